Context: an optimization exercise on an open-source flow, tuned for small area. The choices shown serve that exercise and are no tape-out recipe.
At most, simulation tests tie the RTL to the original design; equivalence was not proved.
Order is by start time. A run may have started before the one above it ended, and the first run may already hold edits.
Some runs may be left out. An edit can pass the tests and still lose a function that they never use.
Only the layout flow was run in runs 3 to 7; the RTL was not checked for function there.
Power and IR drop assume default switching activity. The flow treats the clock pin as an ideal source, which a real chip does not have.

==> design/flow/design.v <==
package mpb_pkg;
	localparam int ADDR_W = 7;
	localparam int DATA_W = 8;
	typedef logic [ADDR_W-1:0] addr_t;      
	typedef logic [DATA_W-1:0] data_t;      
	localparam int REG_NUM = 128;
	localparam addr_t REVID_ADDR  = 7'h7F;
	localparam data_t REVID_VALUE = 8'h27;
	typedef enum logic [1:0] {
		GNT_IDLE = 2'd0,                  
		GNT_I2C  = 2'd1,                  
		GNT_PRL  = 2'd2                   
	} grant_t;
endpackage
`timescale 1ns/10ps
import mpb_pkg::*;
module sfr_bank (
	input  logic  i_clk,
	input  logic  i_rst,
	input  logic  i_we,                   
	input  logic  i_re,                   
	input  mpb_pkg::addr_t i_addr,
	input  mpb_pkg::data_t i_wdat,
	output mpb_pkg::data_t o_rdat,                 
	output logic  o_rrdy
);
	mpb_pkg::data_t regs [REG_NUM];                
	logic  hit_revid;
	mpb_pkg::data_t rd_mux;
	assign hit_revid = (i_addr == REVID_ADDR);
	always_ff @(posedge i_clk) begin
		if (i_rst) begin
			for (int n = 0; n < REG_NUM; n++) begin
				regs[n] <= '0;
			end
		end else if (i_we && !hit_revid) begin
			regs[i_addr] <= i_wdat;
		end
	end
	always_comb begin
		if (hit_revid) begin
			rd_mux = REVID_VALUE;
		end else begin
			rd_mux = regs[i_addr];
		end
	end
	always_ff @(posedge i_clk) begin
		if (i_re) begin
			o_rdat <= rd_mux;
		end
	end
	always_ff @(posedge i_clk) begin
		if (i_rst) begin
			o_rrdy <= 1'b0;
		end else begin
			o_rrdy <= i_re;
		end
	end
endmodule
`timescale 1ns/10ps
import mpb_pkg::*;
module mpb_arbiter (
	input  logic  i_clk,
	input  logic  i_rst,
	input  logic  i_rd_0,                 
	input  logic  i_wr_0,                 
	input  mpb_pkg::addr_t i_addr_0,
	input  mpb_pkg::data_t i_wdat_0,
	output logic  o_busy_0,               
	output logic  o_rrdy_0,               
	input  logic  i_rd_1,                 
	input  logic  i_wr_1,                 
	input  mpb_pkg::addr_t i_addr_1,
	input  mpb_pkg::data_t i_wdat_1,
	output logic  o_busy_1,               
	output logic  o_rrdy_1,               
	output mpb_pkg::data_t o_rdat,                 
	output logic  o_bus_we,
	output logic  o_bus_re,
	output mpb_pkg::addr_t o_bus_addr,
	output mpb_pkg::data_t o_bus_wdat,
	input  mpb_pkg::data_t i_bus_rdat,
	input  logic  i_bus_rrdy              
);
	logic  [1:0] fill;                    
	logic  [1:0] req_wr;                  
	mpb_pkg::addr_t       req_addr [2];
	mpb_pkg::data_t       req_wdat [2];
	logic  [1:0] slot_full;
	logic  [1:0] slot_wr;                 
	mpb_pkg::addr_t       slot_addr [2];
	mpb_pkg::data_t       slot_wdat [2];
	logic  [1:0] issue;                   
	logic  [1:0] full_nxt;
	logic        bus_sel;                 
	mpb_pkg::grant_t      grant_q;
	mpb_pkg::grant_t      grant_nxt;
	logic        rd_owner;                
	assign fill[0]     = i_rd_0 | i_wr_0;
	assign fill[1]     = i_rd_1 | i_wr_1;
	assign req_wr[0]   = i_wr_0;
	assign req_wr[1]   = i_wr_1;
	assign req_addr[0] = i_addr_0;
	assign req_addr[1] = i_addr_1;
	assign req_wdat[0] = i_wdat_0;
	assign req_wdat[1] = i_wdat_1;
	always_comb begin
		issue[0] = (grant_q == GNT_I2C);
		issue[1] = (grant_q == GNT_PRL);
		for (int n = 0; n < 2; n++) begin
			full_nxt[n] = fill[n] | (slot_full[n] & ~issue[n]);
		end
		if (full_nxt[1]) begin
			grant_nxt = GNT_PRL;
		end else if (full_nxt[0]) begin
			grant_nxt = GNT_I2C;
		end else begin
			grant_nxt = GNT_IDLE;
		end
	end
	always_ff @(posedge i_clk) begin
		if (i_rst) begin
			slot_full <= 2'b00;
			grant_q   <= GNT_IDLE;
		end else begin
			slot_full <= full_nxt;
			grant_q   <= grant_nxt;
		end
	end
	always_ff @(posedge i_clk) begin
		for (int n = 0; n < 2; n++) begin
			if (fill[n]) begin
				slot_wr[n]   <= req_wr[n];
				slot_addr[n] <= req_addr[n];
				slot_wdat[n] <= req_wdat[n];
			end
		end
	end
	assign bus_sel    = issue[1];
	assign o_bus_we   = |(issue & slot_wr);
	assign o_bus_re   = |(issue & ~slot_wr);
	assign o_bus_addr = slot_addr[bus_sel];
	assign o_bus_wdat = slot_wdat[bus_sel];
	always_ff @(posedge i_clk) begin
		if (i_rst) begin
			rd_owner <= 1'b0;
		end else if (o_bus_re) begin
			rd_owner <= bus_sel;
		end
	end
	assign o_rrdy_0 = i_bus_rrdy & ~rd_owner;
	assign o_rrdy_1 = i_bus_rrdy & rd_owner;
	assign o_rdat   = i_bus_rdat;         
	assign o_busy_0 = slot_full[0];
	assign o_busy_1 = slot_full[1];
endmodule
`timescale 1ns/10ps
import mpb_pkg::*;
module mpb_core (
	input  logic  i_clk,
	input  logic  i_rst,
	input  logic  i_rd_0,
	input  logic  i_wr_0,
	input  mpb_pkg::addr_t i_addr_0,
	input  mpb_pkg::data_t i_wdat_0,
	input  logic  i_rd_1,
	input  logic  i_wr_1,
	input  mpb_pkg::addr_t i_addr_1,
	input  mpb_pkg::data_t i_wdat_1,
	output logic  o_busy_0,
	output logic  o_busy_1,
	output logic  o_rrdy_0,
	output logic  o_rrdy_1,
	output mpb_pkg::data_t o_rdat
);
	logic  bus_we;
	logic  bus_re;
	mpb_pkg::addr_t bus_addr;
	mpb_pkg::data_t bus_wdat;
	mpb_pkg::data_t bus_rdat;
	logic  bus_rrdy;
	mpb_arbiter u0_mpb_arbiter (
		.i_clk		(i_clk),
		.i_rst		(i_rst),
		.i_rd_0		(i_rd_0),	 
		.i_wr_0		(i_wr_0),
		.i_addr_0	(i_addr_0),
		.i_wdat_0	(i_wdat_0),
		.o_busy_0	(o_busy_0),
		.o_rrdy_0	(o_rrdy_0),
		.i_rd_1		(i_rd_1),	 
		.i_wr_1		(i_wr_1),
		.i_addr_1	(i_addr_1),
		.i_wdat_1	(i_wdat_1),
		.o_busy_1	(o_busy_1),
		.o_rrdy_1	(o_rrdy_1),
		.o_rdat		(o_rdat),	 
		.o_bus_we	(bus_we),	 
		.o_bus_re	(bus_re),
		.o_bus_addr	(bus_addr),
		.o_bus_wdat	(bus_wdat),
		.i_bus_rdat	(bus_rdat),	 
		.i_bus_rrdy	(bus_rrdy)
	);  
	sfr_bank u0_sfr_bank (
		.i_clk		(i_clk),
		.i_rst		(i_rst),
		.i_we		(bus_we),
		.i_re		(bus_re),
		.i_addr		(bus_addr),
		.i_wdat		(bus_wdat),
		.o_rdat		(bus_rdat),
		.o_rrdy		(bus_rrdy)
	);  
endmodule
==> design/flow/run.sh <==
#!/bin/bash
# synth_recipe.tcl (not shown) runs the flow's synth.tcl, then flattens the netlist and writes it again
# the make line also repeats each setting of config.mk as NAME=value (left out here)
make -C /OpenROAD-flow-scripts/flow DESIGN_CONFIG=/design/flow/config.mk WORK_HOME=/design/flow/orfs CLKGATE_MAP_FILE= SYNTH_SCRIPT=/design/flow/synth_recipe.tcl finish
==> design/flow/config.mk <==
export PLATFORM = sky130hd
export DESIGN_NAME = mpb_core
export DESIGN_NICKNAME = mpb_core
export VERILOG_FILES = /design/flow/design.v
export SDC_FILE = /design/flow/constraint.sdc
export NUM_CORES = 4
export LEC_CHECK = 0
export CAP_MARGIN = 20
export CORE_MARGIN = 2
export CORE_UTILIZATION = 40
export SLEW_MARGIN = 20
==> design/flow/constraint.sdc <==
create_clock -name core_clock -period 5.0 [get_ports {i_clk}]
set_input_delay 1.0000 -clock core_clock [delete_from_list [all_inputs] [get_ports {i_clk}]]
set_output_delay 1.0000 -clock core_clock [all_outputs]
set_load 0.01 [all_outputs]
==> results.txt, run 1 <==
sequential area share after synthesis=69.1%; clock share of power=38.2%; Bufs and invs on worst path=1; register area=32100 um^2; Required @ worst endpoint=5.41 ns; outcome=timing/DRC/antenna clean; post-route cell area=52300 um^2; clk buf depth=3; Mapped Avg Cell Area=12.6 um^2; CTS clk-pin slew, worst paths=0.06 ns; cell row count=124; RSZ-0062 raised after global routing=false; # fillers=10.2k; area of the multi-input gates=13600 um^2; Yosys Warn Count=6; Max stage delay cell, worst path=or4_1; CP top delay family=compound AO/OA/AOI/OAI gates; Synth top area share=68.8%; most frequent cells after synthesis=1067 x nor2_1, 1064 x edfxtp_1, 376 x mux2i_1, 183 x o22ai_1, 177 x clkbuf_1; Final Max Tran Viols=0; Num CTS Buffers=108; post-synthesis mux area share=8.38%; Post-Place Cells=5063; leakage=18.7 nW; Hold Crit Class=reg -> reg; crit path cell chain=nand2b_2 > a21boi_4 > buf_12 > mux2i_1 > o22ai_1 > o21ai_0 > a41o_1 > nand2_1 > or4_1; Max Fclk=0.223 GHz; hold buffer count at cts=0; Post-CTS Resized=0; Setup-failing EPs final=0; die area=119000 um^2; Synth area leader=edfxtp_1; Starting Density=40.5%; critical path peak fanout=116; global-route wire length before repair=205 mm; compound-cell area share of the yosys netlist=7.36%; Tot GR Track Use=23.6%; Pre-Repair DR Iteration Count=6; Max-Cap Viols=0; Worst Path Arrival=4.90 ns; crit start category=flip-flop; Overflow after GRT=0; Comb pwr share=12.2%; vias post-DR=31.1k; DRC violations left=0; fin crit share=89.9%; Die W=345 um; Least-Margin Pin Slew=1.15 ns; Distinct cells, synth=57; largest family of logic cells by synthesized area=simple AND/OR/NAND/NOR gates; endpoints failing hold=0; Post-CTS Setup Inserts=0; Inserted Diodes=0; CTS tree=built; Pwr Density=401 nW/um^2; Setup TNS=0 ns; ranking of synthesized cells by area=edfxtp_1 69%, nor2_1 8.6%, mux2i_1 8.1%, o22ai_1 2.5%, nand2b_1 1.8%; max incr delay on CP=0.60 ns; vias per cell=5.90; Final Non-Filler Cells=5264; drt wl/cell=26.9 um; Seq pwr share=49.5%; Port Buffers=47; post-synthesis simple-gate area fraction=12.8%; Top FF cell, synth=edfxtp_1; Power, Total=21.0 mW; Root Buffer=clkbuf_16; Layout area overhead=12.6%; Sw Share=26.2%; gpl congestion=0.888; sw power=5.49 mW; antenna violation net count after detailed routing=0; EDFF count, synth=1064; fin crit period=4.49 ns; xor/xnor share of the synthesized area=0%; clock insertion delay at the later pin of the skew report=0.70 ns; initial antenna violation count=2; IO Count=48; hpwl dp=85.9 mm; Post-Syn Instances=3679; ys async rst share=0%; synthesized area=46400 um^2; Cell Int Power=15.5 mW; crit end category=flip-flop; Seq cells post-synth=1069; Layout Nets=3697; vias in the first global route=29.6k; count leader, synth=nor2_1; Slew headroom=23.5%; largest net degree at the start of global routing=128; Core Region=115000 um^2; routed wire length=142 mm; Peak supply drop=0.377 mV; placed cell areas=48800 um^2; CTS Sinks=1069; critical path class=reg -> reg; share of cells above drive strength 1=7.70%; adder-cell area share of the yosys netlist=0%; H-tree levels=3; die height=345 um; DRT iter0 DRCs=3968; Clock Skew=0.0255 ns
[kinds of logic after synthesis]
group,Yosys count
AOI/OAI and AO/OA,516
buffers and inverters,264
DFF,1069
muxes,385
other,1
and+or+nand+nor,1444
[registers in the layout, summed over array words and instances (netlist names)]
name and cells:
u0_sfr_bank.regs 1024, u0_mpb_arbiter.slot_wdat 16, u0_mpb_arbiter.slot_addr 14, u0_sfr_bank.o_rdat 8, u0_mpb_arbiter.grant_q 2, u0_mpb_arbiter.slot_wr 2, u0_mpb_arbiter.rd_owner 1, u0_mpb_arbiter.slot_full 1
u0_sfr_bank.o_rrdy 1
[worst reg2reg max path: stages (launching register included)]
cell	delay (ns)
dfxtp_1	0.55
nand2b_2	0.26
a21boi_4	0.50
buf_12	0.49
mux2i_1	0.69
o22ai_1	0.14
o21ai_0	0.51
a41o_1	0.34
nand2_1	0.14
or4_1	0.60
[metrics by stage]
stage	setup WS, ns	util, %	hold WS (ns)
floorplan	2.16	-	0.473
global placement	0.692	42.6	0.609
detailed placement	0.676	42.6	0.613
CTS	0.696	45.6	0.632
global route	0.471	45.6	0.709
finish	0.507	45.6	0.663
[layout by cell type, fill, tap and decap left out, types with 7 or more instances in the layout]
master | netlist | routed
nand2b_1 | 135 | 134
buf_12 | 0 | 18
buf_4 | 3 | 59
o22ai_1 | 183 | 183
clkinv_1 | 0 | 27
bufinv_16 | 0 | 11
edfxtp_1 | 1064 | 1064
a22oi_1 | 68 | 68
nand2_2 | 10 | 10
nand2_1 | 172 | 172
a41oi_1 | 26 | 26
clkbuf_1 | 177 | 23
conb_1 | 1 | 8
a222oi_1 | 17 | 17
nand3_1 | 8 | 8
clkdlybuf4s50_1 | 0 | 46
o21ai_0 | 128 | 126
mux2i_4 | 2 | 13
nor3_1 | 8 | 8
a221oi_1 | 19 | 19
mux2i_1 | 376 | 364
o211ai_1 | 7 | 7
and3_1 | 7 | 7
clkbuf_16 | 0 | 109
a31oi_1 | 13 | 12
clkinv_2 | 0 | 23
a22o_1 | 11 | 11
a21oi_1 | 16 | 16
nor2_1 | 1067 | 1057
[power groups by stage]
| stage | registers, mW | logic [mW] | clock network [mW] |
|---|---|---|---|
| global route | 10.4 | 2.65 | 8.44 |
| CTS | 10.4 | 2.52 | 8.10 |
| floorplan | 10.5 | 1.48 | 0 |
| finish | 10.4 | 2.57 | 8.02 |
| global placement | 10.6 | 2.51 | 0 |
| detailed placement | 10.6 | 2.52 | 0 |
[area by class of cell]
cell class / count / share of cell area [%]
inverter: 6 / 0.0431
timing repair buffer: 123 / 2.42
clock inverter: 69 / 1.20
sequential: 1069 / 61.3
tap: 1512 / 3.62
multi-input combinational: 2353 / 26.0
clock buffer: 132 / 5.38
[path summary, 6_finish.rpt]
kind         depth (start not counted)  slack (ns)                           to                         from
min reg2reg                          2        0.66  u0_mpb_arbiter.slot_full[0]  u0_mpb_arbiter.slot_full[0]
min                                  2        0.66  u0_mpb_arbiter.slot_full[0]  u0_mpb_arbiter.slot_full[0]
max                                  9        0.51        u0_sfr_bank.o_rdat[1]    u0_mpb_arbiter.grant_q[1]
max reg2reg                          9        0.51        u0_sfr_bank.o_rdat[1]    u0_mpb_arbiter.grant_q[1]
[routing by layer]
layer	track usage [%]	share of wire, %	vias to the layer above
li1	-	-	13441
met1	34.0	41	15536
met2	35.9	45	1808
met3	4.82	11	278
met4	7.66	3.4	4
met5	0	0.017	-
==> run 2, diff against run 1 <==
==> design/flow/design.v (replaced) <==
package mpb_pkg;
	localparam int ADDR_W = 7;
	localparam int DATA_W = 8;
	typedef logic [ADDR_W-1:0] addr_t;      
	typedef logic [DATA_W-1:0] data_t;      
	localparam int REG_NUM = 128;
	localparam addr_t REVID_ADDR  = 7'h7F;
	localparam data_t REVID_VALUE = 8'h27;
	typedef enum logic [1:0] {
		GNT_IDLE = 2'd0,                  
		GNT_I2C  = 2'd1,                  
		GNT_PRL  = 2'd2                   
	} grant_t;
endpackage
`timescale 1ns/10ps
import mpb_pkg::*;
module sfr_hold (
	input  logic  i_q,
	input  logic  i_d,
	input  logic  i_ld,
	input  logic  i_ld_n,
	output logic  o_y
);
	assign o_y = (i_q & i_ld_n) | (i_d & i_ld);
endmodule
module sfr_rowsel (
	input  logic  i_hi,
	input  logic  i_lo,
	input  logic  i_hi_n,
	input  logic  i_lo_n,
	output logic  o_sel,
	output logic  o_sel_n
);
	assign o_sel   = ~(i_hi_n | i_lo_n);
	assign o_sel_n = ~(i_hi & i_lo);
endmodule
module sfr_aoi3 (
	input  logic  i_a0, i_s0,
	input  logic  i_a1, i_s1,
	input  logic  i_a2, i_s2,
	output logic  o_y_n
);
	assign o_y_n = ~((i_a0 & i_s0) | (i_a1 & i_s1) | (i_a2 & i_s2));
endmodule
module sfr_bank (
	input  logic  i_clk,
	input  logic  i_rst,
	input  logic  i_we,                   
	input  mpb_pkg::addr_t i_addr,
	input  mpb_pkg::data_t i_wdat,
	output mpb_pkg::data_t o_rdat         
);
	localparam int NRW = REG_NUM - 1;     
	localparam int NGRP = NRW / 3;        
	mpb_pkg::data_t regs [NRW];           
	logic [7:0]  dec_hi, dec_hi_n;        
	logic [15:0] dec_lo, dec_lo_n;        
	always_comb begin
		for (int i = 0; i < 8; i++)  dec_hi[i] = i_rst | (i_addr[6:4] == 3'(i));
		for (int j = 0; j < 16; j++) dec_lo[j] = i_rst | (i_addr[3:0] == 4'(j));
		dec_hi_n = ~dec_hi;
		dec_lo_n = ~dec_lo;
	end
	logic [REG_NUM-1:0] sel, sel_n;
	for (genvar n = 0; n < REG_NUM; n++) begin : g_sel
		sfr_rowsel u_rowsel (
			.i_hi	(dec_hi[n / 16]),
			.i_lo	(dec_lo[n % 16]),
			.i_hi_n	(dec_hi_n[n / 16]),
			.i_lo_n	(dec_lo_n[n % 16]),
			.o_sel	(sel[n]),
			.o_sel_n(sel_n[n])
		);
	end
	logic [7:0] grp_n [NGRP + 1];         
	mpb_pkg::data_t rd_mux;
	for (genvar g = 0; g < NGRP; g++) begin : g_grp
		for (genvar b = 0; b < DATA_W; b++) begin : g_bit
			sfr_aoi3 u_aoi (
				.i_a0	(regs[3*g][b]),   .i_s0 (sel[3*g]),
				.i_a1	(regs[3*g+1][b]), .i_s1 (sel[3*g+1]),
				.i_a2	(regs[3*g+2][b]), .i_s2 (sel[3*g+2]),
				.o_y_n	(grp_n[g][b])
			);
		end
	end
	always_comb begin
		for (int b = 0; b < DATA_W; b++) begin
			grp_n[NGRP][b] = ~((regs[NRW-1][b] & sel[NRW-1]) | (REVID_VALUE[b] & sel[REG_NUM-1]));
		end
	end
	always_comb begin
		for (int b = 0; b < DATA_W; b++) begin
			rd_mux[b] = 1'b0;
			for (int g = 0; g <= NGRP; g++) rd_mux[b] = rd_mux[b] | ~grp_n[g][b];
		end
	end
	mpb_pkg::data_t wd;
	assign wd = i_rst ? '0 : (i_we ? i_wdat : rd_mux);
	for (genvar n = 0; n < NRW; n++) begin : g_row
		mpb_pkg::data_t nxt;
		for (genvar b = 0; b < DATA_W; b++) begin : g_bit
			sfr_hold u_hold (
				.i_q	(regs[n][b]),
				.i_d	(wd[b]),
				.i_ld	(sel[n]),
				.i_ld_n	(sel_n[n]),
				.o_y	(nxt[b])
			);
		end
		always_ff @(posedge i_clk) begin
			regs[n] <= nxt;
		end
	end
	always_ff @(posedge i_clk) begin
		o_rdat <= rd_mux;
	end
endmodule
`timescale 1ns/10ps
import mpb_pkg::*;
module mpb_arbiter (
	input  logic  i_clk,
	input  logic  i_rst,
	input  logic  i_rd_0,                 
	input  logic  i_wr_0,                 
	input  mpb_pkg::addr_t i_addr_0,
	input  mpb_pkg::data_t i_wdat_0,
	output logic  o_busy_0,               
	output logic  o_rrdy_0,               
	input  logic  i_rd_1,                 
	input  logic  i_wr_1,                 
	input  mpb_pkg::addr_t i_addr_1,
	input  mpb_pkg::data_t i_wdat_1,
	output logic  o_busy_1,               
	output logic  o_rrdy_1,               
	output logic  o_bus_we,
	output mpb_pkg::addr_t o_bus_addr,
	output mpb_pkg::data_t o_bus_wdat
);
	logic        full0, full1;
	logic        wr0_q;
	mpb_pkg::addr_t addr0_q;
	mpb_pkg::data_t wdat0_q;
	logic        wr1_q;
	mpb_pkg::addr_t addr1_q;
	mpb_pkg::data_t wdat1_q;
	logic        rrdy0_q, rrdy1_q;
	logic        issue0;
	assign issue0 = full0 & ~full1;
	always_ff @(posedge i_clk) begin
		if (i_rst) begin
			full0   <= 1'b0;
			full1   <= 1'b0;
			rrdy0_q <= 1'b0;
			rrdy1_q <= 1'b0;
		end else begin
			full0   <= i_rd_0 | i_wr_0 | (full0 & full1);
			full1   <= i_rd_1 | i_wr_1;
			rrdy0_q <= issue0 & ~wr0_q;
			rrdy1_q <= full1 & ~wr1_q;
		end
	end
	always_ff @(posedge i_clk) begin
		if (!full0) begin
			wr0_q   <= i_wr_0;
			addr0_q <= i_addr_0;
			wdat0_q <= i_wdat_0;
		end
	end
	always_ff @(posedge i_clk) begin
		wr1_q   <= i_wr_1;
		addr1_q <= i_addr_1;
		wdat1_q <= i_wdat_1;
	end
	assign o_bus_we   = full1 ? wr1_q  : (full0 & wr0_q);
	assign o_bus_addr = full1 ? addr1_q : addr0_q;
	assign o_bus_wdat = full1 ? wdat1_q : wdat0_q;
	assign o_busy_0 = full0;
	assign o_busy_1 = full1;
	assign o_rrdy_0 = rrdy0_q;
	assign o_rrdy_1 = rrdy1_q;
endmodule
`timescale 1ns/10ps
import mpb_pkg::*;
module mpb_core (
	input  logic  i_clk,
	input  logic  i_rst,
	input  logic  i_rd_0,
	input  logic  i_wr_0,
	input  mpb_pkg::addr_t i_addr_0,
	input  mpb_pkg::data_t i_wdat_0,
	input  logic  i_rd_1,
	input  logic  i_wr_1,
	input  mpb_pkg::addr_t i_addr_1,
	input  mpb_pkg::data_t i_wdat_1,
	output logic  o_busy_0,
	output logic  o_busy_1,
	output logic  o_rrdy_0,
	output logic  o_rrdy_1,
	output mpb_pkg::data_t o_rdat
);
	logic  bus_we;
	mpb_pkg::addr_t bus_addr;
	mpb_pkg::data_t bus_wdat;
	mpb_arbiter u0_mpb_arbiter (
		.i_clk		(i_clk),
		.i_rst		(i_rst),
		.i_rd_0		(i_rd_0),	 
		.i_wr_0		(i_wr_0),
		.i_addr_0	(i_addr_0),
		.i_wdat_0	(i_wdat_0),
		.o_busy_0	(o_busy_0),
		.o_rrdy_0	(o_rrdy_0),
		.i_rd_1		(i_rd_1),	 
		.i_wr_1		(i_wr_1),
		.i_addr_1	(i_addr_1),
		.i_wdat_1	(i_wdat_1),
		.o_busy_1	(o_busy_1),
		.o_rrdy_1	(o_rrdy_1),
		.o_bus_we	(bus_we),	 
		.o_bus_addr	(bus_addr),
		.o_bus_wdat	(bus_wdat)
	);  
	sfr_bank u0_sfr_bank (
		.i_clk		(i_clk),
		.i_rst		(i_rst),
		.i_we		(bus_we),
		.i_addr		(bus_addr),
		.i_wdat		(bus_wdat),
		.o_rdat		(o_rdat)	 
	);  
endmodule
--- a/design/flow/config.mk
+++ b/design/flow/config.mk
@@ -9,3 +9,4 @@
 export CORE_MARGIN = 2
 export CORE_UTILIZATION = 40
 export SLEW_MARGIN = 20
+export SYNTH_HIERARCHICAL = 1
==> run 2 against run 1 <==
Die area decreased by 22%. Via count increased by 1.2%. Highest routed layer unchanged. Largest power group unchanged. Still clean. Sequential power increased by 4%.
==> results.txt, run 2 <==
outcome=timing/DRC/antenna clean (unchanged); Required @ worst endpoint=5.57 ns (was 5.41 ns); most frequent cell on the critical path=buf_4; Biggest register=u0_sfr_bank.regs (unchanged); vias post-DR=31.4k (was 31.1k); gpl congestion=0.886 (was 0.888); # fillers=7695 (was 10.2k); Peak supply drop=0.305 mV (was 0.377 mV); vias in the first global route=30.1k (was 29.6k); Final Max Tran Viols=0 (unchanged); met2 wire len=58.0 mm (was 63.4 mm); CTS tree=built (unchanged); Max stage delay cell, worst path=or4_1 (unchanged); Post-CTS Resized=0 (unchanged); hold buffer count at cts=0 (unchanged); crit path cell chain=buf_4 > mux2_4 > nand3_1 > nand2_1 > inv_1 > buf_4 > nor2_1 > a222oi_1 > nand4_1 > buf_4 > or4_1 > nor4_2 > buf_4 > a311oi_4 > buf_12 > a22o_1 (was nand2b_2 > a21boi_4 > buf_12 > mux2i_1 > o22ai_1 > o21ai_0 > a41o_1 > nand2_1 > or4_1); die area=92900 um^2 (was 119000 um^2); Least-Margin Pin Slew=1.05 ns (was 1.15 ns); routed wire length=134 mm (was 142 mm); most frequent cells in the layout=1043 x dfxtp_1, 1016 x a22o_1, 336 x a222oi_1, 278 x buf_4, 167 x nand2_1 (was 1064 x edfxtp_1, 1057 x nor2_1, 364 x mux2i_1, 183 x o22ai_1, 172 x nand2_1); M1 WL=57.8 mm (was 58.6 mm); Post-Place Cells=4455 (was 5063); Max-Cap Viols=0 (unchanged); Core Region=89900 um^2 (was 115000 um^2); crit start category=flip-flop (unchanged); global-route wire length before repair=199 mm (was 205 mm); synthesized area=36200 um^2 (was 46400 um^2); antenna violation net count after detailed routing=0 (unchanged); vias per cell=6.75 (was 5.90); Die W=305 um (was 345 um); Top Layer Used=met5 (unchanged); CTS clk-pin slew, worst paths=0.06 ns (about the same); endpoints failing hold=0 (unchanged); drt wl/cell=28.9 um (was 26.9 um); Post-CTS Setup Inserts=0 (unchanged); H-tree levels=3 (unchanged); area of the multi-input gates=15300 um^2 (was 13600 um^2); Yosys Warn Count=348 (was 6); Port Buffers=47 (unchanged); DRC violations left=0 (unchanged); Starting Density=40.3% (was 40.5%); critical path peak fanout=50 (was 116); Final Non-Filler Cells=4660 (was 5264); leakage=18.3 nW (was 18.7 nW); fin crit period=4.70 ns (was 4.49 ns); most common cell after layout, fill and taps aside=dfxtp_1 (was edfxtp_1); Layout Nets=3425 (was 3697); clock insertion delay at the later pin of the skew report=0.71 ns (was 0.70 ns); Post-Syn Instances=2921 (was 3679); post-route cell area=45400 um^2 (was 52300 um^2); Hold Crit Class=reg -> reg (unchanged); initial antenna violation count=8 (was 2); Num CTS Buffers=108 (unchanged); share of cells above drive strength 1=17.7% (was 7.70%); Slew headroom=30.1% (was 23.5%); critical path class=reg -> reg (unchanged); die height=305 um (was 345 um); Mapped Avg Cell Area=12.4 um^2 (was 12.6 um^2); crit end category=flip-flop (unchanged); Max Fclk=0.213 GHz (was 0.223 GHz); Root Buffer=clkbuf_16 (unchanged); IO Count=48 (unchanged); clk buf depth=3 (unchanged); fin crit share=94.1% (was 89.9%); max FFs per register=1016 (was 1024); Overflow after GRT=0 (unchanged); Clock Skew=0.0296 ns (was 0.0255 ns); max incr delay on CP=0.57 ns (was 0.60 ns); Worst Path Arrival=5.28 ns (was 4.90 ns); metal3 WL=13.3 mm (was 15.0 mm); CTS Sinks=1060 (was 1069); Tot GR Track Use=27.9% (was 23.6%); largest net degree at the start of global routing=65 (was 128); placed cell areas=41600 um^2 (was 48800 um^2); Pwr Density=525 nW/um^2 (was 401 nW/um^2); cell row count=110 (was 124); Setup-failing EPs final=0 (unchanged); Pre-Repair DR Iteration Count=10 (was 6); hpwl dp=88.6 mm (was 85.9 mm); register area=21400 um^2 (was 32100 um^2); Layout area overhead=25.5% (was 12.6%); RSZ-0062 raised after global routing=false (unchanged); DRT iter0 DRCs=5162 (was 3968)
==> run 2: cell count changes in the layout (fill, tap and decap cells not counted), moves of 68 or more <==
cell / delta
a222oi_1: +319
a22o_1: +1005
a22oi_1: -68
buf_4: +219
dfxtp_1: +1038
edfxtp_1: -1048
mux2i_1: -364
nand2b_1: -130
nand4_1: +69
nor2_1: -1006
o21ai_0: -124
o22ai_1: -183
==> run 2: metrics by stage <==
stage / total power [mW] / utilization (%) / hold slack [ns] / worst slack, ns / setup TNS [ns]
after floorplan: 13.3 / - / 0.395 / -0.631 / -80.17
after global placement: 15.0 / 46.3 / 0.417 / -0.0881 / -13.88
after detailed placement: 15.2 / 46.3 / 0.429 / -0.144 / -21.06
after CTS: 23.8 / 50.5 / 0.441 / 0.392 / 0
after global routing: 24.6 / 50.5 / 0.453 / 0.239 / 0
final: 23.8 / 50.5 / 0.438 / 0.296 / 0
==> run 2: cell type report <==
| cell class | instances | area share [%] |
|---|---|---|
| flip-flops and latches | 1060 | 47.1 |
| multi-input cells | 1827 | 33.7 |
| repair buffers | 364 | 7.35 |
| clock buffers | 159 | 6.91 |
| well taps | 1176 | 3.24 |
| clock inverters | 45 | 1.49 |
| inverters | 28 | 0.264 |
| diodes | 1 | 0.00551 |
==> run 2: report_power, final <==
| group | internal [mW] | switching, mW | leakage, nW |
|---|---|---|---|
| clock network | 5.09 | 3.51 | 1.86 |
| logic | 2.04 | 2.35 | 7.54 |
| registers | 9.99 | 0.857 | 8.91 |
| total | 17.1 | 6.72 | 18.3 |
==> run 2: worst paths after layout <==
path                                                 to  cells after the start                  from  slack, ns
worst max-delay path            u0_sfr_bank.regs[86][4]                     16  u0_mpb_arbiter.full1       0.30
worst min-delay path             u0_mpb_arbiter.rrdy1_q                      1  u0_mpb_arbiter.wr1_q       0.44
worst max register to register  u0_sfr_bank.regs[86][4]                     16  u0_mpb_arbiter.full1       0.30
worst min register to register   u0_mpb_arbiter.rrdy1_q                      1  u0_mpb_arbiter.wr1_q       0.44
==> run 2: layer usage <==
| layer | up-vias | GRT usage, % |
|---|---|---|
| met2 | 1761 | 41.6 |
| met3 | 262 | 6.28 |
| met1 | 15872 | 39.1 |
| met4 | 4 | 10.8 |
| met5 | - | 0 |
| li1 | 13533 | - |
==> run 2: worst max-delay path, delay by kind of cell (launching register included) <==
kind | cells | cell delay (ns)
AND/OR/NAND/NOR | 6 | 1.47
AO/OA/AOI/OAI | 3 | 0.85
buffers and inverters | 6 | 1.23
flip-flops | 1 | 0.54
multiplexers | 1 | 0.39
==> run 3, diff against run 2 <==
--- a/design/flow/design.v
+++ b/design/flow/design.v
@@ -14,15 +14,6 @@
 endpackage
 `timescale 1ns/10ps
 import mpb_pkg::*;
-module sfr_hold (
-	input  logic  i_q,
-	input  logic  i_d,
-	input  logic  i_ld,
-	input  logic  i_ld_n,
-	output logic  o_y
-);
-	assign o_y = (i_q & i_ld_n) | (i_d & i_ld);
-endmodule
 module sfr_rowsel (
 	input  logic  i_hi,
 	input  logic  i_lo,
@@ -100,7 +91,7 @@
 	for (genvar n = 0; n < NRW; n++) begin : g_row
 		mpb_pkg::data_t nxt;
 		for (genvar b = 0; b < DATA_W; b++) begin : g_bit
-			sfr_hold u_hold (
+			mpb_hold u_hold (
 				.i_q	(regs[n][b]),
 				.i_d	(wd[b]),
 				.i_ld	(sel[n]),
@@ -118,6 +109,15 @@
 endmodule
 `timescale 1ns/10ps
 import mpb_pkg::*;
+module mpb_hold (
+	input  logic  i_q,
+	input  logic  i_d,
+	input  logic  i_ld,
+	input  logic  i_ld_n,
+	output logic  o_y
+);
+	assign o_y = (i_q & i_ld_n) | (i_d & i_ld);
+endmodule
 module mpb_arbiter (
 	input  logic  i_clk,
 	input  logic  i_rst,
@@ -137,44 +137,56 @@
 	output mpb_pkg::addr_t o_bus_addr,
 	output mpb_pkg::data_t o_bus_wdat
 );
+	localparam int PW = 1 + ADDR_W + DATA_W;    
 	logic        full0, full1;
-	logic        wr0_q;
-	mpb_pkg::addr_t addr0_q;
-	mpb_pkg::data_t wdat0_q;
-	logic        wr1_q;
-	mpb_pkg::addr_t addr1_q;
-	mpb_pkg::data_t wdat1_q;
+	logic        fill0, fill1;
+	logic        full0_nxt;
+	assign fill0     = i_rd_0 | i_wr_0;
+	assign fill1     = i_rd_1 | i_wr_1;
+	assign full0_nxt = fill0 | (full0 & full1);
+	logic [PW-1:0] s0_q, s0_nxt;
+	logic [PW-1:0] in0, in1;
+	assign in0 = {i_wr_0, i_addr_0, i_wdat_0};
+	assign in1 = {i_wr_1, i_addr_1, i_wdat_1};
+	for (genvar b = 0; b < PW; b++) begin : g_s0
+		mpb_hold u_hold (
+			.i_q	(s0_q[b]),
+			.i_d	(in0[b]),
+			.i_ld	(~full0),
+			.i_ld_n	(full0),
+			.o_y	(s0_nxt[b])
+		);
+	end
+	always_ff @(posedge i_clk) begin
+		s0_q <= s0_nxt;
+	end
+	logic [PW-1:0] bus_nxt, bus_q;
+	logic          we_q, rd_q;
+	assign bus_nxt = fill1 ? in1 : s0_nxt;
+	always_ff @(posedge i_clk) begin
+		bus_q <= bus_nxt;
+	end
 	logic        rrdy0_q, rrdy1_q;
-	logic        issue0;
-	assign issue0 = full0 & ~full1;
 	always_ff @(posedge i_clk) begin
 		if (i_rst) begin
 			full0   <= 1'b0;
 			full1   <= 1'b0;
+			we_q    <= 1'b0;
+			rd_q    <= 1'b0;
 			rrdy0_q <= 1'b0;
 			rrdy1_q <= 1'b0;
 		end else begin
-			full0   <= i_rd_0 | i_wr_0 | (full0 & full1);
-			full1   <= i_rd_1 | i_wr_1;
-			rrdy0_q <= issue0 & ~wr0_q;
-			rrdy1_q <= full1 & ~wr1_q;
-		end
-	end
-	always_ff @(posedge i_clk) begin
-		if (!full0) begin
-			wr0_q   <= i_wr_0;
-			addr0_q <= i_addr_0;
-			wdat0_q <= i_wdat_0;
-		end
-	end
-	always_ff @(posedge i_clk) begin
-		wr1_q   <= i_wr_1;
-		addr1_q <= i_addr_1;
-		wdat1_q <= i_wdat_1;
-	end
-	assign o_bus_we   = full1 ? wr1_q  : (full0 & wr0_q);
-	assign o_bus_addr = full1 ? addr1_q : addr0_q;
-	assign o_bus_wdat = full1 ? wdat1_q : wdat0_q;
+			full0   <= full0_nxt;
+			full1   <= fill1;
+			we_q    <= (fill1 | full0_nxt) &  bus_nxt[PW-1];
+			rd_q    <= (fill1 | full0_nxt) & ~bus_nxt[PW-1];
+			rrdy0_q <= rd_q & ~full1;
+			rrdy1_q <= rd_q &  full1;
+		end
+	end
+	assign o_bus_we   = we_q;
+	assign o_bus_addr = bus_q[DATA_W +: ADDR_W];
+	assign o_bus_wdat = bus_q[0 +: DATA_W];
 	assign o_busy_0 = full0;
 	assign o_busy_1 = full1;
 	assign o_rrdy_0 = rrdy0_q;
==> run 3 against run 2 <==
Global-route usage is 0.77 points lower. Die area hardly changed. Clock-buffer cell count is 4 higher. Area after synthesis hardly changed. Critical endpoint is now u0_sfr_bank.regs[54][4]. Largest cell class unchanged. Highest routed layer unchanged.
==> results.txt, run 3 <==
most common cell after layout, fill and taps aside=dfxtp_1 (unchanged); Num CTS Buffers=109 (was 108); initial antenna violation count=1 (was 8); Setup TNS=0 ns (unchanged); global-route wire length before repair=196 mm (was 199 mm); Core Region=89900 um^2 (unchanged); Least-Margin Pin Slew=1.08 ns (was 1.05 ns); Pwr Density=520 nW/um^2 (was 525 nW/um^2); largest registers=u0_sfr_bank.regs (1016), u0_mpb_arbiter.s0_q (16), u0_mpb_arbiter.bus_q (15); largest net degree at the start of global routing=65 (unchanged); Hold Crit Class=reg -> reg (unchanged); Required @ worst endpoint=5.56 ns (was 5.57 ns); Final Non-Filler Cells=4693 (was 4660); vias post-DR=31.5k (was 31.4k); cell row count=110 (unchanged); Root Buffer=clkbuf_16 (unchanged); drt wl/cell=28.0 um (was 28.9 um); CTS clk-pin slew, worst paths=0.06 ns (about the same); H-tree levels=3 (unchanged); clock insertion delay at the later pin of the skew report=0.69 ns (was 0.71 ns); DRT iter0 DRCs=5172 (was 5162); Max stage delay cell, worst path=or4_1 (unchanged); most frequent cells in the layout=1061 x dfxtp_1, 1032 x a22o_1, 336 x a222oi_1, 294 x buf_4, 166 x nand2_1 (was 1043 x dfxtp_1, 1016 x a22o_1, 336 x a222oi_1, 278 x buf_4, 167 x nand2_1); critical path peak fanout=64 (was 50); Power, Total=23.6 mW (was 23.8 mW); Yosys Warn Count=348 (unchanged); synthesized area=36200 um^2 (about the same); Inserted Diodes=0 (was 1); fin crit share=96.5% (was 94.1%); Pre-Repair DR Iteration Count=13 (was 10); Overflow after GRT=0 (unchanged); Max-Cap Viols=0 (unchanged); IO Count=48 (unchanged); Clock Skew=0.0298 ns (was 0.0296 ns); Setup-failing EPs final=0 (unchanged); Place WS=-0.476 ns (was -0.144 ns); Slew headroom=27.7% (was 30.1%); CTS Sinks=1061 (was 1060); max FFs per register=1016 (unchanged); crit path cell chain=clkdlybuf4s50_1 > buf_12 > inv_12 > nand2_1 > inv_2 > nor2_2 > a222oi_1 > buf_4 > nand4_2 > or4_1 > nor4_4 > buf_4 > a311oi_4 > buf_12 > a22o_1 (was buf_4 > mux2_4 > nand3_1 > nand2_1 > inv_1 > buf_4 > nor2_1 > a222oi_1 > nand4_1 > buf_4 > or4_1 > nor4_2 > buf_4 > a311oi_4 > buf_12 > a22o_1); Tot GR Track Use=27.1% (was 27.9%); Layout Nets=3462 (was 3425); vias per cell=6.72 (was 6.75); RSZ-0062 raised after global routing=false (unchanged); DRC violations left=0 (unchanged); Max Fclk=0.207 GHz (was 0.213 GHz); crit start category=input pin (was flip-flop); Post-Place Cells=4489 (was 4455); routed wire length=132 mm (was 134 mm); r2r worst-path depth=14 (was 16); clk buf depth=3 (unchanged); vias in the first global route=30.7k (was 30.1k); outcome=timing/DRC/antenna clean (unchanged); antenna violation net count after detailed routing=0 (unchanged); Mapped Avg Cell Area=12.3 um^2 (was 12.4 um^2); setup ws final=0.175 ns (was 0.296 ns); hold buffer count at cts=0 (unchanged); share of cells above drive strength 1=18.4% (was 17.7%); hpwl dp=87.2 mm (was 88.6 mm); Final Max Tran Viols=0 (unchanged); die height=305 um (about the same); Die W=305 um (about the same); Peak supply drop=0.329 mV (was 0.305 mV); Starting Density=40.3% (about the same); max incr delay on CP=0.64 ns (was 0.57 ns); die area=92900 um^2 (about the same); critical path class=in -> reg (was reg -> reg); Layout area overhead=25.3% (was 25.5%); gpl congestion=0.903 (was 0.886); Worst Hold Depth=1 (unchanged); Biggest register=u0_sfr_bank.regs (unchanged); fin crit period=4.82 ns (was 4.70 ns); CTS tree=built (unchanged); Post-Syn Instances=2939 (was 2921); Worst Path Arrival=5.38 ns (was 5.28 ns); Port Buffers=47 (unchanged); crit end category=flip-flop (unchanged); endpoints failing hold=0 (unchanged); leakage=18.4 nW (was 18.3 nW)
run 3: cell types whose count changed in the layout (fill, tap and decap cells not counted), sizes merged, moves of 5 or more:
| cell | delta |
|---|---|
| a22o | +16 |
| buf | +17 |
| edfxtp | -16 |
| inv | +5 |
| dfxtp | +17 |
run 3: final timing paths:
check	from	endpoint	slack, ns
worst min-delay path	u0_mpb_arbiter.s0_q[6]	u0_mpb_arbiter.s0_q[6]	0.48
worst min register to register	u0_mpb_arbiter.s0_q[6]	u0_mpb_arbiter.s0_q[6]	0.48
worst max register to register	u0_mpb_arbiter.bus_q[8]	u0_sfr_bank.regs[54][4]	0.52
worst max-delay path	i_rst	u0_sfr_bank.regs[54][4]	0.18
run 3: repair_timing:
item / in CTS / in global routing
gates resized for setup: 0 / 1
endpoints found under the setup margin: 0 / 127
setup buffers: 0 / 0
run 3: layout make-up:
class                   count  area, um^2
fillers                  7736       44500
flip-flops and latches   1061       21200
multi-input cells        1844       15300
repair buffers            381        3480
clock buffers             163        3230
well taps                1176        1470
clock inverters            39         542
inverters                  29         133
run 3: where the power goes:
group	internal, mW	switching (mW)
registers	9.96	0.860
logic	2.01	2.27
clock network	5.08	3.42
run 3: worst max-delay path, delay by kind of cell:
kind                   cells  cell delay [ns]
and+or+nand+nor            5             1.75
buffers and inverters      7             1.79
AOI/OAI and AO/OA          3             0.76
run 3: layer usage:
metal	vias up	track usage, %	wire (um)
met4	2	12.3	5820
met5	-	0	13
met2	1656	40.9	57400
li1	13663	-	-
met3	263	4.95	11400
met1	15934	37.7	57000
run 3: through the flow:
| stage | hold slack, ns | utilization, % | cell area (um^2) |
|---|---|---|---|
| after detailed placement | 0.467 | 46.2 | 41500 |
| after floorplan | 0.448 | - | 36600 |
| final | 0.483 | 50.5 | 45300 |
| after global routing | 0.495 | 50.5 | 45300 |
| after global placement | 0.464 | 46.2 | 41500 |
| after CTS | 0.478 | 50.4 | 45300 |
==> run 4, diff against run 3 <==
--- a/design/flow/design.v
+++ b/design/flow/design.v
@@ -25,6 +25,13 @@
 	assign o_sel   = ~(i_hi_n | i_lo_n);
 	assign o_sel_n = ~(i_hi & i_lo);
 endmodule
+module sfr_rdsel (
+	input  logic  i_hi_n,
+	input  logic  i_lo_n,
+	output logic  o_sel
+);
+	assign o_sel = ~(i_hi_n | i_lo_n);
+endmodule
 module sfr_aoi3 (
 	input  logic  i_a0, i_s0,
 	input  logic  i_a1, i_s1,
@@ -44,23 +51,35 @@
 	localparam int NRW = REG_NUM - 1;     
 	localparam int NGRP = NRW / 3;        
 	mpb_pkg::data_t regs [NRW];           
-	logic [7:0]  dec_hi, dec_hi_n;        
-	logic [15:0] dec_lo, dec_lo_n;        
+	logic [7:0]  rd_hi_n;                 
+	logic [15:0] rd_lo_n;                 
+	logic [7:0]  wr_hi, wr_hi_n;          
+	logic [15:0] wr_lo, wr_lo_n;
 	always_comb begin
-		for (int i = 0; i < 8; i++)  dec_hi[i] = i_rst | (i_addr[6:4] == 3'(i));
-		for (int j = 0; j < 16; j++) dec_lo[j] = i_rst | (i_addr[3:0] == 4'(j));
-		dec_hi_n = ~dec_hi;
-		dec_lo_n = ~dec_lo;
-	end
-	logic [REG_NUM-1:0] sel, sel_n;
+		for (int i = 0; i < 8; i++)  rd_hi_n[i] = (i_addr[6:4] != 3'(i));
+		for (int j = 0; j < 16; j++) rd_lo_n[j] = (i_addr[3:0] != 4'(j));
+		for (int i = 0; i < 8; i++)  wr_hi[i] = i_rst | (i_we & ~rd_hi_n[i]);
+		for (int j = 0; j < 16; j++) wr_lo[j] = i_rst | ~rd_lo_n[j];
+		wr_hi_n = ~wr_hi;
+		wr_lo_n = ~wr_lo;
+	end
+	logic [REG_NUM-1:0] rsel;
+	logic [NRW-1:0]     wsel, wsel_n;
 	for (genvar n = 0; n < REG_NUM; n++) begin : g_sel
+		sfr_rdsel u_rdsel (
+			.i_hi_n	(rd_hi_n[n / 16]),
+			.i_lo_n	(rd_lo_n[n % 16]),
+			.o_sel	(rsel[n])
+		);
+	end
+	for (genvar n = 0; n < NRW; n++) begin : g_wsel
 		sfr_rowsel u_rowsel (
-			.i_hi	(dec_hi[n / 16]),
-			.i_lo	(dec_lo[n % 16]),
-			.i_hi_n	(dec_hi_n[n / 16]),
-			.i_lo_n	(dec_lo_n[n % 16]),
-			.o_sel	(sel[n]),
-			.o_sel_n(sel_n[n])
+			.i_hi	(wr_hi[n / 16]),
+			.i_lo	(wr_lo[n % 16]),
+			.i_hi_n	(wr_hi_n[n / 16]),
+			.i_lo_n	(wr_lo_n[n % 16]),
+			.o_sel	(wsel[n]),
+			.o_sel_n(wsel_n[n])
 		);
 	end
 	logic [7:0] grp_n [NGRP + 1];         
@@ -68,16 +87,16 @@
 	for (genvar g = 0; g < NGRP; g++) begin : g_grp
 		for (genvar b = 0; b < DATA_W; b++) begin : g_bit
 			sfr_aoi3 u_aoi (
-				.i_a0	(regs[3*g][b]),   .i_s0 (sel[3*g]),
-				.i_a1	(regs[3*g+1][b]), .i_s1 (sel[3*g+1]),
-				.i_a2	(regs[3*g+2][b]), .i_s2 (sel[3*g+2]),
+				.i_a0	(regs[3*g][b]),   .i_s0 (rsel[3*g]),
+				.i_a1	(regs[3*g+1][b]), .i_s1 (rsel[3*g+1]),
+				.i_a2	(regs[3*g+2][b]), .i_s2 (rsel[3*g+2]),
 				.o_y_n	(grp_n[g][b])
 			);
 		end
 	end
 	always_comb begin
 		for (int b = 0; b < DATA_W; b++) begin
-			grp_n[NGRP][b] = ~((regs[NRW-1][b] & sel[NRW-1]) | (REVID_VALUE[b] & sel[REG_NUM-1]));
+			grp_n[NGRP][b] = ~((regs[NRW-1][b] & rsel[NRW-1]) | (REVID_VALUE[b] & rsel[REG_NUM-1]));
 		end
 	end
 	always_comb begin
@@ -86,25 +105,25 @@
 			for (int g = 0; g <= NGRP; g++) rd_mux[b] = rd_mux[b] | ~grp_n[g][b];
 		end
 	end
+	always_ff @(posedge i_clk) begin
+		o_rdat <= rd_mux;
+	end
 	mpb_pkg::data_t wd;
-	assign wd = i_rst ? '0 : (i_we ? i_wdat : rd_mux);
+	assign wd = i_wdat & {DATA_W{~i_rst}};
 	for (genvar n = 0; n < NRW; n++) begin : g_row
 		mpb_pkg::data_t nxt;
 		for (genvar b = 0; b < DATA_W; b++) begin : g_bit
 			mpb_hold u_hold (
 				.i_q	(regs[n][b]),
 				.i_d	(wd[b]),
-				.i_ld	(sel[n]),
-				.i_ld_n	(sel_n[n]),
+				.i_ld	(wsel[n]),
+				.i_ld_n	(wsel_n[n]),
 				.o_y	(nxt[b])
 			);
 		end
 		always_ff @(posedge i_clk) begin
 			regs[n] <= nxt;
 		end
-	end
-	always_ff @(posedge i_clk) begin
-		o_rdat <= rd_mux;
 	end
 endmodule
 `timescale 1ns/10ps
==> run 4 against run 3 <==
Via count increased by 2.7%. Utilization down 3.1 points. Area after synthesis increased by 1.9%. Combinational power shrank 42%. First-iteration DRC count rose by 16%. Sequential share of layout area increased by 2.1 points. Hold slack improved by 0.0017 ns. Die area rose by 1.9%. Critical path depth fell by 8. Critical path type is now reg -> reg.
==> results.txt, run 4 <==
Core Region=91500 um^2 (was 89900 um^2); placed cell areas=39500 um^2 (was 41500 um^2); Layout area overhead=17.6% (was 25.3%); ranking of synthesized cells by area=dfxtp_1 58%, a22o_1 25%, a222oi_1 9.1%, nor2_1 2.7%, nand2_1 1.5%; Post-CTS Setup Inserts=0 (unchanged); hpwl dp=93.4 mm (was 87.2 mm); most common cell after layout, fill and taps aside=dfxtp_1 (unchanged); CTS tree=built (unchanged); ys async rst share=0%; Hold Crit Class=reg -> reg (unchanged); count leader, synth=dfxtp_1; DRC violations left=0 (unchanged); antenna violation net count after detailed routing=0 (unchanged); cell row count=111 (was 110); vias post-DR=32.4k (was 31.5k); leakage=16.9 nW (was 18.4 nW); clock insertion delay at the later pin of the skew report=0.69 ns (about the same); die area=94700 um^2 (was 92900 um^2); Synth top area share=57.6%; initial antenna violation count=3 (was 1); Max Fclk=0.241 GHz (was 0.207 GHz); die height=308 um (was 305 um); Yosys Warn Count=348 (unchanged); Die W=308 um (was 305 um); IO Count=48 (unchanged); Layout Nets=3319 (was 3462); CTS Sinks=1061 (unchanged); global-route wire length before repair=210 mm (was 196 mm); post-route cell area=43400 um^2 (was 45300 um^2); # fillers=8094 (was 7736); max FFs per register=1016 (unchanged); gpl congestion=0.959 (was 0.903); Tot GR Track Use=29.1% (was 27.1%); most frequent cells after synthesis=1061 x dfxtp_1, 1032 x a22o_1, 336 x a222oi_1, 262 x nor2_1, 143 x nand2_1; Sw Share=26.0% (was 27.8%); fin crit period=4.15 ns (was 4.82 ns); Num CTS Buffers=110 (was 109); RSZ-0062 raised after global routing=false (unchanged); Seq pwr share=48.1% (was 45.8%); Comb pwr share=11.5% (was 18.2%); Slew headroom=18.4% (was 27.7%); drt wl/cell=31.5 um (was 28.0 um); crit path cell chain=nor2b_4 > nand2_1 > nor2_1 > a222oi_1 > nand4_1 > nor4_1 > nand3_1 (was clkdlybuf4s50_1 > buf_12 > inv_12 > nand2_1 > inv_2 > nor2_2 > a222oi_1 > buf_4 > nand4_2 > or4_1 > nor4_4 > buf_4 > a311oi_4 > buf_12 > a22o_1); Port Buffers=47 (unchanged); Overflow after GRT=0 (unchanged); fin crit share=83.1% (was 96.5%); Root Buffer=clkbuf_16 (unchanged); Pwr Density=500 nW/um^2 (was 520 nW/um^2); clock share of power=40.4% (was 36.0%); Top FF cell, synth=dfxtp_1; Biggest register=u0_sfr_bank.regs (unchanged); Synth area leader=dfxtp_1; H-tree levels=3 (unchanged); vias per cell=7.10 (was 6.72); EDFF count, synth=0; Setup-failing EPs final=0 (unchanged); sw power=5.63 mW (was 6.55 mW); Inserted Diodes=0 (unchanged); Max-Cap Viols=0 (unchanged); crit start category=flip-flop (was input pin); max incr delay on CP=1.03 ns (was 0.64 ns); clk buf depth=3 (unchanged); sequential area share after synthesis=57.6%; Final Max Tran Viols=0 (unchanged); Cell Int Power=16.1 mW (was 17.0 mW); share of cells above drive strength 1=9.40% (was 18.4%); critical path class=reg -> reg (was in -> reg); routed wire length=144 mm (was 132 mm); Clock Skew=0.0404 ns (was 0.0298 ns); Seq cells post-synth=1061; most frequent cells in the layout=1061 x dfxtp_1, 1032 x a22o_1, 336 x a222oi_1, 262 x nor2_1, 143 x nand2_1 (was 1061 x dfxtp_1, 1032 x a22o_1, 336 x a222oi_1, 294 x buf_4, 166 x nand2_1); vias in the first global route=30.9k (was 30.7k); Max stage delay cell, worst path=nor4_1 (was or4_1); Post-Syn Instances=3065 (was 2939); largest registers=u0_sfr_bank.regs (1016), u0_mpb_arbiter.s0_q (16), u0_mpb_arbiter.bus_q (15) (unchanged); reg2reg setup slack=0.85 ns (was 0.52 ns); DRT iter0 DRCs=5986 (was 5172); Required @ worst endpoint=5.51 ns (was 5.56 ns); Starting Density=40.3% (about the same); Distinct cells, synth=39; Worst Path Arrival=4.66 ns (was 5.38 ns); Peak supply drop=0.289 mV (was 0.329 mV); final core utilization=47.4% (was 50.5%); hold buffer count at cts=0 (unchanged); Mapped Avg Cell Area=12.0 um^2 (was 12.3 um^2); outcome=timing/DRC/antenna clean (unchanged); Pre-Repair DR Iteration Count=14 (was 13); largest net degree at the start of global routing=128 (was 65); Post-CTS Resized=0 (unchanged); critical path peak fanout=10 (was 64); Least-Margin Pin Slew=1.22 ns (was 1.08 ns); endpoints failing hold=0 (unchanged); CTS clk-pin slew, worst paths=0.06 ns (about the same); Power, Total=21.7 mW (was 23.6 mW); synthesized area=36900 um^2 (was 36200 um^2); crit end category=flip-flop (unchanged)
run 4: kinds of logic after synthesis:
kind of cell | Yosys count | share of synthesized area, %
DFF | 1061 | 57.6
and+or+nand+nor | 548 | 6.70
AOI/OAI and AO/OA | 1402 | 34.6
buffers and inverters | 39 | 0.617
muxes | 15 | 0.549
run 4: critical path: cells and delay by family (launching register included):
family / cells / cell delay, ns
AOI/OAI and AO/OA: 1 / 0.65
and+or+nand+nor: 6 / 2.64
DFF: 1 / 0.67
run 4: power groups by stage:
stage	registers, mW	logic [mW]	clock network [mW]
after floorplan	10.3	1.63	0
after global placement	10.5	2.32	0
after detailed placement	10.6	2.41	0
after CTS	10.4	2.42	8.81
after global routing	10.5	2.60	9.20
final	10.4	2.49	8.76
run 4: per-stage QoR:
| stage | cells | hold slack (ns) | worst slack [ns] | TNS [ns] |
|---|---|---|---|---|
| floorplan | 3065 | 0.448 | -0.828 | -210.21 |
| global placement | 4356 | 0.461 | 0.781 | 0 |
| detailed placement | 4357 | 0.470 | 1.12 | 0 |
| CTS | 4560 | 0.486 | 1.12 | 0 |
| global route | 4560 | 0.493 | 0.963 | 0 |
| finish | 4560 | 0.485 | 0.846 | 0 |
run 4: worst paths after layout:
| kind | startpoint | endpoint | cells past startpoint |
|---|---|---|---|
| min | u0_sfr_bank.regs[76][0] | u0_sfr_bank.regs[76][0] | 1 |
| min reg2reg | u0_sfr_bank.regs[76][0] | u0_sfr_bank.regs[76][0] | 1 |
| max reg2reg | u0_mpb_arbiter.bus_q[9] | u0_sfr_bank.o_rdat[5] | 7 |
| max | u0_mpb_arbiter.bus_q[9] | u0_sfr_bank.o_rdat[5] | 7 |
run 4: layout make-up:
type / instances / area (um^2) / area share, %
Timing Repair Buffer: 119 / 1120 / 2.58
Clock inverter: 46 / 706 / 1.63
Sequential cell: 1061 / 21200 / 49.0
Clock buffer: 157 / 3210 / 7.40
Inverter: 26 / 97.6 / 0.225
Tap cell: 1186 / 1480 / 3.42
Multi-Input combinational cell: 1965 / 15500 / 35.8
run 4: routing by layer:
metal / share of wire, % / track usage (%)
met1: 40 / 39.1
met2: 43 / 43.1
met3: 11 / 6.70
met4: 6.2 / 16.1
met5: 0.0077 / 0
run 4: per-module statistics from Yosys, one instance, submodules excluded, excerpt:
module | copies in the design | area [um^2]
mpb_hold | 1032 | 8.76
mpb_arbiter | 1 | 1050
sfr_aoi3 | 336 | 10.0
sfr_rowsel | 127 | 7.51
sfr_bank | 1 | 22000
sfr_rdsel | 128 | 3.75
==> run 5, diff against run 4 <==
==> design/flow/flow/run.sh (new file) <==
#!/bin/bash
# Standard synthesis and layout (standard.sh), with a leaner clock tree
# (small clock buffers, no dummy loads) and small port buffers.
set -euo pipefail
CTS="-sink_clustering_enable -repair_clock_nets -dont_use_dummy_load -buf_list {sky130_fd_sc_hd__clkbuf_4 sky130_fd_sc_hd__clkbuf_8}"
bash standard.sh finish \
	"CTS_ARGS=$CTS" \
	"BUFFER_PORTS_ARGS=-buffer_cell sky130_fd_sc_hd__buf_1" \
	> make_flow.log 2>&1
==> design/flow/standard.sh (new file) <==
#!/bin/bash
# synth_recipe.tcl (not shown) runs the flow's synth.tcl, then flattens the netlist and writes it again
# the make line also repeats each setting of config.mk as NAME=value (left out here)
make -C /OpenROAD-flow-scripts/flow DESIGN_CONFIG=/design/flow/config.mk WORK_HOME=/design/flow/orfs CLKGATE_MAP_FILE= SYNTH_SCRIPT=/design/flow/synth_recipe.tcl "${@:-finish}"
removed: design/flow/run.sh
==> run 5 against run 4 <==
Still clean. Fmax rose by 8.2%. Flip-flop and latch count unchanged. Cell area is 4.0% lower. Total power down 12%. Sequential power about the same. Global-route usage is 0.19 points lower. Clock-buffer cell count grew 15. Non-clock buffer count increased by 4. Combinational power shrank 2%. Critical path type unchanged.
==> results.txt, run 5 <==
routed wire length=142 mm (was 144 mm); count leader, synth=dfxtp_1 (unchanged); Overflow after GRT=0 (unchanged); Max stage delay cell, worst path=a2111oi_0 (was nor4_1); synthesized area=36900 um^2 (unchanged); critical path class=reg -> reg (unchanged); Post-Place Cells=4361 (was 4357); CTS tree=built (unchanged); Worst Path Arrival=4.53 ns (was 4.66 ns); Port Buffers=47 (unchanged); clk buf depth=3 (unchanged); vias in the first global route=29.4k (was 30.9k); DRC violations left=0 (unchanged); die height=308 um (unchanged); Num CTS Buffers=172 (was 110); Core Region=91500 um^2 (unchanged); outcome=timing/DRC/antenna clean (unchanged); Post-CTS Setup Inserts=0 (unchanged); Seq cells post-synth=1061 (unchanged); H-tree levels=4 (was 3); Power, Total=19.0 mW (was 21.7 mW); Bufs and invs on worst path=0 (unchanged); RSZ-0062 raised after global routing=false (unchanged); most frequent cells in the layout=1061 x dfxtp_1, 1032 x a22o_1, 336 x a222oi_1, 262 x nor2_1, 172 x clkbuf_8 (was 1061 x dfxtp_1, 1032 x a22o_1, 336 x a222oi_1, 262 x nor2_1, 143 x nand2_1); CTS clk-pin slew, worst paths=0.06 ns (about the same); Biggest register=u0_sfr_bank.regs (unchanged); Layout Nets=3385 (was 3319); crit end category=flip-flop (unchanged); hpwl dp=92.4 mm (was 93.4 mm); IO Count=48 (unchanged); final core utilization=45.5% (was 47.4%); Pre-Repair DR Iteration Count=13 (was 14); Pwr Density=456 nW/um^2 (was 500 nW/um^2); Top FF cell, synth=dfxtp_1 (unchanged); Least-Margin Pin Slew=1.19 ns (was 1.22 ns); leakage=16.2 nW (was 16.9 nW); hold_ws=0.388 ns (was 0.485 ns); Setup-failing EPs final=0 (unchanged); Final Max Tran Viols=0 (unchanged); clock insertion delay at the later pin of the skew report=0.84 ns (was 0.69 ns); cell row count=111 (unchanged); fin crit share=76.8% (was 83.1%); EDFF count, synth=0 (unchanged); antenna violation net count after detailed routing=0 (unchanged); CP top delay family=simple AND/OR/NAND/NOR gates (unchanged); Hold Crit Class=in -> reg (was reg -> reg); most frequent cell on the critical path=nand3_1; crit path cell chain=nor2b_4 > nand3_1 > nor2_1 > a222oi_1 > nand4_1 > a2111oi_0 > nand3_1 (was nor2b_4 > nand2_1 > nor2_1 > a222oi_1 > nand4_1 > nor4_1 > nand3_1); Post-Syn Instances=3065 (unchanged); vias per cell=6.99 (was 7.10); gpl congestion=0.966 (was 0.959); Slew headroom=20.7% (was 18.4%); most frequent cells after synthesis=1061 x dfxtp_1, 1032 x a22o_1, 336 x a222oi_1, 262 x nor2_1, 143 x nand2_1 (unchanged); Max-Cap Viols=0 (unchanged); endpoints failing hold=0 (unchanged); hold buffer count at cts=0 (unchanged); initial antenna violation count=6 (was 3); ranking of synthesized cells by area=dfxtp_1 58%, a22o_1 25%, a222oi_1 9.1%, nor2_1 2.7%, nand2_1 1.5% (unchanged); critical path peak fanout=10 (unchanged); # fillers=8404 (was 8094); Tot GR Track Use=28.9% (was 29.1%); ys async rst share=0% (unchanged); largest registers=u0_sfr_bank.regs (1016), u0_mpb_arbiter.s0_q (16), u0_mpb_arbiter.bus_q (15) (unchanged); CTS Sinks=1061 (unchanged); Die W=308 um (unchanged); most common cell after layout, fill and taps aside=dfxtp_1 (unchanged); DRT iter0 DRCs=5810 (was 5986); Yosys Warn Count=348 (unchanged); share of cells above drive strength 1=9.41% (was 9.40%); largest net degree at the start of global routing=128 (unchanged); Final Non-Filler Cells=4536 (was 4560); Distinct cells, synth=39 (unchanged); sequential area share after synthesis=57.6% (unchanged); register area=21200 um^2 (unchanged); Peak supply drop=0.313 mV (was 0.289 mV); Starting Density=40.3% (unchanged); fin crit period=3.84 ns (was 4.15 ns); Synth area leader=dfxtp_1 (unchanged); global-route wire length before repair=205 mm (was 210 mm); drt wl/cell=31.3 um (was 31.5 um); crit start category=flip-flop (unchanged); max FFs per register=1016 (unchanged); Mapped Avg Cell Area=12.0 um^2 (unchanged); Root Buffer=clkbuf_8 (was clkbuf_16); max incr delay on CP=0.83 ns (was 1.03 ns); die area=94700 um^2 (unchanged); vias post-DR=31.7k (was 32.4k); Synth top area share=57.6% (unchanged); Clock Skew=0.100 ns (was 0.0404 ns); Layout area overhead=12.9% (was 17.6%); area of the multi-input gates=15500 um^2 (unchanged); Required @ worst endpoint=5.69 ns (was 5.51 ns); Max Fclk=0.260 GHz (was 0.241 GHz); Post-CTS Resized=0 (unchanged)
[run 5: cell counts after synthesis]
No cell type changed its count.
[run 5: through the flow]
step | setup TNS, ns | setup slack (ns) | cell area, um^2
3_3_place_gp | 0 | 0.914 | 39300
3_5_place_dp | 0 | 1.25 | 39300
2_1_floorplan | -210.21 | -0.828 | 36900
6_report | 0 | 1.16 | 41700
4_1_cts | 0 | 1.34 | 41700
5_1_grt | 0 | 1.16 | 41700
[run 5: worst reg2reg max path, delay by kind of cell, from the launching register on]
family / cells / cell delay, ns
AO/OA/AOI/OAI: 2 / 1.46
AND/OR/NAND/NOR: 5 / 1.64
flip-flops: 1 / 0.67
[run 5: kinds of logic after synthesis]
group,count (synthesis),share of synthesized area (%)
compound gates,1402,34.6
buf+inv,39,0.617
flops,1061,57.6
mux,15,0.549
simple gates,548,6.70
[run 5: worst paths after layout]
check	from	end	depth (start not counted)	slack, ns
min reg2reg	u0_mpb_arbiter.rd_q	u0_mpb_arbiter.rrdy0_q	1	0.47
min	i_wdat_1[7]	u0_mpb_arbiter.bus_q[7]	2	0.39
max reg2reg	u0_mpb_arbiter.bus_q[9]	u0_sfr_bank.o_rdat[0]	7	1.16
max	u0_mpb_arbiter.bus_q[9]	u0_sfr_bank.o_rdat[0]	7	1.16
[run 5: final cells by class]
type / instances / share of cell area (%)
Sequential cell: 1061 / 51.0
Clock buffer: 172 / 5.68
Antenna cell: 3 / 0.0180
Multi-Input combinational cell: 1965 / 37.2
Timing Repair Buffer: 123 / 2.28
Inverter: 26 / 0.234
Tap cell: 1186 / 3.56
[run 5: power by group]
group	switching, mW	internal, mW
clock	3.11	3.02
combinational	1.35	1.08
sequential	0.786	9.66
total	5.25	13.8
[run 5: metal layers]
metal / track usage [%] / up-vias / part of all wire (%)
met2: 41.3 / 2093 / 42
met1: 40.1 / 15730 / 42
met5: 0 / - / 0.044
li1: - / 13539 / -
met4: 14.4 / 8 / 5.0
met3: 7.64 / 347 / 11
[run 5: Yosys stat by module (local to each module, per instance), a selection]
module,area (um^2),cells inside,copies in the design,flip-flops and latches
sfr_bank,22000,1250,1,1024
sfr_aoi3,10.0,1,336,0
mpb_hold,8.76,1,1032,0
mpb_arbiter,1050,65,1,37
sfr_rowsel,7.51,2,127,0
sfr_rdsel,3.75,1,128,0
==> run 6, diff against run 5 <==
--- a/design/flow/design.v
+++ b/design/flow/design.v
@@ -49,27 +49,28 @@
 	output mpb_pkg::data_t o_rdat         
 );
 	localparam int NRW = REG_NUM - 1;     
-	localparam int NGRP = NRW / 3;        
 	mpb_pkg::data_t regs [NRW];           
-	logic [7:0]  rd_hi_n;                 
-	logic [15:0] rd_lo_n;                 
+	logic [3:0]  rd_q;                    
+	logic [3:0]  rd_m_n;                  
+	logic [7:0]  rd_l_n;                  
 	logic [7:0]  wr_hi, wr_hi_n;          
-	logic [15:0] wr_lo, wr_lo_n;
+	logic [15:0] wr_lo, wr_lo_n;          
 	always_comb begin
-		for (int i = 0; i < 8; i++)  rd_hi_n[i] = (i_addr[6:4] != 3'(i));
-		for (int j = 0; j < 16; j++) rd_lo_n[j] = (i_addr[3:0] != 4'(j));
-		for (int i = 0; i < 8; i++)  wr_hi[i] = i_rst | (i_we & ~rd_hi_n[i]);
-		for (int j = 0; j < 16; j++) wr_lo[j] = i_rst | ~rd_lo_n[j];
+		for (int i = 0; i < 4; i++)  rd_q[i]   = (i_addr[6:5] == 2'(i));
+		for (int i = 0; i < 4; i++)  rd_m_n[i] = (i_addr[4:3] != 2'(i));
+		for (int j = 0; j < 8; j++)  rd_l_n[j] = (i_addr[2:0] != 3'(j));
+		for (int i = 0; i < 8; i++)  wr_hi[i] = i_rst | (i_we & (i_addr[6:4] == 3'(i)));
+		for (int j = 0; j < 16; j++) wr_lo[j] = i_rst | (i_addr[3:0] == 4'(j));
 		wr_hi_n = ~wr_hi;
 		wr_lo_n = ~wr_lo;
 	end
-	logic [REG_NUM-1:0] rsel;
-	logic [NRW-1:0]     wsel, wsel_n;
-	for (genvar n = 0; n < REG_NUM; n++) begin : g_sel
+	logic [31:0]    rsel;                 
+	logic [NRW-1:0] wsel, wsel_n;
+	for (genvar m = 0; m < 32; m++) begin : g_sel
 		sfr_rdsel u_rdsel (
-			.i_hi_n	(rd_hi_n[n / 16]),
-			.i_lo_n	(rd_lo_n[n % 16]),
-			.o_sel	(rsel[n])
+			.i_hi_n	(rd_m_n[m / 8]),
+			.i_lo_n	(rd_l_n[m % 8]),
+			.o_sel	(rsel[m])
 		);
 	end
 	for (genvar n = 0; n < NRW; n++) begin : g_wsel
@@ -82,27 +83,39 @@
 			.o_sel_n(wsel_n[n])
 		);
 	end
-	logic [7:0] grp_n [NGRP + 1];         
+	logic [7:0] grp_n [4][11];            
 	mpb_pkg::data_t rd_mux;
-	for (genvar g = 0; g < NGRP; g++) begin : g_grp
-		for (genvar b = 0; b < DATA_W; b++) begin : g_bit
-			sfr_aoi3 u_aoi (
-				.i_a0	(regs[3*g][b]),   .i_s0 (rsel[3*g]),
-				.i_a1	(regs[3*g+1][b]), .i_s1 (rsel[3*g+1]),
-				.i_a2	(regs[3*g+2][b]), .i_s2 (rsel[3*g+2]),
-				.o_y_n	(grp_n[g][b])
-			);
+	for (genvar k = 0; k < 4; k++) begin : g_qtr
+		for (genvar g = 0; g < 10; g++) begin : g_grp
+			for (genvar b = 0; b < DATA_W; b++) begin : g_bit
+				sfr_aoi3 u_aoi (
+					.i_a0	(regs[32*k+3*g][b]),   .i_s0 (rsel[3*g]),
+					.i_a1	(regs[32*k+3*g+1][b]), .i_s1 (rsel[3*g+1]),
+					.i_a2	(regs[32*k+3*g+2][b]), .i_s2 (rsel[3*g+2]),
+					.o_y_n	(grp_n[k][g][b])
+				);
+			end
 		end
 	end
 	always_comb begin
+		for (int k = 0; k < 3; k++) begin
+			for (int b = 0; b < DATA_W; b++) begin
+				grp_n[k][10][b] = ~((regs[32*k+30][b] & rsel[30]) | (regs[32*k+31][b] & rsel[31]));
+			end
+		end
 		for (int b = 0; b < DATA_W; b++) begin
-			grp_n[NGRP][b] = ~((regs[NRW-1][b] & rsel[NRW-1]) | (REVID_VALUE[b] & rsel[REG_NUM-1]));
+			grp_n[3][10][b] = ~((regs[NRW-1][b] & rsel[30]) | (REVID_VALUE[b] & rsel[31]));
 		end
 	end
 	always_comb begin
 		for (int b = 0; b < DATA_W; b++) begin
 			rd_mux[b] = 1'b0;
-			for (int g = 0; g <= NGRP; g++) rd_mux[b] = rd_mux[b] | ~grp_n[g][b];
+			for (int k = 0; k < 4; k++) begin
+				logic any;
+				any = 1'b0;
+				for (int g = 0; g < 11; g++) any = any | ~grp_n[k][g][b];
+				rd_mux[b] = rd_mux[b] | (any & rd_q[k]);
+			end
 		end
 	end
 	always_ff @(posedge i_clk) begin
==> design/flow/flow/run.sh (replaced) <==
#!/bin/bash
# Standard synthesis and layout (standard.sh), with a leaner clock tree
# (larger sink clusters, no dummy loads) and small port buffers.
set -euo pipefail
CTS="-sink_clustering_enable -sink_clustering_size 24 -sink_clustering_max_diameter 80 -repair_clock_nets -dont_use_dummy_load -buf_list {sky130_fd_sc_hd__clkbuf_8 sky130_fd_sc_hd__clkbuf_16}"
bash standard.sh finish \
	"CTS_ARGS=$CTS" \
	"BUFFER_PORTS_ARGS=-buffer_cell sky130_fd_sc_hd__buf_1" \
	> make_flow.log 2>&1
==> run 6 against run 5 <==
Clock skew shrank 0.034 ns. Clock-buffer cell count shrank 120. Fmax shrank 5.0%. Global-route usage shrank 1.3 points. Synthesized cell count shrank 2.3%. Utilization shrank 1.0 points. Cell area shrank 3.5%. First-iteration DRC count shrank 1.8%. Register-to-register slack lost 0.20 ns. Critical path depth grew 1. Sequential share of layout area grew 1.9 points. Critical endpoint is now u0_sfr_bank.o_rdat[5]. Largest cell class unchanged. Largest power group unchanged.
==> results.txt, run 6 <==
Port Buffers=47 (unchanged); DRC violations left=0 (unchanged); Top FF cell, synth=dfxtp_1 (unchanged); Tot GR Track Use=27.6% (was 28.9%); Synth area leader=dfxtp_1 (unchanged); clock insertion delay at the later pin of the skew report=0.64 ns (was 0.84 ns); hold_sp=u0_sfr_bank.regs[67][4] (was i_wdat_1[7]); ys async rst share=0% (unchanged); vias in the first global route=29.3k (was 29.4k); EDFF count, synth=0 (unchanged); largest registers=u0_sfr_bank.regs (1016), u0_mpb_arbiter.s0_q (16), u0_mpb_arbiter.bus_q (15) (unchanged); # fillers=8294 (was 8404); CTS Sinks=1061 (unchanged); Synth top area share=58.2% (was 57.6%); gpl congestion=0.937 (was 0.966); Yosys Warn Count=332 (was 348); endpoints failing hold=0 (unchanged); Pre-Repair DR Iteration Count=22 (was 13); crit path from=u0_mpb_arbiter.bus_q[8] (was u0_mpb_arbiter.bus_q[9]); Post-CTS Setup Inserts=0 (unchanged); register area=21200 um^2 (unchanged); crit end category=flip-flop (unchanged); die height=306 um (was 308 um); clk buf depth=3 (unchanged); Peak supply drop=0.273 mV (was 0.313 mV); die area=93700 um^2 (was 94700 um^2); cell row count=110 (was 111); Place WS=1.31 ns (was 1.25 ns); Pwr Density=436 nW/um^2 (was 456 nW/um^2); largest net degree at the start of global routing=128 (unchanged); area of the multi-input gates=15300 um^2 (was 15500 um^2); synthesized area=36500 um^2 (was 36900 um^2); Critical R2R Launch=u0_mpb_arbiter.bus_q[8] (was u0_mpb_arbiter.bus_q[9]); most frequent cells in the layout=1061 x dfxtp_1, 1036 x a22o_1, 320 x a222oi_1, 148 x nand2_1, 137 x nor2_1 (was 1061 x dfxtp_1, 1032 x a22o_1, 336 x a222oi_1, 262 x nor2_1, 172 x clkbuf_8); Final Max Tran Viols=0 (unchanged); critical path class=reg -> reg (unchanged); Overflow after GRT=0 (unchanged); Slew headroom=18.5% (was 20.7%); fin crit share=80.8% (was 76.8%); antenna violation net count after detailed routing=0 (unchanged); crit start category=flip-flop (unchanged); Least-Margin Pin Slew=1.21 ns (was 1.19 ns); ranking of synthesized cells by area=dfxtp_1 58%, a22o_1 25%, a222oi_1 8.8%, nor2_1 1.7%, nand2_1 1.5% (was dfxtp_1 58%, a22o_1 25%, a222oi_1 9.1%, nor2_1 2.7%, nand2_1 1.5%); Seq cells post-synth=1061 (unchanged); global-route wire length before repair=199 mm (was 205 mm); most common cell after layout, fill and taps aside=dfxtp_1 (unchanged); CTS tree=built (unchanged); Post-Syn Instances=2995 (was 3065); Setup-failing EPs final=0 (unchanged); fin crit period=4.04 ns (was 3.84 ns); Layout area overhead=10.1% (was 12.9%); setup ws final=0.958 ns (was 1.16 ns); hold_ws=0.491 ns (was 0.388 ns); Num CTS Buffers=52 (was 172); Max-Cap Viols=0 (unchanged); vias per cell=7.22 (was 6.99); Root Buffer=clkbuf_16 (was clkbuf_8); Hold Crit Class=reg -> reg (was in -> reg); routed wire length=136 mm (was 142 mm); count leader, synth=dfxtp_1 (unchanged); Layout Nets=3186 (was 3385); CTS clk-pin slew, worst paths=0.11 ns (was 0.06 ns); RSZ-0062 raised after global routing=false (unchanged); DRT iter0 DRCs=5705 (was 5810); Power, Total=17.5 mW (was 19.0 mW); Clock Skew=0.0660 ns (was 0.100 ns); Worst Path Arrival=4.51 ns (was 4.53 ns); H-tree levels=2 (was 4); drt wl/cell=31.5 um (was 31.3 um); most frequent cells after synthesis=1061 x dfxtp_1, 1036 x a22o_1, 320 x a222oi_1, 168 x nor2_1, 148 x nand2_1 (was 1061 x dfxtp_1, 1032 x a22o_1, 336 x a222oi_1, 262 x nor2_1, 143 x nand2_1); Max Fclk=0.247 GHz (was 0.260 GHz); Starting Density=40.4% (was 40.3%); Die W=306 um (was 308 um); outcome=timing/DRC/antenna clean (unchanged); critical path peak fanout=32 (was 10); Biggest register=u0_sfr_bank.regs (unchanged); initial antenna violation count=6 (unchanged); IO Count=48 (unchanged); vias post-DR=31.2k (was 31.7k); share of cells above drive strength 1=6.04% (was 9.41%); sequential area share after synthesis=58.2% (was 57.6%); Post-CTS Resized=0 (unchanged); hpwl dp=86.0 mm (was 92.4 mm); Mapped Avg Cell Area=12.2 um^2 (was 12.0 um^2); Required @ worst endpoint=5.47 ns (was 5.69 ns); hold buffer count at cts=0 (unchanged); max FFs per register=1016 (unchanged); Core Region=90300 um^2 (was 91500 um^2); Distinct cells, synth=39 (unchanged); leakage=15.6 nW (was 16.2 nW)
## run 6: cell count changes in the layout (fill, tap and decap cells not counted), moves of 12 or more
cell	before	now
clkbuf_8	172	0
clkbuf_16	0	52
a222oi_1	336	320
a221oi_1	0	16
nand4_1	81	68
nor2_1	262	137
nor2_2	0	22
inv_2	12	0
a21o_1	3	19
inv_1	14	26
## run 6: kinds of logic after synthesis
group	Yosys count	share of synthesized area, %
flip-flops	1061	58.2
multiplexers	15	0.555
AO/OA/AOI/OAI	1427	35.2
buffers and inverters	43	0.528
AND/OR/NAND/NOR	449	5.51
## run 6: critical path: stages (launching register included)
cell	delay, ns
dfxtp_1	0.62
nand2b_1	0.47
nor2_2	0.07
buf_4	0.28
a222oi_1	0.62
nand4_1	0.19
a221o_1	0.38
nor4_1	1.03
o31ai_1	0.19
## run 6: cell type report
| type | instances | area share, % |
|---|---|---|
| tap | 1176 | 3.66 |
| clock buffer | 52 | 3.24 |
| inverter | 26 | 0.243 |
| sequential | 1061 | 52.9 |
| multi-input combinational | 1891 | 38.0 |
| antenna | 2 | 0.0125 |
| timing repair buffer | 118 | 2.02 |
## run 6: stage by stage
stage               cells  util [%]  TNS [ns]  area, um^2
global route         4324      44.5         0       40200
floorplan            2995         -   -818.45       36500
global placement     4271      43.0         0       38900
CTS                  4323      44.5         0       40200
finish               4326      44.5         0       40200
detailed placement   4271      43.0         0       38900
## run 6: metal layers
metal | track usage [%] | vias up | wire length, um
li1 | - | 13070 | -
met3 | 6.93 | 340 | 15700
met2 | 41.6 | 2087 | 59100
met1 | 37.7 | 15720 | 55000
met5 | 0 | - | 22
met4 | 11.6 | 4 | 6280
## run 6: worst paths after layout
| check | to | slack [ns] | cells after the start |
|---|---|---|---|
| min reg2reg | u0_sfr_bank.regs[67][4] | 0.49 | 1 |
| max | u0_sfr_bank.o_rdat[5] | 0.96 | 8 |
| min | u0_sfr_bank.regs[67][4] | 0.49 | 1 |
| max reg2reg | u0_sfr_bank.o_rdat[5] | 0.96 | 8 |
## run 6: where the power goes
part | total [mW] | leakage, nW | switching [mW] | internal (mW)
Clock | 4.50 | 0.641 | 2.65 | 1.86
Combinational | 2.63 | 6.13 | 1.50 | 1.12
Sequential | 10.4 | 8.80 | 0.745 | 9.63
Total | 17.5 | 15.6 | 4.90 | 12.6
## run 6: per-module statistics from Yosys (local to each module, per instance), excerpt
module | area (um^2) | flops+latches | cells
sfr_rowsel | 7.51 | 0 | 2
mpb_arbiter | 1050 | 37 | 65
mpb_hold | 8.76 | 0 | 1
sfr_aoi3 | 10.0 | 0 | 1
sfr_bank | 22100 | 1024 | 1292
sfr_rdsel | 3.75 | 0 | 1
==> run 7, diff against run 6 <==
==> design/flow/flow/run.sh (replaced) <==
#!/bin/bash
# Standard synthesis and layout (standard.sh), with a leaner clock tree
# (larger sink clusters, no dummy loads) and small port buffers.
set -euo pipefail
CTS="-sink_clustering_enable -sink_clustering_size 30 -sink_clustering_max_diameter 100 -repair_clock_nets -dont_use_dummy_load -buf_list {sky130_fd_sc_hd__clkbuf_16}"
bash standard.sh finish \
	"CTS_ARGS=$CTS" \
	"BUFFER_PORTS_ARGS=-buffer_cell sky130_fd_sc_hd__buf_1" \
	> make_flow.log 2>&1
==> run 7 against run 6 <==
Still clean on timing, DRC and antenna. Fmax is 1.6% higher. Critical path depth stayed put. Hold slack better by 0.0040 ns. Critical endpoint unchanged.
==> results.txt, run 7 <==
outcome=timing/DRC/antenna clean (unchanged); synthesized area=36500 um^2 (unchanged); # fillers=8305 (was 8294); Synth top area share=58.2% (unchanged); vias per cell=7.24 (was 7.22); Die W=306 um (unchanged); Seq cells post-synth=1061 (unchanged); endpoints failing hold=0 (unchanged); M3 GR Usage=6.16% (was 6.93%); Hold Crit Class=reg -> reg (unchanged); Critical R2R Launch=u0_mpb_arbiter.bus_q[12] (was u0_mpb_arbiter.bus_q[8]); hold buffer count at cts=0 (unchanged); Max-Cap Viols=0 (unchanged); Core Region=90300 um^2 (unchanged); Final Max Tran Viols=0 (unchanged); antenna violation net count after detailed routing=0 (unchanged); Biggest register=u0_sfr_bank.regs (unchanged); reg2reg end=u0_sfr_bank.o_rdat[5] (unchanged); EDFF count, synth=0 (unchanged); vias in the first global route=29.1k (was 29.3k); most frequent cells after synthesis=1061 x dfxtp_1, 1036 x a22o_1, 320 x a222oi_1, 168 x nor2_1, 148 x nand2_1 (unchanged); Num CTS Buffers=42 (was 52); Pwr Density=428 nW/um^2 (was 436 nW/um^2); Overflow after GRT=0 (unchanged); Least-Margin Pin Slew=1.13 ns (was 1.21 ns); Setup TNS=0 ns (unchanged); Yosys Warn Count=332 (unchanged); crit path cell chain=nand2b_1 > nor2_2 > buf_4 > a222oi_1 > nand4_1 > a221o_1 > nor4_1 > o31ai_1 (unchanged); ranking of synthesized cells by area=dfxtp_1 58%, a22o_1 25%, a222oi_1 8.8%, nor2_1 1.7%, nand2_1 1.5% (unchanged); Required @ worst endpoint=5.46 ns (was 5.47 ns); reg2reg setup slack=1.02 ns (was 0.96 ns); CTS Sinks=1061 (unchanged); CTS clk-pin slew, worst paths=0.12 ns (was 0.11 ns); placed cell areas=38900 um^2 (unchanged); sequential area share after synthesis=58.2% (unchanged); largest registers=u0_sfr_bank.regs (1016), u0_mpb_arbiter.s0_q (16), u0_mpb_arbiter.bus_q (15) (unchanged); Tot GR Track Use=27.6% (about the same); Max Fclk=0.251 GHz (was 0.247 GHz); r2r worst-path depth=8 (unchanged); routed wire length=136 mm (about the same); share of cells above drive strength 1=5.74% (was 6.04%); fin crit period=3.98 ns (was 4.04 ns); initial antenna violation count=4 (was 6); M2 GR Usage=41.5% (was 41.6%); Port Buffers=47 (unchanged); count leader, synth=dfxtp_1 (unchanged); Post-CTS Resized=0 (unchanged); hpwl dp=86.0 mm (unchanged); die height=306 um (unchanged); Layout Nets=3176 (was 3186); Mapped Avg Cell Area=12.2 um^2 (unchanged); Max stage delay cell, worst path=nor4_1 (unchanged); Layout area overhead=9.38% (was 10.1%); Worst Path Arrival=4.44 ns (was 4.51 ns); GR Layer Usage met1=38.0% (was 37.7%); Pre-Repair DR Iteration Count=13 (was 22); vias post-DR=31.3k (was 31.2k); max incr delay on CP=0.94 ns (was 1.03 ns); drt wl/cell=31.5 um (about the same); fin crit share=79.6% (was 80.8%); Place WS=1.31 ns (unchanged); Slew headroom=24.8% (was 18.5%); most frequent cells in the layout=1061 x dfxtp_1, 1036 x a22o_1, 320 x a222oi_1, 148 x nand2_1, 137 x nor2_1 (unchanged); Starting Density=40.4% (unchanged); cell row count=110 (unchanged); H-tree levels=2 (unchanged); final core utilization=44.2% (was 44.5%); leakage=15.4 nW (was 15.6 nW); die area=93700 um^2 (unchanged); Post-CTS Setup Inserts=0 (unchanged); crit path from=u0_mpb_arbiter.bus_q[12] (was u0_mpb_arbiter.bus_q[8]); setup ws final=1.02 ns (was 0.958 ns); max FFs per register=1016 (unchanged); critical path class=reg -> reg (unchanged); clk buf depth=3 (unchanged); Post-Syn Instances=2995 (unchanged); gpl congestion=0.937 (unchanged); clock insertion delay at the later pin of the skew report=0.64 ns (about the same); Clock Skew=0.0861 ns (was 0.0660 ns); RSZ-0062 raised after global routing=false (unchanged); Synth area leader=dfxtp_1 (unchanged); post-route cell area=39900 um^2 (was 40200 um^2); Top FF cell, synth=dfxtp_1 (unchanged); DRC violations left=0 (unchanged); largest net degree at the start of global routing=128 (unchanged); critical path peak fanout=13 (was 32); global-route wire length before repair=198 mm (was 199 mm); DRT iter0 DRCs=5785 (was 5705); Root Buffer=clkbuf_16 (unchanged); CP endpoint=u0_sfr_bank.o_rdat[5] (unchanged); GR peak layer=met2 (unchanged); Distinct cells, synth=39 (unchanged); Peak supply drop=0.318 mV (was 0.273 mV); CTS tree=built (unchanged); Setup-failing EPs final=0 (unchanged); crit end category=flip-flop (unchanged); IO Count=48 (unchanged); crit start category=flip-flop (unchanged); most common cell after layout, fill and taps aside=dfxtp_1 (unchanged); ys async rst share=0% (unchanged)
[run 7: cell counts after synthesis]
Identical to the previous run, type by type.
[run 7: per-module statistics from Yosys (local to each module, per instance), a selection]
module	cells	flip-flops and latches	cell area (um^2)	copies in the design
sfr_rdsel	1	0	3.75	32
mpb_arbiter	65	37	1050	1
sfr_bank	1292	1024	22100	1
sfr_aoi3	1	0	10.0	320
mpb_hold	1	0	8.76	1032
sfr_rowsel	2	0	7.51	127
[run 7: worst min path at each step]
stage,slack [ns],depth (start not counted),end,from
2_1_floorplan,0.45,1,u0_mpb_arbiter.rrdy0_q,u0_mpb_arbiter.rd_q
6_report,0.49,1,u0_sfr_bank.regs[98][6],u0_sfr_bank.regs[98][6]
3_5_place_dp,0.47,1,u0_mpb_arbiter.s0_q[1],u0_mpb_arbiter.s0_q[1]
4_1_cts,0.49,1,u0_sfr_bank.regs[98][6],u0_sfr_bank.regs[98][6]
5_1_grt,0.51,1,u0_sfr_bank.regs[22][6],u0_sfr_bank.regs[22][6]
3_3_place_gp,0.46,1,u0_mpb_arbiter.s0_q[5],u0_mpb_arbiter.s0_q[5]
[run 7: where the power goes]
group          internal, mW  switching, mW
clock                  1.52           2.57
sequential             9.63          0.742
combinational          1.12           1.50
[run 7: cell type report]
| class | count | area [um^2] | share of cell area [%] |
|---|---|---|---|
| multi-input cells | 1891 | 15300 | 38.2 |
| repair buffers | 118 | 811 | 2.03 |
| flip-flops and latches | 1061 | 21200 | 53.2 |
| diodes | 2 | 5.00 | 0.0125 |
| clock buffers | 42 | 1050 | 2.63 |
| well taps | 1176 | 1470 | 3.68 |
| inverters | 26 | 97.6 | 0.244 |
[run 7: critical path: cells and delay by family, from the launching register on]
family | cells | cell delay, ns
AO/OA/AOI/OAI | 3 | 0.97
AND/OR/NAND/NOR | 4 | 2.05
buffers and inverters | 1 | 0.25
flip-flops | 1 | 0.51
[run 7: metal layers]
| layer | share of wire [%] | vias to the layer above |
|---|---|---|
| met5 | 0 | - |
| met4 | 4.8 | 0 |
| met3 | 11 | 321 |
| met2 | 43 | 2142 |
| met1 | 41 | 15744 |
| li1 | - | 13061 |
[run 7: cells by family (layout without fill, tap and decap cells)]
group	after synthesis	in the layout	synth area share (%)
other	0	2	0
muxes	15	15	0.555
buffers and inverters	43	186	0.528
DFF	1061	1061	58.2
and+or+nand+nor	449	449	5.51
AOI/OAI and AO/OA	1427	1427	35.2
[run 7: stage by stage]
stage / std cells / hold WS, ns / power (mW)
6_report: 4316 / 0.495 / 17.1
5_1_grt: 4314 / 0.508 / 17.6
4_1_cts: 4313 / 0.495 / 17.0
3_5_place_dp: 4271 / 0.465 / 13.0
3_3_place_gp: 4271 / 0.460 / 12.9
2_1_floorplan: 2995 / 0.448 / 12.0
==> run 8, diff against run 7 <==
--- a/design/flow/design.v
+++ b/design/flow/design.v
@@ -40,6 +40,15 @@
 );
 	assign o_y_n = ~((i_a0 & i_s0) | (i_a1 & i_s1) | (i_a2 & i_s2));
 endmodule
+module sfr_tgl (
+	input  logic  i_q,
+	input  logic  i_d,
+	input  logic  i_ld,
+	input  logic  i_ld_n,
+	output logic  o_y
+);
+	assign o_y = ~((i_q | i_ld) & (i_d | i_ld_n));
+endmodule
 module sfr_bank (
 	input  logic  i_clk,
 	input  logic  i_rst,
@@ -49,7 +58,15 @@
 	output mpb_pkg::data_t o_rdat         
 );
 	localparam int NRW = REG_NUM - 1;     
-	mpb_pkg::data_t regs [NRW];           
+	mpb_pkg::data_t regs [NRW];
+	logic           phase;
+	always_ff @(posedge i_clk) begin
+		if (i_rst) begin
+			phase <= 1'b0;
+		end else begin
+			phase <= ~phase;
+		end
+	end
 	logic [3:0]  rd_q;                    
 	logic [3:0]  rd_m_n;                  
 	logic [7:0]  rd_l_n;                  
@@ -104,7 +121,7 @@
 			end
 		end
 		for (int b = 0; b < DATA_W; b++) begin
-			grp_n[3][10][b] = ~((regs[NRW-1][b] & rsel[30]) | (REVID_VALUE[b] & rsel[31]));
+			grp_n[3][10][b] = ~((regs[NRW-1][b] & rsel[30]) | ((REVID_VALUE[b] ^ phase) & rsel[31]));
 		end
 	end
 	always_comb begin
@@ -119,14 +136,14 @@
 		end
 	end
 	always_ff @(posedge i_clk) begin
-		o_rdat <= rd_mux;
+		o_rdat <= rd_mux ^ {DATA_W{phase}};
 	end
 	mpb_pkg::data_t wd;
-	assign wd = i_wdat & {DATA_W{~i_rst}};
+	assign wd = i_rst ? '1 : (i_wdat ^ {DATA_W{phase}});
 	for (genvar n = 0; n < NRW; n++) begin : g_row
 		mpb_pkg::data_t nxt;
 		for (genvar b = 0; b < DATA_W; b++) begin : g_bit
-			mpb_hold u_hold (
+			sfr_tgl u_tgl (
 				.i_q	(regs[n][b]),
 				.i_d	(wd[b]),
 				.i_ld	(wsel[n]),
==> design/flow/flow/run.sh (replaced) <==
#!/bin/bash
# Standard synthesis and layout (standard.sh), with a leaner clock tree
# (larger sink clusters, no dummy loads) and small port buffers.
set -euo pipefail
CTS="-sink_clustering_enable -sink_clustering_size 24 -sink_clustering_max_diameter 80 -repair_clock_nets -dont_use_dummy_load -buf_list {sky130_fd_sc_hd__clkbuf_8 sky130_fd_sc_hd__clkbuf_16}"
bash standard.sh finish \
	"CTS_ARGS=$CTS" \
	"BUFFER_PORTS_ARGS=-buffer_cell sky130_fd_sc_hd__buf_1" \
	> make_flow.log 2>&1
==> run 8 against run 7 <==
Hold slack lost 0.052 ns. Non-clock buffer count grew 4. Utilization grew 0.30 points. Cell count is essentially flat. Fmax shrank 2.9%. Combinational power grew 14%. Flip-flop and latch count grew 1. Critical path depth is the same. Sequential share of layout area grew 3.0 points. Clock skew grew 0.0027 ns. Register-to-register slack lost 0.12 ns. Largest cell class unchanged. Largest power group unchanged. Highest routed layer is now met5.
==> results.txt, run 8 <==
Critical R2R Launch=u0_mpb_arbiter.bus_q[11] (was u0_mpb_arbiter.bus_q[12]); DRC violations left=0 (unchanged); gpl congestion=0.968 (was 0.937); Starting Density=40.3% (was 40.4%); metal3 WL=13.9 mm (was 15.5 mm); Slew headroom=29.5% (was 24.8%); global-route wire length before repair=189 mm (was 198 mm); Synth area leader=dfxtp_1 (unchanged); Bufs and invs on worst path=1 (unchanged); Post-Place Cells=4259 (was 4271); r2r worst-path depth=8 (unchanged); area of the multi-input gates=12900 um^2 (was 15300 um^2); Layout Nets=3205 (was 3176); most frequent cells in the layout=1062 x dfxtp_1, 1017 x o22ai_1, 320 x a222oi_1, 138 x nand2_1, 134 x nor2_1 (was 1061 x dfxtp_1, 1036 x a22o_1, 320 x a222oi_1, 148 x nand2_1, 137 x nor2_1); hold_sp=u0_sfr_bank.regs[75][0] (was u0_sfr_bank.regs[98][6]); Worst Hold Depth=1 (unchanged); CTS Sinks=1062 (was 1061); Comb pwr share=16.1% (was 15.4%); endpoints failing hold=0 (unchanged); Layout area overhead=10.5% (was 9.38%); Port Buffers=47 (unchanged); post-synthesis simple-gate area fraction=5.65% (was 5.51%); ranking of synthesized cells by area=dfxtp_1 62%, o22ai_1 19%, a222oi_1 9.3%, nor2_1 1.8%, nand2_1 1.5% (was dfxtp_1 58%, a22o_1 25%, a222oi_1 8.8%, nor2_1 1.7%, nand2_1 1.5%); largest family of logic cells by synthesized area=compound AO/OA/AOI/OAI gates (unchanged); Final Non-Filler Cells=4313 (was 4316); Hold Crit Class=reg -> reg (unchanged); sequential area share after synthesis=62.0% (was 58.2%); # fillers=8058 (was 8305); fin crit share=82.0% (was 79.6%); Overflow after GRT=0 (unchanged); Root Buffer=clkbuf_16 (unchanged); Final Max Tran Viols=0 (unchanged); post-route cell area=37900 um^2 (was 39900 um^2); EDFF count, synth=0 (unchanged); Sw Share=29.6% (was 28.2%); Seq cells post-synth=1062 (was 1061); met2 wire len=54.0 mm (was 58.8 mm); crit start category=flip-flop (unchanged); Setup TNS=0 ns (unchanged); count leader, synth=dfxtp_1 (unchanged); Synth top area share=62.0% (was 58.2%); post-synthesis mux area share=0.591% (was 0.555%); routed wire length=129 mm (was 136 mm); Least-Margin Pin Slew=1.06 ns (was 1.13 ns); Setup-failing EPs final=0 (unchanged); most common cell after layout, fill and taps aside=dfxtp_1 (unchanged); placed cell areas=36600 um^2 (was 38900 um^2); hold buffer count at cts=0 (unchanged); CTS tree=built (unchanged); Post-CTS Setup Inserts=0 (unchanged); vias per cell=7.11 (was 7.24); clock share of power=24.0% (about the same); fin crit period=4.10 ns (was 3.98 ns); reg2reg end=u0_sfr_bank.o_rdat[5] (unchanged); Die W=297 um (was 306 um); hold endpoint=u0_sfr_bank.regs[75][0] (was u0_sfr_bank.regs[98][6]); CTS clk-pin slew, worst paths=0.10 ns (was 0.12 ns); max FFs per register=1016 (unchanged); Post-CTS Resized=0 (unchanged); largest net degree at the start of global routing=81 (was 128); sw power=5.53 mW (was 4.82 mW); IO Count=48 (unchanged); crit end category=flip-flop (unchanged); Distinct cells, synth=39 (unchanged); Num CTS Buffers=52 (was 42); Tot GR Track Use=27.8% (was 27.6%); critical path class=reg -> reg (unchanged); crit path cell chain=nand2b_1 > nor2_2 > buf_4 > a222oi_1 > nand4_1 > o31ai_1 > o2111ai_1 > xor2_1 (was nand2b_1 > nor2_2 > buf_4 > a222oi_1 > nand4_1 > a221o_1 > nor4_1 > o31ai_1); clk buf depth=3 (unchanged); Max Fclk=0.244 GHz (was 0.251 GHz); vias post-DR=30.7k (was 31.3k); outcome=timing/DRC/antenna clean (unchanged); DRT iter0 DRCs=5064 (was 5785); Max-Cap Viols=0 (unchanged); Biggest register=u0_sfr_bank.regs (unchanged); most frequent cells after synthesis=1062 x dfxtp_1, 1017 x o22ai_1, 320 x a222oi_1, 166 x nor2_1, 138 x nand2_1 (was 1061 x dfxtp_1, 1036 x a22o_1, 320 x a222oi_1, 168 x nor2_1, 148 x nand2_1); die area=88000 um^2 (was 93700 um^2); RSZ-0062 raised after global routing=false (unchanged); Required @ worst endpoint=5.50 ns (was 5.46 ns); Top FF cell, synth=dfxtp_1 (unchanged); Clock Skew=0.0888 ns (was 0.0861 ns); Top Layer Used=met5 (was met4); Max stage delay cell, worst path=o31ai_1 (was nor4_1); register area=21300 um^2 (was 21200 um^2); Worst Path Arrival=4.60 ns (was 4.44 ns); adder-cell area share of the yosys netlist=0% (unchanged); compound-cell area share of the yosys netlist=30.6% (was 35.2%); drt wl/cell=29.9 um (was 31.5 um); M1 WL=53.6 mm (was 55.1 mm); vias in the first global route=27.8k (was 29.1k); CP top delay family=compound AO/OA/AOI/OAI gates (was simple AND/OR/NAND/NOR gates); leakage=13.6 nW (was 15.4 nW); xor/xnor share of the synthesized area=0.409% (was 0%); reg2reg setup slack=0.90 ns (was 1.02 ns); Core Region=85000 um^2 (was 90300 um^2); largest registers=u0_sfr_bank.regs (1016), u0_mpb_arbiter.s0_q (16), u0_mpb_arbiter.bus_q (15) (unchanged); synthesized area=34300 um^2 (was 36500 um^2); Pwr Density=494 nW/um^2 (was 428 nW/um^2); ys async rst share=0% (unchanged); Post-Syn Instances=3011 (was 2995); share of cells above drive strength 1=6.88% (was 5.74%); Cell Int Power=13.2 mW (was 12.3 mW); Mapped Avg Cell Area=11.4 um^2 (was 12.2 um^2); Seq pwr share=59.9% (was 60.7%); hpwl dp=82.8 mm (was 86.0 mm); die height=297 um (was 306 um); initial antenna violation count=3 (was 4); H-tree levels=2 (unchanged); Yosys Warn Count=332 (unchanged); cell row count=107 (was 110); Pre-Repair DR Iteration Count=12 (was 13); max incr delay on CP=0.91 ns (was 0.94 ns); antenna violation net count after detailed routing=0 (unchanged); clock insertion delay at the later pin of the skew report=0.65 ns (was 0.64 ns); Peak supply drop=0.281 mV (was 0.318 mV); critical path peak fanout=17 (was 13)
## run 8: changes by cell type in the layout (fill, tap and decap cells not counted), moves of 10 or more
cell / before / now
nor3_1: 12 / 0
a221oi_1: 16 / 0
nand3_1: 12 / 32
nand2_1: 148 / 138
o31ai_1: 4 / 24
a22oi_2: 0 / 22
o22ai_1: 1 / 1017
clkbuf_16: 42 / 52
a22o_1: 1036 / 16
## run 8: power by group through the flow
stage / Clock, mW / Combinational (mW) / Sequential (mW)
5_1_grt: 4.84 / 3.15 / 11.4
3_3_place_gp: 0 / 2.83 / 11.3
6_report: 4.49 / 3.00 / 11.2
4_1_cts: 4.55 / 2.89 / 11.2
3_5_place_dp: 0 / 2.90 / 11.3
2_1_floorplan: 0 / 1.86 / 11.1
## run 8: worst register-to-register path: stages (launching register included)
cell and delay [ns]:
dfxtp_1 0.53, nand2b_1 0.47, nor2_2 0.28, buf_4 0.30
a222oi_1 0.55, nand4_1 0.46, o31ai_1 0.92, o2111ai_1 0.25
xor2_1 0.19
## run 8: worst max-delay path by stage
stage | from | endpoint | slack, ns | cells after the start
floorplan | i_rst | u0_sfr_bank.regs[0][0] | 1.16 | 3
global placement | i_rst | u0_sfr_bank.regs[33][0] | 1.08 | 5
detailed placement | i_rst | u0_sfr_bank.regs[33][0] | 1.10 | 5
CTS | u0_mpb_arbiter.bus_q[11] | u0_sfr_bank.o_rdat[5] | 1.13 | 8
global route | u0_mpb_arbiter.bus_q[11] | u0_sfr_bank.o_rdat[5] | 0.79 | 8
finish | u0_mpb_arbiter.bus_q[11] | u0_sfr_bank.o_rdat[5] | 0.90 | 8
## run 8: kinds of logic (layout without fill, tap and decap cells)
logic type	after synthesis	in the layout
flip-flops	1062	1062
buffers and inverters	44	200
AND/OR/NAND/NOR	435	435
multiplexers	15	15
other	0	2
XOR/XNOR	16	16
AO/OA/AOI/OAI	1439	1439
## run 8: final cells by class
type	instances	share of cell area (%)
flip-flops and latches	1062	56.2
repair buffers	122	2.22
well taps	1144	3.78
multi-input cells	1905	34.1
inverters	26	0.258
diodes	2	0.0132
clock buffers	52	3.44
## run 8: modules after synthesis (local to each module, per instance), excerpt
| module | flops+latches | copies in the design | cells inside | cell area, um^2 |
|---|---|---|---|---|
| mpb_arbiter | 37 | 1 | 65 | 1050 |
| sfr_rdsel | 0 | 32 | 1 | 3.75 |
| sfr_tgl | 0 | 1016 | 1 | 6.26 |
| sfr_bank | 1025 | 1 | 1308 | 22500 |
| sfr_aoi3 | 0 | 320 | 1 | 10.0 |
| mpb_hold | 0 | 16 | 1 | 8.76 |
| sfr_rowsel | 0 | 127 | 2 | 7.51 |
## run 8: per-stage QoR
stage               total power, mW  util [%]  hold WS, ns  setup slack, ns
CTS                            18.6      44.5        0.448             1.13
global placement               14.2      43.0        0.428             1.08
floorplan                      12.9         -        0.417             1.16
global route                   19.4      44.5        0.457            0.792
detailed placement             14.2      43.0        0.436             1.10
finish                         18.7      44.5        0.443            0.901
## run 8: routing by layer
layer,GRT usage [%],up-vias
met5,0,-
met4,14.3,4
met2,39.8,1863
met3,5.46,326
met1,39.5,15296
li1,-,13194
==> run 9, diff against run 8 <==
==> design/flow/run.sh (new file) <==
#!/bin/bash
# synth_recipe.tcl (not shown) runs the flow's synth.tcl, then flattens the netlist and writes it again
# the make line also repeats each setting of config.mk as NAME=value (left out here)
make -C /OpenROAD-flow-scripts/flow DESIGN_CONFIG=/design/flow/config.mk WORK_HOME=/design/flow/orfs CLKGATE_MAP_FILE= SYNTH_SCRIPT=/design/flow/synth_recipe.tcl finish
--- a/design/flow/config.mk
+++ b/design/flow/config.mk
@@ -8,5 +8,8 @@
 export CAP_MARGIN = 20
 export CORE_MARGIN = 2
 export CORE_UTILIZATION = 40
+export CTS_BUF_LIST = sky130_fd_sc_hd__clkbuf_8 sky130_fd_sc_hd__clkbuf_16
+export CTS_CLUSTER_DIAMETER = 80
+export CTS_CLUSTER_SIZE = 24
 export SLEW_MARGIN = 20
 export SYNTH_HIERARCHICAL = 1
removed: design/flow/flow/run.sh
removed: design/flow/standard.sh
==> run 9 against run 8 <==
Cell area rose by 1.2%. Hold slack improved by 0.0051 ns. First-iteration DRC count fell by 1.1%. Critical path depth did not move. Sequential power barely moved. Largest cell class unchanged. Routed wire length fell by 0.72%. Area after synthesis did not move. Die area did not move. Clock power rose by 4.9%. Highest routed layer unchanged. Critical endpoint is now u0_sfr_bank.o_rdat[2]. Via count fell by 0.91%.
==> results.txt, run 9 <==
Root Buffer=clkbuf_16 (unchanged); Post-Syn Instances=3011 (unchanged); sequential area share after synthesis=62.0% (unchanged); H-tree levels=2 (unchanged); Least-Margin Pin Slew=1.18 ns (was 1.06 ns); Seq cells post-synth=1062 (unchanged); share of cells above drive strength 1=6.96% (was 6.88%); Max Fclk=0.242 GHz (was 0.244 GHz); leakage=13.8 nW (was 13.6 nW); antenna violation net count after detailed routing=0 (unchanged); Place WS=0.932 ns (was 1.10 ns); vias in the first global route=28.1k (was 27.8k); endpoints failing hold=0 (unchanged); largest net degree at the start of global routing=128 (was 81); Pre-Repair DR Iteration Count=10 (was 12); die area=88000 um^2 (unchanged); RSZ-0062 raised after global routing=false (unchanged); Pwr Density=495 nW/um^2 (was 494 nW/um^2); count leader, synth=dfxtp_1 (unchanged); Peak supply drop=0.275 mV (was 0.281 mV); Overflow after GRT=0 (unchanged); Clock Skew=0.0635 ns (was 0.0888 ns); Die W=297 um (unchanged); most frequent cells after synthesis=1062 x dfxtp_1, 1017 x o22ai_1, 320 x a222oi_1, 166 x nor2_1, 138 x nand2_1 (unchanged); Top FF cell, synth=dfxtp_1 (unchanged); fin crit period=4.13 ns (was 4.10 ns); hold buffer count at cts=0 (unchanged); synthesized area=34300 um^2 (unchanged); Core Region=85000 um^2 (unchanged); Biggest register=u0_sfr_bank.regs (unchanged); crit end category=flip-flop (unchanged); Post-CTS Resized=0 (unchanged); Distinct cells, synth=39 (unchanged); Yosys Warn Count=332 (unchanged); r2r worst-path depth=8 (unchanged); drt wl/cell=29.7 um (was 29.9 um); critical path peak fanout=17 (unchanged); Synth area leader=dfxtp_1 (unchanged); hold_ws=0.448 ns (was 0.443 ns); ranking of synthesized cells by area=dfxtp_1 62%, o22ai_1 19%, a222oi_1 9.3%, nor2_1 1.8%, nand2_1 1.5% (unchanged); Hold Crit Class=reg -> reg (unchanged); global-route wire length before repair=187 mm (was 189 mm); Power, Total=19.0 mW (was 18.7 mW); cell row count=107 (unchanged); CTS Sinks=1062 (unchanged); Slew headroom=20.9% (was 29.5%); Synth top area share=62.0% (unchanged); Required @ worst endpoint=5.55 ns (was 5.50 ns); ys async rst share=0% (unchanged); initial antenna violation count=1 (was 3); Worst Hold Depth=1 (unchanged); EDFF count, synth=0 (unchanged); Max-Cap Viols=0 (unchanged); clk buf depth=3 (unchanged); Tot GR Track Use=27.6% (was 27.8%); max FFs per register=1016 (unchanged); setup ws final=0.871 ns (was 0.901 ns); outcome=timing/DRC/antenna clean (unchanged); most frequent cells in the layout=1062 x dfxtp_1, 1017 x o22ai_1, 320 x a222oi_1, 138 x nand2_1, 134 x nor2_1 (unchanged); Num CTS Buffers=51 (was 52); Setup-failing EPs final=0 (unchanged); critical path class=reg -> reg (unchanged); most common cell after layout, fill and taps aside=dfxtp_1 (unchanged); die height=297 um (unchanged); fin crit share=82.6% (was 82.0%); IO Count=48 (unchanged); Starting Density=40.3% (unchanged); Layout area overhead=11.8% (was 10.5%); largest registers=u0_sfr_bank.regs (1016), u0_mpb_arbiter.s0_q (16), u0_mpb_arbiter.bus_q (15) (unchanged); routed wire length=128 mm (was 129 mm); hpwl dp=81.1 mm (was 82.8 mm); CTS clk-pin slew, worst paths=0.10 ns (about the same); gpl congestion=0.947 (was 0.968); vias per cell=7.04 (was 7.11); Mapped Avg Cell Area=11.4 um^2 (unchanged); Inserted Diodes=0 (was 2); DRC violations left=0 (unchanged); Layout Nets=3201 (was 3205); Setup TNS=0 ns (unchanged); Port Buffers=47 (unchanged); vias post-DR=30.4k (was 30.7k); crit start category=flip-flop (unchanged); Post-CTS Setup Inserts=0 (unchanged); Worst Path Arrival=4.68 ns (was 4.60 ns); reg2reg setup slack=0.87 ns (was 0.90 ns); CTS tree=built (unchanged); Final Max Tran Viols=0 (unchanged); DRT iter0 DRCs=5010 (was 5064); clock insertion delay at the later pin of the skew report=0.67 ns (was 0.65 ns)
[run 9: cell counts after synthesis]
Identical to the previous run, type by type.
[run 9: logic make-up after synthesis]
logic type	share of synthesized area, %
and+or+nand+nor	5.65
muxes	0.591
xor gates and xnor gates	0.409
AOI/OAI and AO/OA	30.6
DFF	62.0
buffers and inverters	0.708
[run 9: routing by layer]
layer  global-route usage [%]  up-vias  share of wire (%)
met5                        0        -              0.010
met4                     14.2        2                5.8
met1                     38.9    15008                 42
met3                     6.55      347                 11
met2                     39.0     1830                 41
li1                         -    13217                  -
[run 9: worst max-delay path, stage by stage (launching register included)]
cell and delay [ns]:
dfxtp_1 0.68, or3_1 0.38, nor2_2 0.25, buf_4 0.30
a222oi_1 0.55, nand4_1 0.43, nor4_1 0.90, o2111ai_1 0.29
xor2_1 0.21
[run 9: metrics by stage]
step / util, % / cells / cell area (um^2)
floorplan: - / 3011 / 34300
global placement: 43.4 / 4256 / 36900
detailed placement: 43.4 / 4256 / 36900
CTS: 45.1 / 4320 / 38300
global route: 45.1 / 4320 / 38300
finish: 45.1 / 4320 / 38300
[run 9: path summary, 6_finish.rpt]
kind,startpoint,to
worst min register to register,u0_sfr_bank.regs[71][7],u0_sfr_bank.regs[71][7]
worst max-delay path,u0_mpb_arbiter.bus_q[8],u0_sfr_bank.o_rdat[2]
worst min-delay path,u0_sfr_bank.regs[71][7],u0_sfr_bank.regs[71][7]
worst max register to register,u0_mpb_arbiter.bus_q[8],u0_sfr_bank.o_rdat[2]
[run 9: area by class of cell]
class / count / area, um^2
clock buffers: 54 / 1330
clock inverters: 10 / 110
fillers: 8033 / 46700
inverters: 26 / 97.6
multi-input cells: 1905 / 12900
flip-flops and latches: 1062 / 21300
well taps: 1144 / 1430
repair buffers: 119 / 1140
[run 9: Yosys stat by module (local to each module, per instance), a selection]
| module | times used | flip-flops and latches | cell area [um^2] | cells |
|---|---|---|---|---|
| mpb_arbiter | 1 | 37 | 1050 | 65 |
| sfr_tgl | 1016 | 0 | 6.26 | 1 |
| mpb_hold | 16 | 0 | 8.76 | 1 |
| sfr_rowsel | 127 | 0 | 7.51 | 2 |
| sfr_bank | 1 | 1025 | 22500 | 1308 |
| sfr_aoi3 | 320 | 0 | 10.0 | 1 |
| sfr_rdsel | 32 | 0 | 3.75 | 1 |
[run 9: power by group]
part           switching [mW]  leakage [nW]  internal (mW)  total, mW
clock                    2.73         0.724           1.97       4.71
sequential              0.944          8.95           10.2       11.1
combinational            1.92          4.15           1.17       3.09
==> run 10, diff against run 9 <==
==> design/flow/flow/run.sh (new file) <==
#!/bin/bash
# Standard synthesis and layout (standard.sh), with a leaner clock tree
# (larger sink clusters, no dummy loads) and small port buffers.
set -euo pipefail
CTS="-sink_clustering_enable -sink_clustering_size 26 -sink_clustering_max_diameter 70 -repair_clock_nets -dont_use_dummy_load -buf_list {sky130_fd_sc_hd__clkbuf_16}"
bash standard.sh finish \
	"CTS_ARGS=$CTS" \
	"BUFFER_PORTS_ARGS=-buffer_cell sky130_fd_sc_hd__buf_1" \
	> make_flow.log 2>&1
==> design/flow/standard.sh (new file) <==
#!/bin/bash
# synth_recipe.tcl (not shown) runs the flow's synth.tcl, then flattens the netlist and writes it again
# the make line also repeats each setting of config.mk as NAME=value (left out here)
make -C /OpenROAD-flow-scripts/flow DESIGN_CONFIG=/design/flow/config.mk WORK_HOME=/design/flow/orfs CLKGATE_MAP_FILE= SYNTH_SCRIPT=/design/flow/synth_recipe.tcl "${@:-finish}"
==> design/flow/config.mk (replaced) <==
export PLATFORM = sky130hd
export DESIGN_NAME = mpb_core
export DESIGN_NICKNAME = mpb_core
export VERILOG_FILES = /design/flow/design.v
export SDC_FILE = /design/flow/constraint.sdc
export NUM_CORES = 4
export LEC_CHECK = 0
export CAP_MARGIN = 20
export CORE_MARGIN = 2
export CORE_UTILIZATION = 70
export SLEW_MARGIN = 20
export SYNTH_HIERARCHICAL = 1
removed: design/flow/run.sh
==> run 10 against run 9 <==
Fmax rose by 5.4%. Flip-flop and latch count did not move. Global-route usage rose by 20 points. Hold slack improved by 0.0016 ns. Utilization rose by 31 points. Combinational power fell by 3%. Cell count fell by 12%. First-iteration DRC count rose by 43%. Total power fell by 2.4%. Area after synthesis did not move. Clock power fell by 11%. Largest power group unchanged.
==> results.txt, run 10 <==
outcome=timing/DRC/antenna clean (unchanged); antenna violation net count after detailed routing=0 (unchanged); Seq cells post-synth=1062 (unchanged); most frequent cells in the layout=1062 x dfxtp_1, 1017 x o22ai_1, 320 x a222oi_1, 138 x nand2_1, 134 x nor2_1 (unchanged); H-tree levels=2 (unchanged); Post-Place Cells=3730 (was 4256); Final Max Tran Viols=0 (unchanged); hold buffer count at cts=0 (unchanged); Synth area leader=dfxtp_1 (unchanged); GR peak layer=met2 (unchanged); crit path cell chain=nand2b_1 > nor2_2 > buf_4 > a222oi_1 > nand4_1 > a2111oi_1 > o2111ai_1 > xor2_1 (was or3_1 > nor2_2 > buf_4 > a222oi_1 > nand4_1 > nor4_1 > o2111ai_1 > xor2_1); clock share of power=22.7% (was 24.9%); hold_sp=u0_sfr_bank.regs[102][0] (was u0_sfr_bank.regs[71][7]); drt wl/cell=32.9 um (was 29.7 um); Tot GR Track Use=47.3% (was 27.6%); Seq pwr share=61.0% (was 58.8%); M2 GR Usage=68.0% (was 39.0%); Layout area overhead=8.04% (was 11.8%); clock insertion delay at the later pin of the skew report=0.64 ns (was 0.67 ns); max incr delay on CP=0.96 ns (was 0.90 ns); Setup TNS=0 ns (unchanged); initial antenna violation count=9 (was 1); critical path peak fanout=32 (was 17); Setup-failing EPs final=0 (unchanged); largest family of logic cells by synthesized area=compound AO/OA/AOI/OAI gates (unchanged); crit path from=u0_mpb_arbiter.bus_q[12] (was u0_mpb_arbiter.bus_q[8]); Slew headroom=18.0% (was 20.9%); IO Count=48 (unchanged); Sw Share=29.8% (was 29.6%); Critical R2R Launch=u0_mpb_arbiter.bus_q[12] (was u0_mpb_arbiter.bus_q[8]); Pwr Density=500 nW/um^2 (was 495 nW/um^2); largest net degree at the start of global routing=105 (was 128); crit end category=flip-flop (unchanged); ys async rst share=0% (unchanged); compound-cell area share of the yosys netlist=30.6% (unchanged); Peak supply drop=0.418 mV (was 0.275 mV); sequential area share after synthesis=62.0% (unchanged); Max Fclk=0.255 GHz (was 0.242 GHz); Comb pwr share=16.2% (was 16.3%); reg2reg setup slack=1.08 ns (was 0.87 ns); Post-Syn Instances=3011 (unchanged); Max-Cap Viols=0 (unchanged); Root Buffer=clkbuf_16 (unchanged); share of cells above drive strength 1=6.56% (was 6.96%); post-synthesis simple-gate area fraction=5.65% (unchanged); synthesized area=34300 um^2 (unchanged); placed cell areas=35800 um^2 (was 36900 um^2); adder-cell area share of the yosys netlist=0% (unchanged); Hold Crit Class=reg -> reg (unchanged); sw power=5.52 mW (was 5.60 mW); critical path class=reg -> reg (unchanged); Bufs and invs on worst path=1 (unchanged); Max stage delay cell, worst path=a2111oi_1 (was nor4_1); die area=50700 um^2 (was 88000 um^2); post-synthesis mux area share=0.591% (unchanged); Port Buffers=47 (unchanged); vias per cell=8.49 (was 7.04); CP top delay family=compound AO/OA/AOI/OAI gates (was simple AND/OR/NAND/NOR gates); Pre-Repair DR Iteration Count=15 (was 10); Worst Path Arrival=4.42 ns (was 4.68 ns); fin crit share=78.4% (was 82.6%); Synth top area share=62.0% (unchanged); DRT iter0 DRCs=7141 (was 5010); endpoints failing hold=0 (unchanged); leakage=13.5 nW (was 13.8 nW); Mapped Avg Cell Area=11.4 um^2 (unchanged); cell row count=81 (was 107); Top FF cell, synth=dfxtp_1 (unchanged); fin crit period=3.92 ns (was 4.13 ns); largest registers=u0_sfr_bank.regs (1016), u0_mpb_arbiter.s0_q (16), u0_mpb_arbiter.bus_q (15) (unchanged); M3 GR Usage=14.6% (was 6.55%); Post-CTS Setup Inserts=0 (unchanged); Core Region=48600 um^2 (was 85000 um^2); Required @ worst endpoint=5.50 ns (was 5.55 ns); gpl congestion=1.03 (was 0.947); most frequent cells after synthesis=1062 x dfxtp_1, 1017 x o22ai_1, 320 x a222oi_1, 166 x nor2_1, 138 x nand2_1 (unchanged); Power, Total=18.5 mW (was 19.0 mW); post-route cell area=37000 um^2 (was 38300 um^2); GR Layer Usage met1=62.1% (was 38.9%); clk buf depth=3 (unchanged); CTS tree=built (unchanged); hpwl dp=79.7 mm (was 81.1 mm); vias in the first global route=29.1k (was 28.1k); count leader, synth=dfxtp_1 (unchanged); hold_ws=0.450 ns (was 0.448 ns); Clock Skew=0.0398 ns (was 0.0635 ns); Post-CTS Resized=0 (unchanged); Layout Nets=3194 (was 3201); Cell Int Power=13.0 mW (was 13.3 mW); Yosys Warn Count=332 (unchanged); routed wire length=124 mm (was 128 mm); DRC violations left=0 (unchanged); EDFF count, synth=0 (unchanged); die height=225 um (was 297 um); vias post-DR=32.1k (was 30.4k); CTS clk-pin slew, worst paths=0.09 ns (was 0.10 ns); xor/xnor share of the synthesized area=0.409% (unchanged); Biggest register=u0_sfr_bank.regs (unchanged); crit start category=flip-flop (unchanged); RSZ-0062 raised after global routing=false (unchanged); global-route wire length before repair=182 mm (was 187 mm); Distinct cells, synth=39 (unchanged); Least-Margin Pin Slew=1.23 ns (was 1.18 ns); Num CTS Buffers=47 (was 51); most common cell after layout, fill and taps aside=dfxtp_1 (unchanged); Die W=225 um (was 297 um); Overflow after GRT=0 (unchanged); ranking of synthesized cells by area=dfxtp_1 62%, o22ai_1 19%, a222oi_1 9.3%, nor2_1 1.8%, nand2_1 1.5% (unchanged); # fillers=3317 (was 8033); max FFs per register=1016 (unchanged); Starting Density=70.5% (was 40.3%); CTS Sinks=1062 (unchanged); Final Non-Filler Cells=3783 (was 4320)
run 10: worst paths after layout:
kind	end	depth (start not counted)
max	u0_sfr_bank.o_rdat[7]	8
min	u0_sfr_bank.regs[102][0]	1
max reg2reg	u0_sfr_bank.o_rdat[7]	8
min reg2reg	u0_sfr_bank.regs[102][0]	1
run 10: power groups by stage:
stage	clock network (mW)	registers [mW]	logic [mW]
after floorplan	0	11.1	1.86
after global routing	4.47	11.4	3.09
final	4.20	11.3	3.00
after global placement	0	11.3	2.67
after detailed placement	0	11.4	2.82
after CTS	4.16	11.2	2.82
run 10: routing by layer:
metal	routed length, um	up-vias
met5	95	-
met1	43800	15347
li1	-	13171
met4	9720	10
met3	19100	626
met2	51600	2977
run 10: logic make-up (layout without fill, tap and decap cells):
family,after synthesis,count (layout)
buffers and inverters,44,189
DFF,1062,1062
AOI/OAI and AO/OA,1439,1439
xor gates and xnor gates,16,16
muxes,15,15
and+or+nand+nor,435,435
other,0,5
run 10: final cells by class:
class / instances / area (um^2) / area share, %
multi-input combinational: 1905 / 12900 / 34.9
sequential: 1062 / 21300 / 57.4
tap: 622 / 778 / 2.10
clock buffer: 47 / 1180 / 3.18
inverter: 26 / 97.6 / 0.264
antenna: 5 / 12.5 / 0.0338
timing repair buffer: 116 / 787 / 2.13
run 10: through the flow:
stage | utilization (%) | setup slack, ns
floorplan | - | 1.16
global placement | 73.6 | 1.37
detailed placement | 73.6 | 1.17
CTS | 76.1 | 1.15
global route | 76.1 | 1.12
finish | 76.1 | 1.08
run 10: Yosys stat by module, one instance, submodules excluded, a selection:
module | copies in the design | cells inside | area [um^2] | flops+latches
mpb_arbiter | 1 | 65 | 1050 | 37
sfr_tgl | 1016 | 1 | 6.26 | 0
sfr_bank | 1 | 1308 | 22500 | 1025
sfr_aoi3 | 320 | 1 | 10.0 | 0
mpb_hold | 16 | 1 | 8.76 | 0
sfr_rdsel | 32 | 1 | 3.75 | 0
sfr_rowsel | 127 | 2 | 7.51 | 0
run 10: worst register-to-register path: stages (launching register included):
cell and delay [ns]:
dfxtp_1 0.53, nand2b_1 0.51, nor2_2 0.06, buf_4 0.29
a222oi_1 0.62, nand4_1 0.44, a2111oi_1 0.96, o2111ai_1 0.21
xor2_1 0.18
==> run 11, diff against run 10 <==
==> design/flow/flow/run.sh (replaced) <==
#!/bin/bash
# Standard synthesis and layout (standard.sh), with a leaner clock tree
# (larger sink clusters, no dummy loads), small port buffers, and
# downsizing of non-critical gates after global routing.
set -euo pipefail
CTS="-sink_clustering_enable -sink_clustering_size 26 -sink_clustering_max_diameter 70 -repair_clock_nets -dont_use_dummy_load -buf_list {sky130_fd_sc_hd__clkbuf_16}"
bash standard.sh finish \
	"CTS_ARGS=$CTS" \
	"BUFFER_PORTS_ARGS=-buffer_cell sky130_fd_sc_hd__buf_1" \
	"RECOVER_POWER=100" \
	> make_flow.log 2>&1
==> run 11 against run 10 <==
The layout now fails its checks (max-capacitance violations, max-slew violations). Hold slack hardly changed. Flip-flop and latch count stayed put. Routed wire length about the same. Non-clock buffer count unchanged. Via count fell by 0.38%. Utilization fell by 0.21 points. Setup slack got worse by 0.52 ns. Area after synthesis is the same. Fmax down 12%. Die area unchanged. Critical endpoint is now u0_sfr_bank.o_rdat[0]. Critical path type unchanged. Critical path depth up 1.
==> results.txt, run 11 <==
Core Region=48600 um^2 (unchanged); Setup-failing EPs final=0 (unchanged); Distinct cells, synth=39 (unchanged); Max Fclk=0.226 GHz (was 0.255 GHz); Layout Nets=3194 (unchanged); critical path peak fanout=32 (unchanged); GR Layer Usage met1=62.1% (unchanged); # fillers=3344 (was 3317); Sw Share=29.8% (about the same); largest net degree at the start of global routing=105 (unchanged); most common cell after layout, fill and taps aside=dfxtp_1 (unchanged); GR peak layer=met2 (unchanged); endpoints failing hold=0 (unchanged); EDFF count, synth=0 (unchanged); Post-Syn Instances=3011 (unchanged); max incr delay on CP=1.23 ns (was 0.96 ns); Synth top area share=62.0% (unchanged); Final Max Tran Viols=377 (was 0); Yosys Warn Count=332 (unchanged); clock insertion delay at the later pin of the skew report=0.64 ns (about the same); M2 GR Usage=68.0% (unchanged); max FFs per register=1016 (unchanged); share of cells above drive strength 1=5.96% (was 6.56%); hold buffer count at cts=0 (unchanged); Port Buffers=47 (unchanged); Starting Density=70.5% (unchanged); crit end category=flip-flop (unchanged); cell row count=81 (unchanged); Setup TNS=0 ns (unchanged); Overflow after GRT=0 (unchanged); crit path cell chain=nor2b_1 > nand2b_1 > nor2_1 > clkbuf_1 > a222oi_1 > nand4_1 > nor4_1 > o2111ai_1 > xor2_1 (was nand2b_1 > nor2_2 > buf_4 > a222oi_1 > nand4_1 > a2111oi_1 > o2111ai_1 > xor2_1); IO Count=48 (unchanged); outcome=failed layout checks (was timing/DRC/antenna clean); initial antenna violation count=9 (unchanged); fin crit period=4.43 ns (was 3.92 ns); Max stage delay cell, worst path=clkbuf_1 (was a2111oi_1); synthesized area=34300 um^2 (unchanged); sequential area share after synthesis=62.0% (unchanged); M3 GR Usage=14.6% (unchanged); leakage=13.5 nW (about the same); Pre-Repair DR Iteration Count=22 (was 15); Post-CTS Resized=0 (unchanged); Peak supply drop=0.422 mV (was 0.418 mV); CTS clk-pin slew, worst paths=0.10 ns (was 0.09 ns); RSZ-0062 raised after global routing=false (unchanged); die area=50700 um^2 (unchanged); Cell Int Power=13.0 mW (about the same); layout check faults=max-capacitance violations, max-slew violations; Top FF cell, synth=dfxtp_1 (unchanged); ranking of synthesized cells by area=dfxtp_1 62%, o22ai_1 19%, a222oi_1 9.3%, nor2_1 1.8%, nand2_1 1.5% (unchanged); Mapped Avg Cell Area=11.4 um^2 (unchanged); vias per cell=8.46 (was 8.49); clock share of power=22.7% (about the same); hpwl dp=79.7 mm (unchanged); Final Non-Filler Cells=3782 (was 3783); Biggest register=u0_sfr_bank.regs (unchanged); register area=21300 um^2 (unchanged); Layout area overhead=7.75% (was 8.04%); CTS Sinks=1062 (unchanged); Required @ worst endpoint=5.51 ns (was 5.50 ns); Seq pwr share=61.1% (was 61.0%); Hold Crit Class=reg -> reg (unchanged); gpl congestion=1.03 (unchanged); Tot GR Track Use=47.3% (unchanged); most frequent cells in the layout=1062 x dfxtp_1, 1017 x o22ai_1, 320 x a222oi_1, 138 x nand2_1, 135 x nor2_1 (was 1062 x dfxtp_1, 1017 x o22ai_1, 320 x a222oi_1, 138 x nand2_1, 134 x nor2_1); Clock Skew=0.0371 ns (was 0.0398 ns); placed cell areas=35800 um^2 (unchanged); CTS tree=built (unchanged); Least-Margin Pin Slew=1.91 ns (was 1.23 ns); sw power=5.51 mW (was 5.52 mW); Worst Path Arrival=4.94 ns (was 4.42 ns); vias post-DR=32.0k (was 32.1k); antenna violation net count after detailed routing=0 (unchanged); die height=225 um (unchanged); DRT iter0 DRCs=7115 (was 7141); DRC violations left=0 (unchanged); ys async rst share=0% (unchanged); Die W=225 um (unchanged); Max-Cap Viols=8 (was 0); crit start category=flip-flop (unchanged); most frequent cells after synthesis=1062 x dfxtp_1, 1017 x o22ai_1, 320 x a222oi_1, 166 x nor2_1, 138 x nand2_1 (unchanged); fin crit share=88.7% (was 78.4%); critical path class=reg -> reg (unchanged); Slew headroom=-27.6% (was 18.0%); Comb pwr share=16.2% (about the same); Post-CTS Setup Inserts=0 (unchanged); Num CTS Buffers=47 (unchanged); Synth area leader=dfxtp_1 (unchanged); post-route cell area=36900 um^2 (was 37000 um^2); H-tree levels=2 (unchanged); Pwr Density=501 nW/um^2 (was 500 nW/um^2); Seq cells post-synth=1062 (unchanged); hold_ws=0.450 ns (about the same); count leader, synth=dfxtp_1 (unchanged); Root Buffer=clkbuf_16 (unchanged); vias in the first global route=29.1k (unchanged); global-route wire length before repair=182 mm (unchanged); clk buf depth=3 (unchanged); area of the multi-input gates=12800 um^2 (was 12900 um^2); Post-Place Cells=3730 (unchanged); routed wire length=124 mm (about the same); largest registers=u0_sfr_bank.regs (1016), u0_mpb_arbiter.s0_q (16), u0_mpb_arbiter.bus_q (15) (unchanged); drt wl/cell=32.9 um (about the same)
-- run 11: changes by cell type in the layout (fill, tap and decap cells not counted), moves of 4 or more --
cell	delta
buf_4	-5
nand2b_1	+4
mux2_4	-9
nand2b_4	-7
mux2_1	+9
clkbuf_1	+4
-- run 11: area by class of cell --
| type | instances | share of cell area [%] |
|---|---|---|
| clock buffer | 47 | 3.18 |
| antenna | 4 | 0.0271 |
| multi-input combinational | 1905 | 34.8 |
| tap | 622 | 2.11 |
| timing repair buffer | 116 | 2.08 |
| inverter | 26 | 0.264 |
| sequential | 1062 | 57.6 |
-- run 11: kinds of logic (layout without fill, tap and decap cells) --
group | after synthesis | count (layout) | synth area share, %
flops | 1062 | 1062 | 62.0
buf+inv | 44 | 189 | 0.708
other cells | 0 | 4 | 0
xor+xnor | 16 | 16 | 0.409
simple gates | 435 | 435 | 5.65
compound gates | 1439 | 1439 | 30.6
mux | 15 | 15 | 0.591
-- run 11: worst paths after layout --
kind                                               start                  endpoint  slack, ns  depth (start not counted)
worst max register to register  u0_mpb_arbiter.bus_q[10]     u0_sfr_bank.o_rdat[0]       0.57                          9
worst min register to register  u0_sfr_bank.regs[102][0]  u0_sfr_bank.regs[102][0]       0.45                          1
worst min-delay path            u0_sfr_bank.regs[102][0]  u0_sfr_bank.regs[102][0]       0.45                          1
worst max-delay path            u0_mpb_arbiter.bus_q[10]     u0_sfr_bank.o_rdat[0]       0.57                          9
-- run 11: power by group through the flow --
stage / Clock [mW] / Sequential [mW] / Combinational (mW)
2_1_floorplan: 0 / 11.1 / 1.86
3_3_place_gp: 0 / 11.3 / 2.67
3_5_place_dp: 0 / 11.4 / 2.82
4_1_cts: 4.16 / 11.2 / 2.82
5_1_grt: 4.47 / 11.4 / 3.08
6_report: 4.20 / 11.3 / 2.99
-- run 11: Yosys stat by module (local to each module, per instance), a selection --
module / cells inside / area, um^2 / flip-flops and latches / times used
sfr_aoi3: 1 / 10.0 / 0 / 320
mpb_arbiter: 65 / 1050 / 37 / 1
sfr_tgl: 1 / 6.26 / 0 / 1016
sfr_bank: 1308 / 22500 / 1025 / 1
sfr_rowsel: 2 / 7.51 / 0 / 127
sfr_rdsel: 1 / 3.75 / 0 / 32
mpb_hold: 1 / 8.76 / 0 / 16
-- run 11: critical path, delay by kind of cell, from the launching register on --
family	cells	cell delay, ns
flip-flops	1	0.38
AND/OR/NAND/NOR	5	1.66
AO/OA/AOI/OAI	2	0.72
buffers and inverters	1	1.23
XOR/XNOR	1	0.32
-- run 11: stage by stage --
stage	util, %	power, mW	setup slack [ns]
finish	75.9	18.5	0.566
detailed placement	73.6	14.2	1.17
global placement	73.6	14.0	1.37
CTS	76.1	18.2	1.15
floorplan	-	12.9	1.16
global route	75.9	19.0	0.614
-- run 11: layer usage --
layer	share of wire (%)	vias up
met5	0.074	-
met4	7.9	10
li1	-	13193
met1	35	15219
met3	15	632
met2	41	2954
==> run 12, diff against run 11 <==
==> design/flow/flow/run.sh (replaced) <==
#!/bin/bash
# Standard synthesis and layout (standard.sh), with a leaner clock tree
# (larger sink clusters, no dummy loads) and small port buffers.
set -euo pipefail
CTS="-sink_clustering_enable -sink_clustering_size 30 -sink_clustering_max_diameter 100 -repair_clock_nets -dont_use_dummy_load -buf_list {sky130_fd_sc_hd__clkbuf_16}"
bash standard.sh finish \
	"CTS_ARGS=$CTS" \
	"BUFFER_PORTS_ARGS=-buffer_cell sky130_fd_sc_hd__buf_1" \
	> make_flow.log 2>&1
==> run 12 against run 11 <==
The run now finishes clean. Routed wire length shrank 0.48%. Register-to-register slack better by 0.47 ns. Combinational power about the same. Clock power down 5.7%. Cell count shrank 0.19%. Fmax grew 12%. Flip-flop and latch count unchanged. Largest cell class unchanged. Largest power group unchanged.
==> results.txt, run 12 <==
outcome=timing/DRC/antenna clean (was failed layout checks); Mapped Avg Cell Area=11.4 um^2 (unchanged); Final Max Tran Viols=0 (was 377); initial antenna violation count=6 (was 9); Slew headroom=20.9% (was -27.6%); hpwl dp=79.7 mm (unchanged); Overflow after GRT=0 (unchanged); endpoints failing hold=0 (unchanged); Post-CTS Resized=0 (unchanged); crit end category=flip-flop (unchanged); drt wl/cell=32.8 um (was 32.9 um); fin crit share=79.2% (was 88.7%); hold buffer count at cts=0 (unchanged); Synth area leader=dfxtp_1 (unchanged); Max-Cap Viols=0 (was 8); gpl congestion=1.03 (unchanged); Worst Path Arrival=4.49 ns (was 4.94 ns); Pre-Repair DR Iteration Count=13 (was 22); leakage=13.5 nW (about the same); Synth top area share=62.0% (unchanged); fin crit period=3.96 ns (was 4.43 ns); vias post-DR=32.1k (was 32.0k); vias per cell=8.49 (was 8.46); synthesized area=34300 um^2 (unchanged); Die W=225 um (unchanged); CTS clk-pin slew, worst paths=0.11 ns (was 0.10 ns); Power, Total=18.2 mW (was 18.5 mW); critical path peak fanout=24 (was 32); cell row count=81 (unchanged); ys async rst share=0% (unchanged); most common cell after layout, fill and taps aside=dfxtp_1 (unchanged); clk buf depth=3 (unchanged); crit start category=flip-flop (unchanged); Starting Density=70.5% (unchanged); most frequent cells in the layout=1062 x dfxtp_1, 1017 x o22ai_1, 320 x a222oi_1, 138 x nand2_1, 134 x nor2_1 (was 1062 x dfxtp_1, 1017 x o22ai_1, 320 x a222oi_1, 138 x nand2_1, 135 x nor2_1); largest net degree at the start of global routing=105 (unchanged); critical path class=reg -> reg (unchanged); reg2reg setup slack=1.04 ns (was 0.57 ns); ranking of synthesized cells by area=dfxtp_1 62%, o22ai_1 19%, a222oi_1 9.3%, nor2_1 1.8%, nand2_1 1.5% (unchanged); CTS tree=built (unchanged); Max Fclk=0.253 GHz (was 0.226 GHz); largest registers=u0_sfr_bank.regs (1016), u0_mpb_arbiter.s0_q (16), u0_mpb_arbiter.bus_q (15) (unchanged); Num CTS Buffers=41 (was 47); Hold Crit Class=reg -> reg (unchanged); DRC violations left=0 (unchanged); IO Count=48 (unchanged); Yosys Warn Count=332 (unchanged); max FFs per register=1016 (unchanged); Clock Skew=0.0684 ns (was 0.0371 ns); r2r worst-path depth=8 (was 9); clock insertion delay at the later pin of the skew report=0.63 ns (was 0.64 ns); RSZ-0062 raised after global routing=false (unchanged); global-route wire length before repair=182 mm (about the same); Worst Hold Depth=1 (unchanged); Required @ worst endpoint=5.53 ns (was 5.51 ns); Distinct cells, synth=39 (unchanged); most frequent cells after synthesis=1062 x dfxtp_1, 1017 x o22ai_1, 320 x a222oi_1, 166 x nor2_1, 138 x nand2_1 (unchanged); Top FF cell, synth=dfxtp_1 (unchanged); Tot GR Track Use=47.0% (was 47.3%); Seq cells post-synth=1062 (unchanged); share of cells above drive strength 1=6.38% (was 5.96%); Peak supply drop=0.340 mV (was 0.422 mV); Post-Syn Instances=3011 (unchanged); Port Buffers=47 (unchanged); Least-Margin Pin Slew=1.19 ns (was 1.91 ns); Setup TNS=0 ns (unchanged); routed wire length=124 mm (about the same); Setup-failing EPs final=0 (unchanged); Core Region=48600 um^2 (unchanged); Post-CTS Setup Inserts=0 (unchanged); CTS Sinks=1062 (unchanged); antenna violation net count after detailed routing=0 (unchanged); DRT iter0 DRCs=7311 (was 7115); Pwr Density=495 nW/um^2 (was 501 nW/um^2); die area=50700 um^2 (unchanged); Layout area overhead=7.59% (was 7.75%); die height=225 um (unchanged); Biggest register=u0_sfr_bank.regs (unchanged); H-tree levels=2 (unchanged); EDFF count, synth=0 (unchanged); vias in the first global route=29.0k (was 29.1k); count leader, synth=dfxtp_1 (unchanged); Root Buffer=clkbuf_16 (unchanged); Layout Nets=3188 (was 3194); sequential area share after synthesis=62.0% (unchanged)
[run 12: stage by stage]
stage / utilization (%) / setup WS [ns] / area [um^2] / cells / hold WS, ns
after floorplan: - / 1.16 / 34300 / 3011 / 0.417
after global routing: 75.8 / 1.01 / 36900 / 3772 / 0.461
after global placement: 73.6 / 1.37 / 35800 / 3730 / 0.429
final: 75.8 / 1.04 / 36900 / 3775 / 0.449
after CTS: 75.8 / 1.18 / 36900 / 3771 / 0.452
after detailed placement: 73.6 / 1.17 / 35800 / 3730 / 0.434
[run 12: report_power, final]
part / total (mW) / internal (mW) / switching [mW]
registers: 11.3 / 10.2 / 1.08
logic: 2.99 / 1.08 / 1.91
clock network: 3.96 / 1.49 / 2.47
total: 18.2 / 12.8 / 5.46
[run 12: path summary, 6_finish.rpt]
path,start,end
setup / recovery,u0_mpb_arbiter.bus_q[12],u0_sfr_bank.o_rdat[7]
hold / removal,u0_sfr_bank.regs[39][3],u0_sfr_bank.regs[39][3]
setup reg to reg,u0_mpb_arbiter.bus_q[12],u0_sfr_bank.o_rdat[7]
hold reg to reg,u0_sfr_bank.regs[39][3],u0_sfr_bank.regs[39][3]
[run 12: layer usage]
metal	track usage (%)	wire length, um
met3	13.7	18500
met2	67.9	51800
met4	28.9	9170
met5	0.782	114
met1	62.3	44100
[run 12: cells by family after synthesis]
| group | synth area share (%) |
|---|---|
| compound gates | 30.6 |
| flops | 62.0 |
| simple gates | 5.65 |
| buf+inv | 0.708 |
| xor+xnor | 0.409 |
| mux | 0.591 |
[run 12: per-module statistics from Yosys, one instance, submodules excluded, excerpt]
module | cells | copies in the design | cell area (um^2) | flops+latches
sfr_bank | 1308 | 1 | 22500 | 1025
mpb_arbiter | 65 | 1 | 1050 | 37
sfr_aoi3 | 1 | 320 | 10.0 | 0
mpb_hold | 1 | 16 | 8.76 | 0
sfr_rowsel | 2 | 127 | 7.51 | 0
sfr_tgl | 1 | 1016 | 6.26 | 0
sfr_rdsel | 1 | 32 | 3.75 | 0
[run 12: area by class of cell]
class                   count  area [um^2]
multi-input cells        1905        12900
diodes                      3         7.51
well taps                 622          778
flip-flops and latches   1062        21300
clock buffers              41         1030
inverters                  26         97.6
fillers                  3352        11800
repair buffers            116          787
[run 12: critical path: stages, from the launching register on]
cell,delay (ns)
dfxtp_1,0.54
nand2b_1,0.51
nor2_2,0.37
buf_4,0.28
a222oi_1,0.47
nand4_1,0.36
a2111oi_1,0.94
o2111ai_1,0.20
xor2_1,0.18
==> run 13, diff against run 12 <==
--- a/design/flow/design.v
+++ b/design/flow/design.v
@@ -100,8 +100,12 @@
 			.o_sel_n(wsel_n[n])
 		);
 	end
-	logic [7:0] grp_n [4][11];            
+	logic [7:0] grp_n [4][10];            
+	logic [7:0] tail_n [3];
+	logic [7:0] tsel;                     
+	mpb_pkg::data_t revid_ph;
 	mpb_pkg::data_t rd_mux;
+	assign revid_ph = REVID_VALUE ^ {DATA_W{phase}};
 	for (genvar k = 0; k < 4; k++) begin : g_qtr
 		for (genvar g = 0; g < 10; g++) begin : g_grp
 			for (genvar b = 0; b < DATA_W; b++) begin : g_bit
@@ -113,24 +117,44 @@
 				);
 			end
 		end
+		sfr_rdsel u_tsel0 (
+			.i_hi_n	(~rd_q[k]),
+			.i_lo_n	(~rsel[30]),
+			.o_sel	(tsel[2*k])
+		);
+		sfr_rdsel u_tsel1 (
+			.i_hi_n	(~rd_q[k]),
+			.i_lo_n	(~rsel[31]),
+			.o_sel	(tsel[2*k+1])
+		);
 	end
+	logic [7:0] tail [8];
 	always_comb begin
-		for (int k = 0; k < 3; k++) begin
-			for (int b = 0; b < DATA_W; b++) begin
-				grp_n[k][10][b] = ~((regs[32*k+30][b] & rsel[30]) | (regs[32*k+31][b] & rsel[31]));
-			end
-		end
-		for (int b = 0; b < DATA_W; b++) begin
-			grp_n[3][10][b] = ~((regs[NRW-1][b] & rsel[30]) | ((REVID_VALUE[b] ^ phase) & rsel[31]));
-		end
+		for (int t = 0; t < 7; t++) tail[t] = regs[32*(t/2) + 30 + (t%2)];
+		tail[7] = revid_ph;
+	end
+	for (genvar b = 0; b < DATA_W; b++) begin : g_tail
+		sfr_aoi3 u_aoi0 (
+			.i_a0	(tail[0][b]), .i_s0 (tsel[0]),
+			.i_a1	(tail[1][b]), .i_s1 (tsel[1]),
+			.i_a2	(tail[2][b]), .i_s2 (tsel[2]),
+			.o_y_n	(tail_n[0][b])
+		);
+		sfr_aoi3 u_aoi1 (
+			.i_a0	(tail[3][b]), .i_s0 (tsel[3]),
+			.i_a1	(tail[4][b]), .i_s1 (tsel[4]),
+			.i_a2	(tail[5][b]), .i_s2 (tsel[5]),
+			.o_y_n	(tail_n[1][b])
+		);
+		assign tail_n[2][b] = ~((tail[6][b] & tsel[6]) | (tail[7][b] & tsel[7]));
 	end
 	always_comb begin
 		for (int b = 0; b < DATA_W; b++) begin
-			rd_mux[b] = 1'b0;
+			rd_mux[b] = ~(tail_n[0][b] & tail_n[1][b] & tail_n[2][b]);
 			for (int k = 0; k < 4; k++) begin
 				logic any;
 				any = 1'b0;
-				for (int g = 0; g < 11; g++) any = any | ~grp_n[k][g][b];
+				for (int g = 0; g < 10; g++) any = any | ~grp_n[k][g][b];
 				rd_mux[b] = rd_mux[b] | (any & rd_q[k]);
 			end
 		end
==> run 13 against run 12 <==
Setup slack better by 0.046 ns. Critical path depth up 1. Non-clock buffer count down 2. Still clean on timing, DRC and antenna. Sequential share of layout area down 0.090 points. Fmax up 1.2%. Via count down 0.24%. Sequential power about the same. Combinational power about the same. Clock-buffer cell count unchanged. Critical path type unchanged. Routed wire length down 0.55%. Clock power about the same.
==> results.txt, run 13 <==
register area=21300 um^2 (unchanged); vias in the first global route=29.1k (was 29.0k); # fillers=3306 (was 3352); crit end category=flip-flop (unchanged); fin crit period=3.91 ns (was 3.96 ns); Bufs and invs on worst path=0 (was 1); Peak supply drop=0.470 mV (was 0.340 mV); die area=50700 um^2 (about the same); Die W=225 um (about the same); hold buffer count at cts=0 (unchanged); global-route wire length before repair=179 mm (was 182 mm); DRT iter0 DRCs=7127 (was 7311); CTS clk-pin slew, worst paths=0.11 ns (about the same); Setup-failing EPs final=0 (unchanged); max FFs per register=1016 (unchanged); Post-CTS Setup Inserts=0 (unchanged); fin crit share=78.3% (was 79.2%); clock insertion delay at the later pin of the skew report=0.64 ns (was 0.63 ns); max incr delay on CP=0.98 ns (was 0.94 ns); DRC violations left=0 (unchanged); Synth area leader=dfxtp_1 (unchanged); Starting Density=70.4% (was 70.5%); largest net degree at the start of global routing=128 (was 105); Hold Crit Class=reg -> reg (unchanged); vias per cell=8.39 (was 8.49); critical path peak fanout=21 (was 24); Yosys Warn Count=15 (was 332); Synth top area share=62.1% (was 62.0%); CP top delay family=simple AND/OR/NAND/NOR gates (was compound AO/OA/AOI/OAI gates); Max stage delay cell, worst path=nor2_2 (was a2111oi_1); Root Buffer=clkbuf_16 (unchanged); Top FF cell, synth=dfxtp_1 (unchanged); antenna violation net count after detailed routing=0 (unchanged); placed cell areas=35900 um^2 (was 35800 um^2); largest registers=u0_sfr_bank.regs (1016), u0_mpb_arbiter.s0_q (16), u0_mpb_arbiter.bus_q (15) (unchanged); ys async rst share=0% (unchanged); post-route cell area=36900 um^2 (about the same); Distinct cells, synth=36 (was 39); H-tree levels=2 (unchanged); outcome=timing/DRC/antenna clean (unchanged); critical path class=reg -> reg (unchanged); endpoints failing hold=0 (unchanged); Overflow after GRT=0 (unchanged); Mapped Avg Cell Area=11.2 um^2 (was 11.4 um^2); gpl congestion=1.01 (was 1.03); Max-Cap Viols=0 (unchanged); Layout area overhead=7.86% (was 7.59%); Num CTS Buffers=41 (unchanged); Least-Margin Pin Slew=1.24 ns (was 1.19 ns); Core Region=48600 um^2 (unchanged); CTS Sinks=1062 (unchanged); sequential area share after synthesis=62.1% (was 62.0%); Worst Path Arrival=4.45 ns (was 4.49 ns); Final Max Tran Viols=0 (unchanged); Tot GR Track Use=46.6% (was 47.0%); clk buf depth=3 (unchanged); CTS tree=built (unchanged); Biggest register=u0_sfr_bank.regs (unchanged); Setup TNS=0 ns (unchanged); Seq cells post-synth=1062 (unchanged); die height=225 um (about the same); most frequent cells after synthesis=1062 x dfxtp_1, 1017 x o22ai_1, 336 x a222oi_1, 181 x nor2_1, 157 x nand2_1 (was 1062 x dfxtp_1, 1017 x o22ai_1, 320 x a222oi_1, 166 x nor2_1, 138 x nand2_1); crit path cell chain=nor2_1 > nand2_1 > nor2_2 > a222oi_1 > nand4_1 > nor3_1 > o21ai_0 > nor3_2 > xnor2_1 (was nand2b_1 > nor2_2 > buf_4 > a222oi_1 > nand4_1 > a2111oi_1 > o2111ai_1 > xor2_1); Max Fclk=0.255 GHz (was 0.253 GHz); setup ws final=1.09 ns (was 1.04 ns); routed wire length=123 mm (was 124 mm); Port Buffers=47 (unchanged); most common cell after layout, fill and taps aside=dfxtp_1 (unchanged); Layout Nets=3223 (was 3188); Pwr Density=493 nW/um^2 (was 495 nW/um^2); share of cells above drive strength 1=5.75% (was 6.38%); area of the multi-input gates=13000 um^2 (was 12900 um^2); IO Count=48 (unchanged); Slew headroom=17.5% (was 20.9%); Post-CTS Resized=0 (unchanged); EDFF count, synth=0 (unchanged); RSZ-0062 raised after global routing=false (unchanged); ranking of synthesized cells by area=dfxtp_1 62%, o22ai_1 19%, a222oi_1 9.8%, nor2_1 2.0%, nand2_1 1.7% (was dfxtp_1 62%, o22ai_1 19%, a222oi_1 9.3%, nor2_1 1.8%, nand2_1 1.5%); most frequent cells in the layout=1062 x dfxtp_1, 1017 x o22ai_1, 336 x a222oi_1, 157 x nand2_1, 151 x nor2_1 (was 1062 x dfxtp_1, 1017 x o22ai_1, 320 x a222oi_1, 138 x nand2_1, 134 x nor2_1); leakage=13.5 nW (about the same); Required @ worst endpoint=5.54 ns (was 5.53 ns); vias post-DR=32.0k (was 32.1k); count leader, synth=dfxtp_1 (unchanged); Pre-Repair DR Iteration Count=14 (was 13); Place WS=1.37 ns (was 1.17 ns); crit start category=flip-flop (unchanged); initial antenna violation count=2 (was 6); synthesized area=34200 um^2 (was 34300 um^2); final core utilization=75.9% (was 75.8%); Clock Skew=0.0316 ns (was 0.0684 ns); cell row count=81 (unchanged); drt wl/cell=32.3 um (was 32.8 um); hpwl dp=77.9 mm (was 79.7 mm); Post-Syn Instances=3044 (was 3011)
[run 13: changes by cell type in the layout (fill, tap and decap cells not counted), sizes merged, moves of 15 or more]
cell	previous run	this run
a22oi	24	0
nor2	167	182
o31ai	24	0
nand2	138	157
a222oi	320	336
nand3	32	16
nor3	0	48
[run 13: final timing paths]
| kind | from | end | slack [ns] | depth (start not counted) |
|---|---|---|---|---|
| setup / recovery | u0_mpb_arbiter.bus_q[10] | u0_sfr_bank.o_rdat[2] | 1.09 | 9 |
| hold / removal | u0_sfr_bank.regs[77][3] | u0_sfr_bank.regs[77][3] | 0.45 | 1 |
| setup reg to reg | u0_mpb_arbiter.bus_q[10] | u0_sfr_bank.o_rdat[2] | 1.09 | 9 |
| hold reg to reg | u0_sfr_bank.regs[77][3] | u0_sfr_bank.regs[77][3] | 0.45 | 1 |
[run 13: cell type report]
type / instances / area share [%]
Sequential cell: 1062 / 57.6
Multi-Input combinational cell: 1940 / 35.1
Clock buffer: 41 / 2.78
Timing Repair Buffer: 114 / 2.11
Tap cell: 622 / 2.11
Inverter: 28 / 0.285
Antenna cell: 4 / 0.0271
[run 13: modules after synthesis, one instance, submodules excluded, excerpt]
module       copies in the design  cells inside
sfr_rowsel                    127             2
sfr_bank                        1          1317
sfr_aoi3                      336             1
sfr_rdsel                      40             1
sfr_tgl                      1016             1
mpb_hold                       16             1
mpb_arbiter                     1            65
[run 13: logic make-up (layout without fill, tap and decap cells)]
family                    Yosys count  after routing  share of synthesized area (%)
muxes                              15             15                          0.592
xor gates and xnor gates           16             16                          0.409
DFF                              1062           1062                           62.1
buffers and inverters              42            183                          0.566
AOI/OAI and AO/OA                1411           1411                           29.7
other                               0              4                              0
and+or+nand+nor                   498            498                           6.61
[run 13: where the power goes]
part / switching [mW] / internal, mW
Combinational: 1.91 / 1.10
Sequential: 0.999 / 10.2
Clock: 2.49 / 1.49
[run 13: through the flow]
| stage | total power, mW | std cells | hold slack (ns) |
|---|---|---|---|
| 2_1_floorplan | 13.0 | 3044 | 0.421 |
| 3_3_place_gp | 13.9 | 3766 | 0.429 |
| 3_5_place_dp | 14.2 | 3766 | 0.436 |
| 4_1_cts | 17.9 | 3807 | 0.448 |
| 5_1_grt | 18.7 | 3807 | 0.461 |
| 6_report | 18.2 | 3811 | 0.451 |
[run 13: per-layer routing]
metal  vias to the layer above  routed length (um)  GRT usage, %
li1                      13272                   -             -
met1                     15350               44500          62.2
met2                      2809               50600          65.5
met3                       548               19300          16.8
met4                         0                8550          26.5
met5                         -                   0             0
[run 13: worst register-to-register path, cell delays in order (launching register included)]
cell and delay (ns):
dfxtp_1 0.35, nor2_1 0.35, nand2_1 0.35, nor2_2 0.98
a222oi_1 0.29, nand4_1 0.43, nor3_1 0.11, o21ai_0 0.66
nor3_2 0.12, xnor2_1 0.16

-- static timing again, ports no longer ideal --
No port has a modelled driver above. Below, the same layouts with a new extraction and two added sets of constraints. Step 1, drivers: a clkbuf_16 drives i_clk and a buf_2 each remaining input, both assumed. Step 2 adds t to the input delays and takes it off the output delays; t is the mean of the earliest and latest rising clock arrival at the registers after step 1. Input paths then give back, and output paths get back, about the clock's delay inside the block. a / b / c = ideal ports / drivers / drivers and shift; a / b = the first two.
| run | t, ns | setup slack, ns | worst data-port slew with drivers (ns) |
|---|---|---|---|
| run 1 | 0.758 | 0.507 / 0.507 / 0.507 | 0.04 |
| run 2 | 0.764 | 0.296 / 0.296 / -0.239 | 0.06 |
| run 3 | 0.745 | 0.175 / 0.222 / -0.523 | 0.04 |
| run 4 | 0.744 | 0.846 / 0.846 / 0.846 | 0.04 |
| run 5 | 0.873 | 1.159 / 1.159 / 1.159 | 0.04 |
| run 6 | 0.676 | 0.958 / 0.958 / 0.958 | 0.04 |
| run 7 | 0.675 | 1.021 / 1.021 / 1.021 | 0.05 |
| run 8 | 0.676 | 0.901 / 0.901 / 0.901 | 0.04 |
| run 9 | 0.704 | 0.871 / 0.871 / 0.665 | 0.04 |
| run 10 | 0.684 | 1.082 / 1.082 / 1.082 | 0.04 |
| run 11 | 0.682 | 0.566 / 0.566 / -0.018 | 0.04 |
| run 12 | 0.663 | 1.040 / 1.040 / 1.040 | 0.04 |
| run 13 | 0.691 | 1.086 / 1.086 / 1.086 | 0.05 |
The setup slack of run 3, which loses most, moves by +0.047 ns with the drivers and by -0.698 ns with both steps.
